What follows belongs to an exercise in optimizing a design on an open flow for small area, a short achievable clock period and few clock cycles per item; a production flow would make more cautious choices.
Function was checked by simulation only, so behaviour that the tests miss may differ from the original.
Runs are listed by start time; runs that overlapped did not see each other's results, and the first one shown may already differ from the original design.
Some runs may be left out. An edit can pass the tests and still lose a function that they never use.

$ cat flow/run.sh
#!/bin/bash
# synth_recipe.tcl (not shown) runs the flow's synth.tcl, then flattens the netlist and writes it again
# the make line also repeats each setting of config.mk as NAME=value (left out here)
make -C /OpenROAD-flow-scripts/flow DESIGN_CONFIG=/design/flow/config.mk WORK_HOME=/design/flow/orfs CLKGATE_MAP_FILE= SYNTH_SCRIPT=/design/flow/synth_recipe.tcl finish
$ cat flow/config.mk
export PLATFORM = sky130hd
export DESIGN_NAME = sha256_stream_hasher_top
export DESIGN_NICKNAME = sha256_stream_hasher_top
export VERILOG_FILES = /design/flow/design.v
export SDC_FILE = /design/flow/constraint.sdc
export NUM_CORES = 4
export LEC_CHECK = 0
export CAP_MARGIN = 20
export CORE_MARGIN = 2
export CORE_UTILIZATION = 45
export PLACE_DENSITY = 0.6
export SLEW_MARGIN = 20
$ cat flow/constraint.sdc
create_clock -name core_clock -period 12.0 [get_ports {clk}]
set_input_delay 2.4000 -clock core_clock [delete_from_list [all_inputs] [get_ports {clk}]]
set_output_delay 2.4000 -clock core_clock [all_outputs]
set_load 0.01 [all_outputs]
$ cat flow/design.v
package sha256_pkg;
	localparam int unsigned WordW = 32;
	localparam int unsigned QueueDepth = 4;
	localparam logic [5:0] DigestBytesRst = 6'd32;
	localparam logic [5:0] DigestMax = 6'd32;
	localparam logic [7:0] PadByte = 8'h80;
	typedef logic [WordW-1:0] word_t;
	typedef enum logic [1:0] {
		CMD_BYTE,
		CMD_PAD,
		CMD_LEN
	} cmd_kind_t;
	typedef struct packed {
		cmd_kind_t kind;
		logic [7:0] data;
	} cmd_t;
	typedef enum logic [2:0] {
		B_IDLE,
		B_ROUND,
		B_ADD,
		B_EMIT
	} back_state_t;
	function automatic word_t init_h(input logic [2:0] i);
		word_t h;
		unique case (i)
			3'd0: h = 32'h6A09E667; 3'd1: h = 32'hBB67AE85;
			3'd2: h = 32'h3C6EF372; 3'd3: h = 32'hA54FF53A;
			3'd4: h = 32'h510E527F; 3'd5: h = 32'h9B05688C;
			3'd6: h = 32'h1F83D9AB; default: h = 32'h5BE0CD19;
		endcase
		init_h = h;
	endfunction
	function automatic word_t round_k(input logic [5:0] r);
		word_t k;
		unique case (r)
			6'd0: k = 32'h428A2F98; 6'd1: k = 32'h71374491; 6'd2: k = 32'hB5C0FBCF;
			6'd3: k = 32'hE9B5DBA5; 6'd4: k = 32'h3956C25B; 6'd5: k = 32'h59F111F1;
			6'd6: k = 32'h923F82A4; 6'd7: k = 32'hAB1C5ED5; 6'd8: k = 32'hD807AA98;
			6'd9: k = 32'h12835B01; 6'd10: k = 32'h243185BE; 6'd11: k = 32'h550C7DC3;
			6'd12: k = 32'h72BE5D74; 6'd13: k = 32'h80DEB1FE; 6'd14: k = 32'h9BDC06A7;
			6'd15: k = 32'hC19BF174; 6'd16: k = 32'hE49B69C1; 6'd17: k = 32'hEFBE4786;
			6'd18: k = 32'h0FC19DC6; 6'd19: k = 32'h240CA1CC; 6'd20: k = 32'h2DE92C6F;
			6'd21: k = 32'h4A7484AA; 6'd22: k = 32'h5CB0A9DC; 6'd23: k = 32'h76F988DA;
			6'd24: k = 32'h983E5152; 6'd25: k = 32'hA831C66D; 6'd26: k = 32'hB00327C8;
			6'd27: k = 32'hBF597FC7; 6'd28: k = 32'hC6E00BF3; 6'd29: k = 32'hD5A79147;
			6'd30: k = 32'h06CA6351; 6'd31: k = 32'h14292967; 6'd32: k = 32'h27B70A85;
			6'd33: k = 32'h2E1B2138; 6'd34: k = 32'h4D2C6DFC; 6'd35: k = 32'h53380D13;
			6'd36: k = 32'h650A7354; 6'd37: k = 32'h766A0ABB; 6'd38: k = 32'h81C2C92E;
			6'd39: k = 32'h92722C85; 6'd40: k = 32'hA2BFE8A1; 6'd41: k = 32'hA81A664B;
			6'd42: k = 32'hC24B8B70; 6'd43: k = 32'hC76C51A3; 6'd44: k = 32'hD192E819;
			6'd45: k = 32'hD6990624; 6'd46: k = 32'hF40E3585; 6'd47: k = 32'h106AA070;
			6'd48: k = 32'h19A4C116; 6'd49: k = 32'h1E376C08; 6'd50: k = 32'h2748774C;
			6'd51: k = 32'h34B0BCB5; 6'd52: k = 32'h391C0CB3; 6'd53: k = 32'h4ED8AA4A;
			6'd54: k = 32'h5B9CCA4F; 6'd55: k = 32'h682E6FF3; 6'd56: k = 32'h748F82EE;
			6'd57: k = 32'h78A5636F; 6'd58: k = 32'h84C87814; 6'd59: k = 32'h8CC70208;
			6'd60: k = 32'h90BEFFFA; 6'd61: k = 32'hA4506CEB; 6'd62: k = 32'hBEF9A3F7;
			6'd63: k = 32'hC67178F2;
			default: k = '0;
		endcase
		round_k = k;
	endfunction
	function automatic word_t rotr(input word_t x, input int unsigned n);
		rotr = (x >> n) | (x << (WordW - n));
	endfunction
endpackage
module sha256_front (
	input  logic                clk,
	input  logic                arst_n,
	input  logic                in_valid,
	output logic                in_ready,
	input  logic                in_mode,
	input  logic [7:0]          in_data,
	output logic                cmd_valid,
	input  logic                cmd_ready,
	output sha256_pkg::cmd_t    cmd
);
	logic [5:0] fill_q;
	logic       pad_q;
	logic       pad_first_q;
	assign in_ready = !pad_q && cmd_ready;
	assign cmd_valid = pad_q || (in_valid && !in_mode);
	always_comb begin
		cmd.data = in_data;
		cmd.kind = sha256_pkg::CMD_BYTE;
		if (pad_q) begin
			cmd.data = pad_first_q ? sha256_pkg::PadByte : 8'h00;
			cmd.kind = (!pad_first_q && fill_q == 6'd56) ? sha256_pkg::CMD_LEN : sha256_pkg::CMD_PAD;
		end
	end
	always_ff @(posedge clk or negedge arst_n) begin
		if (!arst_n) begin
			fill_q <= '0;
			pad_q <= 1'b0;
			pad_first_q <= 1'b0;
		end else if (pad_q) begin
			if (cmd_ready) begin
				pad_first_q <= 1'b0;
				if (cmd.kind == sha256_pkg::CMD_LEN) begin
					pad_q <= 1'b0;
					fill_q <= '0;
				end else begin
					fill_q <= fill_q + 6'd1;
				end
			end
		end else if (in_valid && in_ready) begin
			if (in_mode) begin
				pad_q <= 1'b1;
				pad_first_q <= 1'b1;
			end else begin
				fill_q <= fill_q + 6'd1;
			end
		end
	end
endmodule
module sha256_queue #(
	parameter int unsigned Depth = sha256_pkg::QueueDepth
) (
	input  logic             clk,
	input  logic             arst_n,
	input  logic             wr_valid,
	output logic             wr_ready,
	input  sha256_pkg::cmd_t wr_cmd,
	output logic             rd_valid,
	input  logic             rd_ready,
	output sha256_pkg::cmd_t rd_cmd
);
	localparam int unsigned AW = (Depth > 1) ? $clog2(Depth) : 1;
	logic [9:0]    mem_q [Depth];
	logic [AW-1:0] wp_q, rp_q;
	logic [AW:0]   cnt_q;
	logic          wr, rd;
	assign wr_ready = cnt_q != (AW+1)'(Depth);
	assign rd_valid = cnt_q != '0;
	assign rd_cmd = mem_q[rp_q];
	assign wr = wr_valid && wr_ready;
	assign rd = rd_valid && rd_ready;
	always_ff @(posedge clk) begin
		if (wr)
			mem_q[wp_q] <= wr_cmd;
	end
	always_ff @(posedge clk or negedge arst_n) begin
		if (!arst_n) begin
			wp_q <= '0;
			rp_q <= '0;
			cnt_q <= '0;
		end else begin
			if (wr)
				wp_q <= (wp_q == AW'(Depth - 1)) ? '0 : wp_q + AW'(1);
			if (rd)
				rp_q <= (rp_q == AW'(Depth - 1)) ? '0 : rp_q + AW'(1);
			cnt_q <= cnt_q + (AW+1)'(wr) - (AW+1)'(rd);
		end
	end
endmodule
module sha256_back (
	input  logic             clk,
	input  logic             arst_n,
	input  logic             cmd_valid,
	output logic             cmd_ready,
	input  sha256_pkg::cmd_t cmd,
	input  logic [5:0]       digest_bytes,
	output logic             out_valid,
	input  logic             out_ready,
	output logic [7:0]       out_byte,
	output logic             out_last
);
	sha256_pkg::back_state_t state_q, state_d;
	sha256_pkg::word_t       h_q [8];
	sha256_pkg::word_t       v_q [8];
	sha256_pkg::word_t       w_q [16];
	logic [5:0]  fill_q;
	logic [5:0]  rnd_q;
	logic [63:0] len_q;
	logic        fin_q;
	logic [5:0]  k_q, n_q;
	logic        take;
	sha256_pkg::word_t       w_new, w_cur, t0, t1, s0, s1, a2, a15;
	logic [5:0]  n_cap;
	assign n_cap = (digest_bytes > sha256_pkg::DigestMax) ? sha256_pkg::DigestMax : digest_bytes;
	always_comb begin
		a2 = w_q[14];
		a15 = w_q[1];
		s0 = sha256_pkg::rotr(a15, 7) ^ sha256_pkg::rotr(a15, 18) ^ (a15 >> 3);
		s1 = sha256_pkg::rotr(a2, 17) ^ sha256_pkg::rotr(a2, 19) ^ (a2 >> 10);
		w_new = w_q[0] + s0 + w_q[9] + s1;
		w_cur = w_q[0];
		t0 = v_q[7] + (sha256_pkg::rotr(v_q[4], 6) ^ sha256_pkg::rotr(v_q[4], 11) ^ sha256_pkg::rotr(v_q[4], 25))
			+ (v_q[6] ^ (v_q[4] & (v_q[5] ^ v_q[6]))) + sha256_pkg::round_k(rnd_q) + w_cur;
		t1 = (sha256_pkg::rotr(v_q[0], 2) ^ sha256_pkg::rotr(v_q[0], 13) ^ sha256_pkg::rotr(v_q[0], 22))
			+ (((v_q[0] | v_q[1]) & v_q[2]) | (v_q[0] & v_q[1]));
	end
	always_comb begin
		state_d = state_q;
		cmd_ready = 1'b0;
		out_valid = 1'b0;
		unique case (state_q)
			sha256_pkg::B_IDLE: cmd_ready = 1'b1;
			sha256_pkg::B_ROUND: if (rnd_q == 6'd63) state_d = sha256_pkg::B_ADD;
			sha256_pkg::B_ADD: state_d = (fin_q && n_q != '0) ? sha256_pkg::B_EMIT : sha256_pkg::B_IDLE;
			sha256_pkg::B_EMIT: begin
				out_valid = 1'b1;
				if (out_ready && k_q == n_q - 6'd1)
					state_d = sha256_pkg::B_IDLE;
			end
			default: state_d = sha256_pkg::B_IDLE;
		endcase
		if (state_q == sha256_pkg::B_IDLE && cmd_valid &&
				(cmd.kind == sha256_pkg::CMD_LEN || fill_q == 6'd63))
			state_d = sha256_pkg::B_ROUND;
	end
	assign take = cmd_valid && cmd_ready;
	always_comb begin
		sha256_pkg::word_t hw;
		hw = h_q[k_q[4:2]];
		unique case (k_q[1:0])
			2'd0: out_byte = hw[31:24];
			2'd1: out_byte = hw[23:16];
			2'd2: out_byte = hw[15:8];
			2'd3: out_byte = hw[7:0];
			default: out_byte = '0;
		endcase
	end
	assign out_last = k_q == n_q - 6'd1;
	always_ff @(posedge clk or negedge arst_n) begin
		if (!arst_n)
			state_q <= sha256_pkg::B_IDLE;
		else
			state_q <= state_d;
	end
	always_ff @(posedge clk) begin
		unique case (state_q)
			sha256_pkg::B_IDLE: if (take) begin
				for (int i = 0; i < 8; i++)
					v_q[i] <= h_q[i];
				if (cmd.kind == sha256_pkg::CMD_LEN) begin
					w_q[14] <= len_q[63:32];
					w_q[15] <= len_q[31:0];
				end else begin
					for (int i = 0; i < 16; i++)
						for (int j = 0; j < 4; j++)
							if (fill_q == 6'(4 * i + j))
								w_q[i][24 - 8 * j +: 8] <= cmd.data;
				end
			end
			sha256_pkg::B_ROUND: begin
				v_q[7] <= v_q[6];
				v_q[6] <= v_q[5];
				v_q[5] <= v_q[4];
				v_q[4] <= v_q[3] + t0;
				v_q[3] <= v_q[2];
				v_q[2] <= v_q[1];
				v_q[1] <= v_q[0];
				v_q[0] <= t0 + t1;
				for (int i = 0; i < 15; i++)
					w_q[i] <= w_q[i+1];
				w_q[15] <= w_new;
			end
			default: ;
		endcase
	end
	always_ff @(posedge clk or negedge arst_n) begin
		if (!arst_n) begin
			for (int i = 0; i < 8; i++)
				h_q[i] <= sha256_pkg::init_h(3'(i));
			fill_q <= '0;
			len_q <= '0;
			fin_q <= 1'b0;
			rnd_q <= '0;
			k_q <= '0;
			n_q <= '0;
		end else begin
			unique case (state_q)
				sha256_pkg::B_IDLE: if (take) begin
					fin_q <= cmd.kind == sha256_pkg::CMD_LEN;
					n_q <= n_cap;
					k_q <= '0;
					rnd_q <= '0;
					if (cmd.kind == sha256_pkg::CMD_LEN) begin
						fill_q <= '0;
					end else begin
						fill_q <= fill_q + 6'd1;
						if (cmd.kind == sha256_pkg::CMD_BYTE)
							len_q <= len_q + 64'd8;
					end
				end
				sha256_pkg::B_ROUND: begin
					rnd_q <= rnd_q + 6'd1;
				end
				sha256_pkg::B_ADD: begin
					if (fin_q && n_q == '0) begin
						for (int i = 0; i < 8; i++)
							h_q[i] <= sha256_pkg::init_h(3'(i));
						len_q <= '0;
					end else begin
						for (int i = 0; i < 8; i++)
							h_q[i] <= h_q[i] + v_q[i];
					end
				end
				sha256_pkg::B_EMIT: if (out_ready) begin
					k_q <= k_q + 6'd1;
					if (k_q == n_q - 6'd1) begin
						for (int i = 0; i < 8; i++)
							h_q[i] <= sha256_pkg::init_h(3'(i));
						len_q <= '0;
					end
				end
				default: ;
			endcase
		end
	end
endmodule
module sha256_stream_hasher_top #(
	parameter int unsigned QDepth = sha256_pkg::QueueDepth
) (
	input  logic       clk,
	input  logic       arst_n,
	input  logic       s_axis_tvalid,
	output logic       s_axis_tready,
	input  logic [7:0] s_axis_tdata,   
	input  logic       s_axis_tuser,   
	output logic       m_axis_tvalid,
	input  logic       m_axis_tready,
	output logic [7:0] m_axis_tdata,   
	output logic       m_axis_tlast,
	input  logic       cfg_we,
	input  logic [5:0] cfg_wdata
);
	logic [5:0] digest_bytes_q;
	logic       fq_valid, fq_ready, qb_valid, qb_ready;
	sha256_pkg::cmd_t       fq_cmd, qb_cmd;
	always_ff @(posedge clk or negedge arst_n) begin
		if (!arst_n)
			digest_bytes_q <= sha256_pkg::DigestBytesRst;
		else if (cfg_we)
			digest_bytes_q <= cfg_wdata;
	end
	sha256_front u_front (
		.clk, .arst_n,
		.in_valid(s_axis_tvalid), .in_ready(s_axis_tready),
		.in_mode(s_axis_tuser), .in_data(s_axis_tdata),
		.cmd_valid(fq_valid), .cmd_ready(fq_ready), .cmd(fq_cmd)
	);
	sha256_queue #(.Depth(QDepth)) u_queue (
		.clk, .arst_n,
		.wr_valid(fq_valid), .wr_ready(fq_ready), .wr_cmd(fq_cmd),
		.rd_valid(qb_valid), .rd_ready(qb_ready), .rd_cmd(qb_cmd)
	);
	sha256_back u_back (
		.clk, .arst_n,
		.cmd_valid(qb_valid), .cmd_ready(qb_ready), .cmd(qb_cmd),
		.digest_bytes(digest_bytes_q),
		.out_valid(m_axis_tvalid), .out_ready(m_axis_tready),
		.out_byte(m_axis_tdata), .out_last(m_axis_tlast)
	);
endmodule
==> results.sh, run 1 <==
export IMPL_outcome="no timing/DRC/antenna violations"
export IMPL_slew_violations=0
export IMPL_antenna_cells=0
export IMPL_worst_path_max_delay_cell="fa_1"
export IMPL_finClkSkew_ns=0.0388
export IMPL_cts_root_buf="clkbuf_16"
export IMPL_final_min_clock_period_ns=9.88
export IMPL_required_ns=12.55
export IMPL_setup_violations=0
export IMPL_yosys_top_cells_area="edfxtp_1 31%, dfrtp_1 7.3%, ha_1 6.7%"
export IMPL_r2r_worst_path_cells=32
export IMPL_cts_tree="done"
export IMPL_reg2reg_slack_ns=2.12
export IMPL_ys_types=85
export IMPL_holdBufCountCts=0
export IMPL_ant_nets=0
export IMPL_port_buffers=30
export IMPL_drc_errors=0
export IMPL_r2r_end="u_back.v_q[0][30]"
export IMPL_first_pass_iters=6
export IMPL_finalWirelength_um=271000
export IMPL_synthArstFlopShare_pct=31.1
export IMPL_nets=8330
export IMPL_die_h_um=420
export IMPL_first_iter_violations=6215
export IMPL_grt_ovfl_total=0
export IMPL_cp_arrival_ns=10.44
export IMPL_fmax_ghz=0.101
export IMPL_synth_cells=7834
export IMPL_holdPathEnd="u_back.fin_q"
export IMPL_postCtsSetupBuffers=0
export IMPL_path_max_fanout=11
export IMPL_cp_slowest_stage_delay_ns=0.55
export IMPL_initial_core_util_pct=45.3
export IMPL_avgViaCountPerCell=5.99
export IMPL_ctsResizeCount=0
export IMPL_grt_pass1_vias=59284
export IMPL_hold_depth=2
export IMPL_num_fill_cells=15793
export IMPL_clockBufferDepth=3
export IMPL_antenna_found_initial=1
export IMPL_synth_area_per_cell_um2=9.92
export IMPL_clk_latency_ns=0.81
export IMPL_io_pins=31
export IMPL_track_usage_pct=30.7
export IMPL_yosys_top_cells_count="1297 x nand2_1, 808 x edfxtp_1, 576 x a21oi_1"
export IMPL_place_gp_congestion=0.968
export IMPL_syn_area_um2=77700
export IMPL_slew_limit_headroom_pct=18.5
export IMPL_fin_crit_sh_pct=82.4
export IMPL_yosys_warnings=7
export IMPL_hpwl_um=199000
export IMPL_clk_pin_slew_ns=0.07
export IMPL_wire_per_inst_um=26.7
export IMPL_hold_class="flop to flop"
export IMPL_num_rows=152
export IMPL_grt_pass1_wl_um=400000
export IMPL_endpoint_kind="flop"
export IMPL_crit_family="adder cells"
export IMPL_yosys_cell_count_top_type="nand2_1"
export IMPL_syn_to_final_growth_pct=9.42
export IMPL_htree_levels=4
export IMPL_cap_viol_max_count=0
export IMPL_chipWidth_um=420
export IMPL_syn_nets=8463
export IMPL_synth_seq_cells=1173
export IMPL_startpoint_type="flop"
export IMPL_rsz0062_at_grt="no"
export IMPL_via_count=60674
export IMPL_synth_edf_count=808
export IMPL_yosysTopAreaCellShare_pct=31.2
export IMPL_cts_made_buffers=139
export IMPL_grt_max_degree=222
export IMPL_finalSetupTns_ns=0
export IMPL_worst_path_buf_inv=6
export IMPL_worstMarginPinSlew_ns=1.19
export IMPL_die_area_um2=176000
export IMPL_synth_top_flop_cell="edfxtp_1"
export IMPL_ys_seq_area_share_pct=43.2
export IMPL_holdCritStartpoint="u_back.fin_q"
export IMPL_cts_sinks=1173
export IMPL_path_class="flop to flop"
export IMPL_r2r_start="u_back.rnd_q[0]"
export IMPL_synth_top_area_cell="edfxtp_1"
export IMPL_drive_above_1_share_pct=10.7
export IMPL_finalHoldViolCount=0
export IMPL_core_area_um2=172000
## cells by family after synthesis
group | synth area share, %
adders and majority gates | 12.0
buffers and inverters | 4.10
xor gates and xnor gates | 6.97
AOI/OAI and AO/OA | 14.9
DFF | 43.2
and+or+nand+nor | 12.8
muxes | 5.98
## final cells by class
cell class                 count  area [µm²]  share of cell area [%]
clock inverter                73         827                   0.973
tap                         2310        2890                    3.40
inverter                     422        1590                    1.87
sequential                  1173       33600                    39.5
multi-input combinational   5812       41000                    48.3
clock buffer                 187        3790                    4.46
timing repair buffer         153        1280                    1.50
## state kept, by name, summed over array words and instances (netlist names)
register	flops
u_front.fill_q	6
u_back.n_q	6
u_queue.rp_q	2
u_front.pad_first_q	1
u_back.w_q	512
u_back.fin_q	1
u_back.len_q	61
digest_bytes_q	6
u_back.k_q	6
u_front.pad_q	1
u_back.fill_q	6
u_queue.wp_q	2
u_queue.cnt_q	3
u_queue.mem_q	40
u_back.rnd_q	6
u_back.state_q	2
u_back.v_q	256
u_back.h_q	256
## metrics by stage
stage / setup WS, ns / instances / cell area, µm² / hold slack, ns / util [%]
final: 2.12 / 10130 / 85000 / 0.501 / 49.6
after CTS: 2.12 / 10129 / 85000 / 0.504 / 49.6
after global placement: 2.24 / 9869 / 80400 / 0.487 / 46.9
after global routing: 1.66 / 10130 / 85000 / 0.528 / 49.6
after detailed placement: 2.18 / 9869 / 80400 / 0.489 / 46.9
after floorplan: 2.97 / 7834 / 77700 / 0.464 / -
## worst min-delay path: stages (launching register included)
cell     delay [ns]
dfrtp_1        0.36
nand2_1        0.06
nand2_1        0.05
## worst max path at each step
stage | slack [ns] | cells past startpoint | end | start
floorplan | 2.97 | 38 | u_back.v_q[0][29] | u_back.rnd_q[1]
global placement | 2.24 | 32 | u_back.v_q[0][30] | u_back.rnd_q[0]
detailed placement | 2.18 | 32 | u_back.v_q[0][30] | u_back.rnd_q[0]
CTS | 2.12 | 32 | u_back.v_q[0][30] | u_back.rnd_q[0]
global route | 1.66 | 32 | u_back.v_q[0][30] | u_back.rnd_q[0]
finish | 2.12 | 32 | u_back.v_q[0][30] | u_back.rnd_q[0]
## per-layer routing
metal	part of all wire, %	track usage [%]	up-vias
li1	-	-	27420
met1	41	40.1	30366
met2	47	49.6	2341
met3	6.2	4.18	547
met4	6.2	16.4	0
met5	0	0	-
## placed cells by master, fill, tap and decap left out, drive strengths merged, types with 22 or more instances in the layout
master and instances:
nand2 1297, edfxtp 808, a21oi 576, o21ai 532, nor2 457, inv 425, ha 413, xnor2 387
mux2 275, xor2 229, dfrtp 228, fa 196, a21o 195, clkbuf 188, dfstp 137, buf 123
nand3 106, a211oi 85, nand2b 75, nor3 74, nor2b 71, o21a 62, mux2i 58, or3 56
clkinv 53, nand4 52, o21bai 46, mux4 43, a31oi 42, and3 38, o211ai 37, o31ai 35
clkdlybuf4s50 29, a22o 23, maj3 22
Testbench counts, summed over its fixed seeds: cycles 102,412, bytes 44,000.
Power of run 1 is left out: the tool's default activity adds up to more than one toggle a clock period on the data nets, which glitch-free logic cannot reach.
==> inputs of run 2 (changes only) <==
==> flow/design.v (replaced) <==
package sha256_pkg;
	typedef logic [31:0] word_t;
	function automatic word_t init_h(input logic [2:0] i);
		word_t h;
		case (i)
			3'd0: h = 32'h6A09E667; 3'd1: h = 32'hBB67AE85;
			3'd2: h = 32'h3C6EF372; 3'd3: h = 32'hA54FF53A;
			3'd4: h = 32'h510E527F; 3'd5: h = 32'h9B05688C;
			3'd6: h = 32'h1F83D9AB; default: h = 32'h5BE0CD19;
		endcase
		init_h = h;
	endfunction
	function automatic word_t round_k(input logic [5:0] r);
		word_t k;
		case (r)
			6'd0: k = 32'h428A2F98; 6'd1: k = 32'h71374491; 6'd2: k = 32'hB5C0FBCF;
			6'd3: k = 32'hE9B5DBA5; 6'd4: k = 32'h3956C25B; 6'd5: k = 32'h59F111F1;
			6'd6: k = 32'h923F82A4; 6'd7: k = 32'hAB1C5ED5; 6'd8: k = 32'hD807AA98;
			6'd9: k = 32'h12835B01; 6'd10: k = 32'h243185BE; 6'd11: k = 32'h550C7DC3;
			6'd12: k = 32'h72BE5D74; 6'd13: k = 32'h80DEB1FE; 6'd14: k = 32'h9BDC06A7;
			6'd15: k = 32'hC19BF174; 6'd16: k = 32'hE49B69C1; 6'd17: k = 32'hEFBE4786;
			6'd18: k = 32'h0FC19DC6; 6'd19: k = 32'h240CA1CC; 6'd20: k = 32'h2DE92C6F;
			6'd21: k = 32'h4A7484AA; 6'd22: k = 32'h5CB0A9DC; 6'd23: k = 32'h76F988DA;
			6'd24: k = 32'h983E5152; 6'd25: k = 32'hA831C66D; 6'd26: k = 32'hB00327C8;
			6'd27: k = 32'hBF597FC7; 6'd28: k = 32'hC6E00BF3; 6'd29: k = 32'hD5A79147;
			6'd30: k = 32'h06CA6351; 6'd31: k = 32'h14292967; 6'd32: k = 32'h27B70A85;
			6'd33: k = 32'h2E1B2138; 6'd34: k = 32'h4D2C6DFC; 6'd35: k = 32'h53380D13;
			6'd36: k = 32'h650A7354; 6'd37: k = 32'h766A0ABB; 6'd38: k = 32'h81C2C92E;
			6'd39: k = 32'h92722C85; 6'd40: k = 32'hA2BFE8A1; 6'd41: k = 32'hA81A664B;
			6'd42: k = 32'hC24B8B70; 6'd43: k = 32'hC76C51A3; 6'd44: k = 32'hD192E819;
			6'd45: k = 32'hD6990624; 6'd46: k = 32'hF40E3585; 6'd47: k = 32'h106AA070;
			6'd48: k = 32'h19A4C116; 6'd49: k = 32'h1E376C08; 6'd50: k = 32'h2748774C;
			6'd51: k = 32'h34B0BCB5; 6'd52: k = 32'h391C0CB3; 6'd53: k = 32'h4ED8AA4A;
			6'd54: k = 32'h5B9CCA4F; 6'd55: k = 32'h682E6FF3; 6'd56: k = 32'h748F82EE;
			6'd57: k = 32'h78A5636F; 6'd58: k = 32'h84C87814; 6'd59: k = 32'h8CC70208;
			6'd60: k = 32'h90BEFFFA; 6'd61: k = 32'hA4506CEB; 6'd62: k = 32'hBEF9A3F7;
			default: k = 32'hC67178F2;
		endcase
		round_k = k;
	endfunction
	function automatic word_t rotr(input word_t x, input int unsigned n);
		rotr = (x >> n) | (x << (32 - n));
	endfunction
	function automatic word_t bsig0(input word_t x);
		bsig0 = rotr(x, 2) ^ rotr(x, 13) ^ rotr(x, 22);
	endfunction
	function automatic word_t bsig1(input word_t x);
		bsig1 = rotr(x, 6) ^ rotr(x, 11) ^ rotr(x, 25);
	endfunction
	function automatic word_t ssig0(input word_t x);
		ssig0 = rotr(x, 7) ^ rotr(x, 18) ^ (x >> 3);
	endfunction
	function automatic word_t ssig1(input word_t x);
		ssig1 = rotr(x, 17) ^ rotr(x, 19) ^ (x >> 10);
	endfunction
endpackage
module sha256_stream_hasher_top (
	input  logic       clk,
	input  logic       arst_n,
	input  logic       s_axis_tvalid,
	output logic       s_axis_tready,
	input  logic [7:0] s_axis_tdata,
	input  logic       s_axis_tuser,
	output logic       m_axis_tvalid,
	input  logic       m_axis_tready,
	output logic [7:0] m_axis_tdata,
	output logic       m_axis_tlast,
	input  logic       cfg_we,
	input  logic [5:0] cfg_wdata
);
	typedef logic [31:0] word_t;
	logic [5:0] dlen_q;
	always_ff @(posedge clk or negedge arst_n) begin
		if (!arst_n)
			dlen_q <= 6'd32;
		else if (cfg_we)
			dlen_q <= cfg_wdata;
	end
	logic       rdy_q;
	logic       v1_q, f1_q;
	logic [7:0] d1_q;
	logic       acc;
	assign s_axis_tready = rdy_q;
	assign acc = s_axis_tvalid && rdy_q;
	always_ff @(posedge clk or negedge arst_n) begin
		if (!arst_n)
			v1_q <= 1'b0;
		else
			v1_q <= acc;
	end
	always_ff @(posedge clk) begin
		f1_q <= s_axis_tuser;
		d1_q <= s_axis_tdata;
	end
	localparam logic [1:0] M_DATA = 2'd0, M_PAD = 2'd1, M_LEN = 2'd2;
	logic [511:0] blk_q;           
	logic [6:0]   fc_q, fc_base, fc_d;
	logic [1:0]   md_q, md_d;
	logic         nb_q;            
	logic         bfirst_q, blast_q;
	logic [60:0]  cnt_q;           
	logic         load;            
	logic         room, sh;
	logic [7:0]   sb;
	logic [63:0]  bitlen;
	logic         rdy_d;
	assign bitlen = {cnt_q, 3'b000};
	assign room = !fc_q[6] || load;
	assign fc_base = load ? 7'd0 : fc_q;
	always_comb begin
		sh = 1'b0;
		sb = 8'h00;
		md_d = md_q;
		case (md_q)
			M_DATA: begin
				sh = v1_q;
				sb = f1_q ? 8'h80 : d1_q;
				if (v1_q && f1_q)
					md_d = M_PAD;
			end
			M_PAD: sh = room;
			default: begin
				sh = 1'b1;
				sb = bitlen[8 * (7 - fc_q[2:0]) +: 8];
			end
		endcase
		fc_d = fc_base + 7'(sh);
		if (md_d == M_PAD && sh && fc_d == 7'd56)
			md_d = M_LEN;
		if (md_q == M_LEN && fc_d == 7'd64)
			md_d = M_DATA;
		rdy_d = md_d == M_DATA && !(acc && s_axis_tuser) &&
			(fc_d <= 7'd62 || (fc_d == 7'd63 && !acc));
	end
	always_ff @(posedge clk) begin
		if (sh)
			blk_q <= {blk_q[503:0], sb};
	end
	always_ff @(posedge clk or negedge arst_n) begin
		if (!arst_n) begin
			fc_q <= '0;
			md_q <= M_DATA;
			nb_q <= 1'b1;
			bfirst_q <= 1'b0;
			blast_q <= 1'b0;
			cnt_q <= '0;
			rdy_q <= 1'b0;
		end else begin
			fc_q <= fc_d;
			md_q <= md_d;
			rdy_q <= rdy_d;
			if (md_q == M_DATA && v1_q && !f1_q)
				cnt_q <= cnt_q + 61'd1;
			else if (md_q == M_LEN && fc_d == 7'd64)
				cnt_q <= '0;
			if (sh && fc_d == 7'd64) begin
				bfirst_q <= nb_q;
				blast_q <= md_q == M_LEN;
				nb_q <= md_q == M_LEN;
			end
		end
	end
	localparam logic [1:0] E_IDLE = 2'd0, E_ROUND = 2'd1, E_ADD = 2'd2, E_STALL = 2'd3;
	logic [1:0]  ph_q;             
	logic [1:0]  st_q;
	logic [5:0]  rc_q;             
	logic        lq_q;             
	logic        nf_q, nl_q;       
	logic        f_q, l_q;         
	logic        viv_q;            
	logic        dpend_q;          
	word_t a_q, b_q, c_q, d_q, e_q, f_q2, g_q, h_q2;
	word_t p_q;                    
	logic [511:0] w_q;             
	word_t ha_q [4];               
	word_t he_q [4];               
	word_t w0, w1, w9, w14, wnew;
	word_t s0, s1, ch, mj, t_sum, a_new, e_new;
	word_t xa, xe, ya, ye, sa, se, iva, ive, a_in, e_in;
	logic  add, ivsel;
	assign w0  = w_q[511:480];
	assign w1  = w_q[479:448];
	assign w9  = w_q[223:192];
	assign w14 = w_q[63:32];
	assign wnew = sha256_pkg::ssig1(w14) + w9 + sha256_pkg::ssig0(w1) + w0;
	assign s1 = sha256_pkg::bsig1(e_q);
	assign ch = (e_q & f_q2) ^ (~e_q & g_q);
	assign s0 = sha256_pkg::bsig0(a_q);
	assign mj = (a_q & b_q) | (c_q & (a_q | b_q));
	assign t_sum = p_q + s1 + ch;
	assign e_new = t_sum + d_q;
	assign a_new = t_sum + s0 + mj;
	assign add = st_q == E_ADD;
	assign iva = sha256_pkg::init_h({1'b0, ~ph_q});
	assign ive = sha256_pkg::init_h({1'b1, ~ph_q});
	assign xa = (add && f_q) ? iva : ha_q[3];
	assign xe = (add && f_q) ? ive : he_q[3];
	assign ya = add ? d_q : '0;
	assign ye = add ? h_q2 : '0;
	assign sa = xa + ya;
	assign se = xe + ye;
	assign ivsel = (add && l_q) || (st_q == E_IDLE && viv_q);
	assign a_in = ivsel ? iva : add ? sa : d_q;
	assign e_in = ivsel ? ive : add ? se : h_q2;
	assign load = fc_q[6] && ph_q == 2'd2 && (st_q == E_IDLE || st_q == E_ADD);
	always_ff @(posedge clk) begin
		a_q <= (st_q == E_ROUND) ? a_new : a_in;
		b_q <= a_q;
		c_q <= b_q;
		d_q <= c_q;
		e_q <= (st_q == E_ROUND) ? e_new : e_in;
		f_q2 <= e_q;
		g_q <= f_q2;
		h_q2 <= g_q;
		p_q <= g_q + sha256_pkg::round_k(rc_q) + w0;
		if (load)
			w_q <= blk_q;
		else
			w_q <= {w_q[479:0], wnew};
		ha_q[0] <= sa;
		ha_q[1] <= ha_q[0];
		ha_q[2] <= ha_q[1];
		ha_q[3] <= ha_q[2];
		he_q[0] <= se;
		he_q[1] <= he_q[0];
		he_q[2] <= he_q[1];
		he_q[3] <= he_q[2];
	end
	logic [4:0] k_q;
	logic [5:0] nlim_q, ncap;
	logic       ov_q, ol_q;
	logic [7:0] od_q;
	logic       oload;
	word_t      hw;
	logic [1:0] hpos;
	logic [7:0] hbyte;
	logic       klast;
	assign ncap = (dlen_q > 6'd32) ? 6'd32 : dlen_q;
	assign hpos = k_q[3:2] + ph_q;
	assign hw = k_q[4] ? he_q[hpos] : ha_q[hpos];
	assign hbyte = hw[8 * (3 - k_q[1:0]) +: 8];
	assign klast = {1'b0, k_q} == nlim_q - 6'd1;
	assign oload = !ov_q || m_axis_tready;
	assign m_axis_tvalid = ov_q;
	assign m_axis_tdata = od_q;
	assign m_axis_tlast = ol_q;
	always_ff @(posedge clk) begin
		if (oload) begin
			od_q <= hbyte;
			ol_q <= klast;
		end
	end
	always_ff @(posedge clk or negedge arst_n) begin
		if (!arst_n) begin
			ph_q <= '0;
			st_q <= E_IDLE;
			rc_q <= '0;
			lq_q <= 1'b0;
			nf_q <= 1'b0;
			nl_q <= 1'b0;
			f_q <= 1'b0;
			l_q <= 1'b0;
			viv_q <= 1'b1;
			dpend_q <= 1'b0;
			k_q <= '0;
			nlim_q <= '0;
			ov_q <= 1'b0;
		end else begin
			ph_q <= ph_q + 2'd1;
			rc_q <= load ? 6'd0 : rc_q + 6'd1;
			if (load) begin
				lq_q <= 1'b1;
				nf_q <= bfirst_q;
				nl_q <= blast_q;
			end
			if (ph_q == 2'd3) begin
				case (st_q)
					E_ROUND:
						if (rc_q == 6'd0)
							st_q <= dpend_q ? E_STALL : E_ADD;
					E_STALL:
						if (!dpend_q)
							st_q <= E_ADD;
					default:
						if (lq_q) begin
							st_q <= E_ROUND;
							lq_q <= 1'b0;
							f_q <= nf_q;
							l_q <= nl_q;
							viv_q <= 1'b0;
						end else begin
							st_q <= E_IDLE;
						end
				endcase
				if (add && l_q) begin
					viv_q <= !lq_q;
					dpend_q <= ncap != 6'd0;
					nlim_q <= ncap;
					k_q <= '0;
				end
			end
			if (oload) begin
				ov_q <= dpend_q;
				if (dpend_q) begin
					k_q <= k_q + 5'd1;
					if (klast)
						dpend_q <= 1'b0;
				end
			end
		end
	end
endmodule
==> run 2 against run 1 <==
  * Wire length down 20%
  * Synthesized area decreased by 4.9%
  * Largest cell class is now sequential cells
  * Clock-buffer cell count grew 59
  * Critical path type unchanged
  * Non-clock buffer count fell by 71
  * Still clean
  * Global-route usage down 5.1 points
  * Via count fell by 16%
  * Hold slack worse by 0.18 ns
==> results.sh, run 2 <==
export IMPL_outcome="no timing/DRC/antenna violations"
export IMPL_worstMarginPinSlew_ns=1.24
export IMPL_io_pins=31
export IMPL_syn_to_final_growth_pct=11.5
export IMPL_finalHoldViolCount=0
export IMPL_crit_chain="xor2_1, xnor2_1, fa_1, inv_1, ha_1, a21oi_1, nor2b_1, a31oi_1, a21oi_1, a311o_1, a21oi_1, a21boi_0, or2_2, o311ai_0, fa_1, ha_1, and3_1, nand4_1, o2bb2ai_1, o21ba_2, a21oi_1, xor2_1, mux2i_1, a221oi_1"
export IMPL_clockBufferDepth=3
export IMPL_cts_sinks=1696
export IMPL_track_usage_pct=25.6
export IMPL_final_min_clock_period_ns=7.04
export IMPL_synth_mux_area_share_pct=3.86
export IMPL_die_h_um=409
export IMPL_finalSetupTns_ns=0
export IMPL_postCtsSetupBuffers=0
export IMPL_grt_pass1_wl_um=324000
export IMPL_num_fill_cells=14697
export IMPL_ys_seq_area_share_pct=53.8
export IMPL_r2r_worst_path_cells=24
export IMPL_synth_compound_area_share_pct=10.2
export IMPL_crit_top_cell="a21oi_1"
export IMPL_crit_family="compound AO/OA/AOI/OAI gates"
export IMPL_endpoint_kind="flop"
export IMPL_synthArstFlopShare_pct=6.49
export IMPL_worst_path_buf_inv=1
export IMPL_antenna_found_initial=7
export IMPL_path_max_fanout=5
export IMPL_fin_crit_sh_pct=58.7
export IMPL_reg2reg_slack_ns=4.96
export IMPL_setup_violations=0
export IMPL_clk_latency_ns=0.84
export IMPL_synth_area_per_cell_um2=10.4
export IMPL_wire_per_inst_um=22.9
export IMPL_yosys_top_cells_count="1766 x nand2_1, 1065 x dfxtp_1, 521 x edfxtp_1"
export IMPL_worst_path_max_delay_cell="o311ai_0"
export IMPL_hold_class="flop to flop"
export IMPL_syn_nets=7553
export IMPL_r2r_end="a_q[28]"
export IMPL_clk_pin_slew_ns=0.07
export IMPL_grt_pass1_vias=50125
export IMPL_nets=7516
export IMPL_required_ns=12.73
export IMPL_antenna_cells=0
export IMPL_yosys_cell_count_top_type="nand2_1"
export IMPL_synth_edf_count=521
export IMPL_yosysTopAreaCellShare_pct=28.9
export IMPL_rsz0062_at_grt="no"
export IMPL_multi_input_area_um2=31800
export IMPL_synth_seq_cells=1696
export IMPL_final_common_cell="nand2_1"
export IMPL_cts_made_buffers=174
export IMPL_path_class="flop to flop"
export IMPL_yosys_warnings=3
export IMPL_cap_viol_max_count=0
export IMPL_finalWirelength_um=216000
export IMPL_startpoint_type="flop"
export IMPL_chipWidth_um=409
export IMPL_port_buffers=30
export IMPL_fmax_ghz=0.142
export IMPL_holdCritStartpoint="he_q[1][1]"
export IMPL_drive_above_1_share_pct=6.89
export IMPL_reg_largest_list="blk_q: 512 flops, w_q: 512 flops"
export IMPL_core_area_um2=163000
export IMPL_ff_latch_area_um2=39700
export IMPL_ant_nets=0
export IMPL_hpwl_um=160000
export IMPL_cp_arrival_ns=7.78
export IMPL_htree_levels=4
export IMPL_synth_fa_ha_area_share_pct=8.87
export IMPL_initial_core_util_pct=45.3
export IMPL_slew_violations=0
export IMPL_avgViaCountPerCell=5.44
export IMPL_finClkSkew_ns=0.0479
export IMPL_synth_cells=7125
export IMPL_num_rows=148
export IMPL_final_cell_mix="1764 x nand2_1, 1065 x dfxtp_1, 521 x edfxtp_1"
export IMPL_ctsResizeCount=0
export IMPL_grt_ovfl_total=0
export IMPL_first_iter_violations=4944
export IMPL_synth_simple_area_share_pct=14.6
export IMPL_ys_types=97
export IMPL_cts_tree="done"
export IMPL_holdPathEnd="he_q[2][1]"
export IMPL_synth_top_flop_cell="dfxtp_1"
export IMPL_synth_xor_area_share_pct=5.46
export IMPL_place_gp_congestion=0.959
export IMPL_grt_max_degree=189
export IMPL_synth_comb_area_leader="simple AND/OR/NAND/NOR gates"
export IMPL_slew_limit_headroom_pct=16.4
export IMPL_hold_depth=0
export IMPL_synth_top_area_cell="dfxtp_1"
export IMPL_die_area_um2=167000
export IMPL_holdBufCountCts=0
export IMPL_via_count=51258
export IMPL_cp_slowest_stage_delay_ns=0.92
export IMPL_drc_errors=0
export IMPL_syn_area_um2=73900
export IMPL_yosys_top_cells_area="dfxtp_1 29%, edfxtp_1 21%, nand2_1 9.0%"
export IMPL_r2r_start="e_q[26]"
export IMPL_first_pass_iters=7
export IMPL_cts_root_buf="clkbuf_16"
-- run 2: cell count changes in the layout (fill, tap and decap cells not counted), moves of 105 or more --
cell,before,now
dfstp_2,137,3
xnor2_1,387,282
ha_1,412,245
dfxtp_1,0,1065
a21oi_1,576,289
mux2_2,274,16
nand2_1,1289,1764
edfxtp_1,808,521
nor2_1,456,267
dfrtp_1,222,105
o21ai_0,490,341
-- run 2: area by class of cell --
class                           count  area share (%)
Clock buffer                      246            6.11
Clock inverter                     83            1.32
Inverter                          323            1.47
Multi-Input combinational cell   4811            38.7
Sequential cell                  1696            48.2
Tap cell                         2175            3.30
Timing Repair Buffer               82           0.911
-- run 2: cells by family after synthesis --
group | count (synthesis)
mux | 179
buf+inv | 618
compound gates | 1189
xor+xnor | 459
flops | 1696
simple gates | 2553
fa+ha+maj | 431
-- run 2: worst max-delay path by stage --
| stage | startpoint | to | cells after the start |
|---|---|---|---|
| CTS | e_q[26] | a_q[31] | 27 |
| finish | e_q[26] | a_q[28] | 24 |
| global placement | e_q[26] | a_q[31] | 27 |
| global route | e_q[12] | a_q[29] | 27 |
| floorplan | ph_q[0] | rdy_q | 16 |
| detailed placement | e_q[26] | a_q[28] | 24 |
-- run 2: per-stage QoR --
stage / hold WS (ns) / utilization [%] / instance area (µm²) / std cells / setup WS (ns)
6_report: 0.324 / 50.5 / 82400 / 9416 / 4.96
3_3_place_gp: 0.327 / 46.8 / 76200 / 9087 / 4.98
2_1_floorplan: 0.326 / - / 73900 / 7125 / 2.17
3_5_place_dp: 0.331 / 46.8 / 76200 / 9087 / 4.98
5_1_grt: 0.341 / 50.5 / 82400 / 9416 / 4.48
4_1_cts: 0.326 / 50.5 / 82400 / 9416 / 5.00
-- run 2: worst reg2reg max path: stages (launching register included) --
cell	delay (ns)
dfxtp_1	0.46
xor2_1	0.30
xnor2_1	0.15
fa_1	0.50
inv_1	0.05
ha_1	0.21
a21oi_1	0.17
nor2b_1	0.09
a31oi_1	0.25
a21oi_1	0.19
a311o_1	0.48
a21oi_1	0.22
a21boi_0	0.14
or2_2	0.32
o311ai_0	0.92
fa_1	0.58
ha_1	0.38
and3_1	0.30
nand4_1	0.14
o2bb2ai_1	0.15
o21ba_2	0.19
a21oi_1	0.20
xor2_1	0.17
mux2i_1	0.10
a221oi_1	0.31
-- run 2: routing by layer --
| metal | GRT usage [%] | vias to the layer above | routed length (µm) |
|---|---|---|---|
| met1 | 36.1 | 25127 | 97800 |
| met3 | 4.23 | 301 | 13700 |
| met5 | 0 | - | 26 |
| met2 | 40.4 | 1609 | 98000 |
| met4 | 7.70 | 4 | 6360 |
| li1 | - | 24217 | - |
Testbench counts for the RTL of run 2, summed over its fixed seeds: cycles 53,092, bytes 44,000.
Power of run 2 is left out for the same reason.
==> inputs of run 3 (changes only) <==
--- a/flow/design.v
+++ b/flow/design.v
@@ -176,5 +176,11 @@
 	word_t he_q [4];               
 	word_t w0, w1, w9, w14, wnew;
-	word_t s0, s1, ch, mj, t_sum, a_new, e_new;
+	word_t s0, s1, ch, mj, a_new, e_new;
+	word_t t_s, t_c, e_s, e_c, u_s, u_c, v_s, v_c, q_s, q_c, x_s, x_c, y_s, y_c;
+	function automatic logic [63:0] csa(input word_t x, input word_t y, input word_t z);
+		word_t cy;
+		cy = (x & y) | (z & (x | y));
+		csa = {x ^ y ^ z, cy[30:0], 1'b0};
+	endfunction
 	word_t xa, xe, ya, ye, sa, se, iva, ive, a_in, e_in;
 	logic  add, ivsel;
@@ -183,12 +189,18 @@
 	assign w9  = w_q[223:192];
 	assign w14 = w_q[63:32];
-	assign wnew = sha256_pkg::ssig1(w14) + w9 + sha256_pkg::ssig0(w1) + w0;
+	assign {x_s, x_c} = csa(sha256_pkg::ssig1(w14), w9, sha256_pkg::ssig0(w1));
+	assign {y_s, y_c} = csa(x_s, x_c, w0);
+	assign wnew = y_s + y_c;
 	assign s1 = sha256_pkg::bsig1(e_q);
 	assign ch = (e_q & f_q2) ^ (~e_q & g_q);
 	assign s0 = sha256_pkg::bsig0(a_q);
 	assign mj = (a_q & b_q) | (c_q & (a_q | b_q));
-	assign t_sum = p_q + s1 + ch;
-	assign e_new = t_sum + d_q;
-	assign a_new = t_sum + s0 + mj;
+	assign {t_s, t_c} = csa(p_q, s1, ch);
+	assign {e_s, e_c} = csa(t_s, t_c, d_q);
+	assign {u_s, u_c} = csa(t_s, t_c, s0);
+	assign {v_s, v_c} = csa(u_s, u_c, mj);
+	assign e_new = e_s + e_c;
+	assign a_new = v_s + v_c;
+	assign {q_s, q_c} = csa(g_q, sha256_pkg::round_k(rc_q), w0);
 	assign add = st_q == E_ADD;
 	assign iva = sha256_pkg::init_h({1'b0, ~ph_q});
@@ -213,5 +225,5 @@
 		g_q <= f_q2;
 		h_q2 <= g_q;
-		p_q <= g_q + sha256_pkg::round_k(rc_q) + w0;
+		p_q <= q_s + q_c;
 		if (load)
 			w_q <= blk_q;
==> run 3 against run 2 <==
  * Worst setup slack got worse by 0.085 ns
  * First-iteration DRC count decreased by 7.6%
  * Hold slack got worse by 0.0044 ns
  * Largest cell class unchanged
==> results.sh, run 3 <==
export IMPL_outcome="no timing/DRC/antenna violations"
export IMPL_syn_area_um2=73700
export IMPL_worst_path_buf_inv=2
export IMPL_yosys_top_cells_count="1782 x nand2_1, 1065 x dfxtp_1, 521 x edfxtp_1"
export IMPL_ys_seq_area_share_pct=53.9
export IMPL_slew_limit_headroom_pct=13.4
export IMPL_grt_max_degree=196
export IMPL_place_gp_congestion=0.949
export IMPL_drt_met1_wl_um=89400
export IMPL_syn_nets=7520
export IMPL_synth_cells=7062
export IMPL_rsz0062_at_grt="no"
export IMPL_wl_met3_um=10400
export IMPL_grt_pass1_vias=49717
export IMPL_finalSetupTns_ns=0
export IMPL_synth_edf_count=521
export IMPL_endpoint_kind="flop"
export IMPL_cp_arrival_ns=7.82
export IMPL_final_cell_mix="1781 x nand2_1, 1065 x dfxtp_1, 521 x edfxtp_1"
export IMPL_port_buffers=30
export IMPL_wire_per_inst_um=22.4
export IMPL_clk_latency_ns=0.82
export IMPL_post_dp_cell_area_um2=76100
export IMPL_yosys_warnings=3
export IMPL_reg_largest_list="blk_q: 512 flops, w_q: 512 flops"
export IMPL_cap_viol_max_count=0
export IMPL_nets=7480
export IMPL_fin_crit_sh_pct=59.4
export IMPL_holdBufCountCts=0
export IMPL_required_ns=12.69
export IMPL_postCtsSetupBuffers=0
export IMPL_hold_class="flop to flop"
export IMPL_crit_family="compound AO/OA/AOI/OAI gates"
export IMPL_crit_top_cell="o21ai_0"
export IMPL_yosys_top_cells_area="dfxtp_1 29%, edfxtp_1 21%, nand2_1 9.1%"
export IMPL_slew_violations=0
export IMPL_drc_errors=0
export IMPL_htree_levels=4
export IMPL_ctsResizeCount=0
export IMPL_core_area_um2=163000
export IMPL_synthArstFlopShare_pct=6.49
export IMPL_clk_pin_slew_ns=0.06
export IMPL_synth_top_flop_cell="dfxtp_1"
export IMPL_clockBufferDepth=3
export IMPL_cts_sinks=1696
export IMPL_wl_met2_um=98800
export IMPL_chipWidth_um=409
export IMPL_antenna_found_initial=2
export IMPL_track_usage_pct=24.8
export IMPL_first_pass_iters=6
export IMPL_yosys_cell_count_top_type="nand2_1"
export IMPL_cts_tree="done"
export IMPL_final_area_um2=82200
export IMPL_finalWirelength_um=209000
export IMPL_die_area_um2=167000
export IMPL_hpwl_um=154000
export IMPL_cp_slowest_stage_delay_ns=0.77
export IMPL_final_min_clock_period_ns=7.13
export IMPL_finalHoldViolCount=0
export IMPL_worst_path_max_delay_cell="dfrtp_1"
export IMPL_path_class="flop to flop"
export IMPL_grt_pass1_wl_um=314000
export IMPL_setup_violations=0
export IMPL_synth_seq_cells=1696
export IMPL_crit_chain="clkinv_1, ha_1, nand2_1, and3_1, o311ai_0, o21ai_0, fa_1, inv_1, ha_1, fa_1, a21oi_1, o21ai_0, a21bo_2, a311oi_1, o21ai_0, nand3_1, a2111oi_0, o31ai_1, xnor2_1"
export IMPL_routed_top_layer="met4"
export IMPL_fmax_ghz=0.140
export IMPL_synth_top_area_cell="dfxtp_1"
export IMPL_final_common_cell="nand2_1"
export IMPL_via_count=50498
export IMPL_cts_made_buffers=174
export IMPL_ys_types=84
export IMPL_initial_core_util_pct=45.3
export IMPL_path_max_fanout=19
export IMPL_ant_nets=0
export IMPL_num_rows=148
export IMPL_synth_area_per_cell_um2=10.4
export IMPL_drive_above_1_share_pct=7.04
export IMPL_cts_root_buf="clkbuf_16"
export IMPL_first_iter_violations=4567
export IMPL_die_h_um=409
export IMPL_io_pins=31
export IMPL_avgViaCountPerCell=5.40
export IMPL_grt_ovfl_total=0
export IMPL_startpoint_type="flop"
export IMPL_yosysTopAreaCellShare_pct=28.9
export IMPL_syn_to_final_growth_pct=11.6
export IMPL_worstMarginPinSlew_ns=1.29
export IMPL_finClkSkew_ns=0.0565
[run 3: cell types whose count changed after synthesis, sizes merged, moves of 27 or more]
cell   before  now
inv       321  396
and2       94   22
and3       37  104
fa        162  219
a21oi     290  260
nor2      270  242
ha        246  219
mux2i      80   53
[run 3: metal layers]
layer	vias up	GRT usage [%]
li1	23867	-
met1	24757	32.5
met2	1479	40.8
met3	395	3.47
met4	0	11.6
met5	-	0
[run 3: area by class of cell]
class                      count  area, µm²
timing repair buffer          81        722
clock buffer                 238       4910
sequential                  1696      39700
antenna                        1       2.50
multi-input combinational   4670      31400
clock inverter                88       1180
fill                       14679      80400
inverter                     399       1500
tap                         2175       2720
[run 3: cell families (layout without fill, tap and decap cells)]
kind of cell	after synthesis	count (layout)	synth area share, %
xor gates and xnor gates	431	431	5.12
buffers and inverters	696	806	3.56
DFF	1696	1696	53.9
adders and majority gates	445	445	9.77
other	0	1	0
and+or+nand+nor	2521	2521	14.3
AOI/OAI and AO/OA	1109	1109	9.56
muxes	164	164	3.78
[run 3: final timing paths]
path,endpoint,startpoint,depth (start not counted),slack [ns]
setup / recovery,p_q[31],rc_q[0],19,4.87
hold / removal,ha_q[3][10],ha_q[2][10],0,0.32
setup reg to reg,p_q[31],rc_q[0],19,4.87
hold reg to reg,ha_q[3][10],ha_q[2][10],0,0.32
max in group asynchronous,st_q[1],arst_n,2,9.11
min in group asynchronous,cnt_q[48],arst_n,1,1.60
[run 3: stage by stage]
stage	utilization (%)	cells	hold WS, ns	setup WS (ns)
6_report	50.6	9348	0.320	4.87
3_5_place_dp	46.8	9021	0.332	5.06
2_1_floorplan	-	7062	0.323	0.384
4_1_cts	50.6	9347	0.320	5.07
5_1_grt	50.6	9347	0.333	4.46
3_3_place_gp	46.8	9021	0.328	5.11
[run 3: worst register-to-register path: cells and delay by family, from the launching register on]
kind	cells	cell delay [ns]
flops	1	0.77
buf+inv	2	0.59
fa+ha+maj	4	1.97
simple gates	3	1.06
compound gates	9	2.55
xor+xnor	1	0.12
Testbench counts for the RTL of run 3, summed over its fixed seeds: cycles 53,092, bytes 44,000.
Power of run 3 is left out for the same reason.
==> inputs of run 4 (changes only) <==
--- a/flow/config.mk
+++ b/flow/config.mk
@@ -10,3 +10,4 @@
 export CORE_UTILIZATION = 45
 export PLACE_DENSITY = 0.6
+export SETUP_SLACK_MARGIN = 5
 export SLEW_MARGIN = 20
==> run 4 against run 3 <==
  * Hold slack improved by 0.011 ns
  * Cell count about the same
  * Still clean on timing, DRC and antenna
  * Wire length down 0.22%
  * Flip-flop and latch count did not move
  * Largest cell class unchanged
  * Via count is 0.29% lower
==> results.sh, run 4 <==
export IMPL_place_gp_congestion=0.967
export IMPL_cts_root_buf="clkbuf_16"
export IMPL_finalHoldViolCount=0
export IMPL_path_max_fanout=19
export IMPL_ff_latch_area_um2=39700
export IMPL_multi_input_area_um2=31500
export IMPL_placed_cells=9016
export IMPL_yosys_cell_count_top_type="nand2_1"
export IMPL_cts_sinks=1696
export IMPL_syn_to_final_growth_pct=11.5
export IMPL_postCtsSetupBuffers=0
export IMPL_die_area_um2=167000
export IMPL_fin_crit_sh_pct=53.5
export IMPL_finalWirelength_um=208000
export IMPL_clockBufferDepth=3
export IMPL_synth_seq_cells=1696
export IMPL_ys_types=84
export IMPL_htree_levels=4
export IMPL_ys_seq_area_share_pct=53.9
export IMPL_stdcell_count=9341
export IMPL_synth_simple_area_share_pct=14.3
export IMPL_drc_errors=0
export IMPL_num_rows=148
export IMPL_cts_tree="done"
export IMPL_required_ns=12.68
export IMPL_cts_made_buffers=174
export IMPL_chipWidth_um=409
export IMPL_first_iter_violations=4580
export IMPL_startpoint_type="flop"
export IMPL_synth_comb_area_leader="simple AND/OR/NAND/NOR gates"
export IMPL_track_usage_pct=24.8
export IMPL_drive_above_1_share_pct=7.10
export IMPL_synth_cells=7062
export IMPL_holdBufCountCts=0
export IMPL_io_pins=31
export IMPL_synth_edf_count=521
export IMPL_synth_area_per_cell_um2=10.4
export IMPL_synth_mux_area_share_pct=3.78
export IMPL_num_fill_cells=14838
export IMPL_port_buffers=30
export IMPL_worstMarginPinSlew_ns=1.20
export IMPL_cap_viol_max_count=0
export IMPL_clk_pin_slew_ns=0.07
export IMPL_first_pass_iters=6
export IMPL_via_count=50351
export IMPL_slew_limit_headroom_pct=19.5
export IMPL_synth_top_flop_cell="dfxtp_1"
export IMPL_syn_area_um2=73700
export IMPL_synth_fa_ha_area_share_pct=9.77
export IMPL_setup_violations=0
export IMPL_core_area_um2=163000
export IMPL_hold_class="flop to flop"
export IMPL_finalSetupTns_ns=0
export IMPL_hpwl_um=153000
export IMPL_initial_core_util_pct=45.3
export IMPL_antenna_found_initial=2
export IMPL_path_class="flop to flop"
export IMPL_nets=7475
export IMPL_slew_violations=0
export IMPL_final_cell_mix="1781 x nand2_1, 1065 x dfxtp_1, 521 x edfxtp_1"
export IMPL_endpoint_kind="flop"
export IMPL_fmax_ghz=0.156
export IMPL_die_h_um=409
export IMPL_ant_nets=0
export IMPL_cp_arrival_ns=7.10
export IMPL_clk_latency_ns=0.82
export IMPL_final_common_cell="nand2_1"
export IMPL_synth_compound_area_share_pct=9.56
export IMPL_yosys_top_cells_area="dfxtp_1 29%, edfxtp_1 21%, nand2_1 9.1%"
export IMPL_final_min_clock_period_ns=6.41
export IMPL_syn_nets=7520
export IMPL_avgViaCountPerCell=5.39
export IMPL_grt_pass1_vias=50276
export IMPL_rsz0062_at_grt="no"
export IMPL_synth_top_area_cell="dfxtp_1"
export IMPL_finClkSkew_ns=0.0392
export IMPL_yosys_warnings=3
export IMPL_synth_xor_area_share_pct=5.12
export IMPL_yosysTopAreaCellShare_pct=28.9
export IMPL_grt_pass1_wl_um=315000
export IMPL_reg_largest_list="blk_q: 512 flops, w_q: 512 flops"
export IMPL_grt_ovfl_total=0
export IMPL_wire_per_inst_um=22.3
export IMPL_synthArstFlopShare_pct=6.49
export IMPL_outcome="no timing/DRC/antenna violations"
export IMPL_yosys_top_cells_count="1782 x nand2_1, 1065 x dfxtp_1, 521 x edfxtp_1"
export IMPL_grt_max_degree=223
==> run 4: cell count changes in the layout (fill, tap and decap cells not counted), sizes merged <==
| cell | delta |
|---|---|
| buf | -5 |
| bufinv | -4 |
| clkbuf | +3 |
| clkinv | +2 |
| inv | -2 |
| clkinvlp | -1 |
==> run 4: final timing paths <==
path                              start   endpoint  slack, ns  depth (start not counted)
worst min-delay path            c_q[25]    d_q[25]       0.33                          0
worst max-delay path            rc_q[0]    p_q[31]       5.59                         19
min in group asynchronous        arst_n  cnt_q[48]       1.60                          1
worst min register to register  c_q[25]    d_q[25]       0.33                          0
worst max register to register  rc_q[0]    p_q[31]       5.59                         19
max in group asynchronous        arst_n    st_q[1]       9.11                          2
==> run 4: per-layer routing <==
layer  GRT usage, %  up-vias  wire (µm)  part of all wire [%]
li1               -    23842          -                     -
met2           41.0     1485      98900                    47
met3           3.36      414      10300                   4.9
met5              0        -          0                     0
met1           32.6    24610      89200                    43
met4           11.1        0      10200                   4.9
==> run 4: stage by stage <==
step	utilization (%)	hold slack, ns	setup slack [ns]	instance area, µm²
final	50.5	0.331	5.59	82100
after global routing	50.5	0.342	5.13	82100
after CTS	50.5	0.327	5.12	82100
after detailed placement	46.8	0.332	5.17	76200
after global placement	46.8	0.324	5.23	76100
after floorplan	-	0.323	1.02	73800
==> run 4: final cells by class <==
type	instances	share of cell area (%)
Multi-Input combinational cell	4670	38.4
Inverter	399	1.83
Clock inverter	83	1.27
Clock buffer	241	5.99
Tap cell	2175	3.31
Timing Repair Buffer	76	0.838
Sequential cell	1696	48.4
Antenna cell	1	0.00305
==> run 4: cells by family after synthesis <==
kind of cell	Yosys count
fa+ha+maj	445
flops	1696
xor+xnor	431
compound gates	1109
mux	164
simple gates	2521
buf+inv	696
==> run 4: what timing repair did <==
action | in CTS | in global routing
endpoints found under the hold margin | 0 | 0
setup endpoints to repair | 0 | 5
gates resized for setup | 0 | 4
==> run 4: worst max-delay path: stages (launching register included) <==
cell        delay [ns]
dfrtp_2           0.60
clkinvlp_4        0.34
ha_1              0.49
inv_1             0.32
nand2_1           0.29
and3_1            0.28
a21oi_1           0.11
nor2_1            0.06
a21oi_1           0.46
fa_1              0.52
ha_1              0.35
nand3_1           0.08
o21ai_0           0.52
a21bo_2           0.28
a311oi_1          0.18
o21ai_0           0.28
nand3_1           0.18
a2111oi_0         0.60
o31ai_1           0.19
xnor2_1           0.15
Power of run 4 is left out for the same reason.
==> inputs of run 5 (changes only) <==
--- a/flow/design.v
+++ b/flow/design.v
@@ -164,5 +164,6 @@
 	logic [1:0]  ph_q;             
 	logic [1:0]  st_q;
-	logic [5:0]  rc_q;             
+	logic [5:0]  rc_q, rc_d;       
+	word_t       kc_q;              
 	logic        lq_q;             
 	logic        nf_q, nl_q;       
@@ -202,5 +203,5 @@
 	assign e_new = e_s + e_c;
 	assign a_new = v_s + v_c;
-	assign {q_s, q_c} = csa(g_q, sha256_pkg::round_k(rc_q), w0);
+	assign {q_s, q_c} = csa(g_q, kc_q, w0);
 	assign add = st_q == E_ADD;
 	assign iva = sha256_pkg::init_h({1'b0, ~ph_q});
@@ -215,4 +216,5 @@
 	assign a_in = ivsel ? iva : add ? sa : d_q;
 	assign e_in = ivsel ? ive : add ? se : h_q2;
+	assign rc_d = load ? 6'd0 : rc_q + 6'd1;
 	assign load = fc_q[6] && ph_q == 2'd2 && (st_q == E_IDLE || st_q == E_ADD);
 	always_ff @(posedge clk) begin
@@ -226,4 +228,5 @@
 		h_q2 <= g_q;
 		p_q <= q_s + q_c;
+		kc_q <= sha256_pkg::round_k(rc_d);
 		if (load)
 			w_q <= blk_q;
@@ -239,5 +242,5 @@
 		he_q[3] <= he_q[2];
 	end
-	logic [4:0] k_q;
+	logic [4:0] kr_q;
 	logic [5:0] nlim_q, ncap;
 	logic       ov_q, ol_q;
@@ -249,8 +252,8 @@
 	logic       klast;
 	assign ncap = (dlen_q > 6'd32) ? 6'd32 : dlen_q;
-	assign hpos = k_q[3:2] + ph_q;
-	assign hw = k_q[4] ? he_q[hpos] : ha_q[hpos];
-	assign hbyte = hw[8 * (3 - k_q[1:0]) +: 8];
-	assign klast = {1'b0, k_q} == nlim_q - 6'd1;
+	assign hpos = kr_q[3:2] + ph_q;
+	assign hw = kr_q[4] ? he_q[hpos] : ha_q[hpos];
+	assign hbyte = hw[8 * (3 - kr_q[1:0]) +: 8];
+	assign klast = {1'b0, kr_q} == nlim_q - 6'd1;
 	assign oload = !ov_q || m_axis_tready;
 	assign m_axis_tvalid = ov_q;
@@ -275,10 +278,10 @@
 			viv_q <= 1'b1;
 			dpend_q <= 1'b0;
-			k_q <= '0;
+			kr_q <= '0;
 			nlim_q <= '0;
 			ov_q <= 1'b0;
 		end else begin
 			ph_q <= ph_q + 2'd1;
-			rc_q <= load ? 6'd0 : rc_q + 6'd1;
+			rc_q <= rc_d;
 			if (load) begin
 				lq_q <= 1'b1;
@@ -309,5 +312,5 @@
 					dpend_q <= ncap != 6'd0;
 					nlim_q <= ncap;
-					k_q <= '0;
+					kr_q <= '0;
 				end
 			end
@@ -315,5 +318,5 @@
 				ov_q <= dpend_q;
 				if (dpend_q) begin
-					k_q <= k_q + 5'd1;
+					kr_q <= kr_q + 5'd1;
 					if (klast)
 						dpend_q <= 1'b0;
==> run 5 against run 4 <==
  * Hold slack worse by 0.0036 ns
  * Sequential share of layout area increased by 0.71 points
  * Critical path depth is 2 higher
  * Clock skew rose by 0.033 ns
  * Cell area increased by 0.11%
==> results.sh, run 5 <==
export IMPL_nets=7412
export IMPL_cp_slowest_stage_delay_ns=0.63
export IMPL_syn_nets=7442
export IMPL_path_class="flop to flop"
export IMPL_ctsResizeCount=0
export IMPL_ys_types=95
export IMPL_yosys_warnings=3
export IMPL_crit_top_cell="buf_4"
export IMPL_yosys_top_cells_count="1774 x nand2_1, 1097 x dfxtp_1, 521 x edfxtp_1"
export IMPL_die_area_um2=167000
export IMPL_hpwl_um=155000
export IMPL_core_area_um2=163000
export IMPL_yosysTopAreaCellShare_pct=29.8
export IMPL_worst_path_buf_inv=5
export IMPL_fmax_ghz=0.173
export IMPL_track_usage_pct=25.1
export IMPL_yosys_cell_count_top_type="nand2_1"
export IMPL_initial_core_util_pct=45.3
export IMPL_io_pins=31
export IMPL_via_count=50324
export IMPL_crit_chain="clkinv_1, buf_4, nor2_4, buf_4, nand2_2, buf_4, nor3_1, or2_2, inv_1, ha_1, a21oi_1, o21bai_1, or4_4, a31oi_2, o2111ai_2, a41o_1, a41o_1, a21oi_2, xor2_1, a21oi_1, nor3_1"
export IMPL_endpoint_kind="flop"
export IMPL_fin_crit_sh_pct=48.1
export IMPL_hold_class="flop to flop"
export IMPL_cts_tree="done"
export IMPL_grt_ovfl_total=0
export IMPL_grt_util_met3_pct=3.66
export IMPL_outcome="no timing/DRC/antenna violations"
export IMPL_final_min_clock_period_ns=5.77
export IMPL_cp_arrival_ns=6.43
export IMPL_postCtsSetupBuffers=0
export IMPL_die_h_um=409
export IMPL_avgViaCountPerCell=5.42
export IMPL_placed_cells=8953
export IMPL_startpoint_type="flop"
export IMPL_reg_largest_list="blk_q: 512 flops, w_q: 512 flops"
export IMPL_r2r_start="st_q[1]"
export IMPL_synth_cells=6988
export IMPL_first_iter_violations=5265
export IMPL_syn_area_um2=73700
export IMPL_slew_limit_headroom_pct=22.6
export IMPL_worstMarginPinSlew_ns=1.16
export IMPL_setup_violations=0
export IMPL_grt_pass1_vias=49604
export IMPL_cap_viol_max_count=0
export IMPL_final_cell_mix="1773 x nand2_1, 1097 x dfxtp_1, 521 x edfxtp_1"
export IMPL_finClkSkew_ns=0.0725
export IMPL_grt_max_degree=184
export IMPL_final_common_cell="nand2_1"
export IMPL_ant_nets=0
export IMPL_place_gp_congestion=0.996
export IMPL_synth_edf_count=521
export IMPL_holdBufCountCts=0
export IMPL_cts_sinks=1728
export IMPL_worst_path_max_delay_cell="nor3_1"
export IMPL_crit_family="simple AND/OR/NAND/NOR gates"
export IMPL_required_ns=12.66
export IMPL_synth_top_flop_cell="dfxtp_1"
export IMPL_finalHoldViolCount=0
export IMPL_use_met1_pct=35.2
export IMPL_yosys_top_cells_area="dfxtp_1 30%, edfxtp_1 21%, nand2_1 9.0%"
export IMPL_met2_usage_pct=38.6
export IMPL_port_buffers=30
export IMPL_grt_pass1_wl_um=317000
export IMPL_chipWidth_um=409
export IMPL_clk_pin_slew_ns=0.06
export IMPL_drc_errors=0
export IMPL_path_max_fanout=61
export IMPL_drive_above_1_share_pct=6.95
export IMPL_stdcell_count=9289
export IMPL_wire_per_inst_um=22.7
export IMPL_clockBufferDepth=3
export IMPL_rsz0062_at_grt="no"
export IMPL_syn_to_final_growth_pct=11.5
export IMPL_synth_top_area_cell="dfxtp_1"
export IMPL_num_fill_cells=14577
export IMPL_synth_seq_cells=1728
export IMPL_finalWirelength_um=211000
export IMPL_cts_root_buf="clkbuf_16"
export IMPL_holdCritStartpoint="he_q[0][28]"
export IMPL_slew_violations=0
export IMPL_gr_max_usage_layer="met2"
export IMPL_htree_levels=4
export IMPL_synthArstFlopShare_pct=6.37
export IMPL_num_rows=148
export IMPL_clk_latency_ns=0.84
export IMPL_synth_area_per_cell_um2=10.6
export IMPL_cts_made_buffers=178
export IMPL_first_pass_iters=6
export IMPL_ys_seq_area_share_pct=54.7
export IMPL_antenna_found_initial=3
export IMPL_finalSetupTns_ns=0
export IMPL_startpoint="st_q[1]"
## run 5: worst register-to-register path, stage by stage, from the launching register on
cell,delay [ns]
dfrtp_2,0.36
clkinv_1,0.06
buf_4,0.22
nor2_4,0.11
buf_4,0.35
nand2_2,0.09
buf_4,0.31
nor3_1,0.69
or2_2,0.25
inv_1,0.04
ha_1,0.27
a21oi_1,0.23
o21bai_1,0.13
or4_4,0.46
a31oi_2,0.29
o2111ai_2,0.19
a41o_1,0.30
a41o_1,0.25
a21oi_2,0.16
xor2_1,0.22
a21oi_1,0.14
nor3_1,0.51
## run 5: cells by family after synthesis
| family | count (synthesis) | synth area share, % |
|---|---|---|
| adder cells (fa/ha/maj) | 441 | 9.69 |
| buffers and inverters | 590 | 3.03 |
| flip-flops | 1728 | 54.7 |
| AO/OA/AOI/OAI | 1150 | 9.86 |
| AND/OR/NAND/NOR | 2482 | 14.0 |
| XOR/XNOR | 438 | 5.21 |
| multiplexers | 159 | 3.53 |
## run 5: metrics by stage
stage / utilization [%] / setup WS [ns] / area, µm² / hold slack [ns]
2_1_floorplan: - / 1.05 / 73900 / 0.326
3_3_place_gp: 46.8 / 6.38 / 76200 / 0.327
3_5_place_dp: 46.8 / 6.34 / 76200 / 0.331
4_1_cts: 50.5 / 6.32 / 82200 / 0.326
5_1_grt: 50.5 / 5.92 / 82200 / 0.332
6_report: 50.5 / 6.23 / 82200 / 0.328
## run 5: final timing paths
kind / to / slack, ns / cells after the start
hold / removal: he_q[1][28] / 0.33 / 0
hold reg to reg: he_q[1][28] / 0.33 / 0
max in group asynchronous: nf_q / 9.18 / 2
min in group asynchronous: rc_q[0] / 1.54 / 1
setup reg to reg: e_q[31] / 6.23 / 21
setup / recovery: e_q[31] / 6.23 / 21
## run 5: layout make-up
type	instances	area, µm²	share of cell area, %
tap	2175	2720	3.31
inverter	302	1140	1.38
clock inverter	87	972	1.18
clock buffer	247	5030	6.11
antenna	2	5.00	0.00609
multi-input combinational	4670	31300	38.1
timing repair buffer	78	703	0.855
sequential	1728	40400	49.1
## run 5: per-layer routing
| metal | vias to the layer above | wire length, µm |
|---|---|---|
| met5 | - | 13 |
| met4 | 2 | 9950 |
| met3 | 391 | 13200 |
| met2 | 1656 | 94100 |
| met1 | 24646 | 93800 |
| li1 | 23629 | - |
Testbench counts for the RTL of run 5, summed over its fixed seeds: cycles 53,092, bytes 44,000.
Power of run 5 is left out for the same reason.
==> inputs of run 6 (changes only) <==
==> flow/flow/run.sh (new file) <==
#!/bin/bash
set -o pipefail
cp standard.sh standard_sh_copy.log
export SETUP_SLACK_MARGIN=8
bash standard.sh > standard.log 2>&1
==> flow/standard.sh (new file) <==
#!/bin/bash
# synth_recipe.tcl (not shown) runs the flow's synth.tcl, then flattens the netlist and writes it again
# the make line also repeats each setting of config.mk as NAME=value (left out here)
make -C /OpenROAD-flow-scripts/flow DESIGN_CONFIG=/design/flow/config.mk WORK_HOME=/design/flow/orfs CLKGATE_MAP_FILE= SYNTH_SCRIPT=/design/flow/synth_recipe.tcl "${@:-finish}"
--- a/flow/config.mk
+++ b/flow/config.mk
@@ -10,4 +10,3 @@
 export CORE_UTILIZATION = 45
 export PLACE_DENSITY = 0.6
-export SETUP_SLACK_MARGIN = 5
 export SLEW_MARGIN = 20
removed: flow/run.sh
==> run 6 against run 5 <==
  * Via count is 2.9% higher
  * Non-clock buffer count is 186 higher
  * Flip-flop and latch count stayed put
  * Still clean
  * Core utilization up 2.8 points
  * Synthesized area is the same
  * Largest cell class unchanged
  * Critical path type unchanged
==> results.sh, run 6 <==
export IMPL_startpoint_type="flop"
export IMPL_worst_path_buf_inv=5
export IMPL_cts_made_buffers=177
export IMPL_port_buffers=30
export IMPL_clk_pin_slew_ns=0.06
export IMPL_ant_nets=0
export IMPL_endpoint_kind="flop"
export IMPL_first_iter_violations=5247
export IMPL_crit_end="a_q[19]"
export IMPL_startpoint="e_q[1]"
export IMPL_fmax_ghz=0.200
export IMPL_yosys_top_cells_area="dfxtp_1 30%, edfxtp_1 21%, nand2_1 9.0%"
export IMPL_synth_top_flop_cell="dfxtp_1"
export IMPL_final_common_cell="nand2_1"
export IMPL_place_gp_congestion=0.971
export IMPL_synthArstFlopShare_pct=6.37
export IMPL_initial_core_util_pct=45.3
export IMPL_crit_family="adder cells"
export IMPL_yosys_top_cells_count="1774 x nand2_1, 1097 x dfxtp_1, 521 x edfxtp_1"
export IMPL_cp_arrival_ns=5.69
export IMPL_synth_edf_count=521
export IMPL_syn_area_um2=73700
export IMPL_first_pass_iters=6
export IMPL_yosys_cell_count_top_type="nand2_1"
export IMPL_worst_path_max_delay_cell="fa_2"
export IMPL_r2r_end="a_q[19]"
export IMPL_hpwl_um=157000
export IMPL_crit_chain="mux2_4, fa_2, inv_2, fa_2, fa_1, inv_1, ha_2, inv_2, fa_2, nor2b_4, o31a_1, o2111ai_2, a21boi_2, a221oi_4, buf_6, buf_4, o21bai_1, a21oi_1, xor2_1, o21ai_1, a21oi_2, a211oi_2"
export IMPL_finClkSkew_ns=0.0648
export IMPL_syn_nets=7442
export IMPL_required_ns=12.68
export IMPL_final_min_clock_period_ns=5.01
export IMPL_crit_top_cell="fa_2"
export IMPL_yosysTopAreaCellShare_pct=29.8
export IMPL_htree_levels=4
export IMPL_grt_pass1_vias=50290
export IMPL_die_area_um2=167000
export IMPL_clk_latency_ns=0.83
export IMPL_antenna_found_initial=10
export IMPL_synth_top_area_cell="dfxtp_1"
export IMPL_worstMarginPinSlew_ns=1.12
export IMPL_cp_num_cells=22
export IMPL_slew_violations=0
export IMPL_wire_per_inst_um=23.8
export IMPL_drc_errors=0
export IMPL_core_area_um2=163000
export IMPL_yosys_warnings=3
export IMPL_outcome="no timing/DRC/antenna violations"
export IMPL_synth_cells=6988
export IMPL_cts_tree="done"
export IMPL_cts_sinks=1728
export IMPL_io_pins=31
export IMPL_grt_max_degree=180
export IMPL_cp_slowest_stage_delay_ns=0.58
export IMPL_cts_root_buf="clkbuf_16"
export IMPL_slew_limit_headroom_pct=24.7
export IMPL_num_rows=148
export IMPL_reg_largest_list="blk_q: 512 flops, w_q: 512 flops"
export IMPL_setup_violations=0
export IMPL_num_fill_cells=14160
export IMPL_final_cell_mix="1764 x nand2_1, 1014 x dfxtp_1, 521 x edfxtp_1"
export IMPL_hold_slack_ns=0.315
export IMPL_chipWidth_um=409
export IMPL_synth_seq_cells=1728
export IMPL_nets=7598
export IMPL_finalWirelength_um=226000
export IMPL_reg2reg_slack_ns=6.99
export IMPL_via_count=51804
export IMPL_ys_seq_area_share_pct=54.7
export IMPL_path_max_fanout=3
export IMPL_track_usage_pct=26.4
export IMPL_path_class="flop to flop"
export IMPL_fin_crit_sh_pct=41.7
export IMPL_finalHoldViolCount=0
export IMPL_rsz0062_at_grt="yes"
export IMPL_syn_to_final_growth_pct=17.7
export IMPL_clockBufferDepth=3
export IMPL_r2r_start="e_q[1]"
export IMPL_hold_class="flop to flop"
export IMPL_r2r_worst_path_cells=22
export IMPL_ys_types=95
export IMPL_die_h_um=409
export IMPL_avgViaCountPerCell=5.47
export IMPL_synth_area_per_cell_um2=10.6
export IMPL_grt_ovfl_total=0
export IMPL_cap_viol_max_count=0
export IMPL_holdBufCountCts=0
export IMPL_drive_above_1_share_pct=15.0
export IMPL_finalSetupTns_ns=0
export IMPL_grt_pass1_wl_um=330000
[run 6: cell counts after synthesis]
No cell type changed its count.
[run 6: how the worst min path moves through the flow]
stage / start / endpoint / slack [ns] / cells after the start
after floorplan: f_q2[10] / g_q[10] / 0.33 / 0
after global placement: he_q[1][14] / he_q[2][14] / 0.33 / 0
after detailed placement: f_q2[8] / g_q[8] / 0.33 / 0
after CTS: f_q2[25] / g_q[25] / 0.32 / 0
after global routing: ha_q[1][17] / ha_q[2][17] / 0.33 / 0
final: ha_q[1][28] / ha_q[2][28] / 0.32 / 0
[run 6: layout make-up]
class | instances | area [µm²] | area share, %
antenna | 2 | 5.00 | 0.00576
clock buffer | 237 | 4940 | 5.69
clock inverter | 97 | 1270 | 1.46
inverter | 302 | 1150 | 1.33
multi-input combinational | 4670 | 33500 | 38.6
sequential | 1728 | 40600 | 46.7
tap | 2175 | 2720 | 3.13
timing repair buffer | 264 | 2670 | 3.07
timing repair inverter | 1 | 5.00 | 0.00576
[run 6: metrics by stage]
stage	cells	setup slack (ns)	util (%)	instance area (µm²)
after global routing	9474	6.82	53.3	86800
final	9476	6.99	53.3	86800
after global placement	8957	6.79	47.0	76500
after floorplan	6988	1.05	-	74200
after detailed placement	8957	6.71	47.0	76500
after CTS	9402	7.02	52.3	85100
[run 6: layer usage]
layer  GRT usage, %  wire length (µm)  vias up
li1               -                 -    24015
met1           35.8             96300    25355
met2           41.0            102000     1914
met3           4.86             15500      512
met4           11.9             11800        8
met5              0                49        -
[run 6: kinds of logic after synthesis]
kind of cell / share of synthesized area (%)
AO/OA/AOI/OAI: 9.86
flip-flops: 54.7
buffers and inverters: 3.03
XOR/XNOR: 5.21
AND/OR/NAND/NOR: 14.0
multiplexers: 3.53
adder cells (fa/ha/maj): 9.69
[run 6: repair_timing]
item,in CTS,in global routing
pin swaps,138,137
gates cloned,9,8
endpoints found under the setup margin,488,411
setup buffers,102,64
resized for setup,353,237
Power of run 6 is left out for the same reason.
==> inputs of run 7 (changes only) <==
--- a/flow/design.v
+++ b/flow/design.v
@@ -99,5 +99,7 @@
 	logic         nb_q;            
 	logic         bfirst_q, blast_q;
-	logic [60:0]  cnt_q;           
+	logic [54:0]  hi_q;            
+	logic [5:0]   lo_q;            
+	logic         hinc_q;          
 	logic         load;            
 	logic         room, sh;
@@ -105,5 +107,5 @@
 	logic [63:0]  bitlen;
 	logic         rdy_d;
-	assign bitlen = {cnt_q, 3'b000};
+	assign bitlen = {hi_q, lo_q, 3'b000};
 	assign room = !fc_q[6] || load;
 	assign fc_base = load ? 7'd0 : fc_q;
@@ -136,4 +138,6 @@
 		if (sh)
 			blk_q <= {blk_q[503:0], sb};
+		if (md_q == M_DATA && v1_q && f1_q)
+			lo_q <= fc_q[5:0];
 	end
 	always_ff @(posedge clk or negedge arst_n) begin
@@ -144,5 +148,6 @@
 			bfirst_q <= 1'b0;
 			blast_q <= 1'b0;
-			cnt_q <= '0;
+			hi_q <= '0;
+			hinc_q <= 1'b0;
 			rdy_q <= 1'b0;
 		end else begin
@@ -150,8 +155,9 @@
 			md_q <= md_d;
 			rdy_q <= rdy_d;
-			if (md_q == M_DATA && v1_q && !f1_q)
-				cnt_q <= cnt_q + 61'd1;
+			hinc_q <= md_q == M_DATA && v1_q && !f1_q && fc_q[5:0] == 6'd63;
+			if (hinc_q)
+				hi_q <= hi_q + 55'd1;
 			else if (md_q == M_LEN && fc_d == 7'd64)
-				cnt_q <= '0;
+				hi_q <= '0;
 			if (sh && fc_d == 7'd64) begin
 				bfirst_q <= nb_q;
@@ -165,4 +171,5 @@
 	logic [1:0]  st_q;
 	logic [5:0]  rc_q, rc_d;       
+	logic [5:0]  rcn_q;            
 	word_t       kc_q;              
 	logic        lq_q;             
@@ -178,5 +185,5 @@
 	word_t w0, w1, w9, w14, wnew;
 	word_t s0, s1, ch, mj, a_new, e_new;
-	word_t t_s, t_c, e_s, e_c, u_s, u_c, v_s, v_c, q_s, q_c, x_s, x_c, y_s, y_c;
+	word_t r_s, r_c, t_s, t_c, e_s, e_c, u_s, u_c, v_s, v_c, q_s, q_c, x_s, x_c, y_s, y_c;
 	function automatic logic [63:0] csa(input word_t x, input word_t y, input word_t z);
 		word_t cy;
@@ -197,8 +204,9 @@
 	assign s0 = sha256_pkg::bsig0(a_q);
 	assign mj = (a_q & b_q) | (c_q & (a_q | b_q));
-	assign {t_s, t_c} = csa(p_q, s1, ch);
-	assign {e_s, e_c} = csa(t_s, t_c, d_q);
-	assign {u_s, u_c} = csa(t_s, t_c, s0);
-	assign {v_s, v_c} = csa(u_s, u_c, mj);
+	assign {t_s, t_c} = csa(p_q, ch, mj);
+	assign {u_s, u_c} = csa(t_s, t_c, s1);
+	assign {v_s, v_c} = csa(u_s, u_c, s0);
+	assign {r_s, r_c} = csa(p_q, ch, d_q);
+	assign {e_s, e_c} = csa(r_s, r_c, s1);
 	assign e_new = e_s + e_c;
 	assign a_new = v_s + v_c;
@@ -216,5 +224,5 @@
 	assign a_in = ivsel ? iva : add ? sa : d_q;
 	assign e_in = ivsel ? ive : add ? se : h_q2;
-	assign rc_d = load ? 6'd0 : rc_q + 6'd1;
+	assign rc_d = load ? 6'd0 : rcn_q;
 	assign load = fc_q[6] && ph_q == 2'd2 && (st_q == E_IDLE || st_q == E_ADD);
 	always_ff @(posedge clk) begin
@@ -228,5 +236,5 @@
 		h_q2 <= g_q;
 		p_q <= q_s + q_c;
-		kc_q <= sha256_pkg::round_k(rc_d);
+		kc_q <= load ? sha256_pkg::round_k(6'd0) : sha256_pkg::round_k(rcn_q);
 		if (load)
 			w_q <= blk_q;
@@ -271,4 +279,5 @@
 			st_q <= E_IDLE;
 			rc_q <= '0;
+			rcn_q <= 6'd1;
 			lq_q <= 1'b0;
 			nf_q <= 1'b0;
@@ -284,4 +293,5 @@
 			ph_q <= ph_q + 2'd1;
 			rc_q <= rc_d;
+			rcn_q <= rc_d + 6'd1;
 			if (load) begin
 				lq_q <= 1'b1;
==> run 7 against run 6 <==
  * Critical path type unchanged
  * Wire length is 0.78% lower
  * Global-route usage is 0.18 points lower
  * Core utilization is 0.39 points lower
  * Sequential share of layout area is 0.47 points lower
  * Worst setup slack better by 0.18 ns
  * Non-clock buffer count is 9 lower
  * Critical endpoint is now a_q[27]
  * Still clean on timing, DRC and antenna
  * Cell area is 1.6% higher
  * Register-to-register slack better by 0.18 ns
  * Synthesized cell count is 3.0% higher
  * Cell count is 2.2% higher
==> results.sh, run 7 <==
export IMPL_grt_ovfl_total=0
export IMPL_cap_viol_max_count=0
export IMPL_hold_depth=0
export IMPL_syn_nets=7682
export IMPL_yosys_warnings=3
export IMPL_via_count=52222
export IMPL_fmax_ghz=0.207
export IMPL_ys_types=85
export IMPL_clk_latency_ns=0.84
export IMPL_setup_violations=0
export IMPL_synth_area_per_cell_um2=10.4
export IMPL_finalHoldViolCount=0
export IMPL_io_pins=31
export IMPL_first_pass_iters=7
export IMPL_num_rows=150
export IMPL_wl_met2_um=105000
export IMPL_hold_class="flop to flop"
export IMPL_place_gp_congestion=0.972
export IMPL_finalWirelength_um=224000
export IMPL_initial_core_util_pct=45.1
export IMPL_cts_root_buf="clkbuf_16"
export IMPL_syn_area_um2=75200
export IMPL_track_usage_pct=26.2
export IMPL_core_area_um2=167000
export IMPL_yosys_top_cells_area="dfxtp_1 29%, edfxtp_1 21%, nand2_1 8.8%"
export IMPL_ant_nets=0
export IMPL_cp_slowest_stage_delay_ns=0.49
export IMPL_synth_seq_cells=1735
export IMPL_synth_cells=7198
export IMPL_endpoint_kind="flop"
export IMPL_synthArstFlopShare_pct=6.40
export IMPL_worst_path_max_delay_cell="fa_1"
export IMPL_fin_crit_sh_pct=40.3
export IMPL_cts_sinks=1735
export IMPL_htree_levels=4
export IMPL_antenna_cells=0
export IMPL_drive_above_1_share_pct=15.1
export IMPL_wire_per_inst_um=23.2
export IMPL_startpoint_type="flop"
export IMPL_synth_edf_count=527
export IMPL_slew_violations=0
export IMPL_slew_limit_headroom_pct=27.8
export IMPL_yosys_top_cells_count="1755 x nand2_1, 1097 x dfxtp_1, 527 x edfxtp_1"
export IMPL_routed_top_layer="met4"
export IMPL_cp_arrival_ns=5.54
export IMPL_synth_top_flop_cell="dfxtp_1"
export IMPL_syn_to_final_growth_pct=17.3
export IMPL_die_area_um2=170000
export IMPL_clockBufferDepth=3
export IMPL_drc_errors=0
export IMPL_crit_top_cell="fa_1"
export IMPL_postLayoutCoreUtil_pct=53.0
export IMPL_required_ns=12.71
export IMPL_crit_chain="mux2i_4, inv_2, fa_1, inv_1, fa_1, fa_1, inv_1, ha_2, inv_2, fa_2, nor2b_4, o31ai_4, nand3b_1, a31oi_4, o31ai_4, o21a_1, nor2_4, o21ai_1, a21oi_1, xnor2_1, a221o_1"
export IMPL_stdcell_count=9680
export IMPL_ys_seq_area_share_pct=53.9
export IMPL_yosysTopAreaCellShare_pct=29.2
export IMPL_cts_made_buffers=177
export IMPL_final_cell_mix="1743 x nand2_1, 996 x dfxtp_1, 527 x edfxtp_1"
export IMPL_reg_largest_list="blk_q: 512 flops, w_q: 512 flops"
export IMPL_clk_pin_slew_ns=0.06
export IMPL_die_h_um=413
export IMPL_outcome="no timing/DRC/antenna violations"
export IMPL_chipWidth_um=413
export IMPL_avgViaCountPerCell=5.39
export IMPL_port_buffers=30
export IMPL_r2r_worst_path_cells=21
export IMPL_yosys_cell_count_top_type="nand2_1"
export IMPL_wl_met3_um=11500
export IMPL_nets=7805
export IMPL_r2r_end="a_q[27]"
export IMPL_finalSetupTns_ns=0
export IMPL_holdCritStartpoint="he_q[1][26]"
export IMPL_worstMarginPinSlew_ns=1.08
export IMPL_holdPathEnd="he_q[2][26]"
export IMPL_first_iter_violations=4669
export IMPL_r2r_start="e_q[1]"
export IMPL_antenna_found_initial=3
export IMPL_final_common_cell="nand2_1"
export IMPL_hpwl_um=161000
export IMPL_grt_max_degree=205
export IMPL_grt_pass1_vias=51697
export IMPL_grt_pass1_wl_um=333000
export IMPL_reg2reg_slack_ns=7.17
export IMPL_synth_top_area_cell="dfxtp_1"
export IMPL_path_max_fanout=3
export IMPL_final_min_clock_period_ns=4.83
export IMPL_finClkSkew_ns=0.0315
export IMPL_hold_slack_ns=0.340
export IMPL_holdBufCountCts=0
export IMPL_rsz0062_at_grt="yes"
export IMPL_path_class="flop to flop"
export IMPL_placed_cells=9169
export IMPL_drt_met1_wl_um=95200
export IMPL_cts_tree="done"
==> run 7: cell types whose count changed after synthesis, sizes merged, moves of 19 or more <==
cell    before   now
o21ai      370   322
clkbuf     248   287
and3        35    88
nand2     1775  1755
fa         219   250
nand3      145   126
nor2       244   281
and2        82    28
inv        300   462
==> run 7: metal layers <==
layer,GRT usage (%),up-vias
li1,-,24407
met1,34.4,25648
met2,42.5,1672
met3,3.75,495
met4,12.8,0
met5,0,-
==> run 7: kinds of logic after synthesis <==
family / count (synthesis) / synth area share (%)
and+or+nand+nor: 2509 / 13.8
DFF: 1735 / 53.9
AOI/OAI and AO/OA: 1094 / 9.06
buffers and inverters: 779 / 3.89
adders and majority gates: 479 / 10.4
xor gates and xnor gates: 437 / 5.09
muxes: 165 / 3.76
==> run 7: worst max path at each step <==
| stage | start | end | slack, ns | cells after the start |
|---|---|---|---|---|
| after global placement | st_q[0] | blk_q[443] | 6.31 | 8 |
| after global routing | w_q[43] | w_q[31] | 7.05 | 19 |
| after floorplan | ph_q[0] | hi_q[30] | 1.08 | 18 |
| after CTS | w_q[43] | w_q[31] | 7.15 | 19 |
| final | e_q[1] | a_q[27] | 7.17 | 21 |
| after detailed placement | st_q[0] | blk_q[443] | 6.21 | 8 |
==> run 7: worst max-delay path, delay by kind of cell, from the launching register on <==
family | cells | cell delay (ns)
fa+ha+maj | 5 | 1.84
buf+inv | 4 | 0.21
compound gates | 7 | 1.48
xor+xnor | 1 | 0.13
mux | 1 | 0.26
simple gates | 3 | 0.42
flops | 1 | 0.38
==> run 7: final cells by class <==
class	count	area, µm²
multi-input cells	4685	34100
clock buffers	235	5040
repair buffers	255	2510
fillers	14539	78400
clock inverters	99	1180
well taps	2204	2760
flip-flops and latches	1735	40800
repair inverters	2	10.0
inverters	465	1770
==> run 7: repair_timing <==
item,CTS,global route
endpoints found under the setup margin,782,221
resized for setup,455,177
setup buffers,110,54
pin swaps,142,130
cloned,10,2
==> run 7: stage by stage <==
step                setup slack (ns)  area (µm²)
floorplan                       1.08       75700
global placement                6.31       77900
detailed placement              6.21       77900
CTS                             7.15       87000
global route                    7.05       88300
finish                          7.17       88300
Testbench counts for the RTL of run 7, summed over its fixed seeds: cycles 53,092, bytes 44,000.
Power of run 7 is left out for the same reason.
==> inputs of run 8 (changes only) <==
==> flow/flow/run.sh (replaced) <==
#!/bin/bash
set -o pipefail
cp standard.sh standard_sh_copy.log
export SETUP_SLACK_MARGIN=11
bash standard.sh > standard.log 2>&1
==> run 8 against run 7 <==
  * Via count increased by 17%
  * Sequential share of layout area decreased by 9.2 points
  * Critical path depth decreased by 2
  * Worst setup slack improved by 0.0018 ns
  * Critical endpoint is now w_q[31]
==> results.sh, run 8 <==
export IMPL_htree_levels=4
export IMPL_first_iter_violations=6079
export IMPL_multi_input_area_um2=41100
export IMPL_syn_nets=7682
export IMPL_drive_above_1_share_pct=38.7
export IMPL_hpwl_um=159000
export IMPL_cts_sinks=1735
export IMPL_final_common_cell="nand2_1"
export IMPL_die_area_um2=170000
export IMPL_cp_arrival_ns=5.62
export IMPL_required_ns=12.79
export IMPL_chipWidth_um=413
export IMPL_cp_slowest_stage_delay_ns=0.48
export IMPL_rsz0062_at_grt="yes"
export IMPL_crit_family="compound AO/OA/AOI/OAI gates"
export IMPL_grt_pass1_vias=60128
export IMPL_track_usage_pct=33.0
export IMPL_synth_seq_cells=1735
export IMPL_startpoint_type="flop"
export IMPL_yosysTopAreaCellShare_pct=29.2
export IMPL_drc_errors=0
export IMPL_grt_max_degree=76
export IMPL_clockBufferDepth=3
export IMPL_worst_path_max_delay_cell="dfxtp_2"
export IMPL_cts_root_buf="clkbuf_16"
export IMPL_via_count=61060
export IMPL_cap_viol_max_count=0
export IMPL_finalSetupTns_ns=0
export IMPL_finalWirelength_um=299000
export IMPL_worst_path_buf_inv=2
export IMPL_synth_area_per_cell_um2=10.4
export IMPL_num_rows=150
export IMPL_cts_made_buffers=178
export IMPL_cts_tree="done"
export IMPL_finClkSkew_ns=0.0512
export IMPL_avgViaCountPerCell=5.81
export IMPL_die_h_um=413
export IMPL_io_pins=31
export IMPL_crit_chain="xor2_1, xnor2_1, fa_1, inv_1, fa_1, ha_2, inv_2, fa_2, nor2b_2, o2111ai_2, a41o_1, a31oi_4, a31o_4, a221o_1, a221o_2, a221oi_4, o21ai_2, xnor2_1, a21oi_1"
export IMPL_outcome="no timing/DRC/antenna violations"
export IMPL_reg_largest_list="blk_q: 512 flops, w_q: 512 flops"
export IMPL_final_cell_mix="1000 x nand2_1, 967 x dfxtp_1, 527 x edfxtp_1"
export IMPL_wire_per_inst_um=28.4
export IMPL_syn_area_um2=75200
export IMPL_path_max_fanout=4
export IMPL_grt_ovfl_total=0
export IMPL_ff_latch_area_um2=40900
export IMPL_hold_class="flop to flop"
export IMPL_grt_pass1_wl_um=411000
export IMPL_finalHoldViolCount=0
export IMPL_synth_top_area_cell="dfxtp_1"
export IMPL_synth_cells=7198
export IMPL_yosys_warnings=3
export IMPL_ys_types=85
export IMPL_slew_violations=0
export IMPL_nets=8637
export IMPL_ys_seq_area_share_pct=53.9
export IMPL_final_min_clock_period_ns=4.83
export IMPL_synthArstFlopShare_pct=6.40
export IMPL_num_fill_cells=11445
export IMPL_ant_nets=0
export IMPL_yosys_cell_count_top_type="nand2_1"
export IMPL_synth_edf_count=527
export IMPL_yosys_top_cells_count="1755 x nand2_1, 1097 x dfxtp_1, 527 x edfxtp_1"
export IMPL_place_gp_congestion=0.950
export IMPL_antenna_found_initial=6
export IMPL_core_area_um2=167000
export IMPL_initial_core_util_pct=45.1
export IMPL_first_pass_iters=6
export IMPL_yosys_top_cells_area="dfxtp_1 29%, edfxtp_1 21%, nand2_1 8.8%"
export IMPL_fmax_ghz=0.207
export IMPL_clk_pin_slew_ns=0.07
export IMPL_holdBufCountCts=0
export IMPL_worstMarginPinSlew_ns=1.10
export IMPL_path_class="flop to flop"
export IMPL_syn_to_final_growth_pct=46.7
export IMPL_endpoint_kind="flop"
export IMPL_slew_limit_headroom_pct=25.8
export IMPL_clk_latency_ns=0.87
export IMPL_port_buffers=30
export IMPL_setup_violations=0
export IMPL_fin_crit_sh_pct=40.3
export IMPL_synth_top_flop_cell="dfxtp_1"
## run 8: cells by family after synthesis
logic type	synth area share [%]
adders and majority gates	10.4
xor gates and xnor gates	5.09
DFF	53.9
AOI/OAI and AO/OA	9.06
and+or+nand+nor	13.8
muxes	3.76
buffers and inverters	3.89
## run 8: repair_timing
action | 4_1_cts | 5_1_grt
pin swaps | 564 | 676
cloned | 292 | 17
resized for setup | 2250 | 1172
setup endpoints to repair | 1491 | 1492
setup buffers | 506 | 193
## run 8: final timing paths
kind                                  from         end  slack [ns]  cells past startpoint
worst max register to register     w_q[42]     w_q[31]        7.17                     19
worst min register to register  he_q[2][2]  he_q[3][2]        0.33                      0
max in group asynchronous           arst_n     kr_q[3]       10.08                      3
min in group asynchronous           arst_n    hi_q[41]        1.32                      1
worst min-delay path            he_q[2][2]  he_q[3][2]        0.33                      0
worst max-delay path               w_q[42]     w_q[31]        7.17                     19
## run 8: per-stage QoR
| step | utilization [%] | setup WS (ns) | hold slack (ns) | std cells | cell area, µm² |
|---|---|---|---|---|---|
| floorplan | - | 1.08 | 0.326 | 7198 | 76000 |
| global placement | 46.8 | 6.55 | 0.327 | 9169 | 78100 |
| detailed placement | 46.8 | 6.48 | 0.333 | 9169 | 78100 |
| CTS | 62.5 | 7.33 | 0.325 | 10301 | 104000 |
| global route | 66.2 | 7.07 | 0.330 | 10511 | 110000 |
| finish | 66.2 | 7.17 | 0.334 | 10515 | 110000 |
## run 8: layer usage
layer  vias to the layer above  part of all wire, %  routed length, µm  GRT usage [%]
li1                      26287                    -                  -              -
met1                     30643                   39             117000           43.8
met2                      3190                   46             138000           52.4
met3                       936                  8.5              25400           6.08
met4                         4                  6.3              18800           15.7
met5                         -               0.0090                 27              0
## run 8: final cells by class
| class | instances | share of cell area, % |
|---|---|---|
| Sequential cell | 1735 | 37.1 |
| Antenna cell | 4 | 0.00907 |
| Clock inverter | 84 | 1.09 |
| Multi-Input combinational cell | 4695 | 37.3 |
| Clock buffer | 250 | 4.51 |
| Inverter | 465 | 1.64 |
| Timing Repair Buffer | 1076 | 15.9 |
| Tap cell | 2204 | 2.50 |
| Timing Repair inverter | 2 | 0.0159 |
Power of run 8 is left out for the same reason.
==> inputs of run 9 (changes only) <==
==> flow/flow/run.sh (replaced) <==
#!/bin/bash
set -o pipefail
cp standard.sh standard_sh_copy.log
export SETUP_SLACK_MARGIN=8
bash standard.sh > standard.log 2>&1
--- a/flow/config.mk
+++ b/flow/config.mk
@@ -9,4 +9,5 @@
 export CORE_MARGIN = 2
 export CORE_UTILIZATION = 45
+export CTS_BUF_LIST = sky130_fd_sc_hd__clkbuf_4
 export PLACE_DENSITY = 0.6
 export SLEW_MARGIN = 20
==> run 9 against run 8 <==
  * Register-to-register slack barely moved
  * Cell count fell by 3.5%
  * Still clean
  * Cell area fell by 20%
  * Flip-flop and latch count did not move
  * Highest routed layer is now met4
  * Worst setup slack improved by 0.0050 ns
==> results.sh, run 9 <==
export IMPL_synth_edf_count=527
export IMPL_ys_types=85
export IMPL_finClkSkew_ns=0.137
export IMPL_yosys_top_cells_area="dfxtp_1 29%, edfxtp_1 21%, nand2_1 8.8%"
export IMPL_drc_errors=0
export IMPL_yosysTopAreaCellShare_pct=29.2
export IMPL_synth_area_per_cell_um2=10.4
export IMPL_synth_seq_cells=1735
export IMPL_port_buffers=30
export IMPL_htree_levels=5
export IMPL_die_area_um2=170000
export IMPL_core_area_um2=167000
export IMPL_synth_cells=7198
export IMPL_avgViaCountPerCell=5.29
export IMPL_place_gp_congestion=0.972
export IMPL_grt_pass1_vias=54139
export IMPL_reg_largest_list="blk_q: 512 flops, w_q: 512 flops"
export IMPL_final_cell_mix="1742 x nand2_1, 991 x dfxtp_1, 694 x clkbuf_4"
export IMPL_chipWidth_um=413
export IMPL_clk_latency_ns=1.42
export IMPL_slew_violations=0
export IMPL_cts_root_buf="clkbuf_4"
export IMPL_via_count=53647
export IMPL_num_fill_cells=14931
export IMPL_grt_pass1_wl_um=338000
export IMPL_antenna_found_initial=5
export IMPL_worstMarginPinSlew_ns=1.27
export IMPL_endpoint_kind="flop"
export IMPL_cts_sinks=1735
export IMPL_grt_ovfl_total=0
export IMPL_synth_top_area_cell="dfxtp_1"
export IMPL_yosys_cell_count_top_type="nand2_1"
export IMPL_cap_viol_max_count=0
export IMPL_syn_to_final_growth_pct=16.6
export IMPL_drive_above_1_share_pct=19.7
export IMPL_die_h_um=413
export IMPL_wire_per_inst_um=22.3
export IMPL_syn_area_um2=75200
export IMPL_setup_violations=0
export IMPL_hpwl_um=161000
export IMPL_first_iter_violations=4577
export IMPL_first_pass_iters=6
export IMPL_clk_pin_slew_ns=0.08
export IMPL_clockBufferDepth=4
export IMPL_synth_top_flop_cell="dfxtp_1"
export IMPL_fin_crit_sh_pct=40.2
export IMPL_yosys_top_cells_count="1755 x nand2_1, 1097 x dfxtp_1, 527 x edfxtp_1"
export IMPL_finalSetupTns_ns=0
export IMPL_startpoint_type="flop"
export IMPL_io_pins=31
export IMPL_cts_tree="done"
export IMPL_nets=8068
export IMPL_finalHoldViolCount=0
export IMPL_path_max_fanout=3
export IMPL_ant_nets=0
export IMPL_finalWirelength_um=226000
export IMPL_holdBufCountCts=0
export IMPL_synthArstFlopShare_pct=6.40
export IMPL_cts_made_buffers=450
export IMPL_slew_limit_headroom_pct=14.4
export IMPL_yosys_warnings=3
export IMPL_initial_core_util_pct=45.1
export IMPL_outcome="no timing/DRC/antenna violations"
export IMPL_track_usage_pct=26.4
export IMPL_cp_arrival_ns=6.06
export IMPL_final_min_clock_period_ns=4.83
export IMPL_grt_max_degree=205
export IMPL_final_common_cell="nand2_1"
export IMPL_hold_class="flop to flop"
export IMPL_ys_seq_area_share_pct=53.9
export IMPL_num_rows=150
export IMPL_required_ns=13.24
export IMPL_fmax_ghz=0.207
export IMPL_rsz0062_at_grt="yes"
export IMPL_syn_nets=7682
export IMPL_path_class="flop to flop"
run 9: cells by family (layout without fill, tap and decap cells):
group                    after synthesis  after routing  synth area share [%]
AO/OA/AOI/OAI                       1094           1094                  9.06
XOR/XNOR                             437            437                  5.09
adder cells (fa/ha/maj)              479            479                  10.4
buffers and inverters                779           1514                  3.89
flip-flops                          1735           1735                  53.9
multiplexers                         165            165                  3.76
other                                  0              6                     0
AND/OR/NAND/NOR                     2509           2510                  13.8
run 9: worst paths after layout:
check / cells after the start / slack, ns / startpoint / end
setup / recovery: 19 / 7.17 / w_q[452] / w_q[31]
hold / removal: 0 / 0.29 / he_q[1][13] / he_q[2][13]
setup reg to reg: 19 / 7.17 / w_q[452] / w_q[31]
hold reg to reg: 0 / 0.29 / he_q[1][13] / he_q[2][13]
max in group asynchronous: 2 / 9.91 / arst_n / fc_q[0]
min in group asynchronous: 1 / 0.89 / arst_n / blast_q
run 9: per-stage QoR:
stage | cells | instance area, µm² | setup WS (ns) | hold WS (ns) | util, %
5_1_grt | 10144 | 87700 | 7.08 | 0.269 | 52.6
2_1_floorplan | 7198 | 75700 | 1.08 | 0.326 | -
3_5_place_dp | 9169 | 77900 | 6.21 | 0.331 | 46.8
3_3_place_gp | 9169 | 77900 | 6.31 | 0.328 | 46.8
4_1_cts | 10086 | 86400 | 7.19 | 0.273 | 51.8
6_report | 10144 | 87700 | 7.17 | 0.288 | 52.6
run 9: worst max-delay path: stages, from the launching register on:
cell and delay, ns:
dfxtp_4 0.38, xor2_2 0.19, xnor2_2 0.17, fa_1 0.54, inv_1 0.06, fa_1 0.45
ha_2 0.20, inv_2 0.05, fa_2 0.20, nor2b_2 0.06, o2111ai_2 0.21, a41o_1 0.26
a31oi_4 0.12, a31o_4 0.25, a221o_1 0.36, a221o_1 0.40, a221oi_2 0.34, o21ai_2 0.12
xnor2_2 0.22, a21oi_2 0.10
run 9: cell type report:
type | count | area [µm²] | share of cell area, %
flip-flops and latches | 1735 | 40800 | 46.6
multi-input cells | 4685 | 34100 | 38.9
clock buffers | 694 | 5210 | 5.94
well taps | 2204 | 2760 | 3.14
repair buffers | 245 | 2380 | 2.71
inverters | 465 | 1760 | 2.01
clock inverters | 108 | 624 | 0.712
diodes | 6 | 15.0 | 0.0171
repair inverters | 2 | 10.0 | 0.0114
run 9: metal layers:
metal,GRT usage (%),up-vias,wire length (µm)
met5,0,-,0
met4,13.8,0,11800
met3,4.70,500,12200
met2,42.8,1777,107000
met1,33.9,26133,95600
li1,-,25237,-
run 9: what timing repair did:
action | CTS | global route
endpoints found under the setup margin | 796 | 407
pin swaps | 136 | 156
setup buffers | 107 | 49
gates resized for setup | 472 | 195
gates cloned | 8 | 2
Power of run 9 is left out for the same reason.
==> inputs of run 10 (changes only) <==
--- a/flow/config.mk
+++ b/flow/config.mk
@@ -9,5 +9,6 @@
 export CORE_MARGIN = 2
 export CORE_UTILIZATION = 45
-export CTS_BUF_LIST = sky130_fd_sc_hd__clkbuf_4
+export CTS_BUF_LIST = sky130_fd_sc_hd__clkbuf_8
+export CTS_CLUSTER_SIZE = 30
 export PLACE_DENSITY = 0.6
 export SLEW_MARGIN = 20
==> run 10 against run 9 <==
  * Clock-buffer cell count decreased by 321
  * Highest routed layer unchanged
  * Flip-flop and latch count unchanged
  * Fmax increased by 0.22%
  * Critical path type unchanged
  * Critical path depth unchanged
==> results.sh, run 10 <==
export IMPL_fmax_ghz=0.208
export IMPL_wl_met3_um=12500
export IMPL_cp_arrival_ns=5.71
export IMPL_outcome="no timing/DRC/antenna violations"
export IMPL_clk_pin_slew_ns=0.07
export IMPL_startpoint_type="flop"
export IMPL_post_dp_cell_area_um2=77900
export IMPL_place_gp_congestion=0.972
export IMPL_yosys_top_cells_count="1755 x nand2_1, 1097 x dfxtp_1, 527 x edfxtp_1"
export IMPL_drive_above_1_share_pct=17.0
export IMPL_die_h_um=413
export IMPL_slew_violations=0
export IMPL_clockBufferDepth=4
export IMPL_slew_limit_headroom_pct=16.7
export IMPL_first_iter_violations=4982
export IMPL_ys_seq_area_share_pct=53.9
export IMPL_grt_pass1_wl_um=336000
export IMPL_ant_nets=0
export IMPL_cts_tree="done"
export IMPL_yosysTopAreaCellShare_pct=29.2
export IMPL_rsz0062_at_grt="yes"
export IMPL_synth_cells=7198
export IMPL_synth_top_area_cell="dfxtp_1"
export IMPL_io_pins=31
export IMPL_path_max_fanout=4
export IMPL_endpoint_kind="flop"
export IMPL_htree_levels=5
export IMPL_die_area_um2=170000
export IMPL_path_class="flop to flop"
export IMPL_yosys_cell_count_top_type="nand2_1"
export IMPL_cts_root_buf="clkbuf_8"
export IMPL_chipWidth_um=413
export IMPL_worstMarginPinSlew_ns=1.24
export IMPL_port_buffers=30
export IMPL_hpwl_um=161000
export IMPL_drc_errors=0
export IMPL_wire_per_inst_um=22.8
export IMPL_initial_core_util_pct=45.1
export IMPL_final_cell_mix="1742 x nand2_1, 988 x dfxtp_1, 542 x inv_1"
export IMPL_cap_viol_max_count=0
export IMPL_postLayoutCoreUtil_pct=53.2
export IMPL_cts_made_buffers=307
export IMPL_hold_class="flop to flop"
export IMPL_fin_crit_sh_pct=40.1
export IMPL_track_usage_pct=26.3
export IMPL_reg_largest_list="blk_q: 512 flops, w_q: 512 flops"
export IMPL_syn_nets=7682
export IMPL_yosys_warnings=3
export IMPL_final_area_um2=88600
export IMPL_nets=7953
export IMPL_final_common_cell="nand2_1"
export IMPL_core_area_um2=167000
export IMPL_grt_max_degree=205
export IMPL_num_fill_cells=14668
export IMPL_wl_met2_um=106000
export IMPL_via_count=52904
export IMPL_hold_slack_ns=0.295
export IMPL_first_pass_iters=5
export IMPL_avgViaCountPerCell=5.34
export IMPL_grt_pass1_vias=52838
export IMPL_synth_area_per_cell_um2=10.4
export IMPL_finClkSkew_ns=0.108
export IMPL_synth_seq_cells=1735
export IMPL_synthArstFlopShare_pct=6.40
export IMPL_antenna_found_initial=3
export IMPL_finalWirelength_um=226000
export IMPL_synth_edf_count=527
export IMPL_required_ns=12.89
export IMPL_ys_types=85
export IMPL_drt_met1_wl_um=95300
export IMPL_num_rows=150
export IMPL_clk_latency_ns=1.06
export IMPL_holdBufCountCts=0
export IMPL_finalHoldViolCount=0
export IMPL_syn_to_final_growth_pct=17.8
export IMPL_synth_top_flop_cell="dfxtp_1"
export IMPL_syn_area_um2=75200
export IMPL_finalSetupTns_ns=0
export IMPL_final_min_clock_period_ns=4.82
export IMPL_setup_violations=0
export IMPL_yosys_top_cells_area="dfxtp_1 29%, edfxtp_1 21%, nand2_1 8.8%"
export IMPL_routed_top_layer="met4"
export IMPL_grt_ovfl_total=0
export IMPL_cts_sinks=1735
==> run 10: layout make-up <==
type / instances / area, µm² / share of cell area (%)
Timing Repair inverter: 2 / 10.0 / 0.0113
Clock inverter: 166 / 1080 / 1.22
Inverter: 465 / 1770 / 2.00
Multi-Input combinational cell: 4685 / 34400 / 38.8
Sequential cell: 1735 / 40800 / 46.1
Antenna cell: 3 / 7.51 / 0.00847
Clock buffer: 373 / 5130 / 5.79
Timing Repair Buffer: 273 / 2630 / 2.97
Tap cell: 2204 / 2760 / 3.11
==> run 10: worst max-delay path, cell delays in order (launching register included) <==
cell and delay, ns:
dfxtp_4 0.39, xor2_2 0.20, xnor2_2 0.16, fa_1 0.56, inv_2 0.05, fa_1 0.44, ha_2 0.20, inv_2 0.05
fa_2 0.22, nor2b_4 0.05, o2111ai_2 0.20, a41o_1 0.27, a31oi_4 0.13, a31o_4 0.25, a221o_1 0.36, a221o_1 0.40
a221oi_2 0.34, o21ai_2 0.12, xnor2_2 0.21, a21oi_2 0.10
==> run 10: routing by layer <==
layer  track usage (%)  vias up
met1              34.2    25885
li1                  -    24733
met3              4.21      535
met2              42.9     1751
met5                 0        -
met4              12.9        0
==> run 10: kinds of logic (layout without fill, tap and decap cells) <==
| group | Yosys count | after routing | synth area share [%] |
|---|---|---|---|
| AND/OR/NAND/NOR | 2509 | 2510 | 13.8 |
| adder cells (fa/ha/maj) | 479 | 479 | 10.4 |
| multiplexers | 165 | 165 | 3.76 |
| buffers and inverters | 779 | 1279 | 3.89 |
| XOR/XNOR | 437 | 437 | 5.09 |
| AO/OA/AOI/OAI | 1094 | 1094 | 9.06 |
| other | 0 | 3 | 0 |
| flip-flops | 1735 | 1735 | 53.9 |
==> run 10: repair_timing <==
action	4_1_cts	5_1_grt
gates resized for setup	474	226
setup buffers	110	72
pin swaps	138	172
setup endpoints to repair	786	329
gates cloned	10	1
==> run 10: stage by stage <==
| step | setup slack (ns) | instances |
|---|---|---|
| CTS | 7.12 | 9828 |
| global route | 7.02 | 9904 |
| detailed placement | 6.21 | 9169 |
| floorplan | 1.08 | 7198 |
| finish | 7.18 | 9906 |
| global placement | 6.31 | 9169 |
==> run 10: final timing paths <==
check / start / endpoint / slack (ns) / depth (start not counted)
max in group asynchronous: arst_n / fc_q[0] / 9.61 / 2
min in group asynchronous: arst_n / hi_q[36] / 1.25 / 1
min reg2reg: ha_q[2][1] / ha_q[3][1] / 0.30 / 0
max: w_q[452] / w_q[31] / 7.18 / 19
max reg2reg: w_q[452] / w_q[31] / 7.18 / 19
min: ha_q[2][1] / ha_q[3][1] / 0.30 / 0
Power of run 10 is left out for the same reason.
==> inputs of run 11 (changes only) <==
--- a/flow/config.mk
+++ b/flow/config.mk
@@ -9,5 +9,6 @@
 export CORE_MARGIN = 2
 export CORE_UTILIZATION = 45
-export CTS_BUF_LIST = sky130_fd_sc_hd__clkbuf_8
+export CTS_BUF_LIST = sky130_fd_sc_hd__clkbuf_16
+export CTS_CLUSTER_DIAMETER = 60
 export CTS_CLUSTER_SIZE = 30
 export PLACE_DENSITY = 0.6
==> run 11 against run 10 <==
  * Non-clock buffer count up 19
  * Core utilization down 0.66 points
  * Cell count down 2.8%
  * Fmax down 0.97%
  * Worst setup slack worse by 0.047 ns
  * Synthesized cell count unchanged
  * Via count down 1.7%
  * Still clean on timing, DRC and antenna
  * Critical endpoint is now a_q[31]
==> results.sh, run 11 <==
export IMPL_outcome="no timing/DRC/antenna violations"
export IMPL_fmax_ghz=0.206
export IMPL_finClkSkew_ns=0.0512
export IMPL_avgViaCountPerCell=5.40
export IMPL_crit_family="adder cells"
export IMPL_ant_nets=0
export IMPL_drive_above_1_share_pct=15.4
export IMPL_path_class="flop to flop"
export IMPL_finalHoldViolCount=0
export IMPL_synth_top_area_cell="dfxtp_1"
export IMPL_hold_class="flop to flop"
export IMPL_wire_per_inst_um=23.2
export IMPL_yosysTopAreaCellShare_pct=29.2
export IMPL_fin_crit_sh_pct=40.5
export IMPL_synth_top_flop_cell="dfxtp_1"
export IMPL_nets=7797
export IMPL_slew_violations=0
export IMPL_num_fill_cells=14656
export IMPL_final_cell_mix="1744 x nand2_1, 992 x dfxtp_1, 527 x edfxtp_1"
export IMPL_synth_area_per_cell_um2=10.4
export IMPL_antenna_found_initial=3
export IMPL_yosys_top_cells_area="dfxtp_1 29%, edfxtp_1 21%, nand2_1 8.8%"
export IMPL_yosys_cell_count_top_type="nand2_1"
export IMPL_first_pass_iters=5
export IMPL_synth_seq_cells=1735
export IMPL_io_pins=31
export IMPL_via_count=52001
export IMPL_setup_violations=0
export IMPL_num_rows=150
export IMPL_core_area_um2=167000
export IMPL_place_gp_congestion=0.972
export IMPL_syn_to_final_growth_pct=16.3
export IMPL_syn_area_um2=75200
export IMPL_crit_chain="mux2i_4, inv_2, fa_2, inv_2, fa_2, fa_1, inv_1, ha_2, inv_2, fa_2, nor2b_4, o31ai_4, nand3b_1, a31oi_4, o31ai_4, buf_4, buf_6, o21ai_2, o21ai_2, o41ai_2, xnor2_1, a21oi_1"
export IMPL_initial_core_util_pct=45.1
export IMPL_finalSetupTns_ns=0
export IMPL_synthArstFlopShare_pct=6.40
export IMPL_clk_latency_ns=0.82
export IMPL_cts_tree="done"
export IMPL_cts_made_buffers=130
export IMPL_cts_root_buf="clkbuf_16"
export IMPL_htree_levels=4
export IMPL_die_area_um2=170000
export IMPL_hpwl_um=161000
export IMPL_grt_pass1_vias=51284
export IMPL_yosys_warnings=3
export IMPL_cp_arrival_ns=5.52
export IMPL_required_ns=12.65
export IMPL_clockBufferDepth=3
export IMPL_multi_input_area_um2=34400
export IMPL_synth_cells=7198
export IMPL_worstMarginPinSlew_ns=1.09
export IMPL_ys_types=85
export IMPL_ff_latch_area_um2=40900
export IMPL_ys_seq_area_share_pct=53.9
export IMPL_drc_errors=0
export IMPL_startpoint_type="flop"
export IMPL_chipWidth_um=413
export IMPL_yosys_top_cells_count="1755 x nand2_1, 1097 x dfxtp_1, 527 x edfxtp_1"
export IMPL_die_h_um=413
export IMPL_cp_slowest_stage_delay_ns=0.53
export IMPL_clk_pin_slew_ns=0.09
export IMPL_reg_largest_list="blk_q: 512 flops, w_q: 512 flops"
export IMPL_final_min_clock_period_ns=4.86
export IMPL_worst_path_max_delay_cell="fa_2"
export IMPL_grt_pass1_wl_um=330000
export IMPL_cts_sinks=1735
export IMPL_slew_limit_headroom_pct=27.2
export IMPL_rsz0062_at_grt="yes"
export IMPL_reg2reg_slack_ns=7.14
export IMPL_path_max_fanout=2
export IMPL_grt_max_degree=205
export IMPL_grt_ovfl_total=0
export IMPL_port_buffers=30
export IMPL_track_usage_pct=25.9
export IMPL_syn_nets=7682
export IMPL_synth_edf_count=527
export IMPL_cap_viol_max_count=0
export IMPL_first_iter_violations=4897
export IMPL_finalWirelength_um=224000
export IMPL_final_common_cell="nand2_1"
export IMPL_worst_path_buf_inv=6
export IMPL_endpoint_kind="flop"
## run 11: cell counts after synthesis
Identical to the previous run, type by type.
## run 11: final timing paths
path,startpoint,endpoint,cells after the start
min in group asynchronous,arst_n,hi_q[1],1
worst max-delay path,e_q[1],a_q[31],22
max in group asynchronous,arst_n,fc_q[0],2
worst max register to register,e_q[1],a_q[31],22
worst min register to register,he_q[1][2],he_q[2][2],0
worst min-delay path,he_q[1][2],he_q[2][2],0
## run 11: cell type report
type                            instances  area share, %
Multi-Input combinational cell       4687           39.4
Inverter                              465           2.01
Clock inverter                        107           1.71
Sequential cell                      1735           46.7
Tap cell                             2204           3.15
Antenna cell                            1        0.00286
Timing Repair inverter                  2         0.0114
Clock buffer                          135           3.86
Timing Repair Buffer                  292           3.21
## run 11: metrics by stage
step	utilization [%]	instance area [µm²]	hold WS, ns	worst slack (ns)	std cells
after floorplan	-	75700	0.326	1.08	7198
after global placement	46.8	77900	0.328	6.31	9169
after detailed placement	46.8	77900	0.331	6.21	9169
after CTS	51.5	85800	0.335	7.13	9549
after global routing	52.5	87500	0.336	7.02	9627
final	52.5	87500	0.330	7.14	9628
## run 11: layer usage
metal / wire, µm / up-vias / part of all wire [%] / track usage (%)
met3: 10400 / 453 / 4.7 / 3.27
met1: 95800 / 25602 / 43 / 34.3
met4: 12500 / 2 / 5.6 / 12.7
met5: 13 / - / 0.0058 / 0
met2: 105000 / 1576 / 47 / 42.2
li1: - / 24368 / - / -
## run 11: timing repair
action,4_1_cts,5_1_grt
setup buffers,131,71
pin swaps,146,173
hold buffers,0,0
resized for setup,482,216
setup endpoints to repair,741,407
cloned,7,5
## run 11: cells by family (layout without fill, tap and decap cells)
logic type | count (synthesis) | in the layout | share of synthesized area, %
simple gates | 2509 | 2512 | 13.8
buf+inv | 779 | 1001 | 3.89
compound gates | 1094 | 1094 | 9.06
other cells | 0 | 1 | 0
mux | 165 | 165 | 3.76
fa+ha+maj | 479 | 479 | 10.4
xor+xnor | 437 | 437 | 5.09
flops | 1735 | 1735 | 53.9
Power of run 11 is left out for the same reason.
==> inputs of run 12 (changes only) <==
==> flow/flow/run.sh (replaced) <==
#!/bin/bash
set -o pipefail
cp standard.sh standard_sh_copy.log
export SETUP_SLACK_MARGIN=7
bash standard.sh > standard.log 2>&1
==> run 12 against run 11 <==
  * Still clean on timing, DRC and antenna
  * Hold slack worse by 0.0081 ns
  * Wire length fell by 5.6%
  * Cell area down 5.0%
  * Register-to-register slack got worse by 0.09 ns
  * Critical endpoint is now w_q[27]
  * Highest routed layer unchanged
==> results.sh, run 12 <==
export IMPL_rsz0062_at_grt="yes"
export IMPL_grt_pass1_wl_um=316000
export IMPL_synth_xor_area_share_pct=5.09
export IMPL_slew_limit_headroom_pct=29.4
export IMPL_cts_sinks=1735
export IMPL_antenna_found_initial=5
export IMPL_fmax_ghz=0.202
export IMPL_use_met1_pct=34.4
export IMPL_cts_root_buf="clkbuf_16"
export IMPL_drive_above_1_share_pct=8.49
export IMPL_finalHoldViolCount=0
export IMPL_cts_tree="done"
export IMPL_syn_nets=7682
export IMPL_cts_made_buffers=117
export IMPL_path_max_fanout=4
export IMPL_endpoint_kind="flop"
export IMPL_synth_top_flop_cell="dfxtp_1"
export IMPL_syn_to_final_growth_pct=10.5
export IMPL_worstMarginPinSlew_ns=1.06
export IMPL_port_buffers=30
export IMPL_ys_types=85
export IMPL_chipWidth_um=413
export IMPL_clk_latency_ns=0.81
export IMPL_finalSetupTns_ns=0
export IMPL_met2_usage_pct=39.3
export IMPL_synth_top_area_cell="dfxtp_1"
export IMPL_grt_ovfl_total=0
export IMPL_htree_levels=3
export IMPL_core_area_um2=167000
export IMPL_syn_area_um2=75200
export IMPL_clockBufferDepth=3
export IMPL_synth_simple_area_share_pct=13.8
export IMPL_path_class="flop to flop"
export IMPL_synth_compound_area_share_pct=9.06
export IMPL_slew_violations=0
export IMPL_wire_per_inst_um=22.4
export IMPL_final_cell_mix="1750 x nand2_1, 1035 x dfxtp_1, 527 x edfxtp_1"
export IMPL_drc_errors=0
export IMPL_synth_comb_area_leader="simple AND/OR/NAND/NOR gates"
export IMPL_yosys_top_cells_area="dfxtp_1 29%, edfxtp_1 21%, nand2_1 8.8%"
export IMPL_startpoint_type="flop"
export IMPL_synth_fa_ha_area_share_pct=10.4
export IMPL_gr_max_usage_layer="met2"
export IMPL_place_gp_congestion=0.971
export IMPL_ant_nets=0
export IMPL_grt_max_degree=177
export IMPL_first_iter_violations=4552
export IMPL_hpwl_um=157000
export IMPL_final_common_cell="nand2_1"
export IMPL_synth_seq_cells=1735
export IMPL_yosys_warnings=3
export IMPL_yosys_top_cells_count="1755 x nand2_1, 1097 x dfxtp_1, 527 x edfxtp_1"
export IMPL_grt_pass1_vias=49625
export IMPL_cp_arrival_ns=5.61
export IMPL_first_pass_iters=8
export IMPL_finClkSkew_ns=0.0519
export IMPL_ys_seq_area_share_pct=53.9
export IMPL_grt_util_met3_pct=3.01
export IMPL_outcome="no timing/DRC/antenna violations"
export IMPL_io_pins=31
export IMPL_reg_largest_list="blk_q: 512 flops, w_q: 512 flops"
export IMPL_cap_viol_max_count=0
export IMPL_via_count=50475
export IMPL_required_ns=12.66
export IMPL_num_rows=150
export IMPL_setup_violations=0
export IMPL_synthArstFlopShare_pct=6.40
export IMPL_nets=7597
export IMPL_track_usage_pct=24.6
export IMPL_synth_edf_count=527
export IMPL_finalWirelength_um=211000
export IMPL_synth_cells=7198
export IMPL_initial_core_util_pct=45.1
export IMPL_final_min_clock_period_ns=4.95
export IMPL_die_area_um2=170000
export IMPL_avgViaCountPerCell=5.36
export IMPL_clk_pin_slew_ns=0.10
export IMPL_yosys_cell_count_top_type="nand2_1"
export IMPL_fin_crit_sh_pct=41.2
export IMPL_die_h_um=413
export IMPL_yosysTopAreaCellShare_pct=29.2
export IMPL_synth_area_per_cell_um2=10.4
export IMPL_hold_class="flop to flop"
export IMPL_synth_mux_area_share_pct=3.76
==> run 12: final cells by class <==
| class | instances | area (µm²) |
|---|---|---|
| well taps | 2204 | 2760 |
| clock buffers | 122 | 3050 |
| clock inverters | 102 | 1560 |
| flip-flops and latches | 1735 | 40700 |
| inverters | 465 | 1750 |
| multi-input cells | 4684 | 32300 |
| diodes | 3 | 7.51 |
| fillers | 15068 | 83500 |
| repair inverters | 1 | 5.00 |
| repair buffers | 109 | 991 |
==> run 12: worst paths after layout <==
path                       cells past startpoint        start  slack [ns]     endpoint
min in group asynchronous                      1       arst_n        1.61     hi_q[25]
setup / recovery                              17     w_q[458]        7.05      w_q[27]
hold / removal                                 0  he_q[2][20]        0.32  he_q[3][20]
setup reg to reg                              17     w_q[458]        7.05      w_q[27]
max in group asynchronous                      2       arst_n        8.91     rcn_q[4]
hold reg to reg                                0  he_q[2][20]        0.32  he_q[3][20]
==> run 12: through the flow <==
step / util, % / instances / setup WS (ns) / hold slack, ns / cell area (µm²)
final: 49.9 / 9425 / 7.05 / 0.322 / 83100
after detailed placement: 46.6 / 9171 / 6.27 / 0.333 / 77600
after CTS: 49.5 / 9399 / 6.99 / 0.329 / 82500
after global routing: 49.9 / 9422 / 6.92 / 0.332 / 83100
after floorplan: - / 7198 / 1.08 / 0.326 / 75300
after global placement: 46.6 / 9171 / 6.30 / 0.326 / 77600
==> run 12: critical path, stage by stage, from the launching register on <==
cell and delay [ns]:
dfxtp_4 0.40, xor2_2 0.19, xnor2_2 0.28, fa_1 0.48, inv_2 0.08, fa_1 0.45, ha_4 0.25, nor2b_1 0.15
o2111ai_2 0.22, a41o_1 0.32, a31oi_4 0.13, a31o_4 0.28, a221o_1 0.41, a221o_1 0.41, a221oi_2 0.33, buf_4 0.18
xnor2_2 0.14, o21ai_0 0.11
==> run 12: routing by layer <==
layer,share of wire (%),wire (µm)
met5,0.0033,7
met4,4.0,8360
met3,5.0,10600
met2,46,97500
met1,45,94600
==> run 12: repair_timing <==
| action | in CTS | in global routing |
|---|---|---|
| setup buffers | 4 | 21 |
| hold buffers | 0 | 0 |
| hold endpoints to repair | 0 | 0 |
| pin swaps | 9 | 34 |
| setup endpoints to repair | 182 | 178 |
| cloned | 0 | 2 |
| resized for setup | 77 | 127 |
==> run 12: cells by family (layout without fill, tap and decap cells) <==
logic type,after synthesis,count (layout)
other,0,3
DFF,1735,1735
adders and majority gates,479,479
buffers and inverters,779,799
and+or+nand+nor,2509,2509
xor gates and xnor gates,437,437
muxes,165,165
AOI/OAI and AO/OA,1094,1094
Power of run 12 is left out for the same reason.
==> inputs of run 13 (changes only) <==
==> flow/flow/run.sh (replaced) <==
#!/bin/bash
set -o pipefail
cp standard.sh standard_sh_copy.log
export SETUP_SLACK_MARGIN=8
bash standard.sh > standard.log 2>&1
--- a/flow/config.mk
+++ b/flow/config.mk
@@ -8,8 +8,8 @@
 export CAP_MARGIN = 20
 export CORE_MARGIN = 2
-export CORE_UTILIZATION = 45
+export CORE_UTILIZATION = 55
 export CTS_BUF_LIST = sky130_fd_sc_hd__clkbuf_16
 export CTS_CLUSTER_DIAMETER = 60
 export CTS_CLUSTER_SIZE = 30
-export PLACE_DENSITY = 0.6
+export PLACE_DENSITY = 0.7
 export SLEW_MARGIN = 20
==> run 13 against run 12 <==
  * Via count up 3.9%
  * Critical path depth up 2
  * Cell area up 4.9%
  * Non-clock buffer count up 201
  * Clock-buffer cell count down 6
  * Synthesized area unchanged
  * Cell count down 2.4%
  * Sequential share of layout area down 2.1 points
  * Flip-flop and latch count unchanged
  * Wire length up 0.26%
  * Worst setup slack better by 0.12 ns
  * Hold slack better by 0.0019 ns
==> results.sh, run 13 <==
export IMPL_synth_top_flop_cell="dfxtp_1"
export IMPL_cts_sinks=1735
export IMPL_final_cell_mix="1740 x nand2_1, 991 x dfxtp_1, 527 x edfxtp_1"
export IMPL_cp_arrival_ns=5.50
export IMPL_io_pins=31
export IMPL_ys_types=85
export IMPL_synth_seq_cells=1735
export IMPL_grt_max_degree=212
export IMPL_finalWirelength_um=212000
export IMPL_worstMarginPinSlew_ns=1.22
export IMPL_worst_path_max_delay_cell="fa_1"
export IMPL_cp_slowest_stage_delay_ns=0.52
export IMPL_reg_largest_list="blk_q: 512 flops, w_q: 512 flops"
export IMPL_die_h_um=374
export IMPL_clk_latency_ns=0.79
export IMPL_outcome="no timing/DRC/antenna violations"
export IMPL_gr_max_usage_layer="met2"
export IMPL_port_buffers=30
export IMPL_initial_core_util_pct=55.5
export IMPL_first_pass_iters=6
export IMPL_path_max_fanout=3
export IMPL_synth_edf_count=527
export IMPL_fin_crit_sh_pct=40.3
export IMPL_final_min_clock_period_ns=4.83
export IMPL_setup_violations=0
export IMPL_htree_levels=3
export IMPL_yosys_warnings=3
export IMPL_drc_errors=0
export IMPL_yosys_top_cells_count="1755 x nand2_1, 1097 x dfxtp_1, 527 x edfxtp_1"
export IMPL_synth_area_per_cell_um2=10.4
export IMPL_use_met1_pct=40.7
export IMPL_first_iter_violations=5242
export IMPL_core_area_um2=136000
export IMPL_synth_cells=7198
export IMPL_hpwl_um=149000
export IMPL_grt_pass1_vias=51390
export IMPL_grt_ovfl_total=0
export IMPL_yosysTopAreaCellShare_pct=29.2
export IMPL_crit_family="compound AO/OA/AOI/OAI gates"
export IMPL_path_class="flop to flop"
export IMPL_required_ns=12.67
export IMPL_yosys_cell_count_top_type="nand2_1"
export IMPL_finalSetupTns_ns=0
export IMPL_hold_class="flop to flop"
export IMPL_nets=7800
export IMPL_cts_made_buffers=114
export IMPL_met2_usage_pct=47.6
export IMPL_slew_violations=0
export IMPL_rsz0062_at_grt="yes"
export IMPL_finalHoldViolCount=0
export IMPL_crit_chain="xor2_4, xnor2_2, fa_1, inv_2, fa_1, ha_2, inv_2, fa_2, nor2b_2, o2111ai_2, a41o_1, a31oi_4, a31o_4, a221o_1, a221o_1, a221oi_2, o21ai_1, xnor2_1, a21oi_1"
export IMPL_clockBufferDepth=3
export IMPL_grt_pass1_wl_um=317000
export IMPL_syn_area_um2=75200
export IMPL_place_gp_congestion=0.988
export IMPL_wire_per_inst_um=23.0
export IMPL_slew_limit_headroom_pct=18.3
export IMPL_avgViaCountPerCell=5.70
export IMPL_startpoint_type="flop"
export IMPL_drive_above_1_share_pct=16.0
export IMPL_grt_util_met3_pct=3.86
export IMPL_finClkSkew_ns=0.0458
export IMPL_fin_ws_ns=7.17
export IMPL_ant_nets=0
export IMPL_ys_seq_area_share_pct=53.9
export IMPL_cts_tree="done"
export IMPL_syn_nets=7682
export IMPL_clk_pin_slew_ns=0.10
export IMPL_synthArstFlopShare_pct=6.40
export IMPL_die_area_um2=140000
export IMPL_worst_path_buf_inv=2
export IMPL_synth_top_area_cell="dfxtp_1"
export IMPL_cts_root_buf="clkbuf_16"
export IMPL_final_common_cell="nand2_1"
export IMPL_fmax_ghz=0.207
export IMPL_chipWidth_um=374
export IMPL_antenna_found_initial=4
export IMPL_num_rows=135
export IMPL_track_usage_pct=29.8
export IMPL_place_ws_ns=5.46
export IMPL_cap_viol_max_count=0
export IMPL_via_count=52447
export IMPL_holdBufCountCts=0
export IMPL_yosys_top_cells_area="dfxtp_1 29%, edfxtp_1 21%, nand2_1 8.8%"
export IMPL_syn_to_final_growth_pct=16.0
export IMPL_endpoint_kind="flop"
-- run 13: worst register-to-register path: stages, from the launching register on --
cell       delay, ns
dfxtp_4         0.39
xor2_4          0.20
xnor2_2         0.15
fa_1            0.52
inv_2           0.04
fa_1            0.46
ha_2            0.20
inv_2           0.06
fa_2            0.21
nor2b_2         0.05
o2111ai_2       0.18
a41o_1          0.27
a31oi_4         0.12
a31o_4          0.25
a221o_1         0.39
a221o_1         0.40
a221oi_2        0.32
o21ai_1         0.14
xnor2_1         0.26
a21oi_1         0.11
-- run 13: final timing paths --
| check | startpoint | to | slack (ns) | cells after the start |
|---|---|---|---|---|
| worst max-delay path | w_q[456] | w_q[31] | 7.17 | 19 |
| worst min-delay path | he_q[1][27] | he_q[2][27] | 0.32 | 0 |
| worst max register to register | w_q[456] | w_q[31] | 7.17 | 19 |
| worst min register to register | he_q[1][27] | he_q[2][27] | 0.32 | 0 |
| max in group asynchronous | arst_n | f_q | 9.10 | 2 |
| min in group asynchronous | arst_n | hi_q[25] | 1.69 | 1 |
-- run 13: cell type report --
class,instances,area [µm²]
inverters,465,1760
clock inverters,101,1620
repair buffers,310,3040
repair inverters,2,12.5
diodes,1,2.50
multi-input cells,4688,34800
clock buffers,116,2900
flip-flops and latches,1735,40900
fillers,10440,48400
well taps,1781,2230
-- run 13: kinds of logic (layout without fill, tap and decap cells) --
family	count (synthesis)	count (layout)	share of synthesized area, %
AO/OA/AOI/OAI	1094	1094	9.06
XOR/XNOR	437	437	5.09
flip-flops	1735	1735	53.9
adder cells (fa/ha/maj)	479	479	10.4
multiplexers	165	165	3.76
AND/OR/NAND/NOR	2509	2513	13.8
other	0	1	0
buffers and inverters	779	994	3.89
-- run 13: metal layers --
metal  vias to the layer above  routed length, µm
met5                         -                 13
met4                         2              12100
met3                       492              13300
met2                      1832              97000
met1                     25780              89000
li1                      24341                  -
-- run 13: what timing repair did --
action	CTS	global route
cloned	13	0
setup endpoints to repair	717	400
pin swaps	185	189
gates resized for setup	532	254
setup buffers	152	78
-- run 13: metrics by stage --
| stage | cells | area [µm²] | hold slack, ns | utilization [%] |
|---|---|---|---|---|
| final | 9199 | 87200 | 0.324 | 64.3 |
| after global routing | 9198 | 87200 | 0.322 | 64.3 |
| after CTS | 9120 | 85400 | 0.314 | 63.0 |
| after detailed placement | 8738 | 77300 | 0.333 | 57.0 |
| after global placement | 8738 | 77300 | 0.327 | 57.0 |
| after floorplan | 7198 | 75700 | 0.326 | - |
Power of run 13 is left out for the same reason.
==> inputs of run 14 (changes only) <==
--- a/flow/design.v
+++ b/flow/design.v
@@ -204,9 +204,8 @@
 	assign s0 = sha256_pkg::bsig0(a_q);
 	assign mj = (a_q & b_q) | (c_q & (a_q | b_q));
-	assign {t_s, t_c} = csa(p_q, ch, mj);
-	assign {u_s, u_c} = csa(t_s, t_c, s1);
-	assign {v_s, v_c} = csa(u_s, u_c, s0);
-	assign {r_s, r_c} = csa(p_q, ch, d_q);
-	assign {e_s, e_c} = csa(r_s, r_c, s1);
+	assign {t_s, t_c} = csa(p_q, s1, ch);
+	assign {e_s, e_c} = csa(t_s, t_c, d_q);
+	assign {u_s, u_c} = csa(t_s, t_c, s0);
+	assign {v_s, v_c} = csa(u_s, u_c, mj);
 	assign e_new = e_s + e_c;
 	assign a_new = v_s + v_c;
==> flow/flow/run.sh (replaced) <==
#!/bin/bash
set -o pipefail
cp standard.sh standard_sh_copy.log
export SETUP_SLACK_MARGIN=7
bash standard.sh > standard.log 2>&1
--- a/flow/config.mk
+++ b/flow/config.mk
@@ -8,8 +8,8 @@
 export CAP_MARGIN = 20
 export CORE_MARGIN = 2
-export CORE_UTILIZATION = 55
+export CORE_UTILIZATION = 45
 export CTS_BUF_LIST = sky130_fd_sc_hd__clkbuf_16
 export CTS_CLUSTER_DIAMETER = 60
 export CTS_CLUSTER_SIZE = 30
-export PLACE_DENSITY = 0.7
+export PLACE_DENSITY = 0.6
 export SLEW_MARGIN = 20
==> run 14 against run 13 <==
  * Register-to-register slack got worse by 0.09 ns
  * Critical path type unchanged
  * Still clean
  * Cell area decreased by 5.0%
  * Die area increased by 22%
==> results.sh, run 14 <==
export IMPL_initial_core_util_pct=45.4
export IMPL_syn_nets=7564
export IMPL_worst_path_max_delay_cell="xor2_1"
export IMPL_yosysTopAreaCellShare_pct=29.3
export IMPL_place_gp_congestion=0.957
export IMPL_drive_above_1_share_pct=8.51
export IMPL_synth_area_per_cell_um2=10.5
export IMPL_slew_violations=0
export IMPL_chipWidth_um=412
export IMPL_yosys_warnings=3
export IMPL_hold_depth=0
export IMPL_crit_chain="clkinv_1, buf_4, nor2_4, nand2_2, buf_6, nor3_2, a21oi_1, inv_1, ha_1, a21oi_1, nor2b_1, a311o_1, o31a_1, a211oi_2, o21ai_1, a21oi_1, o31ai_1, xor2_1, a21o_1"
export IMPL_grt_pass1_vias=48924
export IMPL_synth_comb_area_leader="simple AND/OR/NAND/NOR gates"
export IMPL_synth_top_area_cell="dfxtp_1"
export IMPL_yosys_top_cells_area="dfxtp_1 29%, edfxtp_1 21%, nand2_1 8.9%"
export IMPL_drc_errors=0
export IMPL_required_ns=12.71
export IMPL_yosys_cell_count_top_type="nand2_1"
export IMPL_synth_compound_area_share_pct=9.89
export IMPL_core_area_um2=165000
export IMPL_via_count=50759
export IMPL_synth_mux_area_share_pct=4.06
export IMPL_synth_fa_ha_area_share_pct=9.53
export IMPL_finClkSkew_ns=0.0452
export IMPL_clk_latency_ns=0.79
export IMPL_clockBufferDepth=3
export IMPL_synth_top_flop_cell="dfxtp_1"
export IMPL_die_area_um2=170000
export IMPL_finalSetupTns_ns=0
export IMPL_cp_slowest_stage_delay_ns=0.64
export IMPL_hold_class="flop to flop"
export IMPL_final_common_cell="nand2_1"
export IMPL_ys_types=98
export IMPL_ant_nets=0
export IMPL_slew_limit_headroom_pct=21.6
export IMPL_ys_seq_area_share_pct=54.1
export IMPL_synth_xor_area_share_pct=5.09
export IMPL_holdBufCountCts=0
export IMPL_cap_viol_max_count=0
export IMPL_fmax_ghz=0.203
export IMPL_syn_to_final_growth_pct=10.6
export IMPL_wire_per_inst_um=23.2
export IMPL_final_min_clock_period_ns=4.92
export IMPL_finalHoldViolCount=0
export IMPL_cts_sinks=1735
export IMPL_clk_pin_slew_ns=0.09
export IMPL_first_iter_violations=5168
export IMPL_r2r_worst_path_cells=19
export IMPL_cp_num_cells=19
export IMPL_crit_end="e_q[25]"
export IMPL_startpoint_type="flop"
export IMPL_num_rows=149
export IMPL_syn_area_um2=75000
export IMPL_synthArstFlopShare_pct=6.40
export IMPL_fin_crit_sh_pct=41.0
export IMPL_crit_family="compound AO/OA/AOI/OAI gates"
export IMPL_finalWirelength_um=217000
export IMPL_num_fill_cells=14940
export IMPL_path_max_fanout=65
export IMPL_port_buffers=30
export IMPL_synth_edf_count=527
export IMPL_grt_ovfl_total=0
export IMPL_antenna_found_initial=7
export IMPL_worst_path_buf_inv=4
export IMPL_rsz0062_at_grt="yes"
export IMPL_reg2reg_slack_ns=7.08
export IMPL_cts_root_buf="clkbuf_16"
export IMPL_cp_arrival_ns=5.63
export IMPL_cts_made_buffers=130
export IMPL_io_pins=31
export IMPL_nets=7472
export IMPL_grt_max_degree=230
export IMPL_grt_pass1_wl_um=322000
export IMPL_first_pass_iters=6
export IMPL_path_class="flop to flop"
export IMPL_synth_cells=7111
export IMPL_synth_simple_area_share_pct=14.1
export IMPL_setup_violations=0
export IMPL_worstMarginPinSlew_ns=1.18
export IMPL_startpoint="st_q[1]"
export IMPL_crit_top_cell="a21oi_1"
export IMPL_yosys_top_cells_count="1786 x nand2_1, 1097 x dfxtp_1, 527 x edfxtp_1"
export IMPL_postLayoutCoreUtil_pct=50.2
export IMPL_track_usage_pct=25.4
export IMPL_reg_largest_list="blk_q: 512 flops, w_q: 512 flops"
export IMPL_synth_seq_cells=1735
export IMPL_avgViaCountPerCell=5.45
export IMPL_r2r_end="e_q[25]"
export IMPL_htree_levels=4
export IMPL_die_h_um=412
export IMPL_cts_tree="done"
export IMPL_final_cell_mix="1785 x nand2_1, 1062 x dfxtp_1, 527 x edfxtp_1"
export IMPL_hpwl_um=161000
export IMPL_r2r_start="st_q[1]"
export IMPL_outcome="no timing/DRC/antenna violations"
export IMPL_endpoint_kind="flop"
## run 14: cell types whose count changed after synthesis, sizes merged, moves of 31 or more
cell	change
fa	-31
inv	-144
nand2	+32
and3	-47
nor2	-45
and2	+64
## run 14: stage by stage
stage               cell area, µm²  setup slack [ns]  instances  hold WS (ns)
finish                       82900              7.08       9320         0.330
global route                 82900              6.98       9318         0.320
CTS                          82400              6.97       9306         0.322
detailed placement           77400              6.16       9062         0.331
global placement             77400              5.06       9061         0.327
floorplan                    75200              4.98       7111         0.326
## run 14: repair_timing
item / in CTS / in global routing
endpoints found under the setup margin: 211 / 158
resized for setup: 32 / 98
setup buffers: 1 / 11
endpoints found under the hold margin: 0 / 0
pin swaps: 9 / 23
cloned: 1 / 0
## run 14: worst min path at each step
stage	from	end	slack (ns)
after global placement	ha_q[1][15]	ha_q[2][15]	0.33
after global routing	ha_q[0][16]	ha_q[1][16]	0.32
final	he_q[0][28]	he_q[1][28]	0.33
after floorplan	f_q2[10]	g_q[10]	0.33
after detailed placement	he_q[1][25]	he_q[2][25]	0.33
after CTS	he_q[0][28]	he_q[1][28]	0.32
## run 14: worst register-to-register path, delay by kind of cell, from the launching register on
kind / cells / cell delay, ns
adders and majority gates: 1 / 0.28
AOI/OAI and AO/OA: 9 / 2.20
xor gates and xnor gates: 1 / 0.64
DFF: 1 / 0.38
buffers and inverters: 4 / 0.82
and+or+nand+nor: 4 / 0.56
## run 14: area by class of cell
cell class | count | area (µm²) | share of cell area, %
Antenna cell | 2 | 5.00 | 0.00604
Clock buffer | 138 | 3450 | 4.17
Clock inverter | 104 | 1430 | 1.73
Inverter | 320 | 1200 | 1.45
Multi-Input combinational cell | 4744 | 32600 | 39.3
Sequential cell | 1735 | 40700 | 49.1
Tap cell | 2189 | 2740 | 3.31
Timing Repair Buffer | 88 | 813 | 0.982
## run 14: cells by family (layout without fill, tap and decap cells)
| kind of cell | count (synthesis) | after routing |
|---|---|---|
| and+or+nand+nor | 2512 | 2513 |
| buffers and inverters | 633 | 650 |
| DFF | 1735 | 1735 |
| other | 0 | 2 |
| muxes | 189 | 189 |
| adders and majority gates | 441 | 441 |
| AOI/OAI and AO/OA | 1168 | 1168 |
| xor gates and xnor gates | 433 | 433 |
## run 14: metal layers
layer / global-route usage (%) / part of all wire (%) / up-vias
li1: - / - / 23916
met2: 37.0 / 43 / 1682
met5: 0 / 0.0060 / -
met3: 4.37 / 7.0 / 324
met1: 38.1 / 47 / 24835
met4: 7.97 / 3.3 / 2
Testbench counts for the RTL of run 14, summed over its fixed seeds: cycles 53,092, bytes 44,000.
Power of run 14 is left out for the same reason.
==> inputs of run 15 (changes only) <==
--- a/flow/design.v
+++ b/flow/design.v
@@ -204,8 +204,9 @@
 	assign s0 = sha256_pkg::bsig0(a_q);
 	assign mj = (a_q & b_q) | (c_q & (a_q | b_q));
-	assign {t_s, t_c} = csa(p_q, s1, ch);
-	assign {e_s, e_c} = csa(t_s, t_c, d_q);
-	assign {u_s, u_c} = csa(t_s, t_c, s0);
-	assign {v_s, v_c} = csa(u_s, u_c, mj);
+	assign {t_s, t_c} = csa(p_q, ch, mj);
+	assign {u_s, u_c} = csa(t_s, t_c, s1);
+	assign {v_s, v_c} = csa(u_s, u_c, s0);
+	assign {r_s, r_c} = csa(p_q, ch, d_q);
+	assign {e_s, e_c} = csa(r_s, r_c, s1);
 	assign e_new = e_s + e_c;
 	assign a_new = v_s + v_c;
==> flow/flow/run.sh (replaced) <==
#!/bin/bash
set -o pipefail
cp standard.sh standard_sh_copy.log
export SETUP_SLACK_MARGIN=6
bash standard.sh > standard.log 2>&1
==> run 15 against run 14 <==
  * Critical path depth rose by 2
  * Critical path type unchanged
  * Clock-buffer cell count fell by 16
  * Register-to-register slack got worse by 0.62 ns
  * Still clean on timing, DRC and antenna
  * Worst setup slack got worse by 0.62 ns
  * First-iteration DRC count fell by 11%
  * Highest routed layer unchanged
  * Critical endpoint is now a_q[27]
  * Core utilization fell by 0.80 points
==> results.sh, run 15 <==
export IMPL_outcome="no timing/DRC/antenna violations"
export IMPL_core_area_um2=167000
export IMPL_place_gp_congestion=0.971
export IMPL_syn_to_final_growth_pct=9.38
export IMPL_ys_seq_area_share_pct=53.9
export IMPL_final_common_cell="nand2_1"
export IMPL_required_ns=12.66
export IMPL_avgViaCountPerCell=5.34
export IMPL_htree_levels=3
export IMPL_cts_tree="done"
export IMPL_cp_arrival_ns=6.20
export IMPL_hold_class="flop to flop"
export IMPL_io_pins=31
export IMPL_cts_root_buf="clkbuf_16"
export IMPL_synth_edf_count=527
export IMPL_crit_chain="mux2i_1, inv_1, fa_1, inv_1, fa_1, fa_1, inv_1, ha_1, inv_1, fa_1, nor2b_1, o31ai_1, nand3b_1, a31oi_2, o31ai_1, o21a_1, nor2_1, o21ai_0, a21oi_1, xnor2_1, a221o_1"
export IMPL_grt_ovfl_total=0
export IMPL_track_usage_pct=24.6
export IMPL_placed_cells=9171
export IMPL_fmax_ghz=0.180
export IMPL_finalHoldViolCount=0
export IMPL_clk_pin_slew_ns=0.10
export IMPL_grt_max_degree=177
export IMPL_setup_violations=0
export IMPL_num_rows=150
export IMPL_synthArstFlopShare_pct=6.40
export IMPL_yosys_top_cells_area="dfxtp_1 29%, edfxtp_1 21%, nand2_1 8.8%"
export IMPL_cap_viol_max_count=0
export IMPL_slew_violations=0
export IMPL_cp_slowest_stage_delay_ns=0.56
export IMPL_holdBufCountCts=0
export IMPL_cts_made_buffers=117
export IMPL_ant_nets=0
export IMPL_final_area_um2=82300
export IMPL_via_count=50172
export IMPL_path_class="flop to flop"
export IMPL_final_cell_mix="1753 x nand2_1, 1097 x dfxtp_1, 527 x edfxtp_1"
export IMPL_finalWirelength_um=210000
export IMPL_ys_types=85
export IMPL_stdcell_count=9397
export IMPL_worstMarginPinSlew_ns=1.12
export IMPL_syn_area_um2=75200
export IMPL_first_iter_violations=4591
export IMPL_syn_nets=7682
export IMPL_clk_latency_ns=0.81
export IMPL_yosys_top_cells_count="1755 x nand2_1, 1097 x dfxtp_1, 527 x edfxtp_1"
export IMPL_fin_crit_sh_pct=46.2
export IMPL_drive_above_1_share_pct=6.19
export IMPL_yosys_warnings=3
export IMPL_synth_top_area_cell="dfxtp_1"
export IMPL_port_buffers=30
export IMPL_worst_path_max_delay_cell="o31ai_1"
export IMPL_slew_limit_headroom_pct=25.4
export IMPL_die_h_um=413
export IMPL_synth_top_flop_cell="dfxtp_1"
export IMPL_rsz0062_at_grt="no"
export IMPL_startpoint_type="flop"
export IMPL_chipWidth_um=413
export IMPL_post_dp_cell_area_um2=77600
export IMPL_final_min_clock_period_ns=5.54
export IMPL_grt_pass1_vias=49499
export IMPL_clockBufferDepth=3
export IMPL_synth_area_per_cell_um2=10.4
export IMPL_postLayoutCoreUtil_pct=49.4
export IMPL_grt_pass1_wl_um=315000
export IMPL_finalSetupTns_ns=0
export IMPL_initial_core_util_pct=45.1
export IMPL_die_area_um2=170000
export IMPL_path_max_fanout=5
export IMPL_synth_cells=7198
export IMPL_finClkSkew_ns=0.0569
export IMPL_wire_per_inst_um=22.3
export IMPL_reg_largest_list="blk_q: 512 flops, w_q: 512 flops"
export IMPL_hpwl_um=157000
export IMPL_yosysTopAreaCellShare_pct=29.2
export IMPL_endpoint_kind="flop"
export IMPL_drc_errors=0
export IMPL_cts_sinks=1735
export IMPL_first_pass_iters=8
export IMPL_antenna_found_initial=5
export IMPL_nets=7570
export IMPL_synth_seq_cells=1735
export IMPL_yosys_cell_count_top_type="nand2_1"
-- run 15: cell types whose count changed after synthesis, sizes merged, moves of 17 or more --
| cell | delta |
|---|---|
| fa | +31 |
| clkbuf | +26 |
| nand2 | -32 |
| a21o | -21 |
| mux2 | -17 |
| and3 | +47 |
| buf | -25 |
| o211ai | -18 |
| a21oi | -17 |
| nor2 | +45 |
| and2 | -64 |
| inv | +144 |
-- run 15: worst max-delay path, delay by kind of cell, from the launching register on --
family	cells	cell delay (ns)
buffers and inverters	4	0.30
multiplexers	1	0.36
AND/OR/NAND/NOR	3	0.43
adder cells (fa/ha/maj)	5	2.06
flip-flops	1	0.51
XOR/XNOR	1	0.13
AO/OA/AOI/OAI	7	1.64
-- run 15: timing repair --
item,in CTS,in global routing
setup endpoints to repair,0,2
setup buffers,0,0
resized for setup,0,4
-- run 15: stage by stage --
step | setup WS, ns | hold WS (ns)
floorplan | 1.08 | 0.326
CTS | 6.30 | 0.329
detailed placement | 6.27 | 0.333
global placement | 6.30 | 0.326
global route | 6.05 | 0.332
finish | 6.46 | 0.321
-- run 15: final timing paths --
check	from	end	slack, ns	cells after the start
worst min-delay path	he_q[2][20]	he_q[3][20]	0.32	0
max in group asynchronous	arst_n	rcn_q[4]	8.93	2
min in group asynchronous	arst_n	hi_q[25]	1.60	1
worst min register to register	he_q[2][20]	he_q[3][20]	0.32	0
worst max-delay path	e_q[1]	a_q[27]	6.46	21
worst max register to register	e_q[1]	a_q[27]	6.46	21
-- run 15: cell families (layout without fill, tap and decap cells) --
| kind of cell | after synthesis | count (layout) | synth area share (%) |
|---|---|---|---|
| and+or+nand+nor | 2509 | 2509 | 13.8 |
| DFF | 1735 | 1735 | 53.9 |
| AOI/OAI and AO/OA | 1094 | 1094 | 9.06 |
| buffers and inverters | 779 | 772 | 3.89 |
| adders and majority gates | 479 | 479 | 10.4 |
| xor gates and xnor gates | 437 | 437 | 5.09 |
| muxes | 165 | 165 | 3.76 |
| other | 0 | 2 | 0 |
-- run 15: routing by layer --
metal / share of wire, % / vias up / global-route usage (%)
met5: 0.0062 / - / 0
met4: 3.9 / 2 / 9.49
li1: - / 23904 / -
met2: 46 / 1280 / 39.0
met3: 5.0 / 281 / 3.14
met1: 45 / 24705 / 34.2
-- run 15: area by class of cell --
| class | count | area [µm²] |
|---|---|---|
| antenna | 2 | 5.00 |
| clock buffer | 122 | 3050 |
| clock inverter | 102 | 1560 |
| fill | 15147 | 84400 |
| inverter | 465 | 1750 |
| multi-input combinational | 4684 | 31800 |
| sequential | 1735 | 40600 |
| tap | 2204 | 2760 |
| timing repair buffer | 83 | 732 |
Testbench counts for the RTL of run 15, summed over its fixed seeds: cycles 53,092, bytes 44,000.
Power of run 15 is left out for the same reason.
==> inputs of run 16 (changes only) <==
==> flow/flow/run.sh (replaced) <==
#!/bin/bash
set -o pipefail
cp standard.sh standard_sh_copy.log
export SETUP_SLACK_MARGIN=7.5
bash standard.sh > standard.log 2>&1
==> run 16 against run 15 <==
  * Still clean on timing, DRC and antenna
  * Die area did not move
  * Hold slack better by 0.0096 ns
  * Core utilization grew 1.6 points
  * Non-clock buffer count grew 97
  * Worst setup slack better by 0.64 ns
  * Fmax up 13%
  * Largest cell class unchanged
  * Synthesized cell count did not move
  * Sequential share of layout area fell by 1.3 points
  * Register-to-register slack better by 0.64 ns
==> results.sh, run 16 <==
export IMPL_first_iter_violations=4599
export IMPL_synth_cells=7198
export IMPL_synth_comb_area_leader="simple AND/OR/NAND/NOR gates"
export IMPL_yosys_top_cells_area="dfxtp_1 29%, edfxtp_1 21%, nand2_1 8.8%"
export IMPL_ys_seq_area_share_pct=53.9
export IMPL_grt_ovfl_total=0
export IMPL_grt_pass1_wl_um=320000
export IMPL_synthArstFlopShare_pct=6.40
export IMPL_nets=7668
export IMPL_r2r_start="a_q[1]"
export IMPL_via_count=51071
export IMPL_io_pins=31
export IMPL_cts_root_buf="clkbuf_16"
export IMPL_clk_pin_slew_ns=0.10
export IMPL_required_ns=12.64
export IMPL_antenna_found_initial=4
export IMPL_synth_seq_cells=1735
export IMPL_core_area_um2=167000
export IMPL_rsz0062_at_grt="yes"
export IMPL_worst_path_max_delay_cell="fa_1"
export IMPL_cp_arrival_ns=5.54
export IMPL_outcome="no timing/DRC/antenna violations"
export IMPL_crit_end="a_q[31]"
export IMPL_synth_simple_area_share_pct=13.8
export IMPL_crit_chain="maj3_2, fa_1, inv_2, fa_1, fa_1, inv_1, ha_2, inv_2, fa_2, nor2b_4, o31ai_4, nand3b_1, a31oi_4, buf_12, o31ai_4, buf_4, o21ai_4, o21ai_2, o41ai_4, xnor2_1, a21oi_1"
export IMPL_yosys_warnings=3
export IMPL_ant_nets=0
export IMPL_fin_ws_ns=7.10
export IMPL_die_area_um2=170000
export IMPL_synth_area_per_cell_um2=10.4
export IMPL_syn_nets=7682
export IMPL_wire_per_inst_um=22.5
export IMPL_cts_sinks=1735
export IMPL_yosys_cell_count_top_type="nand2_1"
export IMPL_finClkSkew_ns=0.0506
export IMPL_worst_path_buf_inv=5
export IMPL_grt_pass1_vias=49627
export IMPL_place_ws_ns=5.94
export IMPL_cp_slowest_stage_delay_ns=0.54
export IMPL_startpoint_type="flop"
export IMPL_clockBufferDepth=3
export IMPL_endpoint_kind="flop"
export IMPL_final_min_clock_period_ns=4.90
export IMPL_syn_to_final_growth_pct=13.0
export IMPL_startpoint="a_q[1]"
export IMPL_finalSetupTns_ns=0
export IMPL_hpwl_um=158000
export IMPL_cts_tree="done"
export IMPL_final_cell_mix="1745 x nand2_1, 1002 x dfxtp_1, 527 x edfxtp_1"
export IMPL_synth_mux_area_share_pct=3.76
export IMPL_worstMarginPinSlew_ns=1.16
export IMPL_initial_core_util_pct=45.1
export IMPL_slew_violations=0
export IMPL_yosys_top_cells_count="1755 x nand2_1, 1097 x dfxtp_1, 527 x edfxtp_1"
export IMPL_path_max_fanout=4
export IMPL_syn_area_um2=75200
export IMPL_slew_limit_headroom_pct=22.9
export IMPL_cts_made_buffers=117
export IMPL_synth_top_area_cell="dfxtp_1"
export IMPL_synth_top_flop_cell="dfxtp_1"
export IMPL_clk_latency_ns=0.79
export IMPL_crit_top_cell="fa_1"
export IMPL_final_common_cell="nand2_1"
export IMPL_reg2reg_slack_ns=7.10
export IMPL_chipWidth_um=413
export IMPL_synth_xor_area_share_pct=5.09
export IMPL_drive_above_1_share_pct=11.7
export IMPL_fmax_ghz=0.204
export IMPL_finalWirelength_um=213000
export IMPL_synth_edf_count=527
export IMPL_r2r_worst_path_cells=21
export IMPL_die_h_um=413
export IMPL_placed_cells=9166
export IMPL_place_gp_congestion=0.967
export IMPL_finalHoldViolCount=0
export IMPL_cap_viol_max_count=0
export IMPL_num_fill_cells=14914
export IMPL_port_buffers=30
export IMPL_cp_num_cells=21
export IMPL_r2r_end="a_q[31]"
export IMPL_fin_crit_sh_pct=40.8
export IMPL_num_rows=150
export IMPL_yosysTopAreaCellShare_pct=29.2
export IMPL_avgViaCountPerCell=5.38
export IMPL_grt_max_degree=208
export IMPL_stdcell_count=9494
export IMPL_drc_errors=0
export IMPL_setup_violations=0
export IMPL_reg_largest_list="blk_q: 512 flops, w_q: 512 flops"
export IMPL_track_usage_pct=24.9
export IMPL_synth_fa_ha_area_share_pct=10.4
export IMPL_crit_family="adder cells"
export IMPL_htree_levels=3
export IMPL_synth_compound_area_share_pct=9.06
export IMPL_hold_class="flop to flop"
export IMPL_first_pass_iters=6
export IMPL_ys_types=85
export IMPL_path_class="flop to flop"
-- run 16: logic make-up after synthesis --
| family | count (synthesis) |
|---|---|
| AND/OR/NAND/NOR | 2509 |
| flip-flops | 1735 |
| AO/OA/AOI/OAI | 1094 |
| buffers and inverters | 779 |
| adder cells (fa/ha/maj) | 479 |
| XOR/XNOR | 437 |
| multiplexers | 165 |
-- run 16: metal layers --
metal  wire length (µm)  GRT usage [%]
met1              97800           35.6
met3              10300           3.03
met4               9580           9.56
met2              95700           38.8
met5                 11              0
-- run 16: how the worst min path moves through the flow --
stage / end / depth (start not counted) / start
after floorplan: ha_q[1][16] / 0 / ha_q[0][16]
after global placement: he_q[2][30] / 0 / he_q[1][30]
after detailed placement: ha_q[2][26] / 0 / ha_q[1][26]
after CTS: he_q[3][11] / 0 / he_q[2][11]
after global routing: ha_q[2][19] / 0 / ha_q[1][19]
final: ha_q[3][13] / 0 / ha_q[2][13]
-- run 16: cell type report --
class                   count  area, µm²  share of cell area, %
clock inverters           104       1690                   1.98
repair buffers            180       1610                   1.90
clock buffers             120       3000                   3.53
well taps                2204       2760                   3.25
multi-input cells        4684      33300                   39.2
repair inverters            1       5.00                0.00589
flip-flops and latches   1735      40800                   48.1
inverters                 465       1750                   2.06
diodes                      1       2.50                0.00295
-- run 16: timing repair --
item / in CTS / in global routing
setup buffers: 58 / 42
hold buffers: 0 / 0
gates cloned: 2 / 0
gates resized for setup: 347 / 121
pin swaps: 76 / 88
setup endpoints to repair: 471 / 97
-- run 16: worst register-to-register path: stages (launching register included) --
cell and delay, ns:
dfxtp_4 0.35, maj3_2 0.32, fa_1 0.54, inv_2 0.05, fa_1 0.49, fa_1 0.51, inv_1 0.05, ha_2 0.19
inv_2 0.05, fa_2 0.22, nor2b_4 0.06, o31ai_4 0.22, nand3b_1 0.24, a31oi_4 0.29, buf_12 0.15, o31ai_4 0.07
buf_4 0.16, o21ai_4 0.13, o21ai_2 0.09, o41ai_4 0.34, xnor2_1 0.16, a21oi_1 0.09
-- run 16: per-stage QoR --
| stage | hold WS, ns | instance area (µm²) | util (%) |
|---|---|---|---|
| after floorplan | 0.326 | 75400 | - |
| after global placement | 0.328 | 77700 | 46.6 |
| after detailed placement | 0.331 | 77700 | 46.6 |
| after CTS | 0.329 | 84100 | 50.5 |
| after global routing | 0.335 | 85000 | 51.0 |
| final | 0.330 | 85000 | 51.0 |
Power of run 16 is left out for the same reason.
==> inputs of run 17 (changes only) <==
==> flow/flow/run.sh (replaced) <==
#!/bin/bash
set -o pipefail
cp standard.sh standard_sh_copy.log
export SETUP_SLACK_MARGIN=7
bash standard.sh > standard.log 2>&1
--- a/flow/config.mk
+++ b/flow/config.mk
@@ -10,6 +10,7 @@
 export CORE_UTILIZATION = 45
 export CTS_BUF_LIST = sky130_fd_sc_hd__clkbuf_16
-export CTS_CLUSTER_DIAMETER = 60
-export CTS_CLUSTER_SIZE = 30
+export CTS_CLUSTER_DIAMETER = 70
+export CTS_CLUSTER_SIZE = 40
+export HOLD_SLACK_MARGIN = 0
 export PLACE_DENSITY = 0.6
 export SLEW_MARGIN = 20
==> run 17 against run 16 <==
  * Still clean
  * Hold slack better by 0.0054 ns
  * First-iteration DRC count is 0.15% lower
  * Synthesized cell count unchanged
  * Sequential share of layout area is 1.2 points higher
  * Global-route usage is 0.35 points lower
  * Critical path depth decreased by 4
  * Flip-flop and latch count unchanged
  * Cell count is 1.0% lower
==> results.sh, run 17 <==
export IMPL_cts_made_buffers=103
export IMPL_endpoint_kind="flop"
export IMPL_cp_arrival_ns=5.57
export IMPL_grt_ovfl_total=0
export IMPL_slew_limit_headroom_pct=29.9
export IMPL_worst_path_buf_inv=2
export IMPL_setup_violations=0
export IMPL_chipWidth_um=413
export IMPL_first_iter_violations=4592
export IMPL_htree_levels=3
export IMPL_crit_chain="xor2_2, xnor2_2, fa_1, inv_2, fa_1, ha_4, nor2b_1, o2111ai_2, a41o_1, a31oi_4, a31o_4, a221o_1, a221o_1, a221oi_2, buf_4, xnor2_2, o21ai_0"
export IMPL_path_max_fanout=4
export IMPL_final_common_cell="nand2_1"
export IMPL_synth_top_area_cell="dfxtp_1"
export IMPL_place_gp_congestion=0.971
export IMPL_synth_top_flop_cell="dfxtp_1"
export IMPL_drive_above_1_share_pct=8.08
export IMPL_ant_nets=0
export IMPL_outcome="no timing/DRC/antenna violations"
export IMPL_yosysTopAreaCellShare_pct=29.2
export IMPL_hold_slack_ns=0.336
export IMPL_avgViaCountPerCell=5.36
export IMPL_synthArstFlopShare_pct=6.40
export IMPL_path_class="flop to flop"
export IMPL_cts_tree="done"
export IMPL_startpoint_type="flop"
export IMPL_first_pass_iters=5
export IMPL_final_cell_mix="1750 x nand2_1, 1037 x dfxtp_1, 527 x edfxtp_1"
export IMPL_num_rows=150
export IMPL_cts_root_buf="clkbuf_16"
export IMPL_cts_sinks=1735
export IMPL_yosys_top_cells_count="1755 x nand2_1, 1097 x dfxtp_1, 527 x edfxtp_1"
export IMPL_worst_path_max_delay_cell="fa_1"
export IMPL_required_ns=12.62
export IMPL_cp_slowest_stage_delay_ns=0.48
export IMPL_worstMarginPinSlew_ns=1.05
export IMPL_ys_types=85
export IMPL_cp_num_cells=17
export IMPL_fin_crit_sh_pct=41.2
export IMPL_via_count=50373
export IMPL_cap_viol_max_count=0
export IMPL_stdcell_count=9397
export IMPL_track_usage_pct=24.6
export IMPL_synth_seq_cells=1735
export IMPL_syn_nets=7682
export IMPL_placed_cells=9171
export IMPL_grt_pass1_wl_um=316000
export IMPL_clockBufferDepth=3
export IMPL_grt_pass1_vias=49500
export IMPL_synth_edf_count=527
export IMPL_wire_per_inst_um=22.4
export IMPL_hold_class="flop to flop"
export IMPL_yosys_warnings=3
export IMPL_r2r_worst_path_cells=17
export IMPL_core_area_um2=167000
export IMPL_yosys_top_cells_area="dfxtp_1 29%, edfxtp_1 21%, nand2_1 8.8%"
export IMPL_slew_violations=0
export IMPL_grt_max_degree=177
export IMPL_drc_errors=0
export IMPL_io_pins=31
export IMPL_reg_largest_list="blk_q: 512 flops, w_q: 512 flops"
export IMPL_initial_core_util_pct=45.1
export IMPL_finalWirelength_um=210000
export IMPL_port_buffers=30
export IMPL_final_min_clock_period_ns=4.95
export IMPL_hold_depth=0
export IMPL_crit_family="compound AO/OA/AOI/OAI gates"
export IMPL_ys_seq_area_share_pct=53.9
export IMPL_finClkSkew_ns=0.0503
export IMPL_antenna_found_initial=5
export IMPL_syn_to_final_growth_pct=9.75
export IMPL_syn_area_um2=75200
export IMPL_finalSetupTns_ns=0
export IMPL_yosys_cell_count_top_type="nand2_1"
export IMPL_rsz0062_at_grt="yes"
export IMPL_clk_pin_slew_ns=0.12
export IMPL_synth_area_per_cell_um2=10.4
export IMPL_fmax_ghz=0.202
export IMPL_hpwl_um=157000
export IMPL_finalHoldViolCount=0
export IMPL_nets=7584
export IMPL_clk_latency_ns=0.78
export IMPL_synth_cells=7198
export IMPL_die_h_um=413
export IMPL_die_area_um2=170000
[run 17: cell counts after synthesis]
No cell type changed its count.
[run 17: what timing repair did]
item,4_1_cts,5_1_grt
gates cloned,0,2
hold buffers,0,0
pin swaps,8,34
setup endpoints to repair,182,174
endpoints found under the hold margin,0,0
resized for setup,77,117
setup buffers,4,22
[run 17: path summary, 6_finish.rpt]
kind	from	to	slack [ns]
min in group asynchronous	arst_n	hi_q[25]	1.63
worst min register to register	he_q[1][3]	he_q[2][3]	0.34
worst min-delay path	he_q[1][3]	he_q[2][3]	0.34
worst max-delay path	w_q[458]	w_q[27]	7.05
max in group asynchronous	arst_n	rcn_q[3]	8.82
worst max register to register	w_q[458]	w_q[27]	7.05
[run 17: cell families after synthesis]
group / synth area share [%]
buffers and inverters: 3.89
flip-flops: 53.9
AND/OR/NAND/NOR: 13.8
XOR/XNOR: 5.09
adder cells (fa/ha/maj): 10.4
AO/OA/AOI/OAI: 9.06
multiplexers: 3.76
[run 17: stage by stage]
| step | utilization (%) | setup WS [ns] | cell area (µm²) |
|---|---|---|---|
| finish | 49.5 | 7.05 | 82600 |
| CTS | 49.2 | 7.00 | 82000 |
| detailed placement | 46.6 | 6.27 | 77600 |
| global placement | 46.6 | 6.30 | 77600 |
| floorplan | - | 1.08 | 75300 |
| global route | 49.5 | 6.94 | 82500 |
[run 17: layout make-up]
type | count | area, µm²
repair buffers | 110 | 1000
clock inverters | 92 | 1450
multi-input cells | 4684 | 32300
well taps | 2204 | 2760
diodes | 2 | 5.00
repair inverters | 1 | 5.00
fillers | 15126 | 84100
clock buffers | 104 | 2600
flip-flops and latches | 1735 | 40700
inverters | 465 | 1750
[run 17: layer usage]
layer / track usage (%) / routed length [µm]
met4: 9.06 / 8430
met2: 39.3 / 97000
met5: 0 / 0
met3: 2.79 / 9990
met1: 34.5 / 94900
Power of run 17 is left out for the same reason.
==> inputs of run 18 (changes only) <==
--- a/flow/design.v
+++ b/flow/design.v
@@ -99,15 +99,17 @@
 	logic         nb_q;            
 	logic         bfirst_q, blast_q;
-	logic [54:0]  hi_q;            
-	logic [5:0]   lo_q;            
+	logic [38:0]  hh_q;            
+	logic [15:0]  hl_q;            
+	logic [5:0]   lo_q;
 	logic         hinc_q;          
-	logic         load;            
+	logic         hc_q;            
+	logic         load_q;          
 	logic         room, sh;
 	logic [7:0]   sb;
 	logic [63:0]  bitlen;
 	logic         rdy_d;
-	assign bitlen = {hi_q, lo_q, 3'b000};
-	assign room = !fc_q[6] || load;
-	assign fc_base = load ? 7'd0 : fc_q;
+	assign bitlen = {hh_q, hl_q, lo_q, 3'b000};
+	assign room = !fc_q[6] || load_q;
+	assign fc_base = load_q ? 7'd0 : fc_q;
 	always_comb begin
 		sh = 1'b0;
@@ -128,7 +130,7 @@
 		endcase
 		fc_d = fc_base + 7'(sh);
-		if (md_d == M_PAD && sh && fc_d == 7'd56)
+		if (md_d == M_PAD && sh && fc_q == 7'd55)
 			md_d = M_LEN;
-		if (md_q == M_LEN && fc_d == 7'd64)
+		if (md_q == M_LEN && fc_q[2:0] == 3'd7)
 			md_d = M_DATA;
 		rdy_d = md_d == M_DATA && !(acc && s_axis_tuser) &&
@@ -148,6 +150,8 @@
 			bfirst_q <= 1'b0;
 			blast_q <= 1'b0;
-			hi_q <= '0;
+			hh_q <= '0;
+			hl_q <= '0;
 			hinc_q <= 1'b0;
+			hc_q <= 1'b0;
 			rdy_q <= 1'b0;
 		end else begin
@@ -156,9 +160,15 @@
 			rdy_q <= rdy_d;
 			hinc_q <= md_q == M_DATA && v1_q && !f1_q && fc_q[5:0] == 6'd63;
-			if (hinc_q)
-				hi_q <= hi_q + 55'd1;
-			else if (md_q == M_LEN && fc_d == 7'd64)
-				hi_q <= '0;
-			if (sh && fc_d == 7'd64) begin
+			hc_q <= hinc_q && hl_q == 16'hFFFF;
+			if (md_q == M_LEN && fc_q[2:0] == 3'd7) begin
+				hl_q <= '0;
+				hh_q <= '0;
+			end else begin
+				if (hinc_q)
+					hl_q <= hl_q + 16'd1;
+				if (hc_q)
+					hh_q <= hh_q + 39'd1;
+			end
+			if (sh && fc_q == 7'd63) begin
 				bfirst_q <= nb_q;
 				blast_q <= md_q == M_LEN;
@@ -169,8 +179,8 @@
 	localparam logic [1:0] E_IDLE = 2'd0, E_ROUND = 2'd1, E_ADD = 2'd2, E_STALL = 2'd3;
 	logic [1:0]  ph_q;             
-	logic [1:0]  st_q;
+	logic [1:0]  est_q, ast_q;     
 	logic [5:0]  rc_q, rc_d;       
 	logic [5:0]  rcn_q;            
-	word_t       kc_q;              
+	word_t       kc_q;             
 	logic        lq_q;             
 	logic        nf_q, nl_q;       
@@ -180,10 +190,15 @@
 	word_t a_q, b_q, c_q, d_q, e_q, f_q2, g_q, h_q2;
 	word_t p_q;                    
-	logic [511:0] w_q;             
+	word_t dl_q;                   
+	word_t t1_q;                   
+	logic [479:0] w_q;             
+	word_t ws_q, wc_q;             
 	word_t ha_q [4];               
 	word_t he_q [4];               
-	word_t w0, w1, w9, w14, wnew;
-	word_t s0, s1, ch, mj, a_new, e_new;
-	word_t r_s, r_c, t_s, t_c, e_s, e_c, u_s, u_c, v_s, v_c, q_s, q_c, x_s, x_c, y_s, y_c;
+	word_t w0, w1, w9, w14, wres;
+	word_t s0, s1, ch, mj, a_new, e_new, t1_new;
+	word_t q_s, q_c, r_s, r_c, t_s, t_c, e_s, e_c, u_s, u_c, x_s, x_c, y_s, y_c;
+	word_t xa, xe, ya, ye, sa, se, iva, ive, a_in, e_in;
+	logic  aadd, eadd, aiv, eiv;
 	function automatic logic [63:0] csa(input word_t x, input word_t y, input word_t z);
 		word_t cy;
@@ -191,54 +206,60 @@
 		csa = {x ^ y ^ z, cy[30:0], 1'b0};
 	endfunction
-	word_t xa, xe, ya, ye, sa, se, iva, ive, a_in, e_in;
-	logic  add, ivsel;
-	assign w0  = w_q[511:480];
-	assign w1  = w_q[479:448];
-	assign w9  = w_q[223:192];
-	assign w14 = w_q[63:32];
+	assign w0  = w_q[479:448];
+	assign w1  = w_q[447:416];
+	assign w9  = w_q[191:160];
+	assign w14 = w_q[31:0];
+	assign wres = ws_q + wc_q;
 	assign {x_s, x_c} = csa(sha256_pkg::ssig1(w14), w9, sha256_pkg::ssig0(w1));
 	assign {y_s, y_c} = csa(x_s, x_c, w0);
-	assign wnew = y_s + y_c;
+	assign {q_s, q_c} = csa(g_q, kc_q, w0);
+	assign {r_s, r_c} = csa(q_s, q_c, b_q);
 	assign s1 = sha256_pkg::bsig1(e_q);
 	assign ch = (e_q & f_q2) ^ (~e_q & g_q);
+	assign {t_s, t_c} = csa(p_q, s1, ch);
+	assign {e_s, e_c} = csa(dl_q, s1, ch);
+	assign t1_new = t_s + t_c;
+	assign e_new = e_s + e_c;
 	assign s0 = sha256_pkg::bsig0(a_q);
 	assign mj = (a_q & b_q) | (c_q & (a_q | b_q));
-	assign {t_s, t_c} = csa(p_q, ch, mj);
-	assign {u_s, u_c} = csa(t_s, t_c, s1);
-	assign {v_s, v_c} = csa(u_s, u_c, s0);
-	assign {r_s, r_c} = csa(p_q, ch, d_q);
-	assign {e_s, e_c} = csa(r_s, r_c, s1);
-	assign e_new = e_s + e_c;
-	assign a_new = v_s + v_c;
-	assign {q_s, q_c} = csa(g_q, kc_q, w0);
-	assign add = st_q == E_ADD;
+	assign {u_s, u_c} = csa(t1_q, s0, mj);
+	assign a_new = u_s + u_c;
+	assign aadd = ast_q == E_ADD;
+	assign eadd = est_q == E_ADD;
 	assign iva = sha256_pkg::init_h({1'b0, ~ph_q});
-	assign ive = sha256_pkg::init_h({1'b1, ~ph_q});
-	assign xa = (add && f_q) ? iva : ha_q[3];
-	assign xe = (add && f_q) ? ive : he_q[3];
-	assign ya = add ? d_q : '0;
-	assign ye = add ? h_q2 : '0;
+	assign ive = sha256_pkg::init_h({1'b1, ~(ph_q + 2'd1)});
+	assign xa = (aadd && f_q) ? iva : ha_q[3];
+	assign xe = (eadd && f_q) ? ive : he_q[3];
+	assign ya = aadd ? d_q : '0;
+	assign ye = eadd ? h_q2 : '0;
 	assign sa = xa + ya;
 	assign se = xe + ye;
-	assign ivsel = (add && l_q) || (st_q == E_IDLE && viv_q);
-	assign a_in = ivsel ? iva : add ? sa : d_q;
-	assign e_in = ivsel ? ive : add ? se : h_q2;
-	assign rc_d = load ? 6'd0 : rcn_q;
-	assign load = fc_q[6] && ph_q == 2'd2 && (st_q == E_IDLE || st_q == E_ADD);
+	assign aiv = (aadd && l_q) || (ast_q == E_IDLE && viv_q);
+	assign eiv = (eadd && l_q) || (est_q == E_IDLE && viv_q);
+	assign a_in = aiv ? iva : aadd ? sa : d_q;
+	assign e_in = eiv ? ive : eadd ? se : h_q2;
+	assign rc_d = load_q ? 6'd0 : rcn_q;
 	always_ff @(posedge clk) begin
-		a_q <= (st_q == E_ROUND) ? a_new : a_in;
+		a_q <= (ast_q == E_ROUND) ? a_new : a_in;
 		b_q <= a_q;
 		c_q <= b_q;
 		d_q <= c_q;
-		e_q <= (st_q == E_ROUND) ? e_new : e_in;
+		e_q <= (est_q == E_ROUND) ? e_new : e_in;
 		f_q2 <= e_q;
 		g_q <= f_q2;
 		h_q2 <= g_q;
 		p_q <= q_s + q_c;
-		kc_q <= load ? sha256_pkg::round_k(6'd0) : sha256_pkg::round_k(rcn_q);
-		if (load)
-			w_q <= blk_q;
-		else
-			w_q <= {w_q[479:0], wnew};
+		dl_q <= r_s + r_c;
+		t1_q <= t1_new;
+		kc_q <= load_q ? sha256_pkg::round_k(6'd0) : sha256_pkg::round_k(rcn_q);
+		if (load_q) begin
+			w_q <= blk_q[511:32];
+			ws_q <= blk_q[31:0];
+			wc_q <= '0;
+		end else begin
+			w_q <= {w_q[447:0], wres};
+			ws_q <= y_s;
+			wc_q <= y_c;
+		end
 		ha_q[0] <= sa;
 		ha_q[1] <= ha_q[0];
@@ -256,10 +277,11 @@
 	logic       oload;
 	word_t      hw;
-	logic [1:0] hpos;
+	logic [1:0] hpos_a, hpos_e;
 	logic [7:0] hbyte;
 	logic       klast;
 	assign ncap = (dlen_q > 6'd32) ? 6'd32 : dlen_q;
-	assign hpos = kr_q[3:2] + ph_q;
-	assign hw = kr_q[4] ? he_q[hpos] : ha_q[hpos];
+	assign hpos_a = kr_q[3:2] + ph_q;
+	assign hpos_e = kr_q[3:2] + ph_q + 2'd1;
+	assign hw = kr_q[4] ? he_q[hpos_e] : ha_q[hpos_a];
 	assign hbyte = hw[8 * (3 - kr_q[1:0]) +: 8];
 	assign klast = {1'b0, kr_q} == nlim_q - 6'd1;
@@ -277,7 +299,9 @@
 		if (!arst_n) begin
 			ph_q <= '0;
-			st_q <= E_IDLE;
+			est_q <= E_IDLE;
+			ast_q <= E_IDLE;
 			rc_q <= '0;
 			rcn_q <= 6'd1;
+			load_q <= 1'b0;
 			lq_q <= 1'b0;
 			nf_q <= 1'b0;
@@ -294,30 +318,27 @@
 			rc_q <= rc_d;
 			rcn_q <= rc_d + 6'd1;
-			if (load) begin
+			load_q <= fc_d[6] && ph_q == 2'd0 && (ast_q == E_IDLE || ast_q == E_ADD);
+			if (load_q) begin
 				lq_q <= 1'b1;
 				nf_q <= bfirst_q;
 				nl_q <= blast_q;
 			end
-			if (ph_q == 2'd3) begin
-				case (st_q)
-					E_ROUND:
-						if (rc_q == 6'd0)
-							st_q <= dpend_q ? E_STALL : E_ADD;
-					E_STALL:
-						if (!dpend_q)
-							st_q <= E_ADD;
-					default:
-						if (lq_q) begin
-							st_q <= E_ROUND;
-							lq_q <= 1'b0;
-							f_q <= nf_q;
-							l_q <= nl_q;
-							viv_q <= 1'b0;
-						end else begin
-							st_q <= E_IDLE;
-						end
+			ast_q <= est_q;
+			if (ph_q == 2'd2) begin
+				case (est_q)
+					E_ROUND: if (rc_q == 6'd0) est_q <= dpend_q ? E_STALL : E_ADD;
+					E_STALL: if (!dpend_q) est_q <= E_ADD;
+					default: est_q <= lq_q ? E_ROUND : E_IDLE;
 				endcase
-				if (add && l_q) begin
-					viv_q <= !lq_q;
+			end
+			if (ph_q == 2'd3) begin
+				if (est_q == E_ROUND && ast_q != E_ROUND) begin
+					lq_q <= 1'b0;
+					f_q <= nf_q;
+					l_q <= nl_q;
+					viv_q <= 1'b0;
+				end
+				if (aadd && l_q) begin
+					viv_q <= est_q != E_ROUND;
 					dpend_q <= ncap != 6'd0;
 					nlim_q <= ncap;
==> flow/flow/run.sh (replaced) <==
#!/bin/bash
set -o pipefail
cp standard.sh standard_sh_copy.log
export SETUP_SLACK_MARGIN=8
bash standard.sh > standard.log 2>&1
--- a/flow/config.mk
+++ b/flow/config.mk
@@ -10,7 +10,6 @@
 export CORE_UTILIZATION = 45
 export CTS_BUF_LIST = sky130_fd_sc_hd__clkbuf_16
-export CTS_CLUSTER_DIAMETER = 70
-export CTS_CLUSTER_SIZE = 40
-export HOLD_SLACK_MARGIN = 0
+export CTS_CLUSTER_DIAMETER = 60
+export CTS_CLUSTER_SIZE = 30
 export PLACE_DENSITY = 0.6
 export SLEW_MARGIN = 20
==> run 18 against run 17 <==
  * Register-to-register slack better by 0.86 ns
  * Global-route usage is 0.18 points lower
  * Clock-buffer cell count increased by 30
  * Cell count is 3.1% lower
  * Die area is 5.4% higher
  * Critical path type unchanged
  * First-iteration DRC count fell by 0.65%
  * Still clean
  * Fmax up 21%
==> results.sh, run 18 <==
export IMPL_worst_path_buf_inv=4
export IMPL_r2r_worst_path_cells=19
export IMPL_post_dp_cell_area_um2=82100
export IMPL_fin_crit_sh_pct=34.0
export IMPL_synthArstFlopShare_pct=6.27
export IMPL_cts_sinks=1834
export IMPL_grt_pass1_wl_um=327000
export IMPL_path_max_fanout=7
export IMPL_crit_family="compound AO/OA/AOI/OAI gates"
export IMPL_cts_made_buffers=132
export IMPL_syn_nets=7082
export IMPL_cp_num_cells=19
export IMPL_outcome="no timing/DRC/antenna violations"
export IMPL_reg_largest_list="blk_q: 512 flops, w_q: 480 flops"
export IMPL_ant_nets=0
export IMPL_antenna_found_initial=5
export IMPL_synth_top_flop_cell="dfxtp_1"
export IMPL_hpwl_um=165000
export IMPL_io_pins=31
export IMPL_syn_to_final_growth_pct=13.3
export IMPL_synth_seq_cells=1834
export IMPL_port_buffers=30
export IMPL_grt_max_degree=180
export IMPL_ys_types=88
export IMPL_clk_latency_ns=0.85
export IMPL_cts_root_buf="clkbuf_16"
export IMPL_grt_pass1_vias=49962
export IMPL_nets=7169
export IMPL_regMostFlops="blk_q"
export IMPL_yosys_top_cells_area="dfxtp_1 30%, edfxtp_1 20%, mux2_2 7.4%"
export IMPL_crit_chain="buf_12, clkinvlp_4, nor2_4, buf_12, and2_4, buf_6, o21a_1, ha_2, fa_2, a21o_1, a221oi_4, a21oi_2, o2111ai_2, a211o_1, o211ai_1, a221o_1, a21oi_2, xnor2_2, a22o_1"
export IMPL_largest_reg_flops=512
export IMPL_hold_depth=0
export IMPL_htree_levels=4
export IMPL_hold_class="flop to flop"
export IMPL_yosysTopAreaCellShare_pct=30.1
export IMPL_yosys_cell_count_top_type="dfxtp_1"
export IMPL_cts_tree="done"
export IMPL_final_area_um2=89900
export IMPL_track_usage_pct=24.4
export IMPL_cp_slowest_stage_delay_ns=0.44
export IMPL_synth_edf_count=527
export IMPL_worst_path_max_delay_cell="dfrtp_2"
export IMPL_first_iter_violations=4562
export IMPL_finalHoldViolCount=0
export IMPL_endpoint_kind="flop"
export IMPL_clk_pin_slew_ns=0.10
export IMPL_worstMarginPinSlew_ns=1.11
export IMPL_via_count=50425
export IMPL_path_class="flop to flop"
export IMPL_fmax_ghz=0.245
export IMPL_cp_arrival_ns=4.81
export IMPL_yosys_warnings=3
export IMPL_place_gp_congestion=0.953
export IMPL_chipWidth_um=424
export IMPL_finalWirelength_um=223000
export IMPL_final_cell_mix="1116 x dfxtp_1, 527 x edfxtp_1, 518 x mux2_2"
export IMPL_synth_top_area_cell="dfxtp_1"
export IMPL_required_ns=12.73
export IMPL_synth_cells=6563
export IMPL_wire_per_inst_um=24.5
export IMPL_num_rows=154
export IMPL_core_area_um2=176000
export IMPL_drc_errors=0
export IMPL_rsz0062_at_grt="yes"
export IMPL_setup_violations=0
export IMPL_die_area_um2=180000
export IMPL_initial_core_util_pct=45.2
export IMPL_clockBufferDepth=3
export IMPL_ys_seq_area_share_pct=53.6
export IMPL_grt_ovfl_total=0
export IMPL_finalSetupTns_ns=0
export IMPL_yosys_top_cells_count="1192 x dfxtp_1, 527 x edfxtp_1, 519 x mux2_2"
export IMPL_die_h_um=424
export IMPL_startpoint_type="flop"
export IMPL_slew_limit_headroom_pct=25.9
export IMPL_avgViaCountPerCell=5.54
export IMPL_final_min_clock_period_ns=4.08
export IMPL_slew_violations=0
export IMPL_first_pass_iters=6
export IMPL_final_common_cell="dfxtp_1"
export IMPL_syn_area_um2=79400
export IMPL_synth_area_per_cell_um2=12.1
export IMPL_finClkSkew_ns=0.0609
export IMPL_cap_viol_max_count=0
export IMPL_drive_above_1_share_pct=19.8
-- run 18: final timing paths --
check	from	end	slack [ns]
worst max-delay path	ast_q[1]	a_q[30]	7.92
worst min-delay path	f_q2[21]	g_q[21]	0.32
worst max register to register	ast_q[1]	a_q[30]	7.92
worst min register to register	f_q2[21]	g_q[21]	0.32
max in group asynchronous	arst_n	est_q[0]	9.12
min in group asynchronous	arst_n	hh_q[28]	1.63
-- run 18: layout make-up --
cell class	instances	area (µm²)
antenna	6	15.0
clock buffer	134	3350
clock inverter	112	1620
fill	15404	85800
inverter	297	1130
multi-input combinational	4181	36200
sequential	1834	42800
tap	2340	2930
timing repair buffer	204	1880
-- run 18: routing by layer --
metal  share of wire (%)  global-route usage, %  up-vias
met5              0.0058                      0        -
met4                 4.0                   9.26        2
met3                 5.5                   3.25      341
met2                  45                   38.3     1539
met1                  45                   34.3    25131
li1                    -                      -    23412
-- run 18: what timing repair did --
item | 4_1_cts | 5_1_grt
gates resized for setup | 210 | 209
setup endpoints to repair | 315 | 135
hold buffers | 0 | 0
setup buffers | 57 | 62
cloned | 6 | 2
pin swaps | 50 | 119
-- run 18: logic make-up (layout without fill, tap and decap cells) --
family	after synthesis	count (layout)	synth area share [%]
xor+xnor	528	528	5.84
mux	656	656	10.5
fa+ha+maj	502	502	10.0
flops	1834	1834	53.6
compound gates	1225	1225	9.88
other cells	0	6	0
buf+inv	551	747	2.62
simple gates	1267	1270	7.50
-- run 18: through the flow --
stage | setup slack, ns | cells | utilization [%] | hold WS [ns]
2_1_floorplan | 7.99 | 6563 | - | 0.326
3_3_place_gp | 6.42 | 8729 | 46.7 | 0.327
3_5_place_dp | 6.28 | 8729 | 46.7 | 0.332
4_1_cts | 7.86 | 9038 | 50.3 | 0.322
5_1_grt | 7.82 | 9102 | 51.1 | 0.328
6_report | 7.92 | 9108 | 51.2 | 0.318
Testbench counts for the RTL of run 18, summed over its fixed seeds: cycles 53,124, bytes 44,000.
Power of run 18 is left out for the same reason.
==> inputs of run 19 (changes only) <==
==> flow/flow/run.sh (replaced) <==
#!/bin/bash
set -o pipefail
cp standard.sh standard_sh_copy.log
export SETUP_SLACK_MARGIN=8.5
bash standard.sh > standard.log 2>&1
==> run 19 against run 18 <==
  * Clock-buffer cell count is 3 higher
  * Via count is 2.4% higher
  * Register-to-register slack better by 0.06 ns
  * Critical endpoint unchanged
  * Largest cell class unchanged
==> results.sh, run 19 <==
export IMPL_outcome="no timing/DRC/antenna violations"
export IMPL_crit_family="compound AO/OA/AOI/OAI gates"
export IMPL_crit_chain="and2_4, buf_4, bufbuf_16, nor2_1, a21oi_1, ha_1, a21o_1, a21o_1, a21oi_1, o21ai_0, a21oi_2, o211ai_1, a221o_1, a21oi_2, xnor2_2, a22o_1"
export IMPL_slew_limit_headroom_pct=28.4
export IMPL_worstMarginPinSlew_ns=1.07
export IMPL_cts_sinks=1834
export IMPL_ys_seq_area_share_pct=53.6
export IMPL_antenna_found_initial=6
export IMPL_syn_nets=7082
export IMPL_track_usage_pct=25.0
export IMPL_initial_core_util_pct=45.2
export IMPL_place_gp_congestion=0.958
export IMPL_grt_pass1_wl_um=337000
export IMPL_hpwl_um=165000
export IMPL_wire_per_inst_um=24.7
export IMPL_yosys_top_cells_area="dfxtp_1 30%, edfxtp_1 20%, mux2_2 7.4%"
export IMPL_clk_pin_slew_ns=0.09
export IMPL_chipWidth_um=424
export IMPL_final_common_cell="dfxtp_1"
export IMPL_avgViaCountPerCell=5.59
export IMPL_die_area_um2=180000
export IMPL_yosys_warnings=3
export IMPL_fmax_ghz=0.248
export IMPL_reg_largest_list="blk_q: 512 flops, w_q: 480 flops"
export IMPL_cap_viol_max_count=0
export IMPL_setup_violations=0
export IMPL_die_h_um=424
export IMPL_synth_edf_count=527
export IMPL_clockBufferDepth=3
export IMPL_regMostFlops="blk_q"
export IMPL_largest_reg_flops=512
export IMPL_cts_tree="done"
export IMPL_startpoint_type="flop"
export IMPL_hold_depth=0
export IMPL_yosys_cell_count_top_type="dfxtp_1"
export IMPL_antenna_cells=0
export IMPL_nets=7310
export IMPL_yosysTopAreaCellShare_pct=30.1
export IMPL_synth_comb_area_leader="multiplexers"
export IMPL_io_pins=31
export IMPL_synth_top_flop_cell="dfxtp_1"
export IMPL_cp_arrival_ns=4.73
export IMPL_synthArstFlopShare_pct=6.27
export IMPL_first_iter_violations=5042
export IMPL_num_fill_cells=15000
export IMPL_syn_to_final_growth_pct=17.1
export IMPL_finalSetupTns_ns=0
export IMPL_cts_root_buf="clkbuf_16"
export IMPL_via_count=51643
export IMPL_synth_fa_ha_area_share_pct=10.0
export IMPL_grt_pass1_vias=51200
export IMPL_r2r_worst_path_cells=16
export IMPL_cts_made_buffers=135
export IMPL_path_max_fanout=14
export IMPL_finClkSkew_ns=0.0433
export IMPL_finalHoldViolCount=0
export IMPL_core_area_um2=176000
export IMPL_drive_above_1_share_pct=24.8
export IMPL_fin_crit_sh_pct=33.6
export IMPL_synth_mux_area_share_pct=10.5
export IMPL_grt_max_degree=182
export IMPL_path_class="flop to flop"
export IMPL_syn_area_um2=79400
export IMPL_worst_path_buf_inv=2
export IMPL_hold_class="flop to flop"
export IMPL_htree_levels=4
export IMPL_synth_area_per_cell_um2=12.1
export IMPL_rsz0062_at_grt="yes"
export IMPL_clk_latency_ns=0.83
export IMPL_holdBufCountCts=0
export IMPL_synth_xor_area_share_pct=5.84
export IMPL_cp_num_cells=16
export IMPL_synth_top_area_cell="dfxtp_1"
export IMPL_yosys_top_cells_count="1192 x dfxtp_1, 527 x edfxtp_1, 519 x mux2_2"
export IMPL_final_min_clock_period_ns=4.03
export IMPL_required_ns=12.70
export IMPL_synth_simple_area_share_pct=7.50
export IMPL_port_buffers=30
export IMPL_endpoint_kind="flop"
export IMPL_synth_seq_cells=1834
export IMPL_first_pass_iters=7
export IMPL_cp_slowest_stage_delay_ns=0.62
export IMPL_num_rows=154
export IMPL_synth_cells=6563
export IMPL_final_cell_mix="1106 x dfxtp_1, 527 x edfxtp_1, 513 x mux2_2"
export IMPL_ant_nets=0
export IMPL_ys_types=88
export IMPL_grt_ovfl_total=0
export IMPL_worst_path_max_delay_cell="dfrtp_4"
export IMPL_finalWirelength_um=229000
export IMPL_synth_compound_area_share_pct=9.88
export IMPL_drc_errors=0
export IMPL_slew_violations=0
==> run 19: cell counts after synthesis <==
Identical to the previous run, type by type.
==> run 19: what timing repair did <==
action / 4_1_cts / 5_1_grt
gates cloned: 9 / 5
setup buffers: 166 / 86
gates resized for setup: 536 / 239
pin swaps: 210 / 174
endpoints found under the setup margin: 728 / 282
==> run 19: cell type report <==
class / count / area [µm²] / area share, %
tap: 2340 / 2930 / 3.15
sequential: 1834 / 42800 / 46.1
clock inverter: 114 / 1600 / 1.72
multi-input combinational: 4183 / 37800 / 40.7
inverter: 297 / 1140 / 1.23
clock buffer: 137 / 3430 / 3.69
timing repair buffer: 340 / 3200 / 3.45
==> run 19: stage by stage <==
stage          hold slack, ns  util (%)  cell area [µm²]  setup WS (ns)  instances
6_report                0.334      52.9            92900           7.97       9245
3_3_place_gp            0.328      46.9            82400           7.11       8728
2_1_floorplan           0.326         -            79800           8.03       6563
3_5_place_dp            0.331      46.9            82400           7.05       8728
4_1_cts                 0.336      51.7            90900           8.04       9154
5_1_grt                 0.338      52.9            92900           7.83       9245
==> run 19: worst paths after layout <==
| kind | endpoint | from | slack (ns) |
|---|---|---|---|
| worst max-delay path | a_q[30] | f_q | 7.97 |
| worst min-delay path | g_q[1] | f_q2[1] | 0.33 |
| worst max register to register | a_q[30] | f_q | 7.97 |
| worst min register to register | g_q[1] | f_q2[1] | 0.33 |
| max in group asynchronous | blast_q | arst_n | 8.99 |
| min in group asynchronous | rcn_q[2] | arst_n | 1.59 |
==> run 19: cells by family (layout without fill, tap and decap cells) <==
kind of cell    after synthesis  after routing
xor+xnor                    528            528
buf+inv                     551            888
compound gates             1225           1225
flops                      1834           1834
fa+ha+maj                   502            502
simple gates               1267           1272
mux                         656            656
==> run 19: worst register-to-register path, cell delays in order (launching register included) <==
cell	delay [ns]
dfrtp_4	0.62
and2_4	0.23
buf_4	0.14
bufbuf_16	0.27
nor2_1	0.10
a21oi_1	0.06
ha_1	0.26
a21o_1	0.20
a21o_1	0.18
a21oi_1	0.34
o21ai_0	0.20
a21oi_2	0.25
o211ai_1	0.17
a221o_1	0.39
a21oi_2	0.18
xnor2_2	0.10
a22o_1	0.22
==> run 19: metal layers <==
layer / global-route usage, % / vias to the layer above / wire length [µm]
met5: 0 / - / 27
met2: 38.9 / 1663 / 104000
met1: 35.2 / 25864 / 103000
li1: - / 23710 / -
met4: 9.68 / 4 / 9710
met3: 3.56 / 402 / 12400
Power of run 19 is left out for the same reason.
==> inputs of run 20 (changes only) <==
==> flow/flow/run.sh (replaced) <==
#!/bin/bash
set -o pipefail
cp standard.sh standard_sh_copy.log
export SETUP_SLACK_MARGIN=7.5
bash standard.sh > standard.log 2>&1
==> run 20 against run 19 <==
  * Still clean
  * Cell area decreased by 5.4%
  * Clock skew increased by 0.019 ns
  * Cell count shrank 2.4%
  * First-iteration DRC count rose by 0.61%
  * Core utilization fell by 2.9 points
  * Clock-buffer cell count increased by 4
  * Register-to-register slack worse by 0.32 ns
  * Critical path depth rose by 2
  * Sequential share of layout area grew 2.4 points
  * Worst setup slack worse by 0.32 ns
  * Synthesized area did not move
  * Fmax decreased by 7.4%
==> results.sh, run 20 <==
export IMPL_outcome="no timing/DRC/antenna violations"
export IMPL_slew_limit_headroom_pct=26.7
export IMPL_synth_edf_count=527
export IMPL_first_pass_iters=6
export IMPL_drc_errors=0
export IMPL_via_count=50347
export IMPL_yosysTopAreaCellShare_pct=30.1
export IMPL_finClkSkew_ns=0.0624
export IMPL_startpoint_type="flop"
export IMPL_hold_class="flop to flop"
export IMPL_holdPathEnd="g_q[27]"
export IMPL_slew_violations=0
export IMPL_r2r_worst_path_cells=18
export IMPL_final_common_cell="dfxtp_1"
export IMPL_path_max_fanout=5
export IMPL_syn_area_um2=79400
export IMPL_required_ns=12.66
export IMPL_endpoint_kind="flop"
export IMPL_grt_ovfl_total=0
export IMPL_ys_types=88
export IMPL_synth_top_area_cell="dfxtp_1"
export IMPL_track_usage_pct=25.3
export IMPL_hpwl_um=173000
export IMPL_ant_nets=0
export IMPL_final_min_clock_period_ns=4.35
export IMPL_synth_top_flop_cell="dfxtp_1"
export IMPL_ys_seq_area_share_pct=53.6
export IMPL_syn_to_final_growth_pct=10.7
export IMPL_core_area_um2=176000
export IMPL_clk_latency_ns=0.83
export IMPL_io_pins=31
export IMPL_port_buffers=30
export IMPL_synth_cells=6563
export IMPL_htree_levels=4
export IMPL_cts_tree="done"
export IMPL_cts_sinks=1834
export IMPL_cp_arrival_ns=5.02
export IMPL_r2r_start="e_q[26]"
export IMPL_yosys_warnings=3
export IMPL_worst_path_max_delay_cell="fa_1"
export IMPL_grt_pass1_wl_um=336000
export IMPL_clk_pin_slew_ns=0.08
export IMPL_path_class="flop to flop"
export IMPL_synthArstFlopShare_pct=6.27
export IMPL_largest_reg_flops=512
export IMPL_cts_made_buffers=136
export IMPL_fmax_ghz=0.230
export IMPL_grt_pass1_vias=49603
export IMPL_initial_core_util_pct=45.2
export IMPL_first_iter_violations=5073
export IMPL_final_cell_mix="1170 x dfxtp_1, 527 x edfxtp_1, 519 x mux2_2"
export IMPL_cp_slowest_stage_delay_ns=0.48
export IMPL_fin_crit_sh_pct=36.3
export IMPL_finalWirelength_um=229000
export IMPL_num_rows=154
export IMPL_cap_viol_max_count=0
export IMPL_cp_num_cells=18
export IMPL_clockBufferDepth=3
export IMPL_syn_nets=7082
export IMPL_place_gp_congestion=0.981
export IMPL_yosys_top_cells_count="1192 x dfxtp_1, 527 x edfxtp_1, 519 x mux2_2"
export IMPL_holdCritStartpoint="f_q2[27]"
export IMPL_regMostFlops="blk_q"
export IMPL_grt_max_degree=90
export IMPL_drive_above_1_share_pct=15.9
export IMPL_wire_per_inst_um=25.4
export IMPL_setup_violations=0
export IMPL_finalHoldViolCount=0
export IMPL_yosys_top_cells_area="dfxtp_1 30%, edfxtp_1 20%, mux2_2 7.4%"
export IMPL_die_area_um2=180000
export IMPL_antenna_found_initial=8
export IMPL_holdBufCountCts=0
export IMPL_avgViaCountPerCell=5.58
export IMPL_crit_family="compound AO/OA/AOI/OAI gates"
export IMPL_r2r_end="e_q[31]"
export IMPL_reg2reg_slack_ns=7.65
export IMPL_rsz0062_at_grt="yes"
export IMPL_cts_root_buf="clkbuf_16"
export IMPL_worst_path_buf_inv=3
export IMPL_finalSetupTns_ns=0
export IMPL_reg_largest_list="blk_q: 512 flops, w_q: 480 flops"
export IMPL_die_h_um=424
export IMPL_synth_seq_cells=1834
export IMPL_worstMarginPinSlew_ns=1.10
export IMPL_nets=7082
export IMPL_synth_area_per_cell_um2=12.1
export IMPL_crit_chain="xnor2_1, xnor2_2, buf_4, fa_1, ha_1, inv_1, fa_1, nand2b_1, a21oi_1, o21ai_2, a31oi_2, o31ai_2, buf_4, o21ai_0, a41oi_1, a31oi_1, xnor2_1, a32oi_1"
export IMPL_chipWidth_um=424
export IMPL_yosys_cell_count_top_type="dfxtp_1"
export IMPL_hold_depth=0
run 20: changes by cell type in the layout (fill, tap and decap cells not counted), sizes merged, moves of 2 or more:
cell,previous run,this run
clkinv,40,51
clkdlybuf4s50,18,29
diode,0,7
inv,360,348
buf,314,82
clkinvlp,8,5
nand2,405,403
bufbuf,4,1
bufinv,3,5
run 20: cells by family after synthesis:
kind of cell             synth area share [%]
multiplexers                             10.5
buffers and inverters                    2.62
AO/OA/AOI/OAI                            9.88
adder cells (fa/ha/maj)                  10.0
XOR/XNOR                                 5.84
flip-flops                               53.6
AND/OR/NAND/NOR                          7.50
run 20: cell type report:
class | instances | area, µm²
multi-input combinational | 4181 | 35100
tap | 2340 | 2930
fill | 15646 | 87900
inverter | 297 | 1120
antenna | 7 | 17.5
clock buffer | 141 | 3530
clock inverter | 112 | 1550
timing repair buffer | 113 | 1020
sequential | 1834 | 42600
run 20: metrics by stage:
stage / worst slack, ns / hold WS (ns) / instance area [µm²] / instances / utilization, %
6_report: 7.65 / 0.305 / 87900 / 9025 / 50.0
3_3_place_gp: 6.72 / 0.328 / 82100 / 8738 / 46.7
4_1_cts: 7.38 / 0.305 / 87500 / 9000 / 49.8
5_1_grt: 7.38 / 0.310 / 87800 / 9019 / 50.0
2_1_floorplan: 7.56 / 0.326 / 79400 / 6563 / -
3_5_place_dp: 6.61 / 0.332 / 82100 / 8739 / 46.7
run 20: worst max path at each step:
| stage | slack, ns | endpoint | start |
|---|---|---|---|
| global placement | 6.72 | a_q[30] | ast_q[1] |
| CTS | 7.38 | a_q[30] | ast_q[1] |
| finish | 7.65 | e_q[31] | e_q[26] |
| global route | 7.38 | a_q[29] | ph_q[1] |
| floorplan | 7.56 | rdy_q | md_q[0] |
| detailed placement | 6.61 | a_q[30] | ast_q[1] |
run 20: worst register-to-register path, delay by kind of cell (launching register included):
family	cells	cell delay, ns
AOI/OAI and AO/OA	8	1.56
xor gates and xnor gates	3	0.49
adders and majority gates	3	1.12
buffers and inverters	3	0.41
DFF	1	0.45
and+or+nand+nor	1	0.17
run 20: layer usage:
layer | up-vias | track usage, % | share of wire [%]
li1 | 23233 | - | -
met1 | 25199 | 35.1 | 45
met2 | 1520 | 40.6 | 46
met3 | 391 | 3.05 | 4.9
met4 | 4 | 9.44 | 4.0
met5 | - | 0 | 0.011
run 20: what timing repair did:
action / in CTS / in global routing
endpoints found under the setup margin: 175 / 53
gates cloned: 3 / 3
resized for setup: 47 / 52
setup buffers: 5 / 15
pin swaps: 3 / 8
Power of run 20 is left out for the same reason.
==> inputs of run 21 (changes only) <==
==> flow/flow/run.sh (replaced) <==
#!/bin/bash
set -o pipefail
cp standard.sh standard_sh_copy.log
export SETUP_SLACK_MARGIN=8
bash standard.sh > standard.log 2>&1
--- a/flow/config.mk
+++ b/flow/config.mk
@@ -10,6 +10,6 @@
 export CORE_UTILIZATION = 45
 export CTS_BUF_LIST = sky130_fd_sc_hd__clkbuf_16
-export CTS_CLUSTER_DIAMETER = 60
-export CTS_CLUSTER_SIZE = 30
+export CTS_CLUSTER_DIAMETER = 70
+export CTS_CLUSTER_SIZE = 40
 export PLACE_DENSITY = 0.6
 export SLEW_MARGIN = 20
==> run 21 against run 20 <==
  * Flip-flop and latch count did not move
  * Global-route usage fell by 0.94 points
  * Sequential share of layout area fell by 0.68 points
  * First-iteration DRC count fell by 8.7%
  * Die area did not move
  * Critical endpoint is now a_q[30]
  * Largest cell class unchanged
  * Highest routed layer unchanged
==> results.sh, run 21 <==
export IMPL_synth_comb_area_leader="multiplexers"
export IMPL_ant_nets=0
export IMPL_finClkSkew_ns=0.0782
export IMPL_yosys_cell_count_top_type="dfxtp_1"
export IMPL_grt_max_degree=180
export IMPL_syn_to_final_growth_pct=12.6
export IMPL_yosysTopAreaCellShare_pct=30.1
export IMPL_first_iter_violations=4631
export IMPL_synth_fa_ha_area_share_pct=10.0
export IMPL_yosys_top_cells_count="1192 x dfxtp_1, 527 x edfxtp_1, 519 x mux2_2"
export IMPL_startpoint_type="flop"
export IMPL_post_dp_cell_area_um2=82100
export IMPL_clk_latency_ns=0.81
export IMPL_worstMarginPinSlew_ns=1.13
export IMPL_r2r_end="a_q[30]"
export IMPL_synth_simple_area_share_pct=7.50
export IMPL_first_pass_iters=8
export IMPL_final_area_um2=89400
export IMPL_grt_pass1_vias=49579
export IMPL_core_area_um2=176000
export IMPL_endpoint_kind="flop"
export IMPL_syn_area_um2=79400
export IMPL_path_class="flop to flop"
export IMPL_cts_made_buffers=110
export IMPL_synth_edf_count=527
export IMPL_holdBufCountCts=0
export IMPL_synth_seq_cells=1834
export IMPL_rsz0062_at_grt="yes"
export IMPL_reg2reg_slack_ns=7.93
export IMPL_outcome="no timing/DRC/antenna violations"
export IMPL_reg_largest_list="blk_q: 512 flops, w_q: 480 flops"
export IMPL_hold_class="flop to flop"
export IMPL_placed_cells=8729
export IMPL_synth_top_flop_cell="dfxtp_1"
export IMPL_cp_arrival_ns=4.78
export IMPL_slew_limit_headroom_pct=24.0
export IMPL_synth_top_area_cell="dfxtp_1"
export IMPL_ff_latch_area_um2=42700
export IMPL_nets=7154
export IMPL_avgViaCountPerCell=5.56
export IMPL_num_rows=154
export IMPL_final_cell_mix="1131 x dfxtp_1, 527 x edfxtp_1, 515 x mux2_2"
export IMPL_final_min_clock_period_ns=4.07
export IMPL_hold_depth=0
export IMPL_via_count=50448
export IMPL_synthArstFlopShare_pct=6.27
export IMPL_r2r_start="ast_q[1]"
export IMPL_die_h_um=424
export IMPL_cts_tree="done"
export IMPL_ys_seq_area_share_pct=53.6
export IMPL_chipWidth_um=424
export IMPL_place_gp_congestion=0.953
export IMPL_stdcell_count=9074
export IMPL_die_area_um2=180000
export IMPL_synth_xor_area_share_pct=5.84
export IMPL_r2r_worst_path_cells=19
export IMPL_synth_compound_area_share_pct=9.88
export IMPL_worst_path_max_delay_cell="dfrtp_2"
export IMPL_clk_pin_slew_ns=0.10
export IMPL_yosys_warnings=3
export IMPL_io_pins=31
export IMPL_track_usage_pct=24.3
export IMPL_drc_errors=0
export IMPL_hpwl_um=165000
export IMPL_yosys_top_cells_area="dfxtp_1 30%, edfxtp_1 20%, mux2_2 7.4%"
export IMPL_finalSetupTns_ns=0
export IMPL_synth_mux_area_share_pct=10.5
export IMPL_postLayoutCoreUtil_pct=50.8
export IMPL_setup_violations=0
export IMPL_slew_violations=0
export IMPL_multi_input_area_um2=36200
export IMPL_initial_core_util_pct=45.2
export IMPL_synth_area_per_cell_um2=12.1
export IMPL_fin_crit_sh_pct=33.9
export IMPL_required_ns=12.71
export IMPL_crit_chain="buf_12, clkinvlp_4, nor2_4, buf_12, and2_4, buf_6, o21a_1, ha_2, fa_2, a21o_1, a221oi_4, a21oi_2, o2111ai_2, a211o_1, o211ai_1, a221o_1, a21oi_2, xnor2_2, a22o_1"
export IMPL_cts_root_buf="clkbuf_16"
export IMPL_synth_cells=6563
export IMPL_final_common_cell="dfxtp_1"
export IMPL_drive_above_1_share_pct=19.4
export IMPL_finalWirelength_um=223000
export IMPL_syn_nets=7082
export IMPL_cp_slowest_stage_delay_ns=0.44
export IMPL_largest_reg_flops=512
export IMPL_grt_ovfl_total=0
export IMPL_wire_per_inst_um=24.5
export IMPL_regMostFlops="blk_q"
export IMPL_num_fill_cells=15436
export IMPL_holdCritStartpoint="c_q[20]"
export IMPL_path_max_fanout=7
export IMPL_antenna_found_initial=10
export IMPL_cap_viol_max_count=0
export IMPL_holdPathEnd="d_q[20]"
export IMPL_htree_levels=3
export IMPL_grt_pass1_wl_um=327000
export IMPL_port_buffers=30
export IMPL_clockBufferDepth=3
export IMPL_fmax_ghz=0.246
export IMPL_cts_sinks=1834
export IMPL_finalHoldViolCount=0
export IMPL_ys_types=88
-- run 21: cell types whose count changed in the layout (fill, tap and decap cells not counted), sizes merged, moves of 6 or more --
cell and delta:
inv -6, clkbuf -29, dlygate4sd2 +11, clkdlybuf4s50 -11
buf +95
-- run 21: worst max-delay path: cells and delay by family, from the launching register on --
kind | cells | cell delay (ns)
flip-flops | 1 | 0.44
AND/OR/NAND/NOR | 2 | 0.22
buffers and inverters | 4 | 0.48
XOR/XNOR | 1 | 0.10
AO/OA/AOI/OAI | 10 | 2.19
adder cells (fa/ha/maj) | 2 | 0.52
-- run 21: kinds of logic (layout without fill, tap and decap cells) --
logic type,count (synthesis),after routing
simple gates,1267,1270
buf+inv,551,717
flops,1834,1834
mux,656,656
xor+xnor,528,528
fa+ha+maj,502,502
other cells,0,2
compound gates,1225,1225
-- run 21: metrics by stage --
| stage | hold WS [ns] | setup slack, ns |
|---|---|---|
| floorplan | 0.326 | 7.99 |
| global placement | 0.327 | 6.42 |
| detailed placement | 0.332 | 6.28 |
| CTS | 0.311 | 7.87 |
| global route | 0.335 | 7.82 |
| finish | 0.317 | 7.93 |
-- run 21: area by class of cell --
type,count,share of cell area (%)
flip-flops and latches,1834,47.8
multi-input cells,4181,40.5
clock buffers,111,3.11
repair buffers,211,2.17
inverters,297,1.26
diodes,2,0.00560
well taps,2340,3.28
clock inverters,98,1.82
-- run 21: timing repair --
item | in CTS | in global routing
gates cloned | 6 | 2
resized for setup | 218 | 183
setup endpoints to repair | 328 | 124
setup buffers | 56 | 70
pin swaps | 41 | 100
-- run 21: layer usage --
metal	up-vias	GRT usage [%]	wire, µm
met5	-	0	27
met2	1552	38.2	101000
met4	4	8.86	9400
met1	25160	34.3	101000
li1	23342	-	-
met3	390	3.38	11800
-- run 21: how the worst max path moves through the flow --
stage	from	to	slack (ns)	cells past startpoint
2_1_floorplan	md_q[0]	rdy_q	7.99	11
3_3_place_gp	ast_q[1]	a_q[30]	6.42	19
3_5_place_dp	ast_q[1]	a_q[30]	6.28	19
4_1_cts	ast_q[1]	a_q[30]	7.87	19
5_1_grt	ast_q[1]	a_q[30]	7.82	16
6_report	ast_q[1]	a_q[30]	7.93	19
Power of run 21 is left out for the same reason.
==> inputs of run 22 (changes only) <==
--- a/flow/design.v
+++ b/flow/design.v
@@ -275,21 +275,31 @@
 	logic       ov_q, ol_q;
 	logic [7:0] od_q;
-	logic       oload;
-	word_t      hw;
-	logic [1:0] hpos_a, hpos_e;
+	logic       oload, avail, take;
+	logic [1:0] wpos;
 	logic [7:0] hbyte;
 	logic       klast;
 	assign ncap = (dlen_q > 6'd32) ? 6'd32 : dlen_q;
-	assign hpos_a = kr_q[3:2] + ph_q;
-	assign hpos_e = kr_q[3:2] + ph_q + 2'd1;
-	assign hw = kr_q[4] ? he_q[hpos_e] : ha_q[hpos_a];
-	assign hbyte = hw[8 * (3 - kr_q[1:0]) +: 8];
+	assign wpos = kr_q[3:2] + ph_q + 2'(kr_q[4]);
+	assign avail = wpos == kr_q[1:0];
+	always_comb begin
+		case ({kr_q[4], kr_q[1:0]})
+			3'd0: hbyte = ha_q[0][31:24];
+			3'd1: hbyte = ha_q[1][23:16];
+			3'd2: hbyte = ha_q[2][15:8];
+			3'd3: hbyte = ha_q[3][7:0];
+			3'd4: hbyte = he_q[0][31:24];
+			3'd5: hbyte = he_q[1][23:16];
+			3'd6: hbyte = he_q[2][15:8];
+			default: hbyte = he_q[3][7:0];
+		endcase
+	end
 	assign klast = {1'b0, kr_q} == nlim_q - 6'd1;
 	assign oload = !ov_q || m_axis_tready;
+	assign take = oload && dpend_q && avail;
 	assign m_axis_tvalid = ov_q;
 	assign m_axis_tdata = od_q;
 	assign m_axis_tlast = ol_q;
 	always_ff @(posedge clk) begin
-		if (oload) begin
+		if (take) begin
 			od_q <= hbyte;
 			ol_q <= klast;
@@ -346,11 +356,10 @@
 				end
 			end
-			if (oload) begin
-				ov_q <= dpend_q;
-				if (dpend_q) begin
-					kr_q <= kr_q + 5'd1;
-					if (klast)
-						dpend_q <= 1'b0;
-				end
+			if (oload)
+				ov_q <= take;
+			if (take) begin
+				kr_q <= kr_q + 5'd1;
+				if (klast)
+					dpend_q <= 1'b0;
 			end
 		end
==> run 22 against run 21 <==
  * First-iteration DRC count up 9.2%
  * Flip-flop and latch count unchanged
  * Global-route usage down 0.20 points
  * Synthesized cell count down 1.4%
  * Fmax down 3.2%
  * Critical path depth down 4
  * Core utilization down 0.11 points
  * Non-clock buffer count down 33
  * Wire length down 3.1%
  * Die area down 2.1%
  * Clock skew down 0.036 ns
  * Worst setup slack worse by 0.13 ns
  * Highest routed layer is now met4
==> results.sh, run 22 <==
export IMPL_outcome="no timing/DRC/antenna violations"
export IMPL_synth_seq_cells=1834
export IMPL_reg2reg_slack_ns=7.79
export IMPL_fmax_ghz=0.238
export IMPL_yosys_cell_count_top_type="dfxtp_1"
export IMPL_regMostFlops="blk_q"
export IMPL_yosysTopAreaCellShare_pct=30.7
export IMPL_hpwl_um=159000
export IMPL_crit_family="compound AO/OA/AOI/OAI gates"
export IMPL_final_cell_mix="1110 x dfxtp_1, 527 x edfxtp_1, 521 x mux2_2"
export IMPL_htree_levels=3
export IMPL_fin_crit_sh_pct=35.0
export IMPL_endpoint_kind="flop"
export IMPL_required_ns=12.71
export IMPL_nets=7038
export IMPL_chipWidth_um=419
export IMPL_grt_pass1_vias=48022
export IMPL_die_area_um2=176000
export IMPL_worstMarginPinSlew_ns=1.19
export IMPL_grt_ovfl_total=0
export IMPL_cts_made_buffers=110
export IMPL_cts_tree="done"
export IMPL_postLayoutCoreUtil_pct=50.7
export IMPL_met2_usage_pct=39.2
export IMPL_finalSetupTns_ns=0
export IMPL_avgViaCountPerCell=5.49
export IMPL_synthArstFlopShare_pct=6.27
export IMPL_antenna_found_initial=5
export IMPL_via_count=48962
export IMPL_cap_viol_max_count=0
export IMPL_final_common_cell="dfxtp_1"
export IMPL_worst_path_max_delay_cell="fa_1"
export IMPL_gr_max_usage_layer="met2"
export IMPL_finalWirelength_um=216000
export IMPL_synth_edf_count=527
export IMPL_final_min_clock_period_ns=4.21
export IMPL_reg_largest_list="blk_q: 512 flops, w_q: 480 flops"
export IMPL_die_h_um=419
export IMPL_startpoint_type="flop"
export IMPL_track_usage_pct=24.1
export IMPL_placed_cells=8612
export IMPL_finalHoldViolCount=0
export IMPL_io_pins=31
export IMPL_hold_class="flop to flop"
export IMPL_rsz0062_at_grt="yes"
export IMPL_yosys_top_cells_count="1192 x dfxtp_1, 527 x edfxtp_1, 521 x mux2_2"
export IMPL_cp_arrival_ns=4.91
export IMPL_grt_util_met3_pct=2.79
export IMPL_clk_pin_slew_ns=0.10
export IMPL_cts_root_buf="clkbuf_16"
export IMPL_syn_to_final_growth_pct=12.1
export IMPL_drive_above_1_share_pct=18.1
export IMPL_clockBufferDepth=3
export IMPL_synth_top_flop_cell="dfxtp_1"
export IMPL_initial_core_util_pct=45.3
export IMPL_place_ws_ns=6.50
export IMPL_yosys_top_cells_area="dfxtp_1 31%, edfxtp_1 20%, mux2_2 7.6%"
export IMPL_port_buffers=30
export IMPL_yosys_warnings=3
export IMPL_grt_max_degree=183
export IMPL_drc_errors=0
export IMPL_core_area_um2=172000
export IMPL_finClkSkew_ns=0.0422
export IMPL_wire_per_inst_um=24.2
export IMPL_synth_top_area_cell="dfxtp_1"
export IMPL_cts_sinks=1834
export IMPL_fin_ws_ns=7.79
export IMPL_ys_seq_area_share_pct=54.8
export IMPL_crit_chain="fa_1, inv_2, fa_1, inv_2, ha_4, a211oi_4, nor4b_4, o21ba_4, o21ai_4, a31oi_4, or4_4, a31o_4, a221o_1, a21oi_2, xnor2_1"
export IMPL_ant_nets=0
export IMPL_worst_path_buf_inv=2
export IMPL_first_pass_iters=7
export IMPL_stdcell_count=8925
export IMPL_cp_slowest_stage_delay_ns=0.55
export IMPL_syn_nets=6994
export IMPL_synth_area_per_cell_um2=12.0
export IMPL_path_max_fanout=3
export IMPL_grt_pass1_wl_um=316000
export IMPL_synth_cells=6472
export IMPL_ys_types=94
export IMPL_path_class="flop to flop"
export IMPL_slew_limit_headroom_pct=20.8
export IMPL_place_gp_congestion=0.981
export IMPL_use_met1_pct=33.5
export IMPL_syn_area_um2=77700
export IMPL_num_rows=152
export IMPL_first_iter_violations=5058
export IMPL_slew_violations=0
export IMPL_largest_reg_flops=512
export IMPL_setup_violations=0
export IMPL_clk_latency_ns=0.79
-- run 22: cell types whose count changed after synthesis, moves of 16 or more --
cell,before,now
a21oi_1,303,337
and2_1,90,20
nand2b_1,63,46
and3_1,47,101
buf_1,34,16
o21ai_0,312,266
mux4_2,90,17
clkbuf_1,213,229
-- run 22: per-layer routing --
metal	wire length [µm]	vias to the layer above
met3	11000	324
met2	101000	1407
met1	95800	24384
met4	8540	0
met5	0	-
li1	-	22847
-- run 22: logic make-up (layout without fill, tap and decap cells) --
kind of cell    Yosys count  after routing  share of synthesized area, %
compound gates         1209           1209                          10.1
mux                     573            573                          8.50
other cells               0              3                             0
fa+ha+maj               505            505                          10.3
xor+xnor                535            535                          6.03
simple gates           1278           1280                          7.67
flops                  1834           1834                          54.8
buf+inv                 538            676                          2.61
-- run 22: path summary, 6_finish.rpt --
kind | to | cells after the start | startpoint
setup / recovery | dl_q[30] | 15 | w_q[450]
hold / removal | he_q[2][14] | 0 | he_q[1][14]
setup reg to reg | dl_q[30] | 15 | w_q[450]
hold reg to reg | he_q[2][14] | 0 | he_q[1][14]
max in group asynchronous | md_q[0] | 2 | arst_n
min in group asynchronous | dlen_q[2] | 1 | arst_n
-- run 22: final cells by class --
type / instances / area, µm²
fillers: 15095 / 84500
flip-flops and latches: 1834 / 42800
multi-input cells: 4102 / 34400
well taps: 2310 / 2890
clock buffers: 113 / 2830
repair buffers: 178 / 1730
clock inverters: 95 / 1320
inverters: 290 / 1100
diodes: 3 / 7.51
-- run 22: worst reg2reg max path, delay by kind of cell, from the launching register on --
kind | cells | cell delay [ns]
AO/OA/AOI/OAI | 7 | 1.61
adder cells (fa/ha/maj) | 3 | 1.34
AND/OR/NAND/NOR | 2 | 0.55
flip-flops | 1 | 0.42
buffers and inverters | 2 | 0.12
XOR/XNOR | 1 | 0.12
-- run 22: per-stage QoR --
stage / cell area, µm² / hold slack, ns
2_1_floorplan: 77700 / 0.310
3_3_place_gp: 80400 / 0.310
3_5_place_dp: 80400 / 0.312
4_1_cts: 85700 / 0.315
5_1_grt: 87000 / 0.321
6_report: 87000 / 0.311
-- run 22: repair_timing --
item | in CTS | in global routing
gates cloned | 5 | 4
setup buffers | 35 | 58
setup endpoints to repair | 150 | 216
gates resized for setup | 231 | 196
hold buffers | 0 | 0
pin swaps | 50 | 113
Testbench counts for the RTL of run 22, summed over its fixed seeds: cycles 53,284, bytes 44,000.
Power of run 22 is left out for the same reason.
==> inputs of run 23 (changes only) <==
--- a/flow/config.mk
+++ b/flow/config.mk
@@ -10,6 +10,6 @@
 export CORE_UTILIZATION = 45
 export CTS_BUF_LIST = sky130_fd_sc_hd__clkbuf_16
-export CTS_CLUSTER_DIAMETER = 70
-export CTS_CLUSTER_SIZE = 40
+export CTS_CLUSTER_DIAMETER = 60
+export CTS_CLUSTER_SIZE = 30
 export PLACE_DENSITY = 0.6
 export SLEW_MARGIN = 20
==> run 23 against run 22 <==
  * Critical path type unchanged
  * Synthesized area stayed put
  * Register-to-register slack worse by 0.03 ns
  * Largest cell class unchanged
  * Critical endpoint unchanged
  * Fmax is 0.71% lower
==> results.sh, run 23 <==
export IMPL_crit_chain="fa_1, inv_2, fa_1, inv_2, ha_4, a211oi_4, nor4b_4, o21ba_4, o21ai_4, a31oi_4, or4_4, a31o_4, a221o_1, a21oi_2, xnor2_1"
export IMPL_synth_top_flop_cell="dfxtp_1"
export IMPL_ys_seq_area_share_pct=54.8
export IMPL_syn_area_um2=77700
export IMPL_holdCritStartpoint="he_q[2][5]"
export IMPL_hold_slack_ns=0.315
export IMPL_clockBufferDepth=3
export IMPL_startpoint="w_q[450]"
export IMPL_num_rows=152
export IMPL_syn_nets=6994
export IMPL_first_iter_violations=4901
export IMPL_endpoint_kind="flop"
export IMPL_hold_class="flop to flop"
export IMPL_path_max_fanout=3
export IMPL_yosysTopAreaCellShare_pct=30.7
export IMPL_grt_ovfl_total=0
export IMPL_startpoint_type="flop"
export IMPL_clk_pin_slew_ns=0.10
export IMPL_cts_sinks=1834
export IMPL_grt_pass1_wl_um=318000
export IMPL_chipWidth_um=419
export IMPL_track_usage_pct=24.3
export IMPL_cts_root_buf="clkbuf_16"
export IMPL_clk_latency_ns=0.79
export IMPL_slew_violations=0
export IMPL_cts_tree="done"
export IMPL_via_count=49328
export IMPL_regMostFlops="blk_q"
export IMPL_met2_usage_pct=39.6
export IMPL_required_ns=12.71
export IMPL_yosys_warnings=3
export IMPL_yosys_top_cells_area="dfxtp_1 31%, edfxtp_1 20%, mux2_2 7.6%"
export IMPL_io_pins=31
export IMPL_worstMarginPinSlew_ns=1.17
export IMPL_ys_types=94
export IMPL_synth_edf_count=527
export IMPL_grt_pass1_vias=48318
export IMPL_yosys_cell_count_top_type="dfxtp_1"
export IMPL_finalHoldViolCount=0
export IMPL_use_met1_pct=33.5
export IMPL_fin_crit_sh_pct=35.3
export IMPL_antenna_found_initial=7
export IMPL_core_area_um2=172000
export IMPL_r2r_start="w_q[450]"
export IMPL_die_h_um=419
export IMPL_slew_limit_headroom_pct=21.7
export IMPL_drive_above_1_share_pct=18.6
export IMPL_grt_util_met3_pct=3.16
export IMPL_syn_to_final_growth_pct=12.8
export IMPL_synthArstFlopShare_pct=6.27
export IMPL_ant_nets=0
export IMPL_fmax_ghz=0.236
export IMPL_rsz0062_at_grt="yes"
export IMPL_finalWirelength_um=216000
export IMPL_grt_max_degree=183
export IMPL_reg_largest_list="blk_q: 512 flops, w_q: 480 flops"
export IMPL_setup_violations=0
export IMPL_finalSetupTns_ns=0
export IMPL_cap_viol_max_count=0
export IMPL_die_area_um2=176000
export IMPL_finClkSkew_ns=0.0315
export IMPL_largest_reg_flops=512
export IMPL_num_fill_cells=15016
export IMPL_place_gp_congestion=0.981
export IMPL_avgViaCountPerCell=5.50
export IMPL_outcome="no timing/DRC/antenna violations"
export IMPL_cp_arrival_ns=4.94
export IMPL_hpwl_um=159000
export IMPL_reg2reg_slack_ns=7.76
export IMPL_port_buffers=30
export IMPL_final_common_cell="dfxtp_1"
export IMPL_wire_per_inst_um=24.1
export IMPL_nets=7064
export IMPL_path_class="flop to flop"
export IMPL_holdBufCountCts=0
export IMPL_synth_area_per_cell_um2=12.0
export IMPL_yosys_top_cells_count="1192 x dfxtp_1, 527 x edfxtp_1, 521 x mux2_2"
export IMPL_final_cell_mix="1111 x dfxtp_1, 527 x edfxtp_1, 520 x mux2_2"
export IMPL_worst_path_max_delay_cell="fa_1"
export IMPL_cp_slowest_stage_delay_ns=0.59
export IMPL_final_min_clock_period_ns=4.24
export IMPL_gr_max_usage_layer="met2"
export IMPL_htree_levels=4
export IMPL_first_pass_iters=9
export IMPL_synth_seq_cells=1834
export IMPL_initial_core_util_pct=45.3
export IMPL_cts_made_buffers=132
export IMPL_drc_errors=0
export IMPL_synth_top_area_cell="dfxtp_1"
export IMPL_synth_cells=6472
-- run 23: cell counts after synthesis --
Identical to the previous run, type by type.
-- run 23: per-layer routing --
layer	vias to the layer above	routed length, µm	part of all wire, %
met5	-	0	0
met4	0	7870	3.6
met3	346	12000	5.5
met2	1566	101000	47
met1	24461	95200	44
li1	22955	-	-
-- run 23: worst max-delay path: cells and delay by family (launching register included) --
family          cells  cell delay, ns
compound gates      7            1.54
xor+xnor            1            0.12
fa+ha+maj           3            1.33
buf+inv             2            0.11
flops               1            0.42
simple gates        2            0.62
-- run 23: kinds of logic (layout without fill, tap and decap cells) --
| kind of cell | Yosys count | count (layout) | synth area share (%) |
|---|---|---|---|
| DFF | 1834 | 1834 | 54.8 |
| and+or+nand+nor | 1278 | 1280 | 7.67 |
| AOI/OAI and AO/OA | 1209 | 1209 | 10.1 |
| muxes | 573 | 573 | 8.50 |
| buffers and inverters | 538 | 715 | 2.61 |
| xor gates and xnor gates | 535 | 535 | 6.03 |
| adders and majority gates | 505 | 505 | 10.3 |
| other | 0 | 5 | 0 |
-- run 23: repair_timing --
item                       4_1_cts  5_1_grt
setup buffers                   41       58
resized for setup              242      173
gates cloned                     4        3
pin swaps                       64      100
setup endpoints to repair      150      195
hold endpoints to repair         0        0
-- run 23: worst paths after layout --
kind                              endpoint  cells after the start
worst max-delay path              dl_q[30]                     15
worst min-delay path            he_q[3][5]                      0
worst max register to register    dl_q[30]                     15
worst min register to register  he_q[3][5]                      0
max in group asynchronous           load_q                      2
min in group asynchronous        dlen_q[2]                      1
-- run 23: cell type report --
type	instances	area (µm²)	share of cell area, %
tap	2310	2890	3.30
multi-input combinational	4102	34300	39.2
antenna	5	12.5	0.0143
clock inverter	107	1350	1.54
sequential	1834	42800	48.8
clock buffer	136	3400	3.89
timing repair buffer	182	1730	1.98
inverter	290	1100	1.26
-- run 23: stage by stage --
step | std cells | setup slack (ns) | util, % | area [µm²]
floorplan | 6472 | 6.21 | - | 77700
global placement | 8612 | 6.54 | 46.8 | 80400
detailed placement | 8612 | 6.50 | 46.9 | 80400
CTS | 8900 | 7.79 | 50.3 | 86400
global route | 8962 | 7.63 | 51.1 | 87600
finish | 8966 | 7.76 | 51.1 | 87600
Power of run 23 is left out for the same reason.
==> inputs of run 24 (changes only) <==
--- a/flow/config.mk
+++ b/flow/config.mk
@@ -12,4 +12,5 @@
 export CTS_CLUSTER_DIAMETER = 60
 export CTS_CLUSTER_SIZE = 30
+export GPL_ROUTABILITY_DRIVEN = 0
 export PLACE_DENSITY = 0.6
 export SLEW_MARGIN = 20
==> run 24 against run 23 <==
  * Highest routed layer is now met5
  * Global-route usage shrank 0.97 points
  * Still clean
  * Clock-buffer cell count shrank 12
  * Critical endpoint is now a_q[31]
  * Critical path depth grew 2
  * Critical path type unchanged
==> results.sh, run 24 <==
export IMPL_outcome="no timing/DRC/antenna violations"
export IMPL_synthArstFlopShare_pct=6.27
export IMPL_first_iter_violations=5359
export IMPL_finClkSkew_ns=0.0429
export IMPL_num_rows=152
export IMPL_setup_violations=0
export IMPL_regMostFlops="blk_q"
export IMPL_cts_sinks=1834
export IMPL_syn_area_um2=77700
export IMPL_final_min_clock_period_ns=4.13
export IMPL_first_pass_iters=7
export IMPL_reg2reg_slack_ns=7.87
export IMPL_finalHoldViolCount=0
export IMPL_drive_above_1_share_pct=17.9
export IMPL_wire_per_inst_um=23.5
export IMPL_synth_top_area_cell="dfxtp_1"
export IMPL_startpoint="ph_q[0]"
export IMPL_antenna_found_initial=8
export IMPL_synth_top_flop_cell="dfxtp_1"
export IMPL_startpoint_type="flop"
export IMPL_chipWidth_um=419
export IMPL_grt_ovfl_total=0
export IMPL_core_area_um2=172000
export IMPL_cts_root_buf="clkbuf_16"
export IMPL_via_count=49447
export IMPL_grt_max_degree=197
export IMPL_use_met1_pct=31.7
export IMPL_grt_pass1_wl_um=308000
export IMPL_die_area_um2=176000
export IMPL_initial_core_util_pct=45.3
export IMPL_multi_input_area_um2=34100
export IMPL_yosys_warnings=3
export IMPL_port_buffers=30
export IMPL_track_usage_pct=23.3
export IMPL_r2r_end="a_q[31]"
export IMPL_crit_end="a_q[31]"
export IMPL_path_max_fanout=6
export IMPL_cp_arrival_ns=4.89
export IMPL_ys_seq_area_share_pct=54.8
export IMPL_num_fill_cells=15047
export IMPL_ys_types=94
export IMPL_yosys_cell_count_top_type="dfxtp_1"
export IMPL_holdBufCountCts=0
export IMPL_yosysTopAreaCellShare_pct=30.7
export IMPL_drc_errors=0
export IMPL_finalSetupTns_ns=0
export IMPL_io_pins=31
export IMPL_grt_pass1_vias=48053
export IMPL_hold_depth=0
export IMPL_final_cell_mix="1105 x dfxtp_1, 527 x edfxtp_1, 521 x mux2_2"
export IMPL_fmax_ghz=0.242
export IMPL_r2r_start="ph_q[0]"
export IMPL_synth_cells=6472
export IMPL_fin_crit_sh_pct=34.4
export IMPL_cts_made_buffers=120
export IMPL_cts_tree="done"
export IMPL_grt_util_met3_pct=3.16
export IMPL_clk_latency_ns=0.81
export IMPL_slew_violations=0
export IMPL_rsz0062_at_grt="yes"
export IMPL_largest_reg_flops=512
export IMPL_ff_latch_area_um2=42800
export IMPL_synth_seq_cells=1834
export IMPL_endpoint_kind="flop"
export IMPL_hold_class="flop to flop"
export IMPL_clockBufferDepth=3
export IMPL_reg_largest_list="blk_q: 512 flops, w_q: 480 flops"
export IMPL_final_common_cell="dfxtp_1"
export IMPL_yosys_top_cells_area="dfxtp_1 31%, edfxtp_1 20%, mux2_2 7.6%"
export IMPL_syn_nets=6994
export IMPL_r2r_worst_path_cells=17
export IMPL_path_class="flop to flop"
export IMPL_avgViaCountPerCell=5.54
export IMPL_die_h_um=419
export IMPL_required_ns=12.76
export IMPL_slew_limit_headroom_pct=28.4
export IMPL_cap_viol_max_count=0
export IMPL_gr_max_usage_layer="met2"
export IMPL_clk_pin_slew_ns=0.10
export IMPL_synth_area_per_cell_um2=12.0
export IMPL_worstMarginPinSlew_ns=1.07
export IMPL_ant_nets=0
export IMPL_yosys_top_cells_count="1192 x dfxtp_1, 527 x edfxtp_1, 521 x mux2_2"
export IMPL_syn_to_final_growth_pct=12.4
export IMPL_synth_edf_count=527
export IMPL_hpwl_um=153000
export IMPL_nets=7031
export IMPL_met2_usage_pct=37.6
export IMPL_finalWirelength_um=209000
export IMPL_htree_levels=3
==> run 24: metrics by stage <==
| step | worst slack [ns] | instance area [µm²] | hold WS (ns) | utilization (%) | instances |
|---|---|---|---|---|---|
| 5_1_grt | 7.76 | 87300 | 0.308 | 50.9 | 8928 |
| 2_1_floorplan | 6.21 | 77700 | 0.310 | - | 6472 |
| 4_1_cts | 7.86 | 86200 | 0.310 | 50.2 | 8874 |
| 3_3_place_gp | 6.78 | 80300 | 0.310 | 46.8 | 8608 |
| 6_report | 7.87 | 87300 | 0.310 | 50.9 | 8929 |
| 3_5_place_dp | 6.69 | 80300 | 0.312 | 46.8 | 8608 |
==> run 24: logic make-up after synthesis <==
group | after synthesis | share of synthesized area [%]
adder cells (fa/ha/maj) | 505 | 10.3
multiplexers | 573 | 8.50
flip-flops | 1834 | 54.8
AO/OA/AOI/OAI | 1209 | 10.1
buffers and inverters | 538 | 2.61
XOR/XNOR | 535 | 6.03
AND/OR/NAND/NOR | 1278 | 7.67
==> run 24: what timing repair did <==
item | CTS | global route
pin swaps | 48 | 79
gates cloned | 4 | 6
setup buffers | 32 | 47
endpoints found under the hold margin | 0 | 0
endpoints found under the setup margin | 197 | 198
gates resized for setup | 242 | 141
==> run 24: area by class of cell <==
type                       instances  share of cell area (%)
antenna                            2                 0.00573
clock buffer                     124                    3.56
clock inverter                   106                    1.91
inverter                         290                    1.26
multi-input combinational       4102                    39.1
sequential                      1834                    49.0
tap                             2310                    3.31
timing repair buffer             161                    1.84
==> run 24: layer usage <==
metal | wire length [µm] | up-vias
met4 | 10200 | 8
met1 | 90200 | 24365
met5 | 50 | -
li1 | - | 22876
met2 | 96800 | 1723
met3 | 12100 | 475
==> run 24: worst max-delay path, stage by stage, from the launching register on <==
cell	delay, ns
dfrtp_2	0.44
buf_4	0.16
ha_1	0.18
buf_4	0.20
o21bai_4	0.21
nor2_4	0.06
a21o_1	0.15
ha_1	0.34
a21o_1	0.21
a31o_1	0.23
a221o_1	0.34
a31o_2	0.26
a31oi_4	0.27
o31ai_4	0.13
o21a_1	0.24
and4_1	0.20
nor4_1	0.29
o31a_1	0.17
==> run 24: worst min path at each step <==
stage / startpoint / end / slack, ns
global route: he_q[2][20] / he_q[3][20] / 0.31
CTS: ha_q[0][7] / ha_q[1][7] / 0.31
floorplan: ha_q[0][0] / ha_q[1][0] / 0.31
global placement: he_q[0][5] / he_q[1][5] / 0.31
finish: ha_q[0][7] / ha_q[1][7] / 0.31
detailed placement: ha_q[0][14] / ha_q[1][14] / 0.31
Power of run 24 is left out for the same reason.
==> inputs of run 25 (changes only) <==
==> flow/flow/run.sh (replaced) <==
#!/bin/bash
set -o pipefail
cp standard.sh standard_sh_copy.log
export SETUP_SLACK_MARGIN=8.25
bash standard.sh > standard.log 2>&1
--- a/flow/config.mk
+++ b/flow/config.mk
@@ -12,5 +12,4 @@
 export CTS_CLUSTER_DIAMETER = 60
 export CTS_CLUSTER_SIZE = 30
-export GPL_ROUTABILITY_DRIVEN = 0
 export PLACE_DENSITY = 0.6
 export SLEW_MARGIN = 20
==> run 25 against run 24 <==
  * Synthesized area did not move
  * Register-to-register slack improved by 0.07 ns
  * Cell area increased by 2.4%
  * Critical path type unchanged
  * Worst setup slack improved by 0.067 ns
  * Clock skew increased by 0.011 ns
  * Cell count up 1.5%
  * Critical endpoint is now dl_q[30]
  * Die area stayed put
  * Core utilization is 1.2 points higher
  * Non-clock buffer count up 122
  * Sequential share of layout area fell by 1.1 points
  * Via count grew 0.95%
  * Hold slack got worse by 0.020 ns
==> results.sh, run 25 <==
export IMPL_core_area_um2=172000
export IMPL_synth_area_per_cell_um2=12.0
export IMPL_io_pins=31
export IMPL_endpoint_kind="flop"
export IMPL_synth_top_flop_cell="dfxtp_1"
export IMPL_grt_ovfl_total=0
export IMPL_syn_to_final_growth_pct=15.1
export IMPL_via_count=49917
export IMPL_reg2reg_slack_ns=7.93
export IMPL_yosysTopAreaCellShare_pct=30.7
export IMPL_rsz0062_at_grt="yes"
export IMPL_chipWidth_um=419
export IMPL_slew_violations=0
export IMPL_stdcell_count=9060
export IMPL_cts_root_buf="clkbuf_16"
export IMPL_syn_nets=6994
export IMPL_avgViaCountPerCell=5.51
export IMPL_worstMarginPinSlew_ns=1.05
export IMPL_hold_class="flop to flop"
export IMPL_yosys_top_cells_count="1192 x dfxtp_1, 527 x edfxtp_1, 521 x mux2_2"
export IMPL_startpoint_type="flop"
export IMPL_ant_nets=0
export IMPL_die_h_um=419
export IMPL_synth_cells=6472
export IMPL_cp_arrival_ns=4.79
export IMPL_antenna_found_initial=7
export IMPL_cap_viol_max_count=0
export IMPL_fin_crit_sh_pct=33.9
export IMPL_cts_made_buffers=130
export IMPL_largest_reg_flops=512
export IMPL_post_dp_cell_area_um2=80500
export IMPL_setup_violations=0
export IMPL_outcome="no timing/DRC/antenna violations"
export IMPL_first_pass_iters=6
export IMPL_synth_compound_area_share_pct=10.1
export IMPL_synth_xor_area_share_pct=6.03
export IMPL_ys_seq_area_share_pct=54.8
export IMPL_grt_pass1_vias=49233
export IMPL_finClkSkew_ns=0.0541
export IMPL_regMostFlops="blk_q"
export IMPL_hpwl_um=159000
export IMPL_synthArstFlopShare_pct=6.27
export IMPL_track_usage_pct=24.5
export IMPL_path_class="flop to flop"
export IMPL_slew_limit_headroom_pct=29.5
export IMPL_yosys_cell_count_top_type="dfxtp_1"
export IMPL_fin_ws_ns=7.93
export IMPL_synth_edf_count=527
export IMPL_clk_pin_slew_ns=0.10
export IMPL_holdBufCountCts=0
export IMPL_place_ws_ns=6.02
export IMPL_yosys_warnings=3
export IMPL_yosys_top_cells_area="dfxtp_1 31%, edfxtp_1 20%, mux2_2 7.6%"
export IMPL_synth_simple_area_share_pct=7.67
export IMPL_final_cell_mix="1089 x dfxtp_1, 527 x edfxtp_1, 519 x mux2_2"
export IMPL_clockBufferDepth=3
export IMPL_wire_per_inst_um=24.3
export IMPL_grt_max_degree=138
export IMPL_grt_pass1_wl_um=321000
export IMPL_reg_largest_list="blk_q: 512 flops, w_q: 480 flops"
export IMPL_synth_fa_ha_area_share_pct=10.3
export IMPL_final_area_um2=89400
export IMPL_placed_cells=8614
export IMPL_fmax_ghz=0.246
export IMPL_required_ns=12.73
export IMPL_synth_top_area_cell="dfxtp_1"
export IMPL_first_iter_violations=4672
export IMPL_syn_area_um2=77700
export IMPL_drc_errors=0
export IMPL_synth_mux_area_share_pct=8.50
export IMPL_cts_tree="done"
export IMPL_nets=7162
export IMPL_port_buffers=30
export IMPL_ys_types=94
export IMPL_finalWirelength_um=220000
export IMPL_final_min_clock_period_ns=4.07
export IMPL_synth_comb_area_leader="adder cells"
export IMPL_htree_levels=4
export IMPL_die_area_um2=176000
export IMPL_initial_core_util_pct=45.3
export IMPL_final_common_cell="dfxtp_1"
export IMPL_cts_sinks=1834
export IMPL_synth_seq_cells=1834
export IMPL_drive_above_1_share_pct=22.0
export IMPL_finalSetupTns_ns=0
export IMPL_num_rows=152
export IMPL_finalHoldViolCount=0
export IMPL_path_max_fanout=5
export IMPL_clk_latency_ns=0.80
export IMPL_place_gp_congestion=0.969
==> run 25: cell counts after synthesis <==
Identical to the previous run, type by type.
==> run 25: worst paths after layout <==
kind,startpoint,endpoint,depth (start not counted)
max in group asynchronous,arst_n,md_q[0],2
hold reg to reg,f_q2[30],g_q[30],0
hold / removal,f_q2[30],g_q[30],0
setup reg to reg,g_q[17],dl_q[30],13
setup / recovery,g_q[17],dl_q[30],13
min in group asynchronous,arst_n,dlen_q[3],1
==> run 25: worst max-delay path, cell delays in order, from the launching register on <==
cell	delay, ns
dfxtp_2	0.47
fa_1	0.52
fa_1	0.48
ha_1	0.38
nand2_1	0.14
nor3_1	0.11
and3_1	0.24
a22oi_2	0.24
a31oi_4	0.14
or4_1	0.42
a31o_2	0.30
a221o_1	0.31
a21oi_2	0.14
xnor2_1	0.13
==> run 25: area by class of cell <==
type                            count  area (µm²)
Antenna cell                        4        10.0
Clock inverter                    100        1300
Tap cell                         2310        2890
Timing Repair Buffer              283        2590
Multi-Input combinational cell   4101       35200
Inverter                          290        1100
Sequential cell                  1834       42900
Clock buffer                      138        3450
Fill cell                       15035       82200
==> run 25: layer usage <==
metal / vias up / GRT usage (%) / routed length [µm]
met4: 8 / 9.72 / 9680
met3: 390 / 3.23 / 11300
met5: - / 0 / 52
li1: 23132 / - / -
met1: 24953 / 33.0 / 95200
met2: 1434 / 40.2 / 104000
==> run 25: repair_timing <==
action | 4_1_cts | 5_1_grt
setup buffers | 110 | 86
setup endpoints to repair | 432 | 299
pin swaps | 150 | 176
resized for setup | 411 | 255
gates cloned | 4 | 4
==> run 25: cells by family after synthesis <==
| logic type | after synthesis |
|---|---|
| flip-flops | 1834 |
| AND/OR/NAND/NOR | 1278 |
| AO/OA/AOI/OAI | 1209 |
| multiplexers | 573 |
| buffers and inverters | 538 |
| XOR/XNOR | 535 |
| adder cells (fa/ha/maj) | 505 |
==> run 25: per-stage QoR <==
step                hold WS, ns  util [%]
floorplan                 0.310         -
global placement          0.310      46.9
detailed placement        0.312      46.9
CTS                       0.293      51.0
global route              0.285      52.1
finish                    0.290      52.1
Power of run 25 is left out for the same reason.
==> inputs of run 26 (changes only) <==
==> flow/flow/run.sh (replaced) <==
#!/bin/bash
set -o pipefail
export SETUP_SLACK_MARGIN=8
bash standard.sh > standard.log 2>&1
--- a/flow/config.mk
+++ b/flow/config.mk
@@ -10,6 +10,7 @@
 export CORE_UTILIZATION = 45
 export CTS_BUF_LIST = sky130_fd_sc_hd__clkbuf_16
-export CTS_CLUSTER_DIAMETER = 60
-export CTS_CLUSTER_SIZE = 30
+export CTS_CLUSTER_DIAMETER = 65
+export CTS_CLUSTER_SIZE = 35
+export GPL_ROUTABILITY_DRIVEN = 0
 export PLACE_DENSITY = 0.6
 export SLEW_MARGIN = 20
==> run 26 against run 25 <==
  * Synthesized cell count unchanged
  * Via count is 1.2% lower
  * Non-clock buffer count is 113 lower
  * Cell area shrank 2.6%
  * Core utilization down 1.4 points
  * Flip-flop and latch count did not move
  * Still clean
  * Die area stayed put
  * Hold slack improved by 0.028 ns
  * Register-to-register slack lost 0.04 ns
  * Worst setup slack lost 0.036 ns
  * First-iteration DRC count is 18% higher
==> results.sh, run 26 <==
export IMPL_outcome="no timing/DRC/antenna violations"
export IMPL_die_h_um=419
export IMPL_final_min_clock_period_ns=4.10
export IMPL_r2r_end="dl_q[30]"
export IMPL_via_count=49320
export IMPL_ys_types=94
export IMPL_syn_nets=6994
export IMPL_finalHoldViolCount=0
export IMPL_holdBufCountCts=0
export IMPL_antenna_found_initial=5
export IMPL_multi_input_area_um2=34200
export IMPL_drive_above_1_share_pct=18.0
export IMPL_finalSetupTns_ns=0
export IMPL_track_usage_pct=23.3
export IMPL_cp_num_cells=15
export IMPL_final_common_cell="dfxtp_1"
export IMPL_chipWidth_um=419
export IMPL_synth_edf_count=527
export IMPL_cts_tree="done"
export IMPL_port_buffers=30
export IMPL_reg_largest_list="blk_q: 512 flops, w_q: 480 flops"
export IMPL_synth_area_per_cell_um2=12.0
export IMPL_cp_slowest_stage_delay_ns=0.54
export IMPL_num_rows=152
export IMPL_syn_to_final_growth_pct=12.1
export IMPL_yosys_cell_count_top_type="dfxtp_1"
export IMPL_syn_area_um2=77700
export IMPL_postLayoutCoreUtil_pct=50.7
export IMPL_use_met1_pct=31.5
export IMPL_drc_errors=0
export IMPL_hpwl_um=153000
export IMPL_final_area_um2=87100
export IMPL_synth_top_area_cell="dfxtp_1"
export IMPL_clk_latency_ns=0.79
export IMPL_yosysTopAreaCellShare_pct=30.7
export IMPL_grt_max_degree=197
export IMPL_cts_made_buffers=113
export IMPL_first_pass_iters=8
export IMPL_fmax_ghz=0.244
export IMPL_core_area_um2=172000
export IMPL_path_max_fanout=3
export IMPL_startpoint="w_q[450]"
export IMPL_post_dp_cell_area_um2=80300
export IMPL_grt_pass1_vias=48095
export IMPL_crit_end="dl_q[30]"
export IMPL_yosys_top_cells_count="1192 x dfxtp_1, 527 x edfxtp_1, 521 x mux2_2"
export IMPL_io_pins=31
export IMPL_setup_violations=0
export IMPL_crit_family="compound AO/OA/AOI/OAI gates"
export IMPL_synth_top_flop_cell="dfxtp_1"
export IMPL_grt_ovfl_total=0
export IMPL_required_ns=12.71
export IMPL_slew_violations=0
export IMPL_avgViaCountPerCell=5.53
export IMPL_rsz0062_at_grt="yes"
export IMPL_first_iter_violations=5503
export IMPL_grt_util_met3_pct=3.21
export IMPL_slew_limit_headroom_pct=27.9
export IMPL_cap_viol_max_count=0
export IMPL_worstMarginPinSlew_ns=1.08
export IMPL_r2r_start="w_q[450]"
export IMPL_synthArstFlopShare_pct=6.27
export IMPL_clockBufferDepth=3
export IMPL_die_area_um2=176000
export IMPL_cp_arrival_ns=4.81
export IMPL_path_class="flop to flop"
export IMPL_ant_nets=0
export IMPL_startpoint_type="flop"
export IMPL_final_cell_mix="1100 x dfxtp_1, 527 x edfxtp_1, 520 x mux2_2"
export IMPL_worst_path_max_delay_cell="fa_1"
export IMPL_clk_pin_slew_ns=0.10
export IMPL_crit_chain="fa_1, inv_2, fa_1, inv_2, ha_4, a211oi_4, nor4b_4, o21ba_4, o21ai_4, a31oi_4, or4_4, a31o_4, a221o_1, a21oi_2, xnor2_1"
export IMPL_cts_root_buf="clkbuf_16"
export IMPL_yosys_top_cells_area="dfxtp_1 31%, edfxtp_1 20%, mux2_2 7.6%"
export IMPL_regMostFlops="blk_q"
export IMPL_synth_cells=6472
export IMPL_nets=7033
export IMPL_met2_usage_pct=37.5
export IMPL_htree_levels=3
export IMPL_yosys_warnings=3
export IMPL_ys_seq_area_share_pct=54.8
export IMPL_largest_reg_flops=512
export IMPL_reg2reg_slack_ns=7.90
export IMPL_r2r_worst_path_cells=15
export IMPL_cts_sinks=1834
export IMPL_num_fill_cells=15066
export IMPL_synth_seq_cells=1834
export IMPL_wire_per_inst_um=23.5
export IMPL_finalWirelength_um=209000
export IMPL_worst_path_buf_inv=2
export IMPL_ff_latch_area_um2=42800
export IMPL_gr_max_usage_layer="met2"
export IMPL_fin_crit_sh_pct=34.2
export IMPL_endpoint_kind="flop"
export IMPL_finClkSkew_ns=0.0337
export IMPL_initial_core_util_pct=45.3
export IMPL_hold_class="flop to flop"
export IMPL_grt_pass1_wl_um=308000
run 26: per-stage QoR:
stage / setup slack (ns) / hold WS (ns) / std cells
floorplan: 6.21 / 0.310 / 6472
global placement: 6.78 / 0.310 / 8608
detailed placement: 6.69 / 0.312 / 8608
CTS: 7.88 / 0.322 / 8857
global route: 7.79 / 0.312 / 8921
finish: 7.90 / 0.318 / 8921
run 26: worst reg2reg max path, delay by kind of cell (launching register included):
| kind | cells | cell delay, ns |
|---|---|---|
| adder cells (fa/ha/maj) | 3 | 1.29 |
| flip-flops | 1 | 0.42 |
| XOR/XNOR | 1 | 0.12 |
| AO/OA/AOI/OAI | 7 | 1.57 |
| AND/OR/NAND/NOR | 2 | 0.55 |
| buffers and inverters | 2 | 0.10 |
run 26: layout make-up:
class,instances,share of cell area (%)
flip-flops and latches,1834,49.2
multi-input cells,4102,39.3
clock buffers,118,3.39
well taps,2310,3.32
repair buffers,170,1.89
clock inverters,96,1.68
inverters,290,1.27
diodes,1,0.00287
run 26: logic make-up after synthesis:
family | synth area share [%]
XOR/XNOR | 6.03
adder cells (fa/ha/maj) | 10.3
AND/OR/NAND/NOR | 7.67
buffers and inverters | 2.61
multiplexers | 8.50
flip-flops | 54.8
AO/OA/AOI/OAI | 10.1
run 26: routing by layer:
layer | wire length, µm | part of all wire, %
met1 | 90500 | 43
met2 | 96600 | 46
met3 | 12200 | 5.8
met4 | 10200 | 4.9
met5 | 24 | 0.011
run 26: timing repair:
| action | 4_1_cts | 5_1_grt |
|---|---|---|
| endpoints found under the setup margin | 198 | 176 |
| gates cloned | 4 | 5 |
| pin swaps | 43 | 93 |
| setup buffers | 31 | 58 |
| gates resized for setup | 227 | 177 |
run 26: worst min path at each step:
stage,start,to,slack [ns],depth (start not counted)
finish,f_q2[15],g_q[15],0.32,0
global route,he_q[2][20],he_q[3][20],0.31,0
CTS,f_q2[15],g_q[15],0.32,0
detailed placement,ha_q[0][14],ha_q[1][14],0.31,0
global placement,he_q[0][5],he_q[1][5],0.31,0
floorplan,ha_q[0][0],ha_q[1][0],0.31,0
Power of run 26 is left out for the same reason.
==> inputs of run 27 (changes only) <==
--- a/flow/design.v
+++ b/flow/design.v
@@ -275,31 +275,21 @@
 	logic       ov_q, ol_q;
 	logic [7:0] od_q;
-	logic       oload, avail, take;
-	logic [1:0] wpos;
+	logic       oload;
+	word_t      hw;
+	logic [1:0] hpos_a, hpos_e;
 	logic [7:0] hbyte;
 	logic       klast;
 	assign ncap = (dlen_q > 6'd32) ? 6'd32 : dlen_q;
-	assign wpos = kr_q[3:2] + ph_q + 2'(kr_q[4]);
-	assign avail = wpos == kr_q[1:0];
-	always_comb begin
-		case ({kr_q[4], kr_q[1:0]})
-			3'd0: hbyte = ha_q[0][31:24];
-			3'd1: hbyte = ha_q[1][23:16];
-			3'd2: hbyte = ha_q[2][15:8];
-			3'd3: hbyte = ha_q[3][7:0];
-			3'd4: hbyte = he_q[0][31:24];
-			3'd5: hbyte = he_q[1][23:16];
-			3'd6: hbyte = he_q[2][15:8];
-			default: hbyte = he_q[3][7:0];
-		endcase
-	end
+	assign hpos_a = kr_q[3:2] + ph_q;
+	assign hpos_e = kr_q[3:2] + ph_q + 2'd1;
+	assign hw = kr_q[4] ? he_q[hpos_e] : ha_q[hpos_a];
+	assign hbyte = hw[8 * (3 - kr_q[1:0]) +: 8];
 	assign klast = {1'b0, kr_q} == nlim_q - 6'd1;
 	assign oload = !ov_q || m_axis_tready;
-	assign take = oload && dpend_q && avail;
 	assign m_axis_tvalid = ov_q;
 	assign m_axis_tdata = od_q;
 	assign m_axis_tlast = ol_q;
 	always_ff @(posedge clk) begin
-		if (take) begin
+		if (oload) begin
 			od_q <= hbyte;
 			ol_q <= klast;
@@ -356,10 +346,11 @@
 				end
 			end
-			if (oload)
-				ov_q <= take;
-			if (take) begin
-				kr_q <= kr_q + 5'd1;
-				if (klast)
-					dpend_q <= 1'b0;
+			if (oload) begin
+				ov_q <= dpend_q;
+				if (dpend_q) begin
+					kr_q <= kr_q + 5'd1;
+					if (klast)
+						dpend_q <= 1'b0;
+				end
 			end
 		end
==> run 27 against run 26 <==
  * Still clean on timing, DRC and antenna
  * Wire length increased by 3.1%
  * Global-route usage increased by 0.42 points
  * Non-clock buffer count increased by 11
  * Worst setup slack improved by 0.048 ns
  * Sequential share of layout area decreased by 0.98 points
  * Via count increased by 2.4%
  * Critical endpoint is now e_q[31]
  * Die area increased by 2.2%
  * Core utilization decreased by 0.28 points
==> results.sh, run 27 <==
export IMPL_outcome="no timing/DRC/antenna violations"
export IMPL_cts_tree="done"
export IMPL_syn_nets=7082
export IMPL_slew_limit_headroom_pct=24.9
export IMPL_hold_class="flop to flop"
export IMPL_syn_area_um2=79400
export IMPL_hpwl_um=159000
export IMPL_worst_path_max_delay_cell="dfrtp_4"
export IMPL_drc_errors=0
export IMPL_initial_core_util_pct=45.2
export IMPL_required_ns=12.72
export IMPL_slew_violations=0
export IMPL_yosys_top_cells_area="dfxtp_1 30%, edfxtp_1 20%, mux2_2 7.4%"
export IMPL_cp_slowest_stage_delay_ns=0.51
export IMPL_largest_reg_flops=512
export IMPL_grt_pass1_wl_um=321000
export IMPL_core_area_um2=176000
export IMPL_yosys_cell_count_top_type="dfxtp_1"
export IMPL_cp_arrival_ns=4.78
export IMPL_ys_seq_area_share_pct=53.6
export IMPL_synth_seq_cells=1834
export IMPL_worstMarginPinSlew_ns=1.13
export IMPL_synth_top_flop_cell="dfxtp_1"
export IMPL_startpoint_type="flop"
export IMPL_endpoint_kind="flop"
export IMPL_die_area_um2=180000
export IMPL_crit_family="compound AO/OA/AOI/OAI gates"
export IMPL_synthArstFlopShare_pct=6.27
export IMPL_cts_root_buf="clkbuf_16"
export IMPL_grt_ovfl_total=0
export IMPL_htree_levels=3
export IMPL_synth_top_area_cell="dfxtp_1"
export IMPL_final_cell_mix="1126 x dfxtp_1, 527 x edfxtp_1, 518 x mux2_2"
export IMPL_wire_per_inst_um=23.9
export IMPL_cts_sinks=1834
export IMPL_finalWirelength_um=216000
export IMPL_syn_to_final_growth_pct=11.8
export IMPL_yosysTopAreaCellShare_pct=30.1
export IMPL_setup_violations=0
export IMPL_track_usage_pct=23.7
export IMPL_path_max_fanout=6
export IMPL_final_min_clock_period_ns=4.05
export IMPL_crit_top_cell="a211oi_2"
export IMPL_first_iter_violations=5393
export IMPL_fin_crit_sh_pct=33.8
export IMPL_yosys_warnings=3
export IMPL_worst_path_buf_inv=1
export IMPL_avgViaCountPerCell=5.58
export IMPL_synth_edf_count=527
export IMPL_port_buffers=30
export IMPL_ys_types=88
export IMPL_nets=7126
export IMPL_crit_chain="nor2b_4, buf_12, and2_4, nor2_2, a21oi_2, ha_1, a211oi_2, o211ai_1, a211oi_2, a311oi_2, o31ai_2, a21boi_2, a221oi_4, o21ai_2, or4_1, a32oi_1"
export IMPL_finClkSkew_ns=0.0667
export IMPL_final_common_cell="dfxtp_1"
export IMPL_clockBufferDepth=3
export IMPL_finalSetupTns_ns=0
export IMPL_chipWidth_um=424
export IMPL_finalHoldViolCount=0
export IMPL_yosys_top_cells_count="1192 x dfxtp_1, 527 x edfxtp_1, 519 x mux2_2"
export IMPL_reg_largest_list="blk_q: 512 flops, w_q: 480 flops"
export IMPL_first_pass_iters=9
export IMPL_drive_above_1_share_pct=18.5
export IMPL_synth_area_per_cell_um2=12.1
export IMPL_num_rows=154
export IMPL_antenna_found_initial=6
export IMPL_clk_pin_slew_ns=0.09
export IMPL_via_count=50512
export IMPL_cts_made_buffers=112
export IMPL_io_pins=31
export IMPL_clk_latency_ns=0.81
export IMPL_rsz0062_at_grt="yes"
export IMPL_synth_cells=6563
export IMPL_cap_viol_max_count=0
export IMPL_regMostFlops="blk_q"
export IMPL_fmax_ghz=0.247
export IMPL_grt_max_degree=193
export IMPL_grt_pass1_vias=49247
export IMPL_ant_nets=0
export IMPL_die_h_um=424
export IMPL_path_class="flop to flop"
==> run 27: changes by cell type in the layout (fill, tap and decap cells not counted), sizes merged, moves of 12 or more <==
cell     before  now
mux2i        35   47
nand2       416  402
buf         135  147
nand2b       46   63
and3        103   47
a2111oi      17    5
o21ai       282  331
a31oi        38   51
a22oi        27   11
a21oi       339  303
and2         22   93
mux4         17   90
==> run 27: cells by family (layout without fill, tap and decap cells) <==
group	count (synthesis)	count (layout)	synth area share, %
xor gates and xnor gates	528	528	5.84
buffers and inverters	551	690	2.62
and+or+nand+nor	1267	1270	7.50
DFF	1834	1834	53.6
muxes	656	656	10.5
other	0	2	0
adders and majority gates	502	502	10.0
AOI/OAI and AO/OA	1225	1225	9.88
==> run 27: final timing paths <==
path                            slack (ns)    endpoint        from  cells after the start
worst max-delay path                  7.95     e_q[31]    est_q[0]                     16
worst min-delay path                  0.32  ha_q[1][6]  ha_q[0][6]                      0
worst max register to register        7.95     e_q[31]    est_q[0]                     16
worst min register to register        0.32  ha_q[1][6]  ha_q[0][6]                      0
max in group asynchronous             9.13     ph_q[1]      arst_n                      2
min in group asynchronous             1.68    hh_q[24]      arst_n                      1
==> run 27: through the flow <==
stage | area [µm²] | util [%] | cells | setup WS, ns | hold slack (ns)
global route | 88700 | 50.5 | 9045 | 7.71 | 0.322
finish | 88700 | 50.5 | 9047 | 7.95 | 0.322
floorplan | 79400 | - | 6563 | 7.99 | 0.326
global placement | 82100 | 46.7 | 8726 | 6.65 | 0.327
CTS | 87700 | 49.9 | 8993 | 7.87 | 0.314
detailed placement | 82100 | 46.7 | 8726 | 6.47 | 0.333
==> run 27: layer usage <==
layer	track usage (%)	routed length, µm	vias up
met2	36.6	95800	1910
met4	9.73	10500	4
met5	0	28	-
met1	33.5	95900	24840
met3	3.37	13800	453
li1	-	-	23305
==> run 27: worst reg2reg max path, delay by kind of cell (launching register included) <==
kind,cells,cell delay [ns]
AO/OA/AOI/OAI,10,2.15
AND/OR/NAND/NOR,4,0.91
flip-flops,1,0.51
adder cells (fa/ha/maj),1,0.27
buffers and inverters,1,0.14
==> run 27: timing repair <==
item | in CTS | in global routing
setup buffers | 47 | 52
resized for setup | 199 | 127
hold buffers | 0 | 0
cloned | 8 | 0
pin swaps | 39 | 86
setup endpoints to repair | 257 | 163
==> run 27: cell type report <==
| cell class | count | area (µm²) |
|---|---|---|
| antenna | 2 | 5.00 |
| clock buffer | 115 | 2880 |
| clock inverter | 97 | 1460 |
| fill | 15421 | 87000 |
| inverter | 297 | 1130 |
| multi-input combinational | 4181 | 35900 |
| sequential | 1834 | 42700 |
| tap | 2340 | 2930 |
| timing repair buffer | 181 | 1700 |
Testbench counts for the RTL of run 27, summed over its fixed seeds: cycles 53,124, bytes 44,000.
Power of run 27 is left out for the same reason.
==> inputs of run 28 (changes only) <==
--- a/flow/design.v
+++ b/flow/design.v
@@ -275,21 +275,31 @@
 	logic       ov_q, ol_q;
 	logic [7:0] od_q;
-	logic       oload;
-	word_t      hw;
-	logic [1:0] hpos_a, hpos_e;
+	logic       oload, avail, take;
+	logic [1:0] wpos;
 	logic [7:0] hbyte;
 	logic       klast;
 	assign ncap = (dlen_q > 6'd32) ? 6'd32 : dlen_q;
-	assign hpos_a = kr_q[3:2] + ph_q;
-	assign hpos_e = kr_q[3:2] + ph_q + 2'd1;
-	assign hw = kr_q[4] ? he_q[hpos_e] : ha_q[hpos_a];
-	assign hbyte = hw[8 * (3 - kr_q[1:0]) +: 8];
+	assign wpos = kr_q[3:2] + ph_q + 2'(kr_q[4]);
+	assign avail = wpos == kr_q[1:0];
+	always_comb begin
+		case ({kr_q[4], kr_q[1:0]})
+			3'd0: hbyte = ha_q[0][31:24];
+			3'd1: hbyte = ha_q[1][23:16];
+			3'd2: hbyte = ha_q[2][15:8];
+			3'd3: hbyte = ha_q[3][7:0];
+			3'd4: hbyte = he_q[0][31:24];
+			3'd5: hbyte = he_q[1][23:16];
+			3'd6: hbyte = he_q[2][15:8];
+			default: hbyte = he_q[3][7:0];
+		endcase
+	end
 	assign klast = {1'b0, kr_q} == nlim_q - 6'd1;
 	assign oload = !ov_q || m_axis_tready;
+	assign take = oload && dpend_q && avail;
 	assign m_axis_tvalid = ov_q;
 	assign m_axis_tdata = od_q;
 	assign m_axis_tlast = ol_q;
 	always_ff @(posedge clk) begin
-		if (oload) begin
+		if (take) begin
 			od_q <= hbyte;
 			ol_q <= klast;
@@ -346,11 +356,10 @@
 				end
 			end
-			if (oload) begin
-				ov_q <= dpend_q;
-				if (dpend_q) begin
-					kr_q <= kr_q + 5'd1;
-					if (klast)
-						dpend_q <= 1'b0;
-				end
+			if (oload)
+				ov_q <= take;
+			if (take) begin
+				kr_q <= kr_q + 5'd1;
+				if (klast)
+					dpend_q <= 1'b0;
 			end
 		end
==> flow/run.sh (new file) <==
#!/bin/bash
# synth_recipe.tcl (not shown) runs the flow's synth.tcl, then flattens the netlist and writes it again
# the make line also repeats each setting of config.mk as NAME=value (left out here)
make -C /OpenROAD-flow-scripts/flow DESIGN_CONFIG=/design/flow/config.mk WORK_HOME=/design/flow/orfs CLKGATE_MAP_FILE= SYNTH_SCRIPT=/design/flow/synth_recipe.tcl finish
--- a/flow/config.mk
+++ b/flow/config.mk
@@ -14,3 +14,4 @@
 export GPL_ROUTABILITY_DRIVEN = 0
 export PLACE_DENSITY = 0.6
+export SETUP_SLACK_MARGIN = 5
 export SLEW_MARGIN = 20
removed: flow/flow/run.sh
removed: flow/standard.sh
==> run 28 against run 27 <==
  * Still clean
  * Fmax is 29% lower
  * Synthesized cell count shrank 1.4%
  * Hold slack is essentially flat
  * Global-route usage fell by 0.73 points
  * Worst setup slack lost 1.7 ns
  * Clock-buffer cell count unchanged
  * Critical endpoint is now a_q[31]
  * Highest routed layer unchanged
==> results.sh, run 28 <==
export IMPL_die_area_um2=176000
export IMPL_reg2reg_slack_ns=6.27
export IMPL_stdcell_count=8824
export IMPL_fin_crit_sh_pct=47.7
export IMPL_regMostFlops="blk_q"
export IMPL_first_iter_violations=4686
export IMPL_io_pins=31
export IMPL_final_min_clock_period_ns=5.73
export IMPL_synthArstFlopShare_pct=6.27
export IMPL_final_common_cell="dfxtp_1"
export IMPL_grt_pass1_vias=47487
export IMPL_finalHoldViolCount=0
export IMPL_finalSetupTns_ns=0
export IMPL_yosys_cell_count_top_type="dfxtp_1"
export IMPL_synth_area_per_cell_um2=12.0
export IMPL_yosys_top_cells_count="1192 x dfxtp_1, 527 x edfxtp_1, 521 x mux2_2"
export IMPL_cts_sinks=1834
export IMPL_avgViaCountPerCell=5.49
export IMPL_hold_slack_ns=0.322
export IMPL_worstMarginPinSlew_ns=1.11
export IMPL_finClkSkew_ns=0.0602
export IMPL_crit_chain="clkinv_1, buf_4, and3_1, nor2_1, a21oi_1, ha_1, nand2_1, or3_1, o21bai_1, a31o_2, a31oi_4, o31ai_2, o21a_1, and4_1, nor4_1, o31a_1"
export IMPL_ys_types=94
export IMPL_clk_pin_slew_ns=0.10
export IMPL_htree_levels=3
export IMPL_cap_viol_max_count=0
export IMPL_synth_edf_count=527
export IMPL_ant_nets=0
export IMPL_reg_largest_list="blk_q: 512 flops, w_q: 480 flops"
export IMPL_yosys_warnings=3
export IMPL_crit_end="a_q[31]"
export IMPL_fmax_ghz=0.175
export IMPL_synth_top_area_cell="dfxtp_1"
export IMPL_outcome="no timing/DRC/antenna violations"
export IMPL_r2r_end="a_q[31]"
export IMPL_final_cell_mix="1192 x dfxtp_1, 527 x edfxtp_1, 521 x mux2_2"
export IMPL_via_count=48483
export IMPL_holdBufCountCts=0
export IMPL_grt_ovfl_total=0
export IMPL_path_class="flop to flop"
export IMPL_startpoint="ast_q[0]"
export IMPL_synth_top_flop_cell="dfxtp_1"
export IMPL_ctsResizeCount=0
export IMPL_rsz0062_at_grt="no"
export IMPL_port_buffers=30
export IMPL_r2r_worst_path_cells=16
export IMPL_startpoint_type="flop"
export IMPL_synth_seq_cells=1834
export IMPL_hold_class="flop to flop"
export IMPL_worst_path_max_delay_cell="dfrtp_1"
export IMPL_drc_errors=0
export IMPL_grt_max_degree=170
export IMPL_yosys_top_cells_area="dfxtp_1 31%, edfxtp_1 20%, mux2_2 7.6%"
export IMPL_yosysTopAreaCellShare_pct=30.7
export IMPL_die_h_um=419
export IMPL_slew_limit_headroom_pct=26.0
export IMPL_syn_area_um2=77700
export IMPL_placed_cells=8609
export IMPL_clk_latency_ns=0.80
export IMPL_first_pass_iters=7
export IMPL_cp_arrival_ns=6.39
export IMPL_grt_pass1_wl_um=304000
export IMPL_cts_tree="done"
export IMPL_synth_cells=6472
export IMPL_syn_to_final_growth_pct=8.90
export IMPL_cts_root_buf="clkbuf_16"
export IMPL_largest_reg_flops=512
export IMPL_antenna_found_initial=9
export IMPL_initial_core_util_pct=45.3
export IMPL_nets=6935
export IMPL_required_ns=12.66
export IMPL_postCtsSetupBuffers=0
export IMPL_core_area_um2=172000
export IMPL_cp_slowest_stage_delay_ns=0.94
export IMPL_fin_ws_ns=6.27
export IMPL_cts_made_buffers=112
export IMPL_drive_above_1_share_pct=12.8
export IMPL_syn_nets=6994
export IMPL_wire_per_inst_um=23.2
export IMPL_clockBufferDepth=3
export IMPL_path_max_fanout=29
export IMPL_track_usage_pct=23.0
export IMPL_num_rows=152
export IMPL_r2r_start="ast_q[0]"
export IMPL_chipWidth_um=419
export IMPL_endpoint_kind="flop"
export IMPL_setup_violations=0
export IMPL_hpwl_um=153000
export IMPL_slew_violations=0
export IMPL_place_ws_ns=6.39
export IMPL_finalWirelength_um=204000
export IMPL_ys_seq_area_share_pct=54.8
run 28: worst max-delay path: cells and delay by family, from the launching register on:
| kind | cells | cell delay [ns] |
|---|---|---|
| AO/OA/AOI/OAI | 7 | 1.67 |
| AND/OR/NAND/NOR | 6 | 1.38 |
| buffers and inverters | 2 | 1.19 |
| flip-flops | 1 | 0.94 |
| adder cells (fa/ha/maj) | 1 | 0.44 |
run 28: layout make-up:
cell class / instances / area, µm²
Clock inverter: 98 / 1380
Clock buffer: 115 / 2880
Fill cell: 15341 / 87000
Tap cell: 2310 / 2890
Multi-Input combinational cell: 4100 / 33100
Sequential cell: 1834 / 42600
Antenna cell: 2 / 5.00
Timing Repair Buffer: 75 / 664
Inverter: 290 / 1090
run 28: logic make-up (layout without fill, tap and decap cells):
logic type      count (synthesis)  after routing  synth area share [%]
fa+ha+maj                     505            505                  10.3
compound gates               1209           1209                  10.1
simple gates                 1278           1278                  7.67
other cells                     0              2                     0
xor+xnor                      535            535                  6.03
buf+inv                       538            578                  2.61
flops                        1834           1834                  54.8
mux                           573            573                  8.50
run 28: how the worst min path moves through the flow:
stage	start	endpoint	cells past startpoint
3_5_place_dp	ha_q[0][19]	ha_q[1][19]	0
6_report	ha_q[2][6]	ha_q[3][6]	0
4_1_cts	ha_q[2][6]	ha_q[3][6]	0
2_1_floorplan	ha_q[0][0]	ha_q[1][0]	0
5_1_grt	ha_q[2][6]	ha_q[3][6]	0
3_3_place_gp	he_q[1][15]	he_q[2][15]	0
run 28: through the flow:
| stage | utilization, % | area [µm²] |
|---|---|---|
| detailed placement | 46.8 | 80300 |
| global placement | 46.8 | 80300 |
| floorplan | - | 77700 |
| finish | 49.3 | 84600 |
| global route | 49.3 | 84600 |
| CTS | 49.3 | 84600 |
run 28: metal layers:
metal,wire length [µm],up-vias,global-route usage [%]
met1,87900,23741,30.9
met2,94100,1658,37.0
met3,11900,429,3.31
met4,10400,6,10.0
met5,39,-,0
li1,-,22649,-
Testbench counts for the RTL of run 28, summed over its fixed seeds: cycles 53,284, bytes 44,000.
Power of run 28 is left out for the same reason.
==> inputs of run 29 (changes only) <==
==> flow/flow/run.sh (new file) <==
#!/bin/bash
set -o pipefail
export SETUP_SLACK_MARGIN=8
bash standard.sh > standard.log 2>&1
==> flow/standard.sh (new file) <==
#!/bin/bash
# synth_recipe.tcl (not shown) runs the flow's synth.tcl, then flattens the netlist and writes it again
# the make line also repeats each setting of config.mk as NAME=value (left out here)
make -C /OpenROAD-flow-scripts/flow DESIGN_CONFIG=/design/flow/config.mk WORK_HOME=/design/flow/orfs CLKGATE_MAP_FILE= SYNTH_SCRIPT=/design/flow/synth_recipe.tcl "${@:-finish}"
--- a/flow/config.mk
+++ b/flow/config.mk
@@ -13,5 +13,4 @@
 export CTS_CLUSTER_SIZE = 35
 export GPL_ROUTABILITY_DRIVEN = 0
-export PLACE_DENSITY = 0.6
-export SETUP_SLACK_MARGIN = 5
+export PLACE_DENSITY = 0.7
 export SLEW_MARGIN = 20
removed: flow/run.sh
==> run 29 against run 28 <==
  * Still clean
  * Cell count up 0.91%
  * Global-route usage fell by 0.44 points
  * Clock-buffer cell count fell by 10
  * Clock skew shrank 0.0039 ns
  * Sequential share of layout area down 1.2 points
  * Largest cell class unchanged
==> results.sh, run 29 <==
export IMPL_path_max_fanout=3
export IMPL_via_count=50170
export IMPL_synth_cells=6472
export IMPL_required_ns=12.71
export IMPL_clk_latency_ns=0.81
export IMPL_clk_pin_slew_ns=0.12
export IMPL_routed_top_layer="met5"
export IMPL_crit_chain="fa_1, inv_2, fa_1, inv_2, ha_4, a211oi_4, nor4b_4, o21ba_4, o21ai_4, a31oi_4, or4_4, a31o_4, a221o_1, a21oi_2, xnor2_1"
export IMPL_yosys_warnings=3
export IMPL_synth_top_area_cell="dfxtp_1"
export IMPL_cts_made_buffers=105
export IMPL_ff_latch_area_um2=42800
export IMPL_crit_family="compound AO/OA/AOI/OAI gates"
export IMPL_track_usage_pct=22.5
export IMPL_num_rows=152
export IMPL_ys_seq_area_share_pct=54.8
export IMPL_synth_edf_count=527
export IMPL_multi_input_area_um2=34300
export IMPL_cp_slowest_stage_delay_ns=0.56
export IMPL_syn_area_um2=77700
export IMPL_grt_max_degree=161
export IMPL_grt_pass1_wl_um=301000
export IMPL_cts_sinks=1834
export IMPL_initial_core_util_pct=45.3
export IMPL_syn_to_final_growth_pct=12.0
export IMPL_wl_met3_um=16200
export IMPL_cts_root_buf="clkbuf_16"
export IMPL_yosys_top_cells_count="1192 x dfxtp_1, 527 x edfxtp_1, 521 x mux2_2"
export IMPL_outcome="no timing/DRC/antenna violations"
export IMPL_grt_ovfl_total=0
export IMPL_antenna_found_initial=6
export IMPL_clockBufferDepth=3
export IMPL_yosysTopAreaCellShare_pct=30.7
export IMPL_finalHoldViolCount=0
export IMPL_chipWidth_um=419
export IMPL_first_iter_violations=5851
export IMPL_synthArstFlopShare_pct=6.27
export IMPL_avgViaCountPerCell=5.63
export IMPL_hpwl_um=146000
export IMPL_finClkSkew_ns=0.0563
export IMPL_io_pins=31
export IMPL_yosys_cell_count_top_type="dfxtp_1"
export IMPL_core_area_um2=172000
export IMPL_path_class="flop to flop"
export IMPL_first_pass_iters=10
export IMPL_num_fill_cells=14743
export IMPL_finalWirelength_um=204000
export IMPL_htree_levels=3
export IMPL_worst_path_max_delay_cell="fa_1"
export IMPL_setup_violations=0
export IMPL_syn_nets=6994
export IMPL_final_min_clock_period_ns=4.17
export IMPL_synth_seq_cells=1834
export IMPL_grt_pass1_vias=48666
export IMPL_drc_errors=0
export IMPL_die_h_um=419
export IMPL_rsz0062_at_grt="yes"
export IMPL_largest_reg_flops=512
export IMPL_synth_area_per_cell_um2=12.0
export IMPL_final_common_cell="dfxtp_1"
export IMPL_drive_above_1_share_pct=17.8
export IMPL_holdBufCountCts=0
export IMPL_ant_nets=0
export IMPL_yosys_top_cells_area="dfxtp_1 31%, edfxtp_1 20%, mux2_2 7.6%"
export IMPL_worst_path_buf_inv=2
export IMPL_cap_viol_max_count=0
export IMPL_cp_arrival_ns=4.89
export IMPL_slew_violations=0
export IMPL_nets=7020
export IMPL_fmax_ghz=0.240
export IMPL_regMostFlops="blk_q"
export IMPL_synth_top_flop_cell="dfxtp_1"
export IMPL_slew_limit_headroom_pct=31.9
export IMPL_die_area_um2=176000
export IMPL_port_buffers=30
export IMPL_wire_per_inst_um=22.9
export IMPL_finalSetupTns_ns=0
export IMPL_final_cell_mix="1103 x dfxtp_1, 527 x edfxtp_1, 521 x mux2_2"
export IMPL_startpoint_type="flop"
export IMPL_reg_largest_list="blk_q: 512 flops, w_q: 480 flops"
export IMPL_endpoint_kind="flop"
export IMPL_cts_tree="done"
export IMPL_fin_crit_sh_pct=34.8
export IMPL_wl_met2_um=91400
export IMPL_worstMarginPinSlew_ns=1.02
export IMPL_ys_types=94
export IMPL_drt_met1_wl_um=84000
export IMPL_hold_class="flop to flop"
[run 29: cell types whose count changed in the layout (fill, tap and decap cells not counted), moves of 23 or more]
cell and delta:
xnor2_1 -23, ha_1 -25, dfxtp_4 +36, buf_4 +62, dfxtp_1 -89, dfxtp_2 +53
[run 29: layer usage]
| layer | GRT usage (%) | vias to the layer above |
|---|---|---|
| li1 | - | 22813 |
| met1 | 30.0 | 24554 |
| met2 | 35.3 | 2218 |
| met3 | 4.33 | 581 |
| met4 | 11.0 | 4 |
| met5 | 0 | - |
[run 29: what timing repair did]
action	4_1_cts	5_1_grt
endpoints found under the setup margin	324	78
setup buffers	31	54
pin swaps	63	77
resized for setup	252	163
cloned	6	5
[run 29: cells by family (layout without fill, tap and decap cells)]
| group | Yosys count | count (layout) | synth area share (%) |
|---|---|---|---|
| flops | 1834 | 1834 | 54.8 |
| fa+ha+maj | 505 | 505 | 10.3 |
| simple gates | 1278 | 1281 | 7.67 |
| compound gates | 1209 | 1209 | 10.1 |
| buf+inv | 538 | 654 | 2.61 |
| mux | 573 | 573 | 8.50 |
| xor+xnor | 535 | 535 | 6.03 |
| other cells | 0 | 3 | 0 |
[run 29: metrics by stage]
step                std cells  worst slack, ns  utilization (%)  area, µm²  hold slack, ns
finish                   8904             7.83             50.7      87000           0.295
global route             8902             7.72             50.7      87000           0.288
floorplan                6472             6.21                -      77700           0.310
global placement         8604             6.91             46.8      80300           0.310
detailed placement       8604             6.84             46.8      80300           0.312
CTS                      8841             7.88             50.0      85700           0.297
[run 29: worst paths after layout]
| kind | slack [ns] | depth (start not counted) | endpoint | from |
|---|---|---|---|---|
| min in group asynchronous | 1.52 | 1 | nlim_q[2] | arst_n |
| setup / recovery | 7.83 | 15 | dl_q[30] | g_q[2] |
| hold reg to reg | 0.29 | 0 | he_q[1][21] | he_q[0][21] |
| setup reg to reg | 7.83 | 15 | dl_q[30] | g_q[2] |
| hold / removal | 0.29 | 0 | he_q[1][21] | he_q[0][21] |
| max in group asynchronous | 9.22 | 3 | nb_q | arst_n |
[run 29: area by class of cell]
class                   instances  area share [%]
well taps                    2310            3.32
inverters                     290            1.27
clock inverters                95            1.83
multi-input cells            4103            39.5
repair buffers                164            1.91
clock buffers                 105            3.02
diodes                          3         0.00863
flip-flops and latches       1834            49.2
Power of run 29 is left out for the same reason.

-- static timing again, ports no longer ideal --
How much do the figures lean on ideal ports? The routed layouts below were timed once more, with nothing changed but the port constraints.
Step 1 sets driving cells, clkbuf_16 on the clock port and buf_2 on the other inputs (assumed; they add their load-dependent delay and slew).
Step 2 also shifts input and output timing later by t, the mid clock arrival at the registers, as if the neighbouring blocks saw the same clock.
a / b / c = ideal ports / drivers / drivers and shift; a / b = the first two.
| run | shift t [ns] | setup slack, ns | slew at the worst register clock pin (ns) | worst data-port slew with drivers (ns) |
|---|---|---|---|---|
| run 1 | 0.883 | 2.116 / 2.116 / 2.116 | 0.07 / 0.07 | 0.11 |
| run 2 | 0.903 | 4.956 / 4.956 / 4.956 | 0.07 / 0.07 | 0.07 |
| run 3 | 0.879 | 4.871 / 4.871 / 4.871 | 0.07 / 0.07 | 0.15 |
| run 4 | 0.887 | 5.586 / 5.586 / 5.586 | 0.07 / 0.07 | 0.16 |
| run 5 | 0.884 | 6.230 / 6.230 / 6.230 | 0.07 / 0.07 | 0.07 |
| run 6 | 0.887 | 6.992 / 6.992 / 6.992 | 0.07 / 0.07 | 0.07 |
| run 7 | 0.915 | 7.168 / 7.168 / 7.168 | 0.07 / 0.07 | 0.04 |
| run 8 | 0.933 | 7.169 / 7.169 / 7.169 | 0.08 / 0.08 | 1.16 |
| run 9 | 1.421 | 7.174 / 7.174 / 7.174 | 0.08 / 0.08 | 0.04 |
| run 10 | 1.086 | 7.185 / 7.185 / 7.185 | 0.07 / 0.07 | 0.04 |
| run 11 | 0.871 | 7.138 / 7.138 / 7.138 | 0.11 / 0.11 | 0.04 |
| run 12 | 0.863 | 7.051 / 7.051 / 7.051 | 0.11 / 0.11 | 0.04 |
| run 13 | 0.848 | 7.166 / 7.166 / 7.166 | 0.11 / 0.11 | 0.04 |
| run 14 | 0.851 | 7.080 / 7.080 / 7.080 | 0.11 / 0.11 | 0.04 |
| run 15 | 0.865 | 6.457 / 6.457 / 6.457 | 0.11 / 0.11 | 0.04 |
| run 16 | 0.853 | 7.101 / 7.101 / 7.101 | 0.11 / 0.11 | 0.04 |
| run 17 | 0.837 | 7.053 / 7.053 / 7.053 | 0.12 / 0.12 | 0.04 |
| run 18 | 0.901 | 7.915 / 7.915 / 7.713 | 0.11 / 0.11 | 0.04 |
| run 19 | 0.895 | 7.972 / 7.972 / 7.972 | 0.11 / 0.11 | 0.05 |
| run 20 | 0.873 | 7.648 / 7.648 / 7.648 | 0.10 / 0.10 | 0.10 |
| run 21 | 0.867 | 7.928 / 7.928 / 7.742 | 0.12 / 0.12 | 0.04 |
| run 22 | 0.854 | 7.795 / 7.795 / 7.795 | 0.12 / 0.12 | 0.04 |
| run 23 | 0.867 | 7.765 / 7.765 / 7.765 | 0.11 / 0.11 | 0.04 |
| run 24 | 0.874 | 7.867 / 7.867 / 7.791 | 0.11 / 0.11 | 0.04 |
| run 25 | 0.855 | 7.934 / 7.934 / 7.797 | 0.11 / 0.11 | 0.04 |
| run 26 | 0.857 | 7.898 / 7.898 / 7.781 | 0.12 / 0.12 | 0.04 |
| run 27 | 0.858 | 7.947 / 7.947 / 7.777 | 0.12 / 0.12 | 0.04 |
| run 28 | 0.851 | 6.270 / 6.270 / 6.270 | 0.12 / 0.12 | 0.05 |
| run 29 | 0.869 | 7.827 / 7.827 / 7.737 | 0.12 / 0.12 | 0.06 |
After both steps setup and hold are still met in every run listed. For run 18, which loses most, drivers alone change the setup slack by 0.000 ns; drivers and shift together by -0.202 ns.
